Background: an optimization exercise with open tools, aiming at small area. Do not read the settings as production practice. Where RTL was checked, it was by simulation tests only, not by an equivalence proof against the original. Order is by start time. A run may have started before the one above it ended, and the first run may already hold edits. The series may have gaps, and a smaller design here may also do less where the tests do not look. No functional check of the RTL was part of runs 1, 5 to 9, 15, 16 and 18. The clock port is modelled as an ideal driver; clocking choices that lean on that would not hold on a real chip.

[flow/run.sh]
#!/bin/bash
# synth_recipe.tcl (not shown) runs the flow's synth.tcl, then flattens the netlist and writes it again
# the make line also repeats each setting of config.mk as NAME=value (left out here)
make -C /OpenROAD-flow-scripts/flow DESIGN_CONFIG=/design/flow/config.mk WORK_HOME=/design/flow/orfs CLKGATE_MAP_FILE= SYNTH_SCRIPT=/design/flow/synth_recipe.tcl finish
[flow/config.mk]
export PLATFORM = sky130hd
export DESIGN_NAME = payload_capture
export DESIGN_NICKNAME = payload_capture
export VERILOG_FILES = /design/flow/design.v
export SDC_FILE = /design/flow/constraint.sdc
export NUM_CORES = 4
export LEC_CHECK = 0
export CAP_MARGIN = 20
export CORE_MARGIN = 2
export CORE_UTILIZATION = 40
export SLEW_MARGIN = 20
[flow/constraint.sdc]
create_clock -name core_clock -period 8.0 [get_ports {Clk}]
set_input_delay 1.6000 -clock core_clock [delete_from_list [all_inputs] [get_ports {Clk}]]
set_output_delay 1.6000 -clock core_clock [all_outputs]
set_load 0.01 [all_outputs]
[flow/design.v]
module payload_capture #(
  parameter int DATA_W     = 16,
  parameter int FIFO_DEPTH = 64,
  parameter int ADDR_W     = 6,
  parameter int MAX_LEN    = 1024
) (
  input  logic              Clk,
  input  logic              rst,
  input  logic              valid_i,
  input  logic [DATA_W-1:0] r_i,
  input  logic [DATA_W-1:0] i_i,
  input  logic              detect_i,
  input  logic [15:0]       payload_length_i,
  output logic              out_valid_o,
  input  logic              out_ready_i,
  output logic [DATA_W-1:0] out_r_o,
  output logic [DATA_W-1:0] out_i_o,
  output logic              out_last_o,
  output logic              busy_o,
  output logic              done_o,
  output logic              len_err_o,
  output logic              overflow_o
);
  localparam logic [1:0] IDLE    = 2'd0;
  localparam logic [1:0] CAPTURE = 2'd1;
  localparam logic [1:0] DONE    = 2'd2;
  localparam int ENTRY_W = 2 * DATA_W + 1;
  localparam int CNT_W   = $clog2(MAX_LEN + 1);
  localparam logic signed [15:0] MAX_LEN_S = 16'(MAX_LEN);
  logic [1:0]       state;
  logic [1:0]       state_next;
  logic [CNT_W-1:0] remaining;
  logic [CNT_W-1:0] remaining_next;
  logic             len_err;
  logic             len_err_next;
  logic             overflow;
  logic             overflow_next;
  logic [ADDR_W:0]  wr_ptr;
  logic [ADDR_W:0]  rd_ptr;
  logic             fifo_empty;
  logic             fifo_full;
  logic             push_req;
  logic             push;
  logic             pop;
  logic             drop;
  logic             len_ok;
  logic             entry_last;
  logic [ENTRY_W-1:0] mem [FIFO_DEPTH];
  logic [ENTRY_W-1:0] head;
  assign len_ok = ($signed(payload_length_i) > 16'sd0) &&
                  ($signed(payload_length_i) <= MAX_LEN_S);
  assign fifo_empty = (wr_ptr == rd_ptr);
  assign fifo_full  = (wr_ptr[ADDR_W] != rd_ptr[ADDR_W]) &&
                      (wr_ptr[ADDR_W-1:0] == rd_ptr[ADDR_W-1:0]);
  assign push_req   = (state == CAPTURE) && valid_i;
  assign pop        = !fifo_empty && out_ready_i;
  assign push       = push_req && (!fifo_full || pop);
  assign drop       = push_req && fifo_full && !pop;
  assign entry_last = (remaining == CNT_W'(1));
  always_comb begin
    state_next     = state;
    remaining_next = remaining;
    len_err_next   = len_err;
    overflow_next  = overflow;
    case (state)
      IDLE: begin
        if (detect_i) begin
          overflow_next = 1'b0;
          len_err_next  = !len_ok;
          if (len_ok) begin
            remaining_next = payload_length_i[CNT_W-1:0];
            state_next     = CAPTURE;
          end
        end
      end
      CAPTURE: begin
        if (valid_i) begin
          remaining_next = remaining - CNT_W'(1);
          if (entry_last) begin
            state_next = DONE;
          end
        end
      end
      DONE: begin
        state_next = IDLE;
      end
      default: begin
        state_next = IDLE;
      end
    endcase
    if (drop) begin
      overflow_next = 1'b1;
    end
  end
  always_ff @(posedge Clk or negedge rst) begin
    if (!rst) begin
      state     <= IDLE;
      remaining <= '0;
      len_err   <= 1'b0;
      overflow  <= 1'b0;
    end else begin
      state     <= state_next;
      remaining <= remaining_next;
      len_err   <= len_err_next;
      overflow  <= overflow_next;
    end
  end
  always_ff @(posedge Clk or negedge rst) begin
    if (!rst) begin
      wr_ptr <= '0;
      rd_ptr <= '0;
    end else begin
      if (push) begin
        wr_ptr <= wr_ptr + 1'b1;
      end
      if (pop) begin
        rd_ptr <= rd_ptr + 1'b1;
      end
    end
  end
  always_ff @(posedge Clk or negedge rst) begin
    if (!rst) begin
      for (int k = 0; k < FIFO_DEPTH; k++) begin
        mem[k] <= '0;
      end
    end else if (push) begin
      mem[wr_ptr[ADDR_W-1:0]] <= {entry_last, r_i, i_i};
    end
  end
  assign head        = mem[rd_ptr[ADDR_W-1:0]];
  assign out_valid_o = !fifo_empty;
  assign out_last_o  = head[ENTRY_W-1];
  assign out_r_o     = head[2*DATA_W-1:DATA_W];
  assign out_i_o     = head[DATA_W-1:0];
  assign busy_o     = (state == CAPTURE);
  assign done_o     = (state == DONE);
  assign len_err_o  = len_err;
  assign overflow_o = overflow;
endmodule
==> results of run 1 <==
-- registers in the layout, summed over array words and instances, names as in the netlist --
name,cells
state,2
remaining,11
wr_ptr,7
overflow,1
len_err,1
rd_ptr,7
mem,2112
-- logic make-up after synthesis --
kind of cell,Yosys count,synth area share
AOI/OAI and AO/OA,1206,0.0957
xor gates and xnor gates,19,0.00177
adders and majority gates,10,0.00133
buffers and inverters,698,0.0326
DFF,2141,0.571
muxes,2114,0.253
and+or+nand+nor,828,0.0442
-- area by class of cell --
type	instances	area, um2	area share
antenna	10	25.0	0.000236
clock buffer	335	6550	0.0618
clock inverter	62	782	0.00738
inverter	14	52.6	0.000496
multi-input combinational	4177	38100	0.360
sequential	2141	53600	0.505
tap	3132	3920	0.0370
timing repair buffer	309	2980	0.0281
-- critical path, delay by kind of cell (launching register included) --
family	cells	cell delay (ns)
AO/OA/AOI/OAI	2	1.22
buffers and inverters	4	1.25
flip-flops	1	1.04
AND/OR/NAND/NOR	3	1.63
-- metal layers --
metal,vias up,global-route usage,part of all wire
met5,-,0,0.00026
met4,16,0.189,0.066
met3,1251,0.0966,0.12
met2,4877,0.497,0.43
met1,36623,0.456,0.38
li1,25698,-,-
-- path summary, 6_finish.rpt --
path                                to  slack [ns]  cells past startpoint
max in group asynchronous  mem[43][12]        5.22                      3
hold / removal                state[0]        0.44                      1
setup reg to reg            mem[53][8]        2.73                      9
hold reg to reg               state[0]        0.44                      1
setup / recovery            out_r_o[2]        0.34                      9
min in group asynchronous  mem[55][29]        0.64                      1
-- per-stage QoR --
stage / instance area [um2] / hold slack [ns] / instances
floorplan: 93800 / 0.403 / 7016
global placement: 98300 / 0.417 / 9760
detailed placement: 98500 / 0.433 / 9767
CTS: 106000 / 0.445 / 10164
global route: 106000 / 0.481 / 10172
finish: 106000 / 0.444 / 10180
-- placed cells by master, fill, tap and decap left out, types with 57 or more instances in the layout --
master	Yosys	layout
a22o_1	63	63
buf_4	13	193
mux2_2	1788	1788
dfrtp_1	2141	2137
clkdlybuf4s50_1	0	57
a21oi_1	64	64
mux2_1	281	281
nor2_4	0	64
a22oi_1	803	803
clkbuf_8	0	57
nand4_1	126	126
nand2_1	323	268
o21ai_0	85	85
clkbuf_16	0	222
==> flow_metrics.tcl, run 1 <==
set metrics [dict create \
    cts_hold_buf 0 \
    wl_per_cell_um 40.3 \
    maxCapViolations 0 \
    maxSlewHeadroom 0.145 \
    post_cts_resized 0 \
    syn_area_per_cell_um2 13.4 \
    yosys.area.top_type "dfrtp_1" \
    slowest_delay_ns 1.05 \
    die_area_mm2 0.238 \
    clock_latency_ns 0.88 \
    min_from "state[1]" \
    gp_congestion 0.947 \
    ios 91 \
    worstSetupEndpointType "output pin" \
    gr-usage-all-layers 0.341 \
    drc_errors 0 \
    start_util 0.403 \
    preCtsSetupSlack_ns 1.40 \
    cp.arrival_ns 6.06 \
    tritoncts "done" \
    synth_common_cells "dfrtp_1, mux2_2, a22oi_1" \
    htree_levels 4 \
    slew_violations 0 \
    netlist_instances 7016 \
    synthArstFlopShare 1.00 \
    coreArea_mm2 0.233 \
    hp-class "reg2reg" \
    start_kind "flip-flop" \
    grt_antenna_before_repair 23 \
    worst_pin_slew_ns 1.28 \
    rsz0062_at_grt "false" \
    outcome "no timing/DRC/antenna violations" \
    tns_ns 0 \
    hpwl_um 237000 \
    worst_ep_required_time_ns 6.40 \
    crit_fanout 35 \
    syn2layout_area_growth_pct 13.0 \
    cts_setup_buffers 0 \
    path_class "reg2out" \
    grt_pass1_vias 66458 \
    die_height_um 488 \
    final_core_utilization 0.455 \
    rows 177 \
    cts_made_buffers 220 \
    clk_pin_slew_worst_paths_ns 0.06 \
    setup_viol 0 \
    drtIter0Drc 9803 \
    synth.area.top_cells "dfrtp_1, mux2_2, a22oi_1, mux2_1, buf_2" \
    skew_ns 0.0302 \
    min_period_ns 7.66 \
    clkSinkCount 2141 \
    synth_top_area_frac 0.571 \
    ys.flop_type "dfrtp_1" \
    yosysWarnings 2 \
    cp_slowest_cell "nand2b_2" \
    clock.fmax_ghz 0.131 \
    hold_viol 0 \
    vias_per_cell 6.73 \
    dr.pass1.iters 6 \
    synthMostInstantiatedCell "dfrtp_1" \
    synth_edf_count 0 \
    grt-ovfl-total 0 \
    crit_path_frequent_cell "buf_4" \
    fin_ws_ns 0.340 \
    totalWireLength_um 411000 \
    grt_max_degree 172 \
    ys_ff_latch 2141 \
    finalCritPeriodShare 0.957 \
    seq_area_frac_synth 0.571 \
    num-fill-cells 21020 \
    via_count 68465 \
    ant_nets 0 \
    drive_above_1_share 0.362 \
    r2r-start "rd_ptr[2]" \
    io_buffers 90 \
    clockRootBuffer "clkbuf_16" \
    netlist_area_mm2 0.0938 \
    cts.path.max_buffers 3 \
    layout.nets 6926 \
    fp.dieW_um 488 \
    synth_cell_types 71 \
    crit_chain "nand2b_2 -> nor2_4 -> buf_16 -> buf_4 -> a2111oi_1 -> buf_4 -> nand4_1 -> a21o_1 -> clkdlybuf4s50_1" \
    crit_path_start "rd_ptr[2]" \
    synth_nets 7079 \
    grt_pass1_wl_um 561000 \
]
Power of run 1 is not shown: the default activity estimate is doubtful for this run.
==> run 2: changes to the inputs <==
==> flow/design.v (replaced) <==
module payload_capture #(
  parameter int DATA_W     = 16,
  parameter int FIFO_DEPTH = 64,
  parameter int ADDR_W     = 6,
  parameter int MAX_LEN    = 1024
) (
  input  logic              Clk,
  input  logic              rst,
  input  logic              valid_i,
  input  logic [DATA_W-1:0] r_i,
  input  logic [DATA_W-1:0] i_i,
  input  logic              detect_i,
  input  logic [15:0]       payload_length_i,
  output logic              out_valid_o,
  input  logic              out_ready_i,
  output logic [DATA_W-1:0] out_r_o,
  output logic [DATA_W-1:0] out_i_o,
  output logic              out_last_o,
  output logic              busy_o,
  output logic              done_o,
  output logic              len_err_o,
  output logic              overflow_o
);
  localparam int ENTRY_W = 2 * DATA_W + 1;
  localparam int CNT_W   = $clog2(MAX_LEN + 1);
  logic             busy;
  logic             done;
  logic [CNT_W-1:0] remaining;
  logic             len_err;
  logic             overflow;
  logic [ADDR_W:0]  wr_ptr;
  logic [ADDR_W:0]  rd_ptr;
  logic             fifo_empty;
  logic             fifo_full;
  logic             push_req;
  logic             push;
  logic             pop;
  logic             len_ok;
  logic             entry_last;
  logic [ENTRY_W-1:0] mem [FIFO_DEPTH];
  logic [ENTRY_W-1:0] head;
  assign len_ok = !payload_length_i[15] && (payload_length_i != 16'd0) &&
                  (payload_length_i[14:10] == 5'd0 || payload_length_i[14:0] == 15'd1024);
  assign fifo_empty = (wr_ptr == rd_ptr);
  assign fifo_full  = (wr_ptr[ADDR_W] != rd_ptr[ADDR_W]) &&
                      (wr_ptr[ADDR_W-1:0] == rd_ptr[ADDR_W-1:0]);
  assign push_req   = busy && valid_i;
  assign pop        = !fifo_empty && out_ready_i;
  assign push       = push_req && (!fifo_full || pop);
  assign entry_last = (remaining == CNT_W'(1));
  always_ff @(posedge Clk or negedge rst) begin
    if (!rst) begin
      busy      <= 1'b0;
      done      <= 1'b0;
      remaining <= '0;
      len_err   <= 1'b0;
      overflow  <= 1'b0;
    end else begin
      done <= busy && valid_i && entry_last;
      if (!busy && !done && detect_i) begin
        len_err  <= !len_ok;
        overflow <= 1'b0;
        if (len_ok) begin
          busy      <= 1'b1;
          remaining <= payload_length_i[CNT_W-1:0];
        end
      end else if (busy && valid_i) begin
        remaining <= remaining - CNT_W'(1);
        if (entry_last) busy <= 1'b0;
        if (fifo_full && !pop) overflow <= 1'b1;
      end
    end
  end
  always_ff @(posedge Clk or negedge rst) begin
    if (!rst) begin
      wr_ptr <= '0;
      rd_ptr <= '0;
    end else begin
      if (push) wr_ptr <= wr_ptr + 1'b1;
      if (pop)  rd_ptr <= rd_ptr + 1'b1;
    end
  end
  always_ff @(posedge Clk) begin
    if (push) mem[wr_ptr[ADDR_W-1:0]] <= {entry_last, r_i, i_i};
  end
  logic [FIFO_DEPTH-1:0] rd_sel;
  always_comb begin
    rd_sel = '0;
    rd_sel[rd_ptr[ADDR_W-1:0]] = 1'b1;
  end
  always_comb begin
    head = '0;
    for (int k = 0; k < FIFO_DEPTH; k++) begin
      head = head | (mem[k] & {ENTRY_W{rd_sel[k]}});
    end
  end
  assign out_valid_o = !fifo_empty;
  assign out_last_o  = head[ENTRY_W-1];
  assign out_r_o     = head[2*DATA_W-1:DATA_W];
  assign out_i_o     = head[DATA_W-1:0];
  assign busy_o     = busy;
  assign done_o     = done;
  assign len_err_o  = len_err;
  assign overflow_o = overflow;
endmodule
==> run 2 against run 1 <==
  * Flip-flop and latch count is the same
  * Count of clock-buffer cells in the layout shrank 79
  * Die area down 16%
  * Cell area shrank 14%
  * Register-to-register slack improved by 0.07 ns
  * Via count shrank 28%
  * Critical endpoint is now out_r_o[9]
  * Area after synthesis fell by 16%
  * Wire length down 29%
  * The layout now fails its checks (setup timing)
==> flow_metrics.tcl, run 2 <==
set metrics [dict create \
    ios 91 \
    skew_ns 0.0545 \
    synth_edf_count 2112 \
    layout.nets 4692 \
    path_class "reg2out" \
    slew_violations 0 \
    num-fill-cells 16457 \
    slowest_delay_ns 0.75 \
    fp.dieW_um 447 \
    drc_errors 0 \
    cp_top_family "simple AND/OR/NAND/NOR gates" \
    cp.arrival_ns 6.41 \
    critPathBufInv 2 \
    outcome "finished with violations" \
    min_from "wr_ptr[6]" \
    clockRootBuffer "clkbuf_16" \
    check-failures "setup timing" \
    hpwl_um 172000 \
    synth_common_cells "edfxtp_1, a22oi_1, clkbuf_1" \
    synth.area.top_cells "edfxtp_1, a22oi_1, a22o_1, a221oi_1, a222oi_1" \
    final_cell_mix "edfxtp_1, a22oi_1, buf_4" \
    totalWireLength_um 291000 \
    worstSetupEndpointType "output pin" \
    crit_chain "inv_1 -> ha_2 -> nor2_1 -> a21oi_4 -> o21ai_1 -> and2_4 -> a221o_1 -> nor4_1 -> nand4_1 -> or4_1 -> clkdlybuf4s50_1" \
    synth_nets 4397 \
    drtIter0Drc 8859 \
    clock_latency_ns 0.87 \
    vias_per_cell 6.63 \
    die_height_um 447 \
    grt-ovfl-total 0 \
    ys.flop_type "edfxtp_1" \
    largest_register_ffs 2112 \
    synth_cell_types 76 \
    wl_per_cell_um 39.1 \
    drive_above_1_share 0.160 \
    crit_fanout 28 \
    synthArstFlopShare 0.0135 \
    fin_ws_ns -0.00750 \
    hp-class "reg2reg" \
    grt_antenna_before_repair 33 \
    grt_pass1_vias 45539 \
    rows 162 \
    worst_pin_slew_ns 1.33 \
    r2r-start "rd_ptr[2]" \
    coreArea_mm2 0.195 \
    cts_made_buffers 208 \
    multi_input_comb_area_mm2 0.0141 \
    cts_setup_buffers 0 \
    cp_slowest_cell "nand4_1" \
    io_buffers 90 \
    placedCellCount 7042 \
    syn2layout_area_growth_pct 16.0 \
    start_util 0.403 \
    worst_ep_required_time_ns 6.40 \
    via_count 49330 \
    gr-usage-all-layers 0.287 \
    tritoncts "done" \
    crit_path_start "rd_ptr[1]" \
    ant_nets 0 \
    preCtsSetupSlack_ns 0.243 \
    syn_area_per_cell_um2 18.1 \
    final_cells 7445 \
    yosysWarnings 1 \
    grt_pass1_wl_um 390000 \
    cts_hold_buf 0 \
    die_area_mm2 0.200 \
    ys_ff_latch 2141 \
    netlist_area_mm2 0.0786 \
    final_common_cell "edfxtp_1" \
    clkSinkCount 2141 \
    hold_viol 0 \
    seq_area_frac_synth 0.816 \
    synthMostInstantiatedCell "edfxtp_1" \
    clock.fmax_ghz 0.125 \
    dr.pass1.iters 8 \
    grt_max_degree 66 \
    min_period_ns 8.01 \
    seq_area_mm2 0.0641 \
    htree_levels 4 \
    rsz0062_at_grt "true" \
    holdWs_ns 0.490 \
    maxCapViolations 0 \
    setup_viol 1 \
    finalCritPeriodShare 1.00 \
    start_kind "flip-flop" \
    maxSlewHeadroom 0.112 \
    gp_congestion 0.914 \
    yosys.area.top_type "edfxtp_1" \
    clk_pin_slew_worst_paths_ns 0.07 \
    synth_top_area_frac 0.807 \
    cts.path.max_buffers 3 \
    netlist_instances 4336 \
]
-- run 2: worst reg2reg max path: stages, from the launching register on --
cell and delay [ns]:
dfrtp_1 0.95, xor2_1 0.21, nor4_1 0.07, buf_4 0.17
nand3_1 0.09, nor3_1 0.10, nor2_1 0.52, nand4b_1 0.95
nor2_4 1.19, buf_4 0.53
-- run 2: final timing paths --
path | cells after the start | endpoint | slack (ns)
setup reg to reg | 9 | mem[37][10] | 2.80
min in group asynchronous | 2 | rd_ptr[6] | 1.17
hold / removal | 1 | wr_ptr[6] | 0.49
max in group asynchronous | 2 | rd_ptr[1] | 6.49
setup / recovery | 11 | out_r_o[9] | -0.007
hold reg to reg | 1 | wr_ptr[6] | 0.49
-- run 2: cell type report --
class	count	share of cell area
Clock buffer	256	0.0598
Timing Repair Buffer	361	0.0326
Clock inverter	125	0.0130
Tap cell	2624	0.0360
Multi-Input combinational cell	1907	0.154
Antenna cell	19	0.000521
Sequential cell	2141	0.703
Inverter	12	0.000494
-- run 2: what timing repair did --
| action | CTS | global route |
|---|---|---|
| setup endpoints to repair | 25 | 18 |
| gates cloned | 0 | 0 |
| hold endpoints to repair | 0 | 0 |
| pin swaps | 2 | 3 |
| gates resized for setup | 7 | 10 |
-- run 2: layer usage --
metal | track usage | part of all wire | vias to the layer above | wire, um
met2 | 0.441 | 0.45 | 4282 | 132000
met3 | 0.0804 | 0.14 | 803 | 41300
met5 | 0 | 0.00069 | - | 202
met1 | 0.379 | 0.35 | 25310 | 103000
met4 | 0.129 | 0.053 | 22 | 15600
li1 | - | - | 18913 | -
-- run 2: logic make-up (layout without fill, tap and decap cells) --
group,after synthesis,count (layout),share of synthesized area
XOR/XNOR,21,21,0.00234
AND/OR/NAND/NOR,786,786,0.0532
flip-flops,2141,2141,0.816
adder cells (fa/ha/maj),8,8,0.00127
AO/OA/AOI/OAI,1074,1074,0.110
multiplexers,18,18,0.00247
other,0,19,0
buffers and inverters,288,754,0.0149
-- run 2: through the flow --
step	util	setup TNS (ns)	instance area, um2
2_1_floorplan	-	0	78600
3_3_place_gp	0.432	0	84300
3_5_place_dp	0.433	0	84400
4_1_cts	0.467	0	91000
5_1_grt	0.467	-0.0369	91100
6_report	0.468	-0.00750	91200
Power of run 2 is not shown: the default activity estimate is doubtful for this run.
==> run 3: changes to the inputs <==
--- a/flow/config.mk
+++ b/flow/config.mk
@@ -9,3 +9,7 @@
 export CORE_MARGIN = 2
 export CORE_UTILIZATION = 40
+export CTS_BUF_LIST = sky130_fd_sc_hd__clkbuf_16
+export CTS_CLUSTER_DIAMETER = 60
+export CTS_CLUSTER_SIZE = 30
+export SETUP_SLACK_MARGIN = 0.3
 export SLEW_MARGIN = 20
==> run 3 against run 2 <==
  * Now clean on timing, DRC and antenna
  * Count of clock-buffer cells in the layout decreased by 133
  * Flip-flop and latch count unchanged
  * Worst hold slack improved by 0.0020 ns
  * Clock skew increased by 0.025 ns
  * Cell count decreased by 2.3%
==> flow_metrics.tcl, run 3 <==
set metrics [dict create \
    syn2layout_area_growth_pct 13.2 \
    wl_met2_um 131000 \
    vias_per_cell 6.65 \
    r2r-start "rd_ptr[4]" \
    maxCapViolations 0 \
    setup_viol 0 \
    ios 91 \
    layout.nets 4603 \
    final_cells 7277 \
    synthArstFlopShare 0.0135 \
    coreArea_mm2 0.195 \
    yosysWarnings 1 \
    final_common_cell "edfxtp_1" \
    die_height_um 447 \
    grt-ovfl-total 0 \
    holdWs_ns 0.492 \
    stdcell_area_mm2 0.0890 \
    worst_ep_required_time_ns 6.40 \
    detailroute.wirelength.met3_um 39800 \
    fp.dieW_um 447 \
    gr-usage-all-layers 0.283 \
    htree_levels 3 \
    finalCritPeriodShare 0.975 \
    grt_antenna_before_repair 28 \
    ant_nets 0 \
    tns_ns 0 \
    final_cell_mix "edfxtp_1, a22oi_1, buf_4" \
    cts_made_buffers 120 \
    via_count 48416 \
    synth_common_cells "edfxtp_1, a22oi_1, clkbuf_1" \
    worst_pin_slew_ns 1.35 \
    drive_above_1_share 0.151 \
    netlist_instances 4336 \
    tritoncts "done" \
    clk_pin_slew_worst_paths_ns 0.10 \
    cts_setup_buffers 0 \
    wl_per_cell_um 39.7 \
    cts.path.max_buffers 3 \
    synth.area.top_cells "edfxtp_1, a22oi_1, a22o_1, a221oi_1, a222oi_1" \
    io_buffers 90 \
    largest_register_ffs 2112 \
    clkSinkCount 2141 \
    dr.pass1.iters 6 \
    grt_pass1_wl_um 385000 \
    ys_ff_latch 2141 \
    ys.flop_type "edfxtp_1" \
    gp_congestion 0.914 \
    wl_met1_um 103000 \
    clock_latency_ns 0.84 \
    multi_input_comb_area_mm2 0.0141 \
    grt_max_degree 66 \
    r2r-end "mem[37][10]" \
    cp_slowest_cell "a222oi_1" \
    worstSetupEndpointType "output pin" \
    crit_chain "inv_1 -> ha_4 -> o21ba_2 -> o31ai_2 -> nand2_2 -> and2_4 -> buf_4 -> a222oi_1 -> nand3_2 -> or4_1 -> clkdlybuf4s50_1" \
    hold_viol 0 \
    drtIter0Drc 9516 \
    synthMostInstantiatedCell "edfxtp_1" \
    synth_edf_count 2112 \
    clock.fmax_ghz 0.128 \
    whs_path_depth 1 \
    placedCellCount 7042 \
    min_period_ns 7.80 \
    grt_pass1_vias 44334 \
    totalWireLength_um 289000 \
    maxSlewHeadroom 0.102 \
    seq_area_frac_synth 0.816 \
    whs_endpoint "wr_ptr[6]" \
    cp.arrival_ns 6.20 \
    slew_violations 0 \
    cts_hold_buf 0 \
    synth_nets 4397 \
    start_util 0.403 \
    slowest_delay_ns 1.11 \
    seq_area_mm2 0.0642 \
    maxUsedRoutingLayer "met5" \
    drc_errors 0 \
    num-fill-cells 16653 \
    hpwl_um 172000 \
    path_class "reg2out" \
    yosys.area.top_type "edfxtp_1" \
    dpl_cell_area_mm2 0.0844 \
    synth_top_area_frac 0.807 \
    crit_fanout 20 \
    netlist_area_mm2 0.0786 \
    start_kind "flip-flop" \
    clockRootBuffer "clkbuf_16" \
    syn_area_per_cell_um2 18.1 \
    rows 162 \
    rsz0062_at_grt "false" \
    hp-class "reg2reg" \
    min_from "wr_ptr[6]" \
    reg2regPathDepth 7 \
    skew_ns 0.0798 \
    die_area_mm2 0.200 \
    reg2reg_slack_ns 2.97 \
    outcome "no timing/DRC/antenna violations" \
    synth_cell_types 76 \
]
## run 3: cell count changes in the layout (fill, tap and decap cells not counted), moves of 4 or more
cell	before	now
clkbuf_16	211	123
clkbuf_1	45	0
clkinv_1	45	7
clkinv_2	39	4
clkinv_8	4	22
inv_8	0	17
diode_2	19	6
inv_12	0	13
bufinv_16	16	4
inv_6	4	15
and2_4	4	10
inv_16	3	8
and2_2	28	24
## run 3: critical path, delay by kind of cell, from the launching register on
kind	cells	cell delay [ns]
AND/OR/NAND/NOR	4	1.81
AO/OA/AOI/OAI	3	1.68
buffers and inverters	3	1.00
flip-flops	1	0.55
adder cells (fa/ha/maj)	1	0.29
## run 3: worst max path at each step
stage	slack, ns	start	endpoint	cells after the start
floorplan	2.97	rd_ptr[1]	out_r_o[10]	14
global placement	0.34	rd_ptr[0]	out_i_o[15]	11
detailed placement	0.24	rd_ptr[1]	out_i_o[15]	11
CTS	0.27	rd_ptr[1]	out_i_o[15]	11
global route	0.31	rd_ptr[1]	out_r_o[10]	13
finish	0.20	rd_ptr[1]	out_i_o[15]	11
## run 3: cell families (layout without fill, tap and decap cells)
family / Yosys count / after routing / share of synthesized area
fa+ha+maj: 8 / 8 / 0.00127
flops: 2141 / 2141 / 0.816
compound gates: 1074 / 1074 / 0.110
other cells: 0 / 6 / 0
simple gates: 786 / 786 / 0.0532
buf+inv: 288 / 599 / 0.0149
xor+xnor: 21 / 21 / 0.00234
mux: 18 / 18 / 0.00247
## run 3: area by class of cell
type	instances	share of cell area
Antenna cell	6	0.000169
Clock buffer	123	0.0346
Clock inverter	104	0.0152
Inverter	12	0.000506
Multi-Input combinational cell	1907	0.159
Sequential cell	2141	0.721
Tap cell	2624	0.0369
Timing Repair Buffer	360	0.0331
## run 3: metal layers
metal	global-route usage	vias up
met5	0	-
met4	0.131	22
met3	0.0741	741
met2	0.435	4009
met1	0.378	24973
li1	-	18671
## run 3: what timing repair did
item,CTS,global route
setup endpoints to repair,33,22
pin swaps,3,7
resized for setup,20,17
## run 3: stage by stage
step | setup slack (ns) | util
after floorplan | 2.97 | -
after global placement | 0.345 | 0.432
after detailed placement | 0.243 | 0.433
after CTS | 0.271 | 0.456
after global routing | 0.306 | 0.456
final | 0.198 | 0.456
Power of run 3 is not shown: the default activity estimate is doubtful for this run.
==> run 4: changes to the inputs <==
--- a/flow/design.v
+++ b/flow/design.v
@@ -82,16 +82,31 @@
   end
   always_ff @(posedge Clk) begin
-    if (push) mem[wr_ptr[ADDR_W-1:0]] <= {entry_last, r_i, i_i};
+    if (push) mem[wr_ptr[ADDR_W-1:0]] <= ~{entry_last, r_i, i_i};
   end
-  logic [FIFO_DEPTH-1:0] rd_sel;
+  logic [7:0] rd_lo;
+  logic [7:0] rd_hi;
+  always_ff @(posedge Clk or negedge rst) begin
+    if (!rst) begin
+      rd_lo <= 8'd1;
+      rd_hi <= 8'd1;
+    end else if (pop) begin
+      rd_lo <= {rd_lo[6:0], rd_lo[7]};
+      if (rd_lo[7]) rd_hi <= {rd_hi[6:0], rd_hi[7]};
+    end
+  end
+  logic [ENTRY_W-1:0] grp_n [8];
+  logic [ENTRY_W-1:0] head_n;
   always_comb begin
-    rd_sel = '0;
-    rd_sel[rd_ptr[ADDR_W-1:0]] = 1'b1;
-  end
-  always_comb begin
-    head = '0;
-    for (int k = 0; k < FIFO_DEPTH; k++) begin
-      head = head | (mem[k] & {ENTRY_W{rd_sel[k]}});
+    for (int j = 0; j < 8; j++) begin
+      grp_n[j] = '1;
+      for (int i = 0; i < 8; i++) begin
+        grp_n[j] = grp_n[j] & (mem[8*j+i] | {ENTRY_W{~rd_lo[i]}});
+      end
     end
+    head_n = '1;
+    for (int j = 0; j < 8; j++) begin
+      head_n = head_n & (grp_n[j] | {ENTRY_W{~rd_hi[j]}});
+    end
+    head = ~head_n;
   end
   assign out_valid_o = !fifo_empty;
--- a/flow/config.mk
+++ b/flow/config.mk
@@ -10,6 +10,5 @@
 export CORE_UTILIZATION = 40
 export CTS_BUF_LIST = sky130_fd_sc_hd__clkbuf_16
-export CTS_CLUSTER_DIAMETER = 60
-export CTS_CLUSTER_SIZE = 30
-export SETUP_SLACK_MARGIN = 0.3
+export CTS_CLUSTER_DIAMETER = 80
+export CTS_CLUSTER_SIZE = 24
 export SLEW_MARGIN = 20
==> run 4 against run 3 <==
  * Still clean
  * Sequential share of layout area is 3.4 points higher
  * Area after synthesis is 2.3% lower
  * Worst hold slack worse by 0.0016 ns
  * Count of clock-buffer cells in the layout is 17 lower
  * Synthesized cell count is 4.5% lower
  * Die area is 2.2% lower
  * Cell count is 5.9% lower
  * Critical endpoint is now out_last_o
  * Largest cell class unchanged
==> flow_metrics.tcl, run 4 <==
set metrics [dict create \
    outcome "no timing/DRC/antenna violations" \
    synth_top_area_frac 0.826 \
    yosys.area.top_type "edfxtp_1" \
    synth_edf_count 2112 \
    io_buffers 90 \
    drc_errors 0 \
    drive_above_1_share 0.122 \
    drtIter0Drc 7025 \
    worst_pin_slew_ns 1.20 \
    hold_viol 0 \
    finalCritPeriodShare 0.804 \
    skew_ns 0.0516 \
    final_cell_mix "edfxtp_1, o22ai_1, o41ai_1" \
    clock.fmax_ghz 0.156 \
    slew_violations 0 \
    gp_congestion 0.838 \
    maxCapViolations 0 \
    synth.area.top_cells "edfxtp_1, o22ai_1, o41ai_1, dfrtp_1, clkbuf_1" \
    maxSlewHeadroom 0.192 \
    rsz0062_at_grt "false" \
    met1_usage 0.333 \
    clk_pin_slew_worst_paths_ns 0.09 \
    coreArea_mm2 0.191 \
    final_common_cell "edfxtp_1" \
    totalWireLength_um 240000 \
    dr.pass1.iters 6 \
    ant_nets 0 \
    tritoncts "done" \
    grt_pass1_wl_um 333000 \
    start_util 0.403 \
    crit_fanout 66 \
    largest_register_ffs 2112 \
    netlist_instances 4143 \
    synth_cell_types 53 \
    layout.nets 4343 \
    gr-usage-all-layers 0.239 \
    cts_made_buffers 104 \
    vias_per_cell 6.45 \
    met3_usage 0.0425 \
    clockRootBuffer "clkbuf_16" \
    worst_ep_required_time_ns 6.40 \
    hp-class "reg2reg" \
    cts_setup_buffers 0 \
    grt-ovfl-total 0 \
    tns_ns 0 \
    hpwl_um 137000 \
    netlist_area_mm2 0.0768 \
    busiest_layer "met2" \
    rows 160 \
    grt_max_degree 78 \
    synthMostInstantiatedCell "edfxtp_1" \
    use_met2 0.376 \
    path_class "reg2out" \
    clkSinkCount 2157 \
    seq_area_frac_synth 0.840 \
    via_count 44155 \
    grt_antenna_before_repair 5 \
    htree_levels 3 \
    cp.arrival_ns 4.83 \
    cts.path.max_buffers 3 \
    ys.flop_type "edfxtp_1" \
    fp.dieW_um 442 \
    worstSetupEndpointType "output pin" \
    start_kind "flip-flop" \
    synth_common_cells "edfxtp_1, o22ai_1, o41ai_1" \
    syn_area_per_cell_um2 18.5 \
    ys_ff_latch 2157 \
    die_area_mm2 0.196 \
    min_period_ns 6.43 \
    setup_viol 0 \
    synthArstFlopShare 0.0209 \
    ios 91 \
    synth_nets 4200 \
    wl_per_cell_um 35.1 \
    grt_pass1_vias 41556 \
    yosysWarnings 2 \
    clock_latency_ns 0.78 \
    syn2layout_area_growth_pct 11.3 \
    die_height_um 442 \
    post_cts_resized 0 \
    n_antenna_cell 0 \
    cts_hold_buf 0 \
]
run 4: area by class of cell:
cell class | instances | area (um2)
well taps | 2511 | 3140
fillers | 16269 | 105000
inverters | 43 | 221
clock inverters | 51 | 389
repair buffers | 322 | 2840
clock buffers | 106 | 2650
multi-input cells | 1658 | 11700
flip-flops and latches | 2157 | 64600
run 4: worst max-delay path, cell delays in order, from the launching register on:
cell,delay [ns]
dfrtp_1,0.45
inv_8,0.45
buf_4,0.72
o22ai_1,0.13
o41ai_1,0.79
nand4_1,0.42
or2_2,0.45
clkdlybuf4s50_1,0.50
run 4: path summary, 6_finish.rpt:
path	from	end	slack [ns]	depth (start not counted)
max reg2reg	wr_ptr[1]	mem[53][3]	3.89	6
max	rd_lo[7]	out_last_o	1.57	7
min reg2reg	rd_ptr[6]	rd_ptr[6]	0.49	1
max in group asynchronous	rst	rd_hi[2]	6.47	2
min in group asynchronous	rst	wr_ptr[1]	0.99	2
min	rd_ptr[6]	rd_ptr[6]	0.49	1
run 4: per-stage QoR:
| step | std cells | util | instance area, um2 | setup WS [ns] | hold WS (ns) |
|---|---|---|---|---|---|
| after floorplan | 4143 | - | 76800 | 3.61 | 0.450 |
| after global placement | 6687 | 0.432 | 82300 | 2.13 | 0.478 |
| after detailed placement | 6691 | 0.433 | 82400 | 2.17 | 0.478 |
| after CTS | 6848 | 0.449 | 85500 | 1.34 | 0.495 |
| after global routing | 6848 | 0.449 | 85500 | 1.46 | 0.501 |
| final | 6848 | 0.449 | 85500 | 1.57 | 0.490 |
run 4: per-layer routing:
metal	part of all wire	up-vias	routed length, um
met5	0.00030	-	73
met4	0.044	4	10500
met2	0.47	2735	112000
li1	-	17842	-
met3	0.10	396	25000
met1	0.39	23178	92700
run 4: cells by family (layout without fill, tap and decap cells):
kind of cell    after synthesis  in the layout  share of synthesized area
mux                          11             11                    0.00165
buf+inv                     328            522                     0.0168
fa+ha+maj                     4              4                   0.000652
flops                      2157           2157                      0.840
simple gates                255            255                     0.0181
compound gates             1370           1370                      0.120
xor+xnor                     18             18                    0.00205
Power of run 4 is not shown: the default activity estimate is doubtful for this run.
==> run 5: changes to the inputs <==
--- a/flow/design.v
+++ b/flow/design.v
@@ -30,5 +30,6 @@
   logic             overflow;
   logic [ADDR_W:0]  wr_ptr;
-  logic [ADDR_W:0]  rd_ptr;
+  logic             rd_wrap;
+  logic             ptr_eq;
   logic             fifo_empty;
   logic             fifo_full;
@@ -42,7 +43,7 @@
   assign len_ok = !payload_length_i[15] && (payload_length_i != 16'd0) &&
                   (payload_length_i[14:10] == 5'd0 || payload_length_i[14:0] == 15'd1024);
-  assign fifo_empty = (wr_ptr == rd_ptr);
-  assign fifo_full  = (wr_ptr[ADDR_W] != rd_ptr[ADDR_W]) &&
-                      (wr_ptr[ADDR_W-1:0] == rd_ptr[ADDR_W-1:0]);
+  assign ptr_eq     = !rd_lo_n[wr_ptr[2:0]] && !rd_hi_n[wr_ptr[5:3]];
+  assign fifo_empty = ptr_eq && (wr_ptr[ADDR_W] == rd_wrap);
+  assign fifo_full  = ptr_eq && (wr_ptr[ADDR_W] != rd_wrap);
   assign push_req   = busy && valid_i;
   assign pop        = !fifo_empty && out_ready_i;
@@ -75,8 +76,6 @@
     if (!rst) begin
       wr_ptr <= '0;
-      rd_ptr <= '0;
-    end else begin
-      if (push) wr_ptr <= wr_ptr + 1'b1;
-      if (pop)  rd_ptr <= rd_ptr + 1'b1;
+    end else if (push) begin
+      wr_ptr <= wr_ptr + 1'b1;
     end
   end
@@ -84,13 +83,17 @@
     if (push) mem[wr_ptr[ADDR_W-1:0]] <= ~{entry_last, r_i, i_i};
   end
-  logic [7:0] rd_lo;
-  logic [7:0] rd_hi;
+  logic [7:0] rd_lo_n;
+  logic [7:0] rd_hi_n;
   always_ff @(posedge Clk or negedge rst) begin
     if (!rst) begin
-      rd_lo <= 8'd1;
-      rd_hi <= 8'd1;
+      rd_lo_n <= 8'hFE;
+      rd_hi_n <= 8'hFE;
+      rd_wrap <= 1'b0;
     end else if (pop) begin
-      rd_lo <= {rd_lo[6:0], rd_lo[7]};
-      if (rd_lo[7]) rd_hi <= {rd_hi[6:0], rd_hi[7]};
+      rd_lo_n <= {rd_lo_n[6:0], rd_lo_n[7]};
+      if (!rd_lo_n[7]) begin
+        rd_hi_n <= {rd_hi_n[6:0], rd_hi_n[7]};
+        if (!rd_hi_n[7]) rd_wrap <= !rd_wrap;
+      end
     end
   end
@@ -101,10 +104,10 @@
       grp_n[j] = '1;
       for (int i = 0; i < 8; i++) begin
-        grp_n[j] = grp_n[j] & (mem[8*j+i] | {ENTRY_W{~rd_lo[i]}});
+        grp_n[j] = grp_n[j] & (mem[8*j+i] | {ENTRY_W{rd_lo_n[i]}});
       end
     end
     head_n = '1;
     for (int j = 0; j < 8; j++) begin
-      head_n = head_n & (grp_n[j] | {ENTRY_W{~rd_hi[j]}});
+      head_n = head_n & (grp_n[j] | {ENTRY_W{rd_hi_n[j]}});
     end
     head = ~head_n;
==> flow/flow/run.sh (new file) <==
#!/bin/bash
# Standard ORFS layout with a leaner clock tree (no dummy loads), smaller
# port buffers and a denser floorplan. Every tool's output goes to a log here.
set -uo pipefail
export CTS_ARGS="-sink_clustering_enable -repair_clock_nets -dont_use_dummy_load -sink_clustering_size 24 -sink_clustering_max_diameter 80 -buf_list sky130_fd_sc_hd__clkbuf_16"
export BUFFER_PORTS_ARGS="-buffer_cell sky130_fd_sc_hd__buf_2"
bash standard.sh CORE_UTILIZATION=60 SLEW_MARGIN=10 CAP_MARGIN=10 finish > standard.log 2>&1
==> flow/standard.sh (new file) <==
#!/bin/bash
# synth_recipe.tcl (not shown) runs the flow's synth.tcl, then flattens the netlist and writes it again
# the make line also repeats each setting of config.mk as NAME=value (left out here)
make -C /OpenROAD-flow-scripts/flow DESIGN_CONFIG=/design/flow/config.mk WORK_HOME=/design/flow/orfs CLKGATE_MAP_FILE= SYNTH_SCRIPT=/design/flow/synth_recipe.tcl "${@:-finish}"
removed: flow/run.sh
==> run 5 against run 4 <==
  * Wire length decreased by 2.2%
  * Area after synthesis decreased by 0.25%
  * Non-clock buffer count decreased by 18
  * Critical path depth unchanged
  * Global-route usage increased by 12 points
  * Clock skew increased by 0.035 ns
  * Critical path type unchanged
  * Highest routed layer unchanged
==> flow_metrics.tcl, run 5 <==
set metrics [dict create \
    cts_setup_buffers 0 \
    fp.dieW_um 361 \
    gr-usage-all-layers 0.359 \
    finalCritPeriodShare 0.794 \
    cp.arrival_ns 4.75 \
    netlist_instances 4186 \
    synth_common_cells "edfxtp_1, o22ai_1, nor4_1" \
    timing.critical_path.to "out_i_o[9]" \
    skew_ns 0.0863 \
    start_kind "flip-flop" \
    ios 91 \
    drc_errors 0 \
    tritoncts "done" \
    io_buffers 90 \
    start_util 0.602 \
    tns_ns 0 \
    whs_path_depth 1 \
    seq_area_frac_synth 0.841 \
    yosys.area_share.simple 0.0345 \
    dpl_cell_area_mm2 0.0803 \
    rsz0062_at_grt "false" \
    reg2reg_slack_ns 2.45 \
    final_cell_mix "edfxtp_1, o22ai_1, nor4_1" \
    path_class "reg2out" \
    worstSetupEndpointType "output pin" \
    worst_pin_slew_ns 1.19 \
    worst_ep_required_time_ns 6.40 \
    hpwl_um 133000 \
    clockRootBuffer "clkbuf_16" \
    hp-class "reg2reg" \
    synth_xor_area_frac 0.000914 \
    ys.flop_type "edfxtp_1" \
    syn2layout_area_growth_pct 8.13 \
    netlist_area_mm2 0.0766 \
    setup_viol 0 \
    stdcell_area_mm2 0.0828 \
    htree_levels 3 \
    synth_comb_area_leader "compound AO/OA/AOI/OAI gates" \
    cts_hold_buf 0 \
    grt_pass1_wl_um 325000 \
    synth_edf_count 2112 \
    die_height_um 361 \
    maxSlewHeadroom 0.202 \
    post_cts_resized 0 \
    clk_pin_slew_worst_paths_ns 0.09 \
    maxCapViolations 0 \
    largest_register_ffs 2112 \
    dr.pass1.iters 6 \
    synthMostInstantiatedCell "edfxtp_1" \
    synth_compound_area_frac 0.101 \
    gp_congestion 0.829 \
    yosys.area.top_type "edfxtp_1" \
    clock_latency_ns 0.75 \
    hold_viol 0 \
    fin_ws_ns 1.65 \
    final_core_utilization 0.651 \
    coreArea_mm2 0.127 \
    die_area_mm2 0.131 \
    reg2regPathDepth 8 \
    cts_made_buffers 102 \
    grt-ovfl-total 0 \
    grt_max_degree 67 \
    synthAdderAreaFrac 0.000490 \
    totalWireLength_um 235000 \
    final_common_cell "edfxtp_1" \
    outcome "no timing/DRC/antenna violations" \
    via_count 44079 \
    synth_nets 4242 \
    synthMuxAreaShare 0.00343 \
    crit_fanout 43 \
    rows 131 \
    min_period_ns 6.35 \
    crit_path_start "rd_lo_n[4]" \
    layout.nets 4361 \
    r2r-end "mem[8][11]" \
    wl_per_cell_um 39.4 \
    syn_area_per_cell_um2 18.3 \
    yosysWarnings 2 \
    ys_ff_latch 2151 \
    synth.area.top_cells "edfxtp_1, o22ai_1, nor4_1, dfrtp_1, buf_2" \
    synthArstFlopShare 0.0181 \
    drtIter0Drc 7227 \
    cts.path.max_buffers 3 \
    slew_violations 0 \
    synth_cell_types 55 \
    r2r-start "rd_lo_n[7]" \
    synth_top_area_frac 0.828 \
    preCtsSetupSlack_ns 2.45 \
    grt_pass1_vias 40826 \
    clkSinkCount 2151 \
    vias_per_cell 7.38 \
    drive_above_1_share 0.122 \
    grt_antenna_before_repair 15 \
    clock.fmax_ghz 0.157 \
    ant_nets 0 \
]
-- run 5: how the worst min path moves through the flow --
| stage | startpoint | endpoint |
|---|---|---|
| 3_5_place_dp | len_err | len_err |
| 5_1_grt | rd_wrap | rd_wrap |
| 2_1_floorplan | rd_wrap | rd_wrap |
| 4_1_cts | rd_wrap | rd_wrap |
| 6_report | rd_wrap | rd_wrap |
| 3_3_place_gp | len_err | len_err |
-- run 5: cell families after synthesis --
kind of cell,count (synthesis)
AND/OR/NAND/NOR,438
AO/OA/AOI/OAI,1238
adder cells (fa/ha/maj),3
multiplexers,21
flip-flops,2151
XOR/XNOR,8
buffers and inverters,327
-- run 5: through the flow --
step | std cells | hold slack [ns]
after floorplan | 4186 | 0.462
after global placement | 5860 | 0.468
after detailed placement | 5863 | 0.475
after CTS | 5965 | 0.494
after global routing | 5965 | 0.520
final | 5969 | 0.490
-- run 5: routing by layer --
metal,global-route usage,wire length [um],vias to the layer above
met2,0.554,109000,2911
li1,-,-,17831
met5,0,20,-
met3,0.0727,28000,380
met1,0.530,90900,22953
met4,0.0978,7280,4
-- run 5: cell type report --
cell class,instances,area [um2]
Multi-Input combinational cell,1708,11300
Sequential cell,2151,64400
Fill cell,8609,44300
Tap cell,1662,2080
Inverter,38,143
Antenna cell,4,10.0
Clock buffer,102,2550
Timing Repair Buffer,304,2340
-- run 5: worst max-delay path, stage by stage, from the launching register on --
cell and delay [ns]:
dfstp_4 1.15, buf_12 0.33, buf_4 0.29, o22ai_1 0.10, nor4_1 0.79, o22ai_1 0.14
or4_1 0.83, buf_2 0.27
Power of run 5 is not shown: the default activity estimate is doubtful for this run.
==> run 6: changes to the inputs <==
==> flow/flow/run.sh (replaced) <==
#!/bin/bash
# Standard ORFS layout with a leaner clock tree (no dummy loads), smaller
# port buffers, a denser floorplan and post-CTS downsizing of cells with slack.
# Every tool's output goes to a log here.
set -uo pipefail
export CTS_ARGS="-sink_clustering_enable -repair_clock_nets -dont_use_dummy_load -sink_clustering_size 28 -sink_clustering_max_diameter 100 -buf_list sky130_fd_sc_hd__clkbuf_16"
export BUFFER_PORTS_ARGS="-buffer_cell sky130_fd_sc_hd__buf_2"
export POST_CTS_TCL="$PWD/flow/post_cts.tcl"
bash standard.sh CORE_UTILIZATION=60 SLEW_MARGIN=10 CAP_MARGIN=10 finish > standard.log 2>&1
==> flow/flow/post_cts.tcl (new file) <==
# Downsize cells that have timing slack to spare, then re-legalize.
estimate_parasitics -placement
repair_timing -recover_power 100 -setup_margin 0.3 -verbose
detailed_placement
check_placement -verbose
==> run 6 against run 5 <==
  * Still clean
  * Count of clock-buffer cells in the layout decreased by 16
  * Critical path depth is the same
  * Cell count grew 0.85%
  * Global-route usage down 0.13 points
  * Cell area increased by 0.40%
==> flow_metrics.tcl, run 6 <==
set metrics [dict create \
    placedCellCount 5863 \
    grt_antenna_before_repair 12 \
    cp.arrival_ns 5.52 \
    yosysWarnings 2 \
    reg2regPathDepth 9 \
    io_buffers 90 \
    gp_congestion 0.829 \
    tns_ns 0 \
    r2r-start "rd_lo_n[1]" \
    met3_usage 0.0757 \
    synth.area.top_cells "edfxtp_1, o22ai_1, nor4_1, dfrtp_1, buf_2" \
    seq_area_mm2 0.0644 \
    hpwl_um 133000 \
    busiest_layer "met2" \
    maxSlewHeadroom 0.0868 \
    skew_ns 0.0424 \
    met1_usage 0.525 \
    path_class "reg2out" \
    clk_pin_slew_worst_paths_ns 0.11 \
    maxCapViolations 0 \
    drtIter0Drc 7216 \
    worst_ep_required_time_ns 6.40 \
    ys.flop_type "edfxtp_1" \
    setup_viol 0 \
    final_cells 6020 \
    slew_violations 0 \
    outcome "no timing/DRC/antenna violations" \
    rows 131 \
    coreArea_mm2 0.127 \
    clock_latency_ns 0.72 \
    stdcell_area_mm2 0.0832 \
    netlist_instances 4186 \
    synthMostInstantiatedCell "edfxtp_1" \
    drc_errors 0 \
    worstSetupEndpointType "output pin" \
    holdWs_ns 0.493 \
    layout.nets 4412 \
    slowest_delay_ns 1.19 \
    min_period_ns 7.12 \
    final_cell_mix "edfxtp_1, o22ai_1, nor4_1" \
    synthArstFlopShare 0.0181 \
    reg2reg_slack_ns 1.90 \
    grt_max_degree 67 \
    grt-ovfl-total 0 \
    crit_path_start "rd_lo_n[5]" \
    hold_viol 0 \
    crit_chain "buf_2 -> buf_4 -> o22ai_1 -> nor4_1 -> o22ai_1 -> or4_1 -> buf_2" \
    netlist_area_mm2 0.0766 \
    syn_area_per_cell_um2 18.3 \
    via_count 44400 \
    seq_area_frac_synth 0.841 \
    timing.critical_path.to "out_i_o[9]" \
    start_util 0.602 \
    synth_top_area_frac 0.828 \
    start_kind "flip-flop" \
    yosys.area.top_type "edfxtp_1" \
    grt_pass1_vias 40770 \
    vias_per_cell 7.38 \
    synth_nets 4242 \
    final_common_cell "edfxtp_1" \
    tritoncts "done" \
    wl_per_cell_um 38.9 \
    die_area_mm2 0.131 \
    synth_cell_types 55 \
    crit_fanout 49 \
    totalWireLength_um 234000 \
    synth_edf_count 2112 \
    clkSinkCount 2151 \
    finalCritPeriodShare 0.889 \
    multi_input_comb_area_mm2 0.0110 \
    r2r-end "mem[24][4]" \
    hp-class "reg2reg" \
    dr.pass1.iters 5 \
    ant_nets 0 \
    synth_common_cells "edfxtp_1, o22ai_1, nor4_1" \
    syn2layout_area_growth_pct 8.56 \
    rsz0062_at_grt "false" \
    clock.fmax_ghz 0.141 \
    cp_slowest_cell "dfstp_4" \
    worst_pin_slew_ns 1.37 \
    die_height_um 361 \
    use_met2 0.551 \
    gr-usage-all-layers 0.357 \
    num-fill-cells 8660 \
    grt_pass1_wl_um 325000 \
    dpl_cell_area_mm2 0.0803 \
    ios 91 \
    drive_above_1_share 0.118 \
    fp.dieW_um 361 \
    largest_register_ffs 2112 \
    ys_ff_latch 2151 \
]
run 6: cell count changes in the layout (fill, tap and decap cells not counted), moves of 8 or more:
cell       change
clkbuf_16     -16
clkbuf_2      +53
buf_4         -97
buf_8         +20
nor2_2        +29
buf_16         +9
mux2_1         +8
nor2_4        -34
buf_2         -15
buf_12        +33
clkbuf_1      +37
mux2_4         -8
clkbuf_4      +26
run 6: per-layer routing:
| metal | wire, um | vias up |
|---|---|---|
| met5 | 43 | - |
| met4 | 7160 | 6 |
| met3 | 28700 | 357 |
| met2 | 109000 | 3012 |
| met1 | 89500 | 23115 |
| li1 | - | 17910 |
run 6: how the worst min path moves through the flow:
stage	start	to	cells past startpoint
after global placement	len_err	len_err	1
after global routing	rd_wrap	rd_wrap	1
after floorplan	rd_wrap	rd_wrap	1
final	rd_wrap	rd_wrap	1
after detailed placement	len_err	len_err	1
run 6: cell families after synthesis:
logic type	after synthesis	share of synthesized area
simple gates	438	0.0345
fa+ha+maj	3	0.000490
buf+inv	327	0.0185
mux	21	0.00343
xor+xnor	8	0.000915
compound gates	1238	0.101
flops	2151	0.841
run 6: critical path: cells and delay by family, from the launching register on:
family / cells / cell delay [ns]
buf+inv: 3 / 1.66
simple gates: 2 / 1.60
compound gates: 2 / 0.24
flops: 1 / 1.19
run 6: cell type report:
cell class | count | area share
antenna | 4 | 0.000120
tap | 1662 | 0.0250
inverter | 38 | 0.00171
timing repair buffer | 371 | 0.0404
sequential | 2151 | 0.775
multi-input combinational | 1708 | 0.132
clock buffer | 86 | 0.0259
run 6: stage by stage:
stage	setup WS [ns]	util
final	0.884	0.654
after global placement	2.40	0.631
after global routing	0.798	0.654
after floorplan	3.88	-
after detailed placement	2.45	0.631
Power of run 6 is not shown: the default activity estimate is doubtful for this run.
==> run 7: changes to the inputs <==
==> flow/flow/run.sh (replaced) <==
#!/bin/bash
# Standard ORFS layout with a leaner clock tree (no dummy loads), smaller
# port buffers, a denser floorplan.
# Every tool's output goes to a log here.
set -uo pipefail
export CTS_ARGS="-sink_clustering_enable -repair_clock_nets -dont_use_dummy_load -sink_clustering_size 28 -sink_clustering_max_diameter 100 -buf_list sky130_fd_sc_hd__clkbuf_16"
export BUFFER_PORTS_ARGS="-buffer_cell sky130_fd_sc_hd__buf_2"
bash standard.sh CORE_UTILIZATION=70 SLEW_MARGIN=10 CAP_MARGIN=10 finish > standard.log 2>&1
removed: flow/flow/post_cts.tcl
==> run 7 against run 6 <==
  * Critical path depth is 1 lower
  * Global-route usage is 4.7 points higher
  * Count of clock-buffer cells in the layout did not move
  * Cell count decreased by 6.4%
  * Maximum frequency grew 15%
  * Via count up 1.1%
  * Setup slack improved by 0.95 ns
  * First-iteration DRC count rose by 21%
  * Register-to-register slack improved by 0.61 ns
  * Flip-flop and latch count unchanged
  * Sequential share of layout area increased by 1.6 points
  * Largest cell class unchanged
==> flow_metrics.tcl, run 7 <==
set metrics [dict create \
    cts_made_buffers 86 \
    cts.path.max_buffers 3 \
    clk_pin_slew_worst_paths_ns 0.11 \
    worst_ep_required_time_ns 6.40 \
    drtIter0Drc 8752 \
    ys.flop_type "edfxtp_1" \
    cp.arrival_ns 4.57 \
    synth_edf_count 2112 \
    critPathBufInv 2 \
    io_buffers 90 \
    fp.dieW_um 335 \
    totalWireLength_um 226000 \
    tritoncts "done" \
    tns_ns 0 \
    gp_congestion 0.891 \
    yosys.area.top_type "edfxtp_1" \
    worst_pin_slew_ns 1.32 \
    grt-ovfl-total 0 \
    htree_levels 3 \
    start_util 0.705 \
    layout.nets 4274 \
    seq_area_frac_synth 0.841 \
    cp_slowest_cell "dfstp_4" \
    maxSlewHeadroom 0.118 \
    clock_latency_ns 0.74 \
    crit_path_frequent_cell "o22ai_1" \
    slowest_delay_ns 1.19 \
    ios 91 \
    largest_register_ffs 2112 \
    path_class "reg2out" \
    clockRootBuffer "clkbuf_16" \
    drc_errors 0 \
    final_common_cell "edfxtp_1" \
    wl_per_cell_um 40.1 \
    ys_ff_latch 2151 \
    netlist_area_mm2 0.0766 \
    synth_top_area_frac 0.828 \
    synth_nets 4242 \
    worstSetupEndpointType "output pin" \
    hold_viol 0 \
    maxCapViolations 0 \
    hpwl_um 116000 \
    grt_pass1_wl_um 314000 \
    dr.pass1.iters 7 \
    netlist_instances 4186 \
    outcome "no timing/DRC/antenna violations" \
    synthMostInstantiatedCell "edfxtp_1" \
    final_cells 5632 \
    crit_chain "buf_12 -> o22ai_1 -> nor4_1 -> o22ai_1 -> or4_1 -> buf_2" \
    rows 121 \
    hp-class "reg2reg" \
    finalCritPeriodShare 0.771 \
    via_count 44898 \
    clkSinkCount 2151 \
    synth.area.top_cells "edfxtp_1, o22ai_1, nor4_1, dfrtp_1, buf_2" \
    cts_hold_buf 0 \
    start_kind "flip-flop" \
    grt_max_degree 128 \
    ant_nets 0 \
    synth_common_cells "edfxtp_1, o22ai_1, nor4_1" \
    yosysWarnings 2 \
    setup_viol 0 \
    gr-usage-all-layers 0.405 \
    die_height_um 335 \
    grt_antenna_before_repair 9 \
    cp_top_family "simple AND/OR/NAND/NOR gates" \
    vias_per_cell 7.97 \
    die_area_mm2 0.112 \
    slew_violations 0 \
    synthArstFlopShare 0.0181 \
    syn2layout_area_growth_pct 6.42 \
    synth_cell_types 55 \
    drive_above_1_share 0.103 \
    final_cell_mix "edfxtp_1, o22ai_1, nor4_1" \
    min_period_ns 6.17 \
    crit_fanout 92 \
    post_cts_resized 0 \
    rsz0062_at_grt "false" \
    clock.fmax_ghz 0.162 \
    grt_pass1_vias 42045 \
    coreArea_mm2 0.109 \
    placedCellCount 5542 \
    cts_setup_buffers 0 \
    skew_ns 0.0530 \
    syn_area_per_cell_um2 18.3 \
]
[run 7: through the flow]
step	util	setup WS, ns	hold WS, ns	instance area (um2)
floorplan	-	3.88	0.462	76600
global placement	0.730	2.70	0.479	79300
detailed placement	0.730	2.61	0.489	79300
CTS	0.750	1.96	0.508	81500
global route	0.750	1.84	0.529	81500
finish	0.750	1.83	0.503	81500
[run 7: path summary, 6_finish.rpt]
check / start / to / slack, ns / cells after the start
worst max-delay path: rd_lo_n[5] / out_i_o[0] / 1.83 / 6
max in group asynchronous: rst / rd_lo_n[0] / 6.22 / 1
min in group asynchronous: rst / overflow / 1.06 / 1
worst min register to register: rd_wrap / rd_wrap / 0.50 / 1
worst max register to register: rd_lo_n[2] / mem[33][17] / 2.51 / 7
worst min-delay path: rd_wrap / rd_wrap / 0.50 / 1
[run 7: area by class of cell]
cell class                      instances  area [um2]
Sequential cell                      2151       64500
Fill cell                            6134       27200
Multi-Input combinational cell       1708       11300
Clock buffer                           86        2150
Tap cell                             1414        1770
Timing Repair Buffer                  233        1750
Inverter                               38         143
Antenna cell                            2        5.00
[run 7: cell families after synthesis]
| family | synth area share |
|---|---|
| and+or+nand+nor | 0.0345 |
| DFF | 0.841 |
| xor gates and xnor gates | 0.000915 |
| buffers and inverters | 0.0185 |
| adders and majority gates | 0.000490 |
| muxes | 0.00343 |
| AOI/OAI and AO/OA | 0.101 |
[run 7: per-layer routing]
metal / wire [um] / track usage / share of wire
met1: 75600 / 0.574 / 0.33
met2: 102000 / 0.602 / 0.45
met3: 35900 / 0.104 / 0.16
met4: 12400 / 0.191 / 0.055
met5: 35 / 0 / 0.00015
Power of run 7 is not shown: the default activity estimate is doubtful for this run.
==> run 8: changes to the inputs <==
==> flow/flow/run.sh (replaced) <==
#!/bin/bash
# Standard ORFS layout with a leaner clock tree (no dummy loads), smaller
# port buffers, a denser floorplan and wirelength-driven global placement.
# Every tool's output goes to a log here.
set -uo pipefail
export CTS_ARGS="-sink_clustering_enable -repair_clock_nets -dont_use_dummy_load -sink_clustering_size 28 -sink_clustering_max_diameter 100 -buf_list sky130_fd_sc_hd__clkbuf_16"
export BUFFER_PORTS_ARGS="-buffer_cell sky130_fd_sc_hd__buf_2"
export PRE_GLOBAL_PLACE_TCL="$PWD/flow/pre_gpl.tcl"
bash standard.sh CORE_UTILIZATION=75 SLEW_MARGIN=10 CAP_MARGIN=10 GPL_TIMING_DRIVEN=0 finish > standard.log 2>&1
==> flow/flow/pre_gpl.tcl (new file) <==
# Without timing-driven placement ORFS keeps synthesis buffers; drop them here.
remove_buffers
==> run 8 against run 7 <==
  * Count of clock-buffer cells in the layout did not move
  * Cell count fell by 0.44%
  * Still clean
  * First-iteration DRC count fell by 8.2%
  * Via count rose by 1.6%
  * Die area fell by 6.6%
  * Global-route usage rose by 2.8 points
  * Critical path depth rose by 2
==> flow_metrics.tcl, run 8 <==
set metrics [dict create \
    outcome "no timing/DRC/antenna violations" \
    synth.area.top_cells "edfxtp_1, o22ai_1, nor4_1, dfrtp_1, buf_2" \
    yosys.area.top_type "edfxtp_1" \
    finalCritPeriodShare 0.812 \
    cts_made_buffers 86 \
    num-fill-cells 4487 \
    via_count 45618 \
    clk_pin_slew_worst_paths_ns 0.11 \
    grt-ovfl-total 0 \
    fp.dieW_um 324 \
    clock_latency_ns 0.73 \
    crit_path_frequent_cell "buf_16" \
    syn_area_per_cell_um2 18.3 \
    met1_usage 0.584 \
    netlist_area_mm2 0.0766 \
    grt_antenna_before_repair 4 \
    gp_congestion 0.781 \
    netlist_instances 4186 \
    worstSetupEndpointType "output pin" \
    ant_nets 0 \
    largest_register_ffs 2112 \
    drc_errors 0 \
    hpwl_um 131000 \
    tritoncts "done" \
    use_met2 0.652 \
    seq_area_frac_synth 0.841 \
    fin_ws_ns 1.51 \
    cp_slowest_cell "dfstp_4" \
    cts.path.max_buffers 3 \
    cts_setup_buffers 0 \
    preCtsSetupSlack_ns 2.32 \
    synth_cell_types 55 \
    die_area_mm2 0.105 \
    slowest_delay_ns 1.16 \
    syn2layout_area_growth_pct 9.75 \
    hold_viol 0 \
    grt_max_degree 65 \
    wl_per_cell_um 40.1 \
    ys_ff_latch 2151 \
    post_cts_resized 0 \
    tns_ns 0 \
    min_period_ns 6.49 \
    totalWireLength_um 225000 \
    maxCapViolations 0 \
    io_buffers 90 \
    synth_top_area_frac 0.828 \
    final_core_utilization 0.828 \
    htree_levels 3 \
    slew_violations 0 \
    skew_ns 0.0605 \
    die_height_um 324 \
    yosysWarnings 2 \
    cts_hold_buf 0 \
    met3_usage 0.121 \
    clockRootBuffer "clkbuf_16" \
    final_cell_mix "edfxtp_1, o22ai_1, nor4_1" \
    rows 117 \
    hp-class "reg2reg" \
    start_util 0.754 \
    maxSlewHeadroom 0.237 \
    rsz0062_at_grt "false" \
    coreArea_mm2 0.102 \
    ys.flop_type "edfxtp_1" \
    synth_common_cells "edfxtp_1, o22ai_1, nor4_1" \
    worst_pin_slew_ns 1.14 \
    layout.nets 4295 \
    synth_edf_count 2112 \
    ios 91 \
    setup_viol 0 \
    start_kind "flip-flop" \
    worst_ep_required_time_ns 6.40 \
    cp.arrival_ns 4.89 \
    clkSinkCount 2151 \
    busiest_layer "met2" \
    final_common_cell "edfxtp_1" \
    grt_pass1_wl_um 312000 \
    clock.fmax_ghz 0.154 \
    crit_fanout 60 \
    dr.pass1.iters 7 \
    synthMostInstantiatedCell "edfxtp_1" \
    crit_chain "buf_16 -> buf_16 -> buf_16 -> o22ai_1 -> nor4_1 -> o22ai_1 -> or4_1 -> buf_2" \
    drtIter0Drc 8033 \
    synth_nets 4242 \
    grt_pass1_vias 43262 \
    vias_per_cell 8.14 \
    path_class "reg2out" \
    gr-usage-all-layers 0.433 \
    synthArstFlopShare 0.0181 \
    drive_above_1_share 0.114 \
]
## run 8: worst paths after layout
path                             from  depth (start not counted)  slack (ns)          end
max in group asynchronous         rst                          1        6.30   rd_hi_n[0]
min in group asynchronous         rst                          1        1.03    wr_ptr[0]
hold / removal                len_err                          1        0.51      len_err
setup reg to reg           rd_lo_n[6]                          9        2.32   mem[45][6]
hold reg to reg               len_err                          1        0.51      len_err
setup / recovery           rd_lo_n[4]                          8        1.51  out_i_o[13]
## run 8: layout make-up
| type | count | area, um2 | share of cell area |
|---|---|---|---|
| multi-input cells | 1708 | 11300 | 0.134 |
| well taps | 1368 | 1710 | 0.0204 |
| repair buffers | 254 | 4340 | 0.0516 |
| inverters | 38 | 143 | 0.00170 |
| clock buffers | 86 | 2150 | 0.0256 |
| diodes | 2 | 5.00 | 0.0000595 |
| flip-flops and latches | 2151 | 64500 | 0.767 |
## run 8: metal layers
metal | up-vias | wire length, um
li1 | 17670 | -
met2 | 4703 | 103000
met5 | - | 30
met3 | 935 | 37700
met4 | 4 | 14700
met1 | 22306 | 69400
## run 8: cell families (layout without fill, tap and decap cells)
logic type	Yosys count	count (layout)	share of synthesized area
DFF	2151	2151	0.841
adders and majority gates	3	3	0.000490
AOI/OAI and AO/OA	1238	1238	0.101
and+or+nand+nor	438	438	0.0345
other	0	2	0
muxes	21	21	0.00343
xor gates and xnor gates	8	8	0.000915
buffers and inverters	327	378	0.0185
## run 8: per-stage QoR
stage / hold slack [ns] / cells / instance area, um2
2_1_floorplan: 0.462 / 4186 / 76600
3_3_place_gp: 0.476 / 5355 / 77500
3_5_place_dp: 0.488 / 5519 / 81900
4_1_cts: 0.511 / 5605 / 84100
5_1_grt: 0.534 / 5606 / 84100
6_report: 0.505 / 5607 / 84100
## run 8: worst max-delay path, delay by kind of cell (launching register included)
family          cells  cell delay [ns]
flops               1             1.16
compound gates      2             0.31
simple gates        2             1.31
buf+inv             4             1.24
Power of run 8 is not shown: the default activity estimate is doubtful for this run.
==> run 9: changes to the inputs <==
==> flow/flow/run.sh (replaced) <==
#!/bin/bash
# Standard ORFS layout with a leaner clock tree (no dummy loads), smaller
# port buffers, a denser floorplan.
# Every tool's output goes to a log here.
set -uo pipefail
export CTS_ARGS="-sink_clustering_enable -repair_clock_nets -dont_use_dummy_load -sink_clustering_size 30 -sink_clustering_max_diameter 100 -buf_list sky130_fd_sc_hd__clkbuf_16"
export BUFFER_PORTS_ARGS="-buffer_cell sky130_fd_sc_hd__buf_2"
bash standard.sh CORE_UTILIZATION=80 SLEW_MARGIN=10 CAP_MARGIN=10 finish > standard.log 2>&1
removed: flow/flow/pre_gpl.tcl
==> run 9 against run 8 <==
  * Still clean on timing, DRC and antenna
  * Flip-flop and latch count stayed put
  * Maximum frequency is 1.7% higher
  * Area after synthesis stayed put
  * Register-to-register slack better by 0.08 ns
  * Sequential share of layout area is 2.5 points higher
  * Synthesized cell count stayed put
  * First-iteration DRC count is 26% higher
  * Cell area is 3.2% lower
  * Worst hold slack worse by 0.0044 ns
==> flow_metrics.tcl, run 9 <==
set metrics [dict create \
    outcome "no timing/DRC/antenna violations" \
    slowest_delay_ns 1.18 \
    cp_slowest_cell "nor4_1" \
    clkSinkCount 2151 \
    reg2regPathDepth 7 \
    rows 113 \
    rsz0062_at_grt "false" \
    maxCapViolations 0 \
    maxSlewHeadroom 0.0677 \
    crit_path_frequent_cell "o22ai_1" \
    gp_congestion 0.926 \
    min_period_ns 6.38 \
    drc_errors 0 \
    synth_comb_area_leader "compound AO/OA/AOI/OAI gates" \
    setup_viol 0 \
    skew_ns 0.0366 \
    synth_compound_area_frac 0.101 \
    drive_above_1_share 0.105 \
    worstSetupEndpointType "output pin" \
    detailroute.wirelength.met3_um 40800 \
    grt_pass1_vias 44268 \
    worst_pin_slew_ns 1.39 \
    io_buffers 90 \
    slew_violations 0 \
    synth_common_cells "edfxtp_1, o22ai_1, nor4_1" \
    synth_edf_count 2112 \
    maxUsedRoutingLayer "met5" \
    grt_max_degree 90 \
    synthMuxAreaShare 0.00343 \
    clock_latency_ns 0.71 \
    cp.arrival_ns 4.78 \
    finalCritPeriodShare 0.798 \
    start_util 0.806 \
    worst_ep_required_time_ns 6.40 \
    totalWireLength_um 225000 \
    hpwl_um 120000 \
    yosys.area_share.simple 0.0345 \
    die_height_um 313 \
    hp-class "reg2reg" \
    grt_antenna_before_repair 10 \
    wl_met2_um 102000 \
    largest_register_ffs 2112 \
    netlist_instances 4186 \
    num-fill-cells 3889 \
    seq_area_mm2 0.0644 \
    clk_pin_slew_worst_paths_ns 0.11 \
    crit_chain "buf_12 -> o22ai_1 -> nor4_1 -> o22ai_1 -> or4_1 -> buf_2" \
    cts_hold_buf 0 \
    ys.flop_type "edfxtp_1" \
    syn2layout_area_growth_pct 6.25 \
    path_class "reg2out" \
    synth_top_area_frac 0.828 \
    final_cell_mix "edfxtp_1, o22ai_1, nor4_1" \
    fp.dieW_um 313 \
    clockRootBuffer "clkbuf_16" \
    synth_nets 4242 \
    synthMostInstantiatedCell "edfxtp_1" \
    grt_pass1_wl_um 315000 \
    cts_made_buffers 81 \
    synthAdderAreaFrac 0.000490 \
    netlist_area_mm2 0.0766 \
    final_common_cell "edfxtp_1" \
    ant_nets 0 \
    layout.nets 4284 \
    multi_input_comb_area_mm2 0.0113 \
    post_cts_resized 0 \
    tritoncts "done" \
    start_kind "flip-flop" \
    tns_ns 0 \
    vias_per_cell 8.46 \
    htree_levels 3 \
    cts.path.max_buffers 3 \
    via_count 46503 \
    synth_cell_types 55 \
    dr.pass1.iters 8 \
    grt-ovfl-total 0 \
    crit_fanout 81 \
    whs_path_depth 1 \
    yosysWarnings 2 \
    coreArea_mm2 0.0950 \
    syn_area_per_cell_um2 18.3 \
    synth.area.top_cells "edfxtp_1, o22ai_1, nor4_1, dfrtp_1, buf_2" \
    wl_met1_um 65300 \
    ios 91 \
    synth_xor_area_frac 0.000914 \
    seq_area_frac_synth 0.841 \
    drtIter0Drc 10127 \
    wl_per_cell_um 40.9 \
    cts_setup_buffers 0 \
    hold_viol 0 \
    ys_ff_latch 2151 \
    yosys.area.top_type "edfxtp_1" \
    clock.fmax_ghz 0.157 \
    gr-usage-all-layers 0.461 \
    synthArstFlopShare 0.0181 \
    die_area_mm2 0.0983 \
]
==> run 9: critical path: cells and delay by family (launching register included) <==
family | cells | cell delay [ns]
and+or+nand+nor | 2 | 1.84
buffers and inverters | 2 | 0.69
DFF | 1 | 1.07
AOI/OAI and AO/OA | 2 | 0.43
==> run 9: worst paths after layout <==
path,from,to,slack (ns)
max in group asynchronous,rst,rd_lo_n[0],6.29
worst max register to register,rd_lo_n[6],mem[13][4],2.40
min in group asynchronous,rst,busy,1.05
worst min-delay path,len_err,len_err,0.50
worst min register to register,len_err,len_err,0.50
worst max-delay path,rd_lo_n[7],out_i_o[13],1.62
==> run 9: cell type report <==
class,instances,share of cell area
Sequential cell,2151,0.792
Multi-Input combinational cell,1708,0.139
Clock buffer,81,0.0249
Timing Repair Buffer,248,0.0236
Tap cell,1265,0.0194
Inverter,38,0.00175
Antenna cell,3,0.0000922
==> run 9: through the flow <==
step	cell area, um2	hold slack [ns]	utilization	worst slack (ns)	instances
3_5_place_dp	79400	0.479	0.835	2.61	5409
3_3_place_gp	79300	0.473	0.835	2.68	5406
2_1_floorplan	76600	0.462	-	3.88	4186
6_report	81400	0.501	0.857	1.62	5494
4_1_cts	81400	0.504	0.857	1.96	5490
5_1_grt	81400	0.518	0.857	1.77	5491
==> run 9: cell families after synthesis <==
| group | Yosys count |
|---|---|
| DFF | 2151 |
| AOI/OAI and AO/OA | 1238 |
| and+or+nand+nor | 438 |
| buffers and inverters | 327 |
| muxes | 21 |
| xor gates and xnor gates | 8 |
| adders and majority gates | 3 |
==> run 9: per-layer routing <==
layer  GRT usage  up-vias
met4       0.283        6
met3       0.136     1006
met5           0        -
li1            -    17622
met1       0.619    22278
met2       0.684     5591
Power of run 9 is not shown: the default activity estimate is doubtful for this run.
==> run 10: changes to the inputs <==
--- a/flow/design.v
+++ b/flow/design.v
@@ -81,5 +81,5 @@
   end
   always_ff @(posedge Clk) begin
-    if (push) mem[wr_ptr[ADDR_W-1:0]] <= ~{entry_last, r_i, i_i};
+    if (push) mem[wr_ptr[ADDR_W-1:0]] <= {entry_last, r_i, i_i};
   end
   logic [7:0] rd_lo_n;
@@ -98,18 +98,16 @@
     end
   end
-  logic [ENTRY_W-1:0] grp_n [8];
-  logic [ENTRY_W-1:0] head_n;
+  logic [ENTRY_W-1:0] grp [8];
   always_comb begin
     for (int j = 0; j < 8; j++) begin
-      grp_n[j] = '1;
+      grp[j] = '1;
       for (int i = 0; i < 8; i++) begin
-        grp_n[j] = grp_n[j] & (mem[8*j+i] | {ENTRY_W{rd_lo_n[i]}});
+        grp[j] = grp[j] & (mem[8*j+i] | {ENTRY_W{rd_lo_n[i]}});
       end
     end
-    head_n = '1;
+    head = '1;
     for (int j = 0; j < 8; j++) begin
-      head_n = head_n & (grp_n[j] | {ENTRY_W{rd_hi_n[j]}});
+      head = head & (grp[j] | {ENTRY_W{rd_hi_n[j]}});
     end
-    head = ~head_n;
   end
   assign out_valid_o = !fifo_empty;
==> flow/flow/run.sh (replaced) <==
#!/bin/bash
# Standard ORFS layout with a leaner clock tree (no dummy loads), smaller
# port buffers, a denser floorplan.
# Every tool's output goes to a log here.
set -uo pipefail
export CTS_ARGS="-sink_clustering_enable -repair_clock_nets -dont_use_dummy_load -sink_clustering_size 28 -sink_clustering_max_diameter 100 -buf_list sky130_fd_sc_hd__clkbuf_16"
export BUFFER_PORTS_ARGS="-buffer_cell sky130_fd_sc_hd__buf_2"
bash standard.sh CORE_UTILIZATION=70 SLEW_MARGIN=10 CAP_MARGIN=10 finish > standard.log 2>&1
==> run 10 against run 9 <==
  * Worst hold slack improved by 0.0094 ns
  * Via count fell by 4.0%
  * Sequential share of layout area rose by 0.19 points
  * Count of clock-buffer cells in the layout rose by 5
  * Register-to-register slack improved by 0.47 ns
  * Cell count rose by 1.8%
  * Setup slack got worse by 0.11 ns
  * Flip-flop and latch count did not move
  * Maximum frequency fell by 1.7%
  * Non-clock buffer count fell by 34
  * Die area rose by 14%
  * Clock skew rose by 0.0080 ns
==> flow_metrics.tcl, run 10 <==
set metrics [dict create \
    yosys.area.top_type "edfxtp_1" \
    synth.area.top_cells "edfxtp_1, o22ai_1, nor4_1, clkbuf_1, dfrtp_1" \
    rsz0062_at_grt "false" \
    syn_area_per_cell_um2 18.3 \
    drc_errors 0 \
    whs_path_depth 1 \
    clkSinkCount 2151 \
    grt_pass1_wl_um 315000 \
    htree_levels 3 \
    r2r-end "mem[32][25]" \
    finalCritPeriodShare 0.811 \
    drive_above_1_share 0.101 \
    via_count 44661 \
    start_kind "flip-flop" \
    rows 121 \
    clockRootBuffer "clkbuf_16" \
    min_period_ns 6.49 \
    synth_edf_count 2112 \
    gr-usage-all-layers 0.408 \
    seq_area_frac_synth 0.843 \
    cts_setup_buffers 0 \
    cts_hold_buf 0 \
    fp.dieW_um 334 \
    cp_slowest_cell "dfstp_4" \
    start_util 0.704 \
    worst_pin_slew_ns 1.37 \
    maxSlewHeadroom 0.0874 \
    cts.path.max_buffers 3 \
    maxCapViolations 0 \
    syn2layout_area_growth_pct 6.29 \
    synthMostInstantiatedCell "edfxtp_1" \
    final_common_cell "edfxtp_1" \
    synth_nets 4224 \
    totalWireLength_um 228000 \
    slowest_delay_ns 1.13 \
    synth_top_area_frac 0.830 \
    wl_per_cell_um 40.7 \
    crit_path_start "rd_lo_n[1]" \
    vias_per_cell 7.99 \
    hp-class "reg2reg" \
    layout.nets 4230 \
    ant_nets 0 \
    drtIter0Drc 8251 \
    slew_violations 0 \
    ys_ff_latch 2151 \
    clock_latency_ns 0.72 \
    grt-ovfl-total 0 \
    crit_fanout 55 \
    netlist_instances 4168 \
    ios 91 \
    tritoncts "done" \
    largest_register_ffs 2112 \
    ys.flop_type "edfxtp_1" \
    netlist_area_mm2 0.0764 \
    skew_ns 0.0446 \
    cp.arrival_ns 4.89 \
    yosysWarnings 2 \
    synth_cell_types 56 \
    coreArea_mm2 0.109 \
    grt_max_degree 103 \
    reg2reg_slack_ns 2.87 \
    r2r-start "rd_lo_n[7]" \
    gp_congestion 0.876 \
    clk_pin_slew_worst_paths_ns 0.10 \
    io_buffers 90 \
    crit_chain "buf_4 -> o22ai_1 -> nor4_1 -> o22ai_1 -> nor4_1 -> buf_2" \
    grt_pass1_vias 41913 \
    synthArstFlopShare 0.0181 \
    setup_viol 0 \
    cts_made_buffers 86 \
    reg2regPathDepth 8 \
    die_height_um 334 \
    outcome "no timing/DRC/antenna violations" \
    hpwl_um 120000 \
    worstSetupEndpointType "output pin" \
    dr.pass1.iters 6 \
    die_area_mm2 0.112 \
    worst_ep_required_time_ns 6.40 \
    clock.fmax_ghz 0.154 \
    hold_viol 0 \
    synth_common_cells "edfxtp_1, o22ai_1, nor4_1" \
    grt_antenna_before_repair 18 \
    post_cts_resized 0 \
    path_class "reg2out" \
    timing.critical_path.to "out_r_o[15]" \
    final_cell_mix "edfxtp_1, o22ai_1, nor4_1" \
    tns_ns 0 \
]
run 10: how the worst min path moves through the flow:
stage	startpoint	endpoint	slack [ns]
5_1_grt	wr_ptr[6]	wr_ptr[6]	0.51
3_5_place_dp	wr_ptr[6]	wr_ptr[6]	0.49
6_report	len_err	len_err	0.51
3_3_place_gp	rd_wrap	rd_wrap	0.48
4_1_cts	wr_ptr[6]	wr_ptr[6]	0.51
2_1_floorplan	wr_ptr[6]	wr_ptr[6]	0.46
run 10: area by class of cell:
cell class                 instances  area [um2]
antenna                            5        12.5
clock buffer                      86        2150
fill                            6127       27300
inverter                           9        33.8
multi-input combinational       1712       11200
sequential                      2151       64400
tap                             1414        1770
timing repair buffer             214        1580
run 10: kinds of logic (layout without fill, tap and decap cells):
| logic type | after synthesis | after routing | share of synthesized area |
|---|---|---|---|
| DFF | 2151 | 2151 | 0.843 |
| AOI/OAI and AO/OA | 1235 | 1235 | 0.102 |
| and+or+nand+nor | 443 | 443 | 0.0337 |
| buffers and inverters | 305 | 309 | 0.0164 |
| muxes | 23 | 23 | 0.00329 |
| xor gates and xnor gates | 8 | 8 | 0.000917 |
| adders and majority gates | 3 | 3 | 0.000491 |
| other | 0 | 5 | 0 |
run 10: per-stage QoR:
stage          cells  hold slack [ns]   util  setup WS, ns  area (um2)
3_5_place_dp    5498            0.491  0.728          2.42       79000
2_1_floorplan   4168            0.462      -          2.97       76400
4_1_cts         5584            0.505  0.748          1.66       81200
6_report        5591            0.510  0.748          1.51       81200
3_3_place_gp    5498            0.480  0.728          2.42       79000
5_1_grt         5590            0.514  0.748          1.46       81200
run 10: worst max-delay path: cells and delay by family (launching register included):
family / cells / cell delay [ns]
AOI/OAI and AO/OA: 2 / 0.43
buffers and inverters: 2 / 0.86
DFF: 1 / 1.13
and+or+nand+nor: 2 / 1.69
run 10: per-layer routing:
layer	GRT usage	vias to the layer above	routed length [um]
li1	-	17540	-
met1	0.581	22391	76300
met2	0.611	4024	103000
met3	0.0979	696	34300
met4	0.193	10	13500
met5	0	-	59
Power of run 10 is not shown: the default activity estimate is doubtful for this run.
==> run 11: changes to the inputs <==
==> flow/flow/run.sh (replaced) <==
#!/bin/bash
# Standard ORFS layout with a leaner clock tree (no dummy loads), smaller
# port buffers, a denser floorplan.
# Every tool's output goes to a log here.
set -uo pipefail
export CTS_ARGS="-sink_clustering_enable -repair_clock_nets -dont_use_dummy_load -sink_clustering_size 16 -sink_clustering_max_diameter 60 -buf_list sky130_fd_sc_hd__clkbuf_8"
export BUFFER_PORTS_ARGS="-buffer_cell sky130_fd_sc_hd__buf_2"
bash standard.sh CORE_UTILIZATION=70 SLEW_MARGIN=10 CAP_MARGIN=10 finish > standard.log 2>&1
==> run 11 against run 10 <==
  * Still clean
  * Die area stayed put
  * Cell area hardly changed
  * Flip-flop and latch count stayed put
  * Worst hold slack worse by 0.0037 ns
  * Setup slack worse by 0.26 ns
  * Wire length is 0.71% higher
  * Clock skew is 0.010 ns higher
  * Count of clock-buffer cells in the layout is 68 higher
  * Non-clock buffer count stayed put
  * Critical path depth stayed put
  * Critical endpoint unchanged
==> flow_metrics.tcl, run 11 <==
set metrics [dict create \
    r2r-start "rd_lo_n[7]" \
    post_cts_resized 0 \
    clkSinkCount 2151 \
    syn2layout_area_growth_pct 6.27 \
    num-fill-cells 6104 \
    gp_congestion 0.876 \
    worstSetupEndpointType "output pin" \
    drc_errors 0 \
    start_kind "flip-flop" \
    htree_levels 4 \
    synth_common_cells "edfxtp_1, o22ai_1, nor4_1" \
    synth_xor_area_frac 0.000917 \
    ys_ff_latch 2151 \
    skew_ns 0.0546 \
    rsz0062_at_grt "false" \
    crit_path_start "rd_lo_n[1]" \
    synthMostInstantiatedCell "edfxtp_1" \
    cts_made_buffers 154 \
    timing.critical_path.to "out_r_o[15]" \
    fp.dieW_um 334 \
    wl_per_cell_um 40.5 \
    grt_max_degree 103 \
    drive_above_1_share 0.115 \
    synth_edf_count 2112 \
    maxSlewHeadroom 0.0663 \
    stdcell_area_mm2 0.0812 \
    largest_register_ffs 2112 \
    grt_pass1_vias 42576 \
    worst_ep_required_time_ns 6.40 \
    finalCritPeriodShare 0.843 \
    seq_area_frac_synth 0.843 \
    cts_hold_buf 0 \
    reg2reg_slack_ns 2.80 \
    drtIter0Drc 7683 \
    seq_area_mm2 0.0644 \
    ant_nets 0 \
    cts_setup_buffers 0 \
    tritoncts "done" \
    slew_violations 0 \
    syn_area_per_cell_um2 18.3 \
    path_class "reg2out" \
    hpwl_um 120000 \
    holdWs_ns 0.507 \
    grt-ovfl-total 0 \
    die_area_mm2 0.112 \
    clock.fmax_ghz 0.148 \
    hold_viol 0 \
    io_buffers 90 \
    yosysWarnings 2 \
    clk_pin_slew_worst_paths_ns 0.09 \
    synth_comb_area_leader "compound AO/OA/AOI/OAI gates" \
    grt_pass1_wl_um 317000 \
    gr-usage-all-layers 0.412 \
    final_cell_mix "edfxtp_1, o22ai_1, nor4_1" \
    totalWireLength_um 229000 \
    via_count 44951 \
    netlist_area_mm2 0.0764 \
    die_height_um 334 \
    hp-class "reg2reg" \
    grt_antenna_before_repair 18 \
    coreArea_mm2 0.109 \
    multi_input_comb_area_mm2 0.0112 \
    synth.area.top_cells "edfxtp_1, o22ai_1, nor4_1, clkbuf_1, dfrtp_1" \
    worst_pin_slew_ns 1.39 \
    final_core_utilization 0.748 \
    clock_latency_ns 0.90 \
    netlist_instances 4168 \
    cp.arrival_ns 5.15 \
    maxCapViolations 0 \
    dr.pass1.iters 5 \
    min_period_ns 6.75 \
    cts.path.max_buffers 3 \
    yosys.area_share.simple 0.0337 \
    tns_ns 0 \
    final_common_cell "edfxtp_1" \
    outcome "no timing/DRC/antenna violations" \
    synthArstFlopShare 0.0181 \
    reg2regPathDepth 8 \
    synth_top_area_frac 0.830 \
    setup_viol 0 \
    start_util 0.704 \
    layout.nets 4298 \
    ys.flop_type "edfxtp_1" \
    synth_cell_types 56 \
    r2r-end "mem[32][18]" \
    yosys.area.top_type "edfxtp_1" \
    rows 121 \
    synthAdderAreaFrac 0.000491 \
    synth_compound_area_frac 0.102 \
    ios 91 \
    synthMuxAreaShare 0.00329 \
    crit_fanout 55 \
    clockRootBuffer "clkbuf_8" \
    synth_nets 4224 \
    dpl_cell_area_mm2 0.0790 \
    vias_per_cell 7.94 \
]
-- run 11: changes by cell type in the layout (fill, tap and decap cells not counted) --
cell,before,now
diode_2,5,7
buf_16,0,2
clkbuf_16,86,0
buf_12,16,14
clkbuf_8,0,154
-- run 11: worst min-delay path by stage --
| stage | slack, ns | end | from | cells after the start |
|---|---|---|---|---|
| global placement | 0.48 | rd_wrap | rd_wrap | 1 |
| CTS | 0.50 | wr_ptr[6] | wr_ptr[6] | 1 |
| detailed placement | 0.49 | wr_ptr[6] | wr_ptr[6] | 1 |
| global route | 0.51 | wr_ptr[6] | wr_ptr[6] | 1 |
| floorplan | 0.46 | wr_ptr[6] | wr_ptr[6] | 1 |
| finish | 0.51 | len_err | len_err | 1 |
-- run 11: worst max-delay path, cell delays in order, from the launching register on --
cell,delay [ns]
dfstp_4,1.13
buf_4,0.57
o22ai_1,0.21
nor4_1,0.79
o22ai_1,0.21
nor4_1,1.00
buf_2,0.29
-- run 11: routing by layer --
metal,up-vias,track usage,wire (um)
li1,17651,-,-
met1,22508,0.582,77100
met2,4099,0.619,105000
met3,683,0.107,35100
met4,10,0.187,12300
met5,-,0,70
-- run 11: cells by family after synthesis --
kind of cell / count (synthesis)
flip-flops: 2151
AO/OA/AOI/OAI: 1235
AND/OR/NAND/NOR: 443
buffers and inverters: 305
multiplexers: 23
XOR/XNOR: 8
adder cells (fa/ha/maj): 3
-- run 11: through the flow --
stage / std cells / setup WS [ns]
2_1_floorplan: 4168 / 2.97
3_3_place_gp: 5498 / 2.42
3_5_place_dp: 5498 / 2.42
4_1_cts: 5652 / 1.45
5_1_grt: 5657 / 1.43
6_report: 5661 / 1.25
-- run 11: layout make-up --
class / count / share of cell area
diodes: 7 / 0.000216
clock buffers: 154 / 0.0261
inverters: 9 / 0.000416
multi-input cells: 1712 / 0.138
flip-flops and latches: 2151 / 0.794
well taps: 1414 / 0.0218
repair buffers: 214 / 0.0197
Power of run 11 is not shown: the default activity estimate is doubtful for this run.
==> run 12: changes to the inputs <==
==> flow/flow/run.sh (replaced) <==
#!/bin/bash
# Standard ORFS layout with a leaner clock tree (no dummy loads), smaller
# port buffers, a denser floorplan.
# Every tool's output goes to a log here.
set -uo pipefail
export CTS_ARGS="-sink_clustering_enable -repair_clock_nets -dont_use_dummy_load -sink_clustering_size 28 -sink_clustering_max_diameter 100 -buf_list sky130_fd_sc_hd__clkbuf_16"
export BUFFER_PORTS_ARGS="-buffer_cell sky130_fd_sc_hd__buf_2"
bash standard.sh CORE_UTILIZATION=70 SLEW_MARGIN=0 CAP_MARGIN=0 finish > standard.log 2>&1
==> run 12 against run 11 <==
  * Now fails the layout checks on capacitance limit, slew limit
  * Sequential share of layout area is essentially flat
  * Area after synthesis is the same
  * Count of clock-buffer cells in the layout shrank 68
  * Critical path depth is the same
  * Register-to-register slack is essentially flat
  * Via count shrank 0.47%
==> flow_metrics.tcl, run 12 <==
set metrics [dict create \
    start_util 0.704 \
    synth.area.top_cells "edfxtp_1, o22ai_1, nor4_1, clkbuf_1, dfrtp_1" \
    clock.fmax_ghz 0.151 \
    synth_common_cells "edfxtp_1, o22ai_1, nor4_1" \
    die_area_mm2 0.112 \
    clk_pin_slew_worst_paths_ns 0.10 \
    htree_levels 3 \
    cts.path.max_buffers 3 \
    slew_violations 2 \
    fp.dieW_um 334 \
    largest_register_ffs 2112 \
    worstSetupEndpointType "output pin" \
    cts_hold_buf 0 \
    critPathBufInv 2 \
    syn2layout_area_growth_pct 6.23 \
    slowest_delay_ns 1.12 \
    check-failures "capacitance limit, slew limit" \
    yosysWarnings 2 \
    synth_edf_count 2112 \
    vias_per_cell 8.00 \
    ant_nets 0 \
    yosys.area.top_type "edfxtp_1" \
    clkSinkCount 2151 \
    drtIter0Drc 8280 \
    tritoncts "done" \
    hpwl_um 120000 \
    hp-class "reg2reg" \
    crit_chain "buf_4 -> o22ai_1 -> nor4_1 -> o22ai_1 -> nor4_1 -> buf_2" \
    gr-usage-all-layers 0.409 \
    gp_congestion 0.876 \
    ys.flop_type "edfxtp_1" \
    grt_antenna_before_repair 19 \
    start_kind "flip-flop" \
    synth_top_area_frac 0.830 \
    totalWireLength_um 228000 \
    clockRootBuffer "clkbuf_16" \
    clock_latency_ns 0.73 \
    rows 121 \
    dr.pass1.iters 7 \
    cts_made_buffers 86 \
    drive_above_1_share 0.100 \
    grt_max_degree 103 \
    netlist_area_mm2 0.0764 \
    cp.arrival_ns 5.02 \
    final_cell_mix "edfxtp_1, o22ai_1, nor4_1" \
    synth_nets 4224 \
    finalCritPeriodShare 0.827 \
    coreArea_mm2 0.109 \
    min_period_ns 6.62 \
    ios 91 \
    die_height_um 334 \
    cp_slowest_cell "dfstp_4" \
    cts_setup_buffers 0 \
    hold_viol 0 \
    path_class "reg2out" \
    syn_area_per_cell_um2 18.3 \
    crit_fanout 55 \
    seq_area_frac_synth 0.843 \
    reg2reg_slack_ns 2.80 \
    grt_pass1_vias 41877 \
    io_buffers 90 \
    worst_pin_slew_ns 1.51 \
    ys_ff_latch 2151 \
    skew_ns 0.0472 \
    worst_ep_required_time_ns 6.40 \
    synth_cell_types 56 \
    setup_viol 0 \
    final_common_cell "edfxtp_1" \
    post_cts_resized 0 \
    netlist_instances 4168 \
    drc_errors 0 \
    wl_per_cell_um 40.8 \
    maxSlewHeadroom -0.0171 \
    rsz0062_at_grt "false" \
    synthArstFlopShare 0.0181 \
    grt-ovfl-total 0 \
    grt_pass1_wl_um 315000 \
    cp_top_family "simple AND/OR/NAND/NOR gates" \
    tns_ns 0 \
    synthMostInstantiatedCell "edfxtp_1" \
    layout.nets 4228 \
    via_count 44738 \
    maxCapViolations 1 \
    outcome "finished with violations" \
]
==> run 12: path summary, 6_finish.rpt <==
path                                 start     endpoint  depth (start not counted)
worst max-delay path            rd_lo_n[1]  out_r_o[15]                          6
worst min-delay path               len_err      len_err                          1
worst max register to register  rd_lo_n[7]   mem[8][23]                          8
worst min register to register     len_err      len_err                          1
max in group asynchronous              rst   rd_lo_n[0]                          2
min in group asynchronous              rst    wr_ptr[5]                          2
==> run 12: layout make-up <==
cell class,instances,area (um2)
inverters,9,33.8
clock buffers,86,2150
fillers,6110,27400
multi-input cells,1712,11200
diodes,5,12.5
well taps,1414,1770
repair buffers,212,1540
flip-flops and latches,2151,64400
==> run 12: metrics by stage <==
stage	area, um2	hold WS (ns)	setup slack [ns]	util	std cells
floorplan	76400	0.462	2.97	-	4168
global placement	79000	0.480	2.42	0.728	5498
detailed placement	79000	0.493	2.44	0.728	5498
CTS	81100	0.508	1.67	0.748	5584
global route	81200	0.530	1.42	0.748	5587
finish	81200	0.510	1.38	0.748	5589
==> run 12: logic make-up after synthesis <==
kind of cell / Yosys count / synth area share
AO/OA/AOI/OAI: 1235 / 0.102
buffers and inverters: 305 / 0.0164
AND/OR/NAND/NOR: 443 / 0.0337
flip-flops: 2151 / 0.843
adder cells (fa/ha/maj): 3 / 0.000491
XOR/XNOR: 8 / 0.000917
multiplexers: 23 / 0.00329
==> run 12: metal layers <==
layer	GRT usage	part of all wire	vias up
met3	0.103	0.15	610
met5	0	0.00027	-
met2	0.613	0.46	4199
met1	0.583	0.33	22380
met4	0.183	0.053	10
li1	-	-	17539
Power of run 12 is not shown: the default activity estimate is doubtful for this run.
==> run 13: changes to the inputs <==
==> flow/flow/run.sh (replaced) <==
#!/bin/bash
# Standard ORFS layout with a leaner clock tree (no dummy loads), smaller
# port buffers, a denser floorplan.
# Every tool's output goes to a log here.
set -uo pipefail
export CTS_ARGS="-sink_clustering_enable -repair_clock_nets -dont_use_dummy_load -sink_clustering_size 16 -sink_clustering_max_diameter 60 -buf_list sky130_fd_sc_hd__clkbuf_8"
export BUFFER_PORTS_ARGS="-buffer_cell sky130_fd_sc_hd__buf_2"
bash standard.sh CORE_UTILIZATION=70 SLEW_MARGIN=10 CAP_MARGIN=10 RECOVER_POWER=100 finish > standard.log 2>&1
==> run 13 against run 12 <==
  * The layout still fails its checks (capacitance limit, slew limit)
  * Via count up 1.0%
  * Worst hold slack lost 0.0025 ns
  * Wire length up 0.65%
  * Setup slack worse by 0.90 ns
  * First-iteration DRC count decreased by 3.1%
  * Synthesized cell count unchanged
  * Die area unchanged
  * Cell area shrank 0.69%
  * Maximum frequency shrank 12%
  * Critical path type is now reg2reg
  * Critical endpoint is now mem[14][1]
==> flow_metrics.tcl, run 13 <==
set metrics [dict create \
    ys_ff_latch 2151 \
    grt-ovfl-total 0 \
    slowest_delay_ns 2.32 \
    setup_viol 0 \
    worst_pin_slew_ns 3.33 \
    clock.fmax_ghz 0.133 \
    r2r-start "rd_lo_n[7]" \
    grt_max_degree 103 \
    vias_per_cell 7.98 \
    drtIter0Drc 8021 \
    tritoncts "done" \
    gp_congestion 0.876 \
    rows 121 \
    synth_edf_count 2112 \
    netlist_instances 4168 \
    yosys.area.top_type "edfxtp_1" \
    min_period_ns 7.52 \
    start_kind "flip-flop" \
    netlist_area_mm2 0.0764 \
    reg2reg_slack_ns 0.48 \
    final_common_cell "edfxtp_1" \
    whs_path_depth 1 \
    maxCapViolations 94 \
    check-failures "capacitance limit, slew limit" \
    seq_area_frac_synth 0.843 \
    via_count 45186 \
    synthArstFlopShare 0.0181 \
    coreArea_mm2 0.109 \
    post_cts_resized 0 \
    reg2regPathDepth 8 \
    ant_nets 0 \
    path_class "reg2reg" \
    worstSetupEndpointType "flip-flop" \
    worst_ep_required_time_ns 8.57 \
    layout.nets 4298 \
    hold_viol 0 \
    slew_violations 3237 \
    drive_above_1_share 0.0811 \
    synth_common_cells "edfxtp_1, o22ai_1, nor4_1" \
    die_area_mm2 0.112 \
    clockRootBuffer "clkbuf_8" \
    synth_cell_types 56 \
    cts.path.max_buffers 3 \
    wl_per_cell_um 40.5 \
    crit_fanout 99 \
    syn_area_per_cell_um2 18.3 \
    crit_chain "buf_12 -> mux2i_1 -> o22ai_1 -> a2111o_1 -> o21ai_0 -> or3_1 -> nor2_1 -> buf_4" \
    cp.arrival_ns 8.09 \
    grt_antenna_before_repair 17 \
    crit_path_start "rd_lo_n[7]" \
    maxSlewHeadroom -1.22 \
    synth_nets 4224 \
    whs_endpoint "wr_ptr[6]" \
    clk_pin_slew_worst_paths_ns 0.10 \
    cts_hold_buf 0 \
    clkSinkCount 2151 \
    rsz0062_at_grt "false" \
    clock_latency_ns 0.91 \
    cp_top_family "simple AND/OR/NAND/NOR gates" \
    cts_setup_buffers 0 \
    synth_top_area_frac 0.830 \
    num-fill-cells 6241 \
    timing.critical_path.to "mem[14][1]" \
    dr.pass1.iters 8 \
    htree_levels 4 \
    cts_made_buffers 154 \
    min_from "wr_ptr[6]" \
    cp_slowest_cell "nor2_1" \
    finalCritPeriodShare 0.940 \
    fp.dieW_um 334 \
    gr-usage-all-layers 0.412 \
    grt_pass1_wl_um 317000 \
    ios 91 \
    outcome "finished with violations" \
    final_cell_mix "edfxtp_1, o22ai_1, nor4_1" \
    path_depth 8 \
    grt_pass1_vias 42576 \
    io_buffers 90 \
    critPathBufInv 2 \
    synth.area.top_cells "edfxtp_1, o22ai_1, nor4_1, clkbuf_1, dfrtp_1" \
    r2r-end "mem[14][1]" \
    die_height_um 334 \
    syn2layout_area_growth_pct 5.49 \
    synthMostInstantiatedCell "edfxtp_1" \
    hpwl_um 120000 \
    yosysWarnings 2 \
    drc_errors 0 \
    start_util 0.704 \
    ys.flop_type "edfxtp_1" \
    hp-class "reg2reg" \
    skew_ns 0.0620 \
    totalWireLength_um 229000 \
    largest_register_ffs 2112 \
    tns_ns 0 \
]
run 13: cell count changes in the layout (fill, tap and decap cells not counted), moves of 33 or more:
cell and delta:
clkbuf_16 -86, buf_4 -59, nor2_4 -33, clkbuf_8 +154, clkbuf_1 +94, buf_2 -62
run 13: cell families after synthesis:
group,share of synthesized area
DFF,0.843
muxes,0.00329
xor gates and xnor gates,0.000917
AOI/OAI and AO/OA,0.102
buffers and inverters,0.0164
adders and majority gates,0.000491
and+or+nand+nor,0.0337
run 13: per-layer routing:
metal | up-vias | track usage | share of wire
met5 | - | 0 | 0.00025
met4 | 8 | 0.187 | 0.056
met3 | 706 | 0.107 | 0.15
met2 | 4251 | 0.619 | 0.45
met1 | 22567 | 0.582 | 0.34
li1 | 17654 | - | -
run 13: how the worst max path moves through the flow:
stage | startpoint | end
2_1_floorplan | valid_i | mem[15][0]
3_3_place_gp | rd_lo_n[1] | out_r_o[15]
3_5_place_dp | rd_lo_n[1] | out_r_o[15]
4_1_cts | rd_lo_n[1] | out_r_o[15]
run 13: layout make-up:
class / instances / area (um2) / share of cell area
multi-input combinational: 1712 / 10900 / 0.135
antenna: 9 / 22.5 / 0.000279
inverter: 9 / 33.8 / 0.000419
timing repair buffer: 214 / 1330 / 0.0165
tap: 1414 / 1770 / 0.0220
clock buffer: 154 / 2120 / 0.0263
sequential: 2151 / 64400 / 0.800
run 13: metrics by stage:
step           cell area, um2  worst slack (ns)  std cells  hold WS [ns]   util
2_1_floorplan           76400              2.97       4168         0.462      -
3_3_place_gp            79000              2.42       5498         0.480  0.728
3_5_place_dp            79000              2.42       5498         0.491  0.728
4_1_cts                 81100              1.45       5652         0.503  0.747
5_1_grt                 80600             0.713       5659         0.511  0.742
6_report                80600             0.479       5663         0.507  0.743
Power of run 13 is not shown: the default activity estimate is doubtful for this run.
==> run 14: changes to the inputs <==
--- a/flow/flow/run.sh
+++ b/flow/flow/run.sh
@@ -6,3 +6,4 @@
 export CTS_ARGS="-sink_clustering_enable -repair_clock_nets -dont_use_dummy_load -sink_clustering_size 16 -sink_clustering_max_diameter 60 -buf_list sky130_fd_sc_hd__clkbuf_8"
 export BUFFER_PORTS_ARGS="-buffer_cell sky130_fd_sc_hd__buf_2"
+export POST_GLOBAL_ROUTE_TCL="$PWD/flow/post_grt.tcl"
 bash standard.sh CORE_UTILIZATION=70 SLEW_MARGIN=10 CAP_MARGIN=10 RECOVER_POWER=100 finish > standard.log 2>&1
==> flow/flow/post_grt.tcl (new file) <==
# Power recovery downsizes cells without regard to slew; repair slew and
# capacitance again with global-route parasitics, then refresh the routes.
global_route -start_incremental
repair_design -slew_margin 10 -cap_margin 10 -match_cell_footprint -verbose
detailed_placement
global_route -end_incremental
estimate_parasitics -global_routing
report_check_types -max_slew -max_capacitance -violators
write_guides $::env(RESULTS_DIR)/route.guide
==> run 14 against run 13 <==
  * Wire length grew 0.16%
  * Utilization grew 1.2 points
  * Cell count grew 0.92%
  * Flip-flop and latch count is the same
  * Now clean on timing, DRC and antenna
  * Global-route usage is the same
  * Setup slack gained 0.49 ns
  * Die area is the same
  * Critical path depth shrank 2
  * Non-clock buffer count grew 50
==> flow_metrics.tcl, run 14 <==
set metrics [dict create \
    outcome "no timing/DRC/antenna violations" \
    post_cts_resized 0 \
    grt_pass1_vias 42576 \
    ant_nets 0 \
    largest_register_ffs 2112 \
    clock_latency_ns 0.91 \
    crit_chain "buf_12 -> o22ai_1 -> nor4_1 -> o22ai_1 -> nor4_1 -> clkbuf_1" \
    worst_pin_slew_ns 1.37 \
    syn2layout_area_growth_pct 7.16 \
    slowest_delay_ns 1.40 \
    die_area_mm2 0.112 \
    drive_above_1_share 0.111 \
    grt_pass1_wl_um 317000 \
    cp.arrival_ns 5.43 \
    cp_top_family "simple AND/OR/NAND/NOR gates" \
    hold_viol 0 \
    clkSinkCount 2151 \
    grt_max_degree 103 \
    die_height_um 334 \
    layout.nets 4348 \
    critPathBufInv 2 \
    finalCritPeriodShare 0.879 \
    rows 121 \
    synth_edf_count 2112 \
    synthArstFlopShare 0.0181 \
    tns_ns 0 \
    coreArea_mm2 0.109 \
    dr.pass1.iters 6 \
    yosysWarnings 2 \
    crit_fanout 102 \
    clk_pin_slew_worst_paths_ns 0.10 \
    wl_per_cell_um 40.2 \
    drc_errors 0 \
    synthMostInstantiatedCell "edfxtp_1" \
    hp-class "reg2reg" \
    cts_setup_buffers 0 \
    r2r-end "mem[33][11]" \
    path_class "reg2out" \
    fp.dieW_um 334 \
    gr-usage-all-layers 0.412 \
    ios 91 \
    synth_nets 4224 \
    maxCapViolations 0 \
    via_count 45313 \
    htree_levels 4 \
    skew_ns 0.0599 \
    fin_ws_ns 0.970 \
    ys_ff_latch 2151 \
    totalWireLength_um 230000 \
    whs_endpoint "wr_ptr[6]" \
    slew_violations 0 \
    reg2reg_slack_ns 1.74 \
    r2r-start "rd_lo_n[7]" \
    tritoncts "done" \
    grt-ovfl-total 0 \
    vias_per_cell 7.93 \
    seq_area_frac_synth 0.843 \
    worstSetupEndpointType "output pin" \
    synth_top_area_frac 0.830 \
    preCtsSetupSlack_ns 2.42 \
    ys.flop_type "edfxtp_1" \
    final_cell_mix "edfxtp_1, o22ai_1, nor4_1" \
    hpwl_um 120000 \
    synth.area.top_cells "edfxtp_1, o22ai_1, nor4_1, clkbuf_1, dfrtp_1" \
    reg2regPathDepth 8 \
    start_util 0.704 \
    cp_slowest_cell "dfstp_1" \
    final_common_cell "edfxtp_1" \
    yosys.area.top_type "edfxtp_1" \
    min_from "wr_ptr[6]" \
    netlist_area_mm2 0.0764 \
    cts_hold_buf 0 \
    final_core_utilization 0.754 \
    drtIter0Drc 8317 \
    clock.fmax_ghz 0.142 \
    stdcell_area_mm2 0.0819 \
    maxSlewHeadroom 0.0786 \
    cts_made_buffers 154 \
    whs_path_depth 1 \
    gp_congestion 0.876 \
    cts.path.max_buffers 3 \
    synth_common_cells "edfxtp_1, o22ai_1, nor4_1" \
    start_kind "flip-flop" \
    clockRootBuffer "clkbuf_8" \
    dpl_cell_area_mm2 0.0790 \
    setup_viol 0 \
    io_buffers 90 \
    netlist_instances 4168 \
    min_period_ns 7.03 \
    grt_antenna_before_repair 17 \
    synth_cell_types 56 \
    worst_ep_required_time_ns 6.40 \
    syn_area_per_cell_um2 18.3 \
]
run 14: worst reg2reg max path, stage by stage (launching register included):
cell and delay, ns:
dfstp_1 1.40, buf_12 0.57, mux2i_1 0.30, o22ai_1 0.29, a2111o_1 0.21, o21ai_2 0.26
or4_1 0.80, nor2_1 0.88, clkbuf_2 1.08
run 14: metrics by stage:
stage	std cells	hold slack, ns
3_5_place_dp	5498	0.491
2_1_floorplan	4168	0.462
3_3_place_gp	5498	0.480
4_1_cts	5652	0.503
6_report	5715	0.509
run 14: cells by family (layout without fill, tap and decap cells):
| logic type | Yosys count | count (layout) | synth area share |
|---|---|---|---|
| fa+ha+maj | 3 | 3 | 0.000491 |
| xor+xnor | 8 | 8 | 0.000917 |
| simple gates | 443 | 443 | 0.0337 |
| mux | 23 | 23 | 0.00329 |
| flops | 2151 | 2151 | 0.843 |
| buf+inv | 305 | 427 | 0.0164 |
| other cells | 0 | 11 | 0 |
| compound gates | 1235 | 1235 | 0.102 |
run 14: worst max path at each step:
| stage | from | end | depth (start not counted) |
|---|---|---|---|
| floorplan | valid_i | mem[15][0] | 5 |
| CTS | rd_lo_n[1] | out_r_o[15] | 6 |
| global placement | rd_lo_n[1] | out_r_o[15] | 6 |
| finish | rd_lo_n[7] | out_r_o[15] | 6 |
| detailed placement | rd_lo_n[1] | out_r_o[15] | 6 |
run 14: final cells by class:
cell class	count	area, um2
antenna	11	27.5
multi-input combinational	1712	11000
tap	1414	1770
fill	6068	26700
inverter	9	33.8
clock buffer	154	2120
sequential	2151	64400
timing repair buffer	264	2470
run 14: per-layer routing:
layer | global-route usage | wire length, um | vias to the layer above
met5 | 0 | 37 | -
met4 | 0.187 | 11600 | 6
met3 | 0.107 | 35100 | 639
met2 | 0.619 | 106000 | 4245
met1 | 0.582 | 77200 | 22659
li1 | - | - | 17764
Power of run 14 is not shown: the default activity estimate is doubtful for this run.
==> run 15: changes to the inputs <==
--- a/flow/design.v
+++ b/flow/design.v
@@ -39,5 +39,5 @@
   logic             len_ok;
   logic             entry_last;
-  logic [ENTRY_W-1:0] mem [FIFO_DEPTH];
+  logic [FIFO_DEPTH*ENTRY_W-1:0] mem;
   logic [ENTRY_W-1:0] head;
   assign len_ok = !payload_length_i[15] && (payload_length_i != 16'd0) &&
@@ -80,6 +80,21 @@
     end
   end
+  logic [ENTRY_W-1:0]    din;
+  logic                  wr_slot_free;
+  logic [FIFO_DEPTH-1:0] row_clr;
+  logic [FIFO_DEPTH-1:0] row_we;
+  assign din          = {entry_last, r_i, i_i};
+  assign wr_slot_free = !fifo_full || push;
+  always_comb begin
+    row_clr = '0;
+    row_we  = '0;
+    row_clr[wr_ptr[ADDR_W-1:0]] = wr_slot_free;
+    row_we[wr_ptr[ADDR_W-1:0]]  = push;
+  end
   always_ff @(posedge Clk) begin
-    if (push) mem[wr_ptr[ADDR_W-1:0]] <= {entry_last, r_i, i_i};
+    for (int k = 0; k < FIFO_DEPTH; k++) begin
+      mem[k*ENTRY_W +: ENTRY_W] <= (mem[k*ENTRY_W +: ENTRY_W] & {ENTRY_W{!row_clr[k]}}) |
+                                   (din & {ENTRY_W{row_we[k]}});
+    end
   end
   logic [7:0] rd_lo_n;
@@ -103,5 +118,5 @@
       grp[j] = '1;
       for (int i = 0; i < 8; i++) begin
-        grp[j] = grp[j] & (mem[8*j+i] | {ENTRY_W{rd_lo_n[i]}});
+        grp[j] = grp[j] & (mem[(8*j+i)*ENTRY_W +: ENTRY_W] | {ENTRY_W{rd_lo_n[i]}});
       end
     end
==> flow/flow/run.sh (replaced) <==
#!/bin/bash
# Standard ORFS layout with a leaner clock tree (no dummy loads), smaller
# port buffers, a denser floorplan.
# Every tool's output goes to a log here.
set -uo pipefail
export CTS_ARGS="-sink_clustering_enable -repair_clock_nets -dont_use_dummy_load -sink_clustering_size 16 -sink_clustering_max_diameter 60 -buf_list sky130_fd_sc_hd__clkbuf_8"
export BUFFER_PORTS_ARGS="-buffer_cell sky130_fd_sc_hd__buf_2"
bash standard.sh CORE_UTILIZATION=70 SLEW_MARGIN=10 CAP_MARGIN=10 finish > standard.log 2>&1
removed: flow/flow/post_grt.tcl
==> run 15 against run 14 <==
  * Now fails the layout checks on capacitance limit, slew limit
  * Critical path depth is 2 higher
  * Via count grew 62%
  * Maximum frequency decreased by 4.2%
  * Register-to-register slack better by 1.1 ns
  * Non-clock buffer count rose by 42
  * First-iteration DRC count is 55% higher
  * Area after synthesis up 2.8%
  * Wire length grew 46%
  * Critical path type unchanged
  * Die area up 2.8%
==> flow_metrics.tcl, run 15 <==
set metrics [dict create \
    seq_area_frac_synth 0.551 \
    htree_levels 4 \
    tns_ns 0 \
    hold_viol 0 \
    final_cell_mix "dfxtp_1, o2bb2ai_1, o22ai_1" \
    synth_nets 7420 \
    worst_pin_slew_ns 1.57 \
    synthArstFlopShare 0.0181 \
    seq_area_mm2 0.0433 \
    synth_common_cells "dfxtp_1, o2bb2ai_1, o22ai_1" \
    rsz0062_at_grt "false" \
    num-fill-cells 7974 \
    setup_viol 0 \
    cts_setup_buffers 0 \
    hp-class "reg2reg" \
    cts.path.max_buffers 3 \
    drtIter0Drc 12919 \
    min_period_ns 7.34 \
    synth.area.top_cells "dfxtp_1, o2bb2ai_1, a22o_1, o22ai_1, clkbuf_1" \
    cp_slowest_cell "dfstp_4" \
    clockRootBuffer "clkbuf_8" \
    io_buffers 90 \
    check-failures "capacitance limit, slew limit" \
    cp_top_family "simple AND/OR/NAND/NOR gates" \
    start_util 0.708 \
    synth_edf_count 0 \
    syn2layout_area_growth_pct 4.46 \
    skew_ns 0.0468 \
    via_count 73416 \
    grt_max_degree 84 \
    finalCritPeriodShare 0.917 \
    tritoncts "done" \
    maxSlewHeadroom -0.0548 \
    crit_chain "buf_12 -> buf_4 -> o22ai_1 -> nor4_1 -> o22ai_1 -> nor4_1 -> buf_4 -> buf_2" \
    totalWireLength_um 335000 \
    cts_hold_buf 0 \
    vias_per_cell 8.64 \
    slowest_delay_ns 1.20 \
    ant_nets 0 \
    netlist_area_mm2 0.0786 \
    start_kind "flip-flop" \
    clock.fmax_ghz 0.136 \
    clock_latency_ns 0.93 \
    grt_pass1_vias 69522 \
    netlist_instances 7363 \
    cp.arrival_ns 5.74 \
    grt-ovfl-total 0 \
    die_height_um 339 \
    maxCapViolations 5 \
    yosys.area.top_type "dfxtp_1" \
    yosysWarnings 2 \
    synth_cell_types 67 \
    grt_antenna_before_repair 37 \
    die_area_mm2 0.115 \
    outcome "finished with violations" \
    dr.pass1.iters 10 \
    coreArea_mm2 0.111 \
    crit_fanout 49 \
    ios 91 \
    holdWs_ns 0.472 \
    gp_congestion 0.957 \
    worstSetupEndpointType "output pin" \
    multi_input_comb_area_mm2 0.0323 \
    syn_area_per_cell_um2 10.7 \
    grt_pass1_wl_um 479000 \
    largest_register_ffs 2112 \
    synth_top_area_frac 0.538 \
    gr-usage-all-layers 0.559 \
    cts_made_buffers 155 \
    drc_errors 0 \
    post_cts_resized 0 \
    clk_pin_slew_worst_paths_ns 0.10 \
    fp.dieW_um 339 \
    final_common_cell "dfxtp_1" \
    critPathBufInv 4 \
    clkSinkCount 2151 \
    synthMostInstantiatedCell "dfxtp_1" \
    path_class "reg2out" \
    layout.nets 7038 \
    slew_violations 9 \
    rows 122 \
    worst_ep_required_time_ns 6.40 \
    wl_per_cell_um 39.5 \
    drive_above_1_share 0.0943 \
    hpwl_um 187000 \
    ys_ff_latch 2151 \
    ys.flop_type "dfxtp_1" \
]
==> run 15: cell types whose count changed in the layout (fill, tap and decap cells not counted), sizes merged, moves of 119 or more <==
cell / delta
a22o: +901
edfxtp: -2112
clkbuf: -119
buf: +162
dfxtp: +2112
o2bb2ai: +1209
nand2: +355
==> run 15: through the flow <==
step / worst slack [ns] / util / cell area (um2) / cells
after floorplan: 4.23 / - / 78600 / 7363
after global placement: 2.26 / 0.718 / 79700 / 8305
after detailed placement: 2.30 / 0.719 / 79700 / 8308
after CTS: 1.32 / 0.738 / 81900 / 8463
after global routing: 1.06 / 0.739 / 82000 / 8474
final: 0.661 / 0.739 / 82100 / 8497
==> run 15: final timing paths <==
path,slack (ns),start,cells past startpoint,to
max reg2reg,2.83,rd_lo_n[6],8,mem[1020]
min in group asynchronous,0.80,rst,2,remaining[0]
max in group asynchronous,6.70,rst,2,rd_lo_n[0]
min reg2reg,0.47,mem[2019],1,mem[2019]
max,0.66,rd_lo_n[7],8,out_r_o[13]
min,0.47,mem[2019],1,mem[2019]
==> run 15: per-layer routing <==
| metal | global-route usage | share of wire | up-vias |
|---|---|---|---|
| met1 | 0.681 | 0.33 | 34755 |
| met3 | 0.300 | 0.20 | 2380 |
| met5 | 0.000833 | 0.0012 | - |
| met2 | 0.752 | 0.38 | 7839 |
| li1 | - | - | 28410 |
| met4 | 0.389 | 0.090 | 32 |
==> run 15: cell type report <==
class / count / area share
Antenna cell: 30 / 0.000915
Clock buffer: 155 / 0.0260
Inverter: 10 / 0.000457
Multi-Input combinational cell: 4357 / 0.394
Sequential cell: 2151 / 0.528
Tap cell: 1488 / 0.0227
Timing Repair Buffer: 306 / 0.0281
==> run 15: worst reg2reg max path, cell delays in order (launching register included) <==
cell,delay [ns]
dfstp_4,1.23
buf_12,0.39
mux4_2,0.34
mux2i_4,0.13
nand3_4,0.54
buf_4,0.53
nand3_2,1.00
buf_4,0.67
a22o_1,0.23
==> run 15: kinds of logic (layout without fill, tap and decap cells) <==
kind of cell	count (synthesis)	count (layout)	synth area share
multiplexers	24	24	0.00428
other	0	30	0
XOR/XNOR	10	10	0.00121
AND/OR/NAND/NOR	965	965	0.0614
AO/OA/AOI/OAI	3354	3354	0.335
adder cells (fa/ha/maj)	4	4	0.000637
flip-flops	2151	2151	0.551
buffers and inverters	855	471	0.0463
Power of run 15 is not shown: the default activity estimate is doubtful for this run.
==> run 16: changes to the inputs <==
--- a/flow/design.v
+++ b/flow/design.v
@@ -81,20 +81,24 @@
   end
   logic [ENTRY_W-1:0]    din;
-  logic                  wr_slot_free;
-  logic [FIFO_DEPTH-1:0] row_clr;
-  logic [FIFO_DEPTH-1:0] row_we;
-  assign din          = {entry_last, r_i, i_i};
-  assign wr_slot_free = !fifo_full || push;
+  logic [FIFO_DEPTH-1:0] row_load;
+  logic [FIFO_DEPTH-1:0] row_keep;
+  logic [FIFO_DEPTH*ENTRY_W-1:0] mem_d;
+  assign din = {entry_last, r_i, i_i};
   always_comb begin
-    row_clr = '0;
-    row_we  = '0;
-    row_clr[wr_ptr[ADDR_W-1:0]] = wr_slot_free;
-    row_we[wr_ptr[ADDR_W-1:0]]  = push;
+    row_load = '0;
+    row_load[wr_ptr[ADDR_W-1:0]] = push;
+  end
+  assign row_keep = ~row_load;
+  for (genvar k = 0; k < FIFO_DEPTH; k++) begin : g_row
+    payload_capture_hold #(.W(ENTRY_W)) u_hold (
+      .q    (mem[k*ENTRY_W +: ENTRY_W]),
+      .keep (row_keep[k]),
+      .d    (din),
+      .load (row_load[k]),
+      .y    (mem_d[k*ENTRY_W +: ENTRY_W])
+    );
   end
   always_ff @(posedge Clk) begin
-    for (int k = 0; k < FIFO_DEPTH; k++) begin
-      mem[k*ENTRY_W +: ENTRY_W] <= (mem[k*ENTRY_W +: ENTRY_W] & {ENTRY_W{!row_clr[k]}}) |
-                                   (din & {ENTRY_W{row_we[k]}});
-    end
+    mem <= mem_d;
   end
   logic [7:0] rd_lo_n;
@@ -135,2 +139,13 @@
   assign overflow_o = overflow;
 endmodule
+module payload_capture_hold #(
+  parameter int W = 33
+) (
+  input  logic [W-1:0] q,
+  input  logic         keep,
+  input  logic [W-1:0] d,
+  input  logic         load,
+  output logic [W-1:0] y
+);
+  assign y = (q & {W{keep}}) | (d & {W{load}});
+endmodule
--- a/flow/flow/run.sh
+++ b/flow/flow/run.sh
@@ -6,3 +6,3 @@
 export CTS_ARGS="-sink_clustering_enable -repair_clock_nets -dont_use_dummy_load -sink_clustering_size 16 -sink_clustering_max_diameter 60 -buf_list sky130_fd_sc_hd__clkbuf_8"
 export BUFFER_PORTS_ARGS="-buffer_cell sky130_fd_sc_hd__buf_2"
-bash standard.sh CORE_UTILIZATION=70 SLEW_MARGIN=10 CAP_MARGIN=10 finish > standard.log 2>&1
+bash standard.sh CORE_UTILIZATION=80 SLEW_MARGIN=10 CAP_MARGIN=10 finish > standard.log 2>&1
--- a/flow/config.mk
+++ b/flow/config.mk
@@ -13,2 +13,3 @@
 export CTS_CLUSTER_SIZE = 24
 export SLEW_MARGIN = 20
+export SYNTH_HIERARCHICAL = 1
==> run 16 against run 15 <==
  * The layout still fails its checks (capacitance limit, slew limit)
  * Area after synthesis grew 1.9%
  * Worst hold slack better by 0.017 ns
  * Wire length decreased by 11%
  * Non-clock buffer count increased by 74
  * Via count decreased by 5.7%
  * Critical path depth increased by 1
  * Utilization up 7.2 points
  * Flip-flop and latch count unchanged
  * Maximum frequency shrank 0.49%
  * Cell count is 6.3% lower
  * Global-route usage up 0.37 points
==> flow_metrics.tcl, run 16 <==
set metrics [dict create \
    grt_max_degree 70 \
    drive_above_1_share 0.105 \
    placedCellCount 7786 \
    cp.arrival_ns 5.77 \
    grt-ovfl-total 0 \
    wl_per_cell_um 37.5 \
    gr-usage-all-layers 0.563 \
    ios 91 \
    clkSinkCount 2151 \
    via_count 69229 \
    post_cts_resized 0 \
    fp.dieW_um 320 \
    crit_fanout 39 \
    synth_cell_types 60 \
    rsz0062_at_grt "false" \
    worst_ep_required_time_ns 6.40 \
    synth.area.top_cells "dfxtp_1, a22o_1, o22ai_1, buf_6, nor4_1" \
    totalWireLength_um 299000 \
    worst_pin_slew_ns 1.57 \
    crit_path_frequent_cell "buf_4" \
    final_cells 7963 \
    slew_violations 12 \
    clock.fmax_ghz 0.136 \
    tritoncts "done" \
    synth_common_cells "a22o_1, dfxtp_1, o22ai_1" \
    start_util 0.804 \
    syn_area_per_cell_um2 11.5 \
    ys_ff_latch 2151 \
    detailroute.wirelength.met3_um 57100 \
    finalCritPeriodShare 0.922 \
    grt_pass1_wl_um 433000 \
    synthArstFlopShare 0.0181 \
    skew_ns 0.102 \
    yosys.area.top_type "dfxtp_1" \
    maxCapViolations 9 \
    cts_setup_buffers 0 \
    tns_ns 0 \
    outcome "finished with violations" \
    hpwl_um 167000 \
    clock_latency_ns 0.95 \
    clockRootBuffer "clkbuf_8" \
    final_cell_mix "a22o_1, dfxtp_1, o22ai_1" \
    num-fill-cells 6154 \
    seq_area_frac_synth 0.541 \
    syn2layout_area_growth_pct 0.905 \
    die_height_um 320 \
    cp_slowest_cell "nor4_1" \
    path_class "reg2out" \
    largest_register_ffs 2112 \
    netlist_area_mm2 0.0800 \
    min_period_ns 7.37 \
    vias_per_cell 8.69 \
    htree_levels 4 \
    multi_input_comb_area_mm2 0.0308 \
    hold_viol 0 \
    synth_edf_count 0 \
    clk_pin_slew_worst_paths_ns 0.10 \
    rows 116 \
    check-failures "capacitance limit, slew limit" \
    maxUsedRoutingLayer "met5" \
    start_kind "flip-flop" \
    slowest_delay_ns 1.21 \
    ant_nets 0 \
    cts.path.max_buffers 3 \
    gp_congestion 1.10 \
    fin_ws_ns 0.625 \
    synth_top_area_frac 0.528 \
    synth_nets 7001 \
    wl_met2_um 114000 \
    preCtsSetupSlack_ns 1.93 \
    setup_viol 0 \
    worstSetupEndpointType "output pin" \
    drtIter0Drc 12126 \
    layout.nets 6709 \
    ys.flop_type "dfxtp_1" \
    coreArea_mm2 0.0996 \
    cts_hold_buf 0 \
    io_buffers 90 \
    crit_chain "buf_12 -> buf_4 -> buf_4 -> o22ai_1 -> nor4_1 -> o22ai_1 -> nor4_1 -> buf_4 -> buf_2" \
    grt_pass1_vias 66239 \
    drc_errors 0 \
    hp-class "reg2reg" \
    dr.pass1.iters 14 \
    die_area_mm2 0.103 \
    maxSlewHeadroom -0.0591 \
    seq_area_mm2 0.0433 \
    netlist_instances 6944 \
    cts_made_buffers 154 \
    yosysWarnings 8 \
    wl_met1_um 100000 \
    grt_antenna_before_repair 31 \
]
-- run 16: cell types whose count changed after synthesis, moves of 210 or more --
cell       before   now
a22o_1        901  2112
o2bb2ai_1    1209     0
buf_6           3   450
nand2_1       366    19
clkbuf_1      514   281
buf_2         288    78
-- run 16: cell families after synthesis --
family	after synthesis	share of synthesized area
DFF	2151	0.541
and+or+nand+nor	546	0.0404
buffers and inverters	835	0.0826
adders and majority gates	4	0.000625
AOI/OAI and AO/OA	3377	0.331
xor gates and xnor gates	7	0.000766
muxes	24	0.00391
-- run 16: worst paths after layout --
path | start | slack (ns) | end | cells after the start
max | rd_lo_n[1] | 0.63 | out_r_o[11] | 9
min | mem[411] | 0.49 | mem[411] | 1
max reg2reg | rd_lo_n[7] | 2.94 | mem[590] | 9
min reg2reg | mem[411] | 0.49 | mem[411] | 1
max in group asynchronous | rst | 6.68 | rd_hi_n[0] | 2
min in group asynchronous | rst | 0.78 | overflow | 2
-- run 16: stage by stage --
| stage | utilization | hold WS [ns] | instance area (um2) |
|---|---|---|---|
| global route | 0.811 | 0.500 | 80700 |
| finish | 0.811 | 0.489 | 80800 |
| detailed placement | 0.788 | 0.471 | 78400 |
| global placement | 0.787 | 0.466 | 78400 |
| floorplan | - | 0.456 | 80000 |
| CTS | 0.809 | 0.482 | 80600 |
-- run 16: cell type report --
| cell class | count | share of cell area |
|---|---|---|
| multi-input cells | 3958 | 0.381 |
| well taps | 1298 | 0.0201 |
| diodes | 15 | 0.000465 |
| clock buffers | 154 | 0.0262 |
| flip-flops and latches | 2151 | 0.536 |
| repair buffers | 380 | 0.0356 |
| inverters | 7 | 0.000325 |
-- run 16: per-layer routing --
metal,GRT usage,vias up
met2,0.746,7013
li1,-,27276
met1,0.699,32981
met5,0.0165,-
met4,0.418,34
met3,0.280,1925
-- run 16: critical path, delay by kind of cell, from the launching register on --
kind                   cells  cell delay [ns]
flip-flops                 1             1.05
AO/OA/AOI/OAI              2             0.52
buffers and inverters      5             1.28
AND/OR/NAND/NOR            2             1.96
Power of run 16 is not shown: the default activity estimate is doubtful for this run.
==> run 17: changes to the inputs <==
--- a/flow/design.v
+++ b/flow/design.v
@@ -85,10 +85,19 @@
   logic [FIFO_DEPTH*ENTRY_W-1:0] mem_d;
   assign din = {entry_last, r_i, i_i};
+  logic [7:0] wr_lo_dec;
+  logic [7:0] wr_hi_dec;
   always_comb begin
-    row_load = '0;
-    row_load[wr_ptr[ADDR_W-1:0]] = push;
+    wr_lo_dec = '0;
+    wr_hi_dec = '0;
+    wr_lo_dec[wr_ptr[2:0]] = 1'b1;
+    wr_hi_dec[wr_ptr[5:3]] = push;
   end
-  assign row_keep = ~row_load;
   for (genvar k = 0; k < FIFO_DEPTH; k++) begin : g_row
+    payload_capture_rowctl u_ctl (
+      .a    (wr_lo_dec[k % 8]),
+      .b    (wr_hi_dec[k / 8]),
+      .keep (row_keep[k]),
+      .load (row_load[k])
+    );
     payload_capture_hold #(.W(ENTRY_W)) u_hold (
       .q    (mem[k*ENTRY_W +: ENTRY_W]),
@@ -150,2 +159,11 @@
   assign y = (q & {W{keep}}) | (d & {W{load}});
 endmodule
+module payload_capture_rowctl (
+  input  logic a,
+  input  logic b,
+  output logic keep,
+  output logic load
+);
+  assign keep = ~(a & b);
+  assign load = ~keep;
+endmodule
==> flow/flow/run.sh (replaced) <==
#!/bin/bash
# Standard ORFS layout (standard.sh, unchanged synthesis) with a leaner
# clock tree (no dummy loads, clkbuf_8 leaves), buf_2 port buffers and a 70%
# floorplan utilization. The tools' full output goes to standard.log here.
set -uo pipefail
export CTS_ARGS="-sink_clustering_enable -repair_clock_nets -dont_use_dummy_load -sink_clustering_size 16 -sink_clustering_max_diameter 60 -buf_list sky130_fd_sc_hd__clkbuf_8"
export BUFFER_PORTS_ARGS="-buffer_cell sky130_fd_sc_hd__buf_2"
bash standard.sh CORE_UTILIZATION=70 SLEW_MARGIN=20 CAP_MARGIN=40 finish > standard.log 2>&1
==> run 17 against run 16 <==
  * Cell count is 3.5% higher
  * Wire length is 2.3% lower
  * The run now finishes clean
  * Register-to-register slack better by 0.15 ns
  * First-iteration DRC count is 18% lower
  * Highest routed layer unchanged
  * Critical path depth is 1 lower
  * Flip-flop and latch count stayed put
==> flow_metrics.tcl, run 17 <==
set metrics [dict create \
    outcome "no timing/DRC/antenna violations" \
    seq_area_frac_synth 0.543 \
    synth_edf_count 0 \
    hold_viol 0 \
    maxCapViolations 0 \
    worstSetupEndpointType "output pin" \
    coreArea_mm2 0.113 \
    largest_register_ffs 2112 \
    via_count 66077 \
    synth_cell_types 60 \
    synthAdderAreaFrac 0.00141 \
    grt_max_degree 78 \
    gr-usage-all-layers 0.484 \
    fp.dieW_um 341 \
    clock.fmax_ghz 0.148 \
    drc_errors 0 \
    yosys.area_share.simple 0.0371 \
    min_period_ns 6.74 \
    drive_above_1_share 0.112 \
    cts_hold_buf 0 \
    totalWireLength_um 292000 \
    cp_slowest_cell "dfstp_4" \
    post_cts_resized 0 \
    ys.flop_type "dfxtp_1" \
    synth_common_cells "a22o_1, dfxtp_1, o22ai_1" \
    slew_violations 0 \
    crit_path_frequent_cell "buf_4" \
    maxSlewHeadroom 0.254 \
    wl_per_cell_um 35.4 \
    syn_area_per_cell_um2 11.6 \
    start_util 0.707 \
    yosysWarnings 8 \
    die_area_mm2 0.116 \
    stdcell_area_mm2 0.0819 \
    tns_ns 0 \
    synth_nets 6920 \
    hp-class "reg2reg" \
    grt_pass1_vias 62996 \
    cts_made_buffers 154 \
    met3_usage 0.156 \
    gp_congestion 0.944 \
    path_class "reg2out" \
    netlist_area_mm2 0.0796 \
    synth_comb_area_leader "compound AO/OA/AOI/OAI gates" \
    netlist_instances 6858 \
    htree_levels 4 \
    cts.path.max_buffers 3 \
    die_height_um 341 \
    clkSinkCount 2151 \
    ys_ff_latch 2151 \
    hpwl_um 173000 \
    met1_usage 0.628 \
    clockRootBuffer "clkbuf_8" \
    grt-ovfl-total 0 \
    dr.pass1.iters 8 \
    clock_latency_ns 0.93 \
    cp.arrival_ns 5.14 \
    rsz0062_at_grt "false" \
    critPathBufInv 4 \
    final_cell_mix "a22o_1, dfxtp_1, o22ai_1" \
    rows 123 \
    synth.area.top_cells "dfxtp_1, a22o_1, o22ai_1, buf_6, nor4_1" \
    io_buffers 90 \
    yosys.area.top_type "dfxtp_1" \
    slowest_delay_ns 1.22 \
    crit_chain "buf_4 -> buf_4 -> o22ai_1 -> nor4_1 -> o22ai_1 -> buf_4 -> nor4_1 -> buf_2" \
    cts_setup_buffers 0 \
    use_met2 0.675 \
    finalCritPeriodShare 0.842 \
    grt_antenna_before_repair 10 \
    worst_pin_slew_ns 1.12 \
    cp_top_family "buffers and inverters" \
    start_kind "flip-flop" \
    dpl_cell_area_mm2 0.0795 \
    num-fill-cells 8128 \
    syn2layout_area_growth_pct 2.90 \
    layout.nets 6793 \
    worst_ep_required_time_ns 6.40 \
    ant_nets 0 \
    synth_compound_area_frac 0.331 \
    synth_xor_area_frac 0.00110 \
    synth_top_area_frac 0.531 \
    synthArstFlopShare 0.0181 \
    synthMuxAreaShare 0.00415 \
    skew_ns 0.0657 \
    grt_pass1_wl_um 424000 \
    tritoncts "done" \
    vias_per_cell 8.02 \
    crit_fanout 44 \
    clk_pin_slew_worst_paths_ns 0.10 \
    drtIter0Drc 9890 \
    busiest_layer "met2" \
    ios 91 \
    setup_viol 0 \
]
-- run 17: changes by cell type in the layout (fill, tap and decap cells not counted), moves of 15 or more --
cell	before	now
and2_1	2	74
and3_1	18	1
buf_16	0	24
buf_4	262	301
clkbuf_2	0	18
clkdlybuf4s15_2	0	15
nand2_1	19	82
nand3_1	51	8
nand3_2	21	0
nor3_2	43	1
-- run 17: per-module statistics from Yosys, one instance, submodules excluded, a selection --
| module | cell area (um2) | copies in the design | flip-flops and latches | cells |
|---|---|---|---|---|
| payload_capture_rowctl | 10.0 | 64 | 0 | 2 |
| payload_capture | 55100 | 1 | 2151 | 4106 |
-- run 17: final cells by class --
type,count,area (um2),area share
Sequential cell,2151,43300,0.529
Timing Repair Buffer,515,4550,0.0555
Clock buffer,154,2120,0.0259
Antenna cell,9,22.5,0.000275
Inverter,9,33.8,0.000412
Tap cell,1500,1880,0.0229
Multi-Input combinational cell,3900,30000,0.366
-- run 17: worst reg2reg max path, delay by kind of cell, from the launching register on --
family                 cells  cell delay [ns]
muxes                      2             0.47
AOI/OAI and AO/OA          2             0.62
and+or+nand+nor            2             1.49
DFF                        1             1.22
buffers and inverters      2             1.01
-- run 17: metrics by stage --
| step | setup slack (ns) | util | hold WS [ns] | std cells |
|---|---|---|---|---|
| 2_1_floorplan | 3.66 | - | 0.457 | 6858 |
| 3_3_place_gp | 2.02 | 0.693 | 0.466 | 7953 |
| 3_5_place_dp | 2.51 | 0.706 | 0.471 | 8044 |
| 4_1_cts | 1.52 | 0.725 | 0.493 | 8198 |
| 5_1_grt | 1.39 | 0.727 | 0.502 | 8230 |
| 6_report | 1.26 | 0.727 | 0.493 | 8238 |
-- run 17: cell families (layout without fill, tap and decap cells) --
group | count (synthesis) | in the layout
AO/OA/AOI/OAI | 3349 | 3349
XOR/XNOR | 10 | 10
adder cells (fa/ha/maj) | 9 | 9
buffers and inverters | 807 | 678
flip-flops | 2151 | 2151
multiplexers | 25 | 25
other | 0 | 9
AND/OR/NAND/NOR | 507 | 507
-- run 17: final timing paths --
path	start	endpoint	slack, ns	cells past startpoint
min in group asynchronous	rst	busy	0.76	2
max reg2reg	rd_lo_n[1]	mem[166]	3.09	8
max	rd_lo_n[1]	out_r_o[0]	1.26	8
min	mem[998]	mem[998]	0.49	1
min reg2reg	mem[998]	mem[998]	0.49	1
max in group asynchronous	rst	rd_hi_n[0]	6.79	2
-- run 17: routing by layer --
layer / vias to the layer above / routed length, um / share of wire
li1: 27162 / - / -
met1: 32329 / 105000 / 0.36
met2: 5456 / 118000 / 0.41
met3: 1120 / 44100 / 0.15
met4: 10 / 24200 / 0.083
met5: - / 59 / 0.00020
Power of run 17 is not shown: the default activity estimate is doubtful for this run.
==> run 18: changes to the inputs <==
--- a/flow/design.v
+++ b/flow/design.v
@@ -81,6 +81,7 @@
   end
   logic [ENTRY_W-1:0]    din;
-  logic [FIFO_DEPTH-1:0] row_load;
-  logic [FIFO_DEPTH-1:0] row_keep;
+  localparam int HALF_W = (ENTRY_W + 1) / 2;
+  logic [FIFO_DEPTH-1:0] row_load_a, row_load_b;
+  logic [FIFO_DEPTH-1:0] row_keep_a, row_keep_b;
   logic [FIFO_DEPTH*ENTRY_W-1:0] mem_d;
   assign din = {entry_last, r_i, i_i};
@@ -94,16 +95,29 @@
   end
   for (genvar k = 0; k < FIFO_DEPTH; k++) begin : g_row
-    payload_capture_rowctl u_ctl (
+    payload_capture_rowctl u_ctl_a (
       .a    (wr_lo_dec[k % 8]),
       .b    (wr_hi_dec[k / 8]),
-      .keep (row_keep[k]),
-      .load (row_load[k])
+      .keep (row_keep_a[k]),
+      .load (row_load_a[k])
     );
-    payload_capture_hold #(.W(ENTRY_W)) u_hold (
-      .q    (mem[k*ENTRY_W +: ENTRY_W]),
-      .keep (row_keep[k]),
-      .d    (din),
-      .load (row_load[k]),
-      .y    (mem_d[k*ENTRY_W +: ENTRY_W])
+    payload_capture_rowctl u_ctl_b (
+      .a    (wr_lo_dec[k % 8]),
+      .b    (wr_hi_dec[k / 8]),
+      .keep (row_keep_b[k]),
+      .load (row_load_b[k])
+    );
+    payload_capture_hold #(.W(HALF_W)) u_hold_a (
+      .q    (mem[k*ENTRY_W +: HALF_W]),
+      .keep (row_keep_a[k]),
+      .d    (din[HALF_W-1:0]),
+      .load (row_load_a[k]),
+      .y    (mem_d[k*ENTRY_W +: HALF_W])
+    );
+    payload_capture_hold #(.W(ENTRY_W-HALF_W)) u_hold_b (
+      .q    (mem[k*ENTRY_W+HALF_W +: ENTRY_W-HALF_W]),
+      .keep (row_keep_b[k]),
+      .d    (din[ENTRY_W-1:HALF_W]),
+      .load (row_load_b[k]),
+      .y    (mem_d[k*ENTRY_W+HALF_W +: ENTRY_W-HALF_W])
     );
   end
==> run 18 against run 17 <==
  * Register-to-register slack better by 0.04 ns
  * Area after synthesis is 3.2% higher
  * Maximum frequency is 0.90% lower
  * Count of clock-buffer cells in the layout is 1 higher
  * Die area is 3.2% higher
  * Critical path depth is 1 lower
  * Via count is 2.5% lower
  * Flip-flop and latch count stayed put
  * First-iteration DRC count is 16% lower
  * Setup slack worse by 0.061 ns
  * Still clean on timing, DRC and antenna
==> flow_metrics.tcl, run 18 <==
set metrics [dict create \
    drive_above_1_share 0.207 \
    synthMuxAreaShare 0.00402 \
    grt_antenna_before_repair 2 \
    synth_common_cells "dfxtp_1, a22o_1, o22ai_1" \
    tritoncts "done" \
    fp.dieW_um 347 \
    vias_per_cell 7.86 \
    crit_chain "buf_4 -> o22ai_1 -> nor4_1 -> o22ai_1 -> nor4_1 -> clkdlybuf4s18_2 -> buf_2" \
    totalWireLength_um 272000 \
    slew_violations 0 \
    start_kind "flip-flop" \
    seq_area_frac_synth 0.527 \
    die_area_mm2 0.120 \
    netlist_instances 6986 \
    outcome "no timing/DRC/antenna violations" \
    crit_fanout 52 \
    coreArea_mm2 0.116 \
    min_period_ns 6.80 \
    finalCritPeriodShare 0.850 \
    hp-class "reg2reg" \
    min_from "mem[1359]" \
    worst_pin_slew_ns 1.00 \
    rows 125 \
    cts_made_buffers 155 \
    skew_ns 0.0482 \
    maxCapViolations 0 \
    cts_setup_buffers 0 \
    setup_viol 0 \
    synth.area.top_cells "dfxtp_1, a22o_1, a22o_2, o22ai_1, buf_6" \
    layout.nets 6729 \
    tns_ns 0 \
    synth_top_area_frac 0.514 \
    cp_top_family "simple AND/OR/NAND/NOR gates" \
    gr-usage-all-layers 0.435 \
    clk_pin_slew_worst_paths_ns 0.10 \
    yosysWarnings 8 \
    r2r-start "rd_lo_n[3]" \
    grt-ovfl-total 0 \
    cts.path.max_buffers 3 \
    via_count 64410 \
    synth_xor_area_frac 0.00107 \
    start_util 0.706 \
    worstSetupEndpointType "output pin" \
    grt_max_degree 79 \
    critPathBufInv 3 \
    hold_viol 0 \
    hpwl_um 156000 \
    dr.pass1.iters 6 \
    crit_path_start "rd_lo_n[1]" \
    num-fill-cells 8666 \
    io_buffers 90 \
    cp_slowest_cell "dfstp_4" \
    clock.fmax_ghz 0.147 \
    drtIter0Drc 8308 \
    cp.arrival_ns 5.20 \
    fin_ws_ns 1.20 \
    clkSinkCount 2151 \
    wl_per_cell_um 33.2 \
    grt_pass1_wl_um 403000 \
    gp_congestion 0.919 \
    synthArstFlopShare 0.0181 \
    ios 91 \
    syn2layout_area_growth_pct -0.0107 \
    worst_ep_required_time_ns 6.40 \
    yosys.area_share.simple 0.0437 \
    final_common_cell "dfxtp_1" \
    netlist_area_mm2 0.0822 \
    ant_nets 0 \
    drc_errors 0 \
    synth_edf_count 0 \
    path_class "reg2out" \
    die_height_um 347 \
    maxSlewHeadroom 0.326 \
    rsz0062_at_grt "false" \
    synthAdderAreaFrac 0.00137 \
    synthMostInstantiatedCell "dfxtp_1" \
    ys.flop_type "dfxtp_1" \
    htree_levels 4 \
    grt_pass1_vias 62360 \
    clockRootBuffer "clkbuf_8" \
    post_cts_resized 0 \
    synth_cell_types 62 \
    synth_comb_area_leader "compound AO/OA/AOI/OAI gates" \
    slowest_delay_ns 1.19 \
    syn_area_per_cell_um2 11.8 \
    largest_register_ffs 2112 \
    preCtsSetupSlack_ns 2.44 \
    synth_compound_area_frac 0.333 \
    yosys.area.top_type "dfxtp_1" \
    ys_ff_latch 2151 \
    synth_nets 7048 \
    reg2reg_slack_ns 3.13 \
    clock_latency_ns 0.90 \
    cts_hold_buf 0 \
    final_cell_mix "dfxtp_1, a22o_1, o22ai_1" \
]
-- run 18: cell type report --
cell class / instances / area, um2 / share of cell area
repair buffers: 322 / 3170 / 0.0385
inverters: 9 / 33.8 / 0.000411
multi-input cells: 4028 / 31600 / 0.385
well taps: 1524 / 1910 / 0.0232
diodes: 5 / 12.5 / 0.000152
flip-flops and latches: 2151 / 43300 / 0.527
clock buffers: 155 / 2130 / 0.0260
-- run 18: logic make-up (layout without fill, tap and decap cells) --
group / count (synthesis) / count (layout)
xor gates and xnor gates: 10 / 10
DFF: 2151 / 2151
other: 0 / 5
AOI/OAI and AO/OA: 3349 / 3349
adders and majority gates: 9 / 9
and+or+nand+nor: 635 / 635
muxes: 25 / 25
buffers and inverters: 807 / 486
-- run 18: worst paths after layout --
path                               to  cells past startpoint
min in group asynchronous        done                      1
max in group asynchronous  rd_hi_n[6]                      2
min reg2reg                 mem[1359]                      1
max reg2reg                  mem[860]                      9
max                        out_r_o[7]                      7
min                         mem[1359]                      1
-- run 18: layer usage --
layer	vias up	part of all wire	GRT usage
met5	-	0.000040	0
met4	2	0.063	0.261
met3	892	0.12	0.0921
met2	4449	0.44	0.660
met1	31893	0.38	0.573
li1	27174	-	-
-- run 18: worst register-to-register path, stage by stage (launching register included) --
cell	delay [ns]
dfstp_4	1.13
buf_4	0.63
mux4_2	0.41
mux2i_1	0.09
buf_4	0.20
and2_1	0.36
a2111oi_2	0.39
buf_4	0.43
nand2_1	0.68
a22o_2	0.45
-- run 18: modules after synthesis, one instance, submodules excluded, excerpt --
module                  times used  area (um2)  cells  flops+latches
payload_capture_rowctl         128        10.0      2              0
payload_capture                  1       55100   4106           2151
-- run 18: stage by stage --
| step | hold slack (ns) | util | area, um2 | cells |
|---|---|---|---|---|
| floorplan | 0.457 | - | 82200 | 6986 |
| global placement | 0.466 | 0.674 | 78400 | 7926 |
| detailed placement | 0.471 | 0.680 | 79200 | 7976 |
| CTS | 0.488 | 0.699 | 81300 | 8131 |
| global route | 0.502 | 0.706 | 82200 | 8191 |
| finish | 0.491 | 0.706 | 82200 | 8194 |
Power of run 18 is not shown: the default activity estimate is doubtful for this run.
==> run 19: changes to the inputs <==
--- a/flow/design.v
+++ b/flow/design.v
@@ -81,7 +81,6 @@
   end
   logic [ENTRY_W-1:0]    din;
-  localparam int HALF_W = (ENTRY_W + 1) / 2;
-  logic [FIFO_DEPTH-1:0] row_load_a, row_load_b;
-  logic [FIFO_DEPTH-1:0] row_keep_a, row_keep_b;
+  logic [FIFO_DEPTH-1:0] row_load;
+  logic [FIFO_DEPTH-1:0] row_keep;
   logic [FIFO_DEPTH*ENTRY_W-1:0] mem_d;
   assign din = {entry_last, r_i, i_i};
@@ -95,29 +94,16 @@
   end
   for (genvar k = 0; k < FIFO_DEPTH; k++) begin : g_row
-    payload_capture_rowctl u_ctl_a (
+    payload_capture_rowctl u_ctl (
       .a    (wr_lo_dec[k % 8]),
       .b    (wr_hi_dec[k / 8]),
-      .keep (row_keep_a[k]),
-      .load (row_load_a[k])
+      .keep (row_keep[k]),
+      .load (row_load[k])
     );
-    payload_capture_rowctl u_ctl_b (
-      .a    (wr_lo_dec[k % 8]),
-      .b    (wr_hi_dec[k / 8]),
-      .keep (row_keep_b[k]),
-      .load (row_load_b[k])
-    );
-    payload_capture_hold #(.W(HALF_W)) u_hold_a (
-      .q    (mem[k*ENTRY_W +: HALF_W]),
-      .keep (row_keep_a[k]),
-      .d    (din[HALF_W-1:0]),
-      .load (row_load_a[k]),
-      .y    (mem_d[k*ENTRY_W +: HALF_W])
-    );
-    payload_capture_hold #(.W(ENTRY_W-HALF_W)) u_hold_b (
-      .q    (mem[k*ENTRY_W+HALF_W +: ENTRY_W-HALF_W]),
-      .keep (row_keep_b[k]),
-      .d    (din[ENTRY_W-1:HALF_W]),
-      .load (row_load_b[k]),
-      .y    (mem_d[k*ENTRY_W+HALF_W +: ENTRY_W-HALF_W])
+    payload_capture_hold #(.W(ENTRY_W)) u_hold (
+      .q    (mem[k*ENTRY_W +: ENTRY_W]),
+      .keep (row_keep[k]),
+      .d    (din),
+      .load (row_load[k]),
+      .y    (mem_d[k*ENTRY_W +: ENTRY_W])
     );
   end
--- a/flow/flow/run.sh
+++ b/flow/flow/run.sh
@@ -6,3 +6,3 @@
 export CTS_ARGS="-sink_clustering_enable -repair_clock_nets -dont_use_dummy_load -sink_clustering_size 16 -sink_clustering_max_diameter 60 -buf_list sky130_fd_sc_hd__clkbuf_8"
 export BUFFER_PORTS_ARGS="-buffer_cell sky130_fd_sc_hd__buf_2"
-bash standard.sh CORE_UTILIZATION=70 SLEW_MARGIN=20 CAP_MARGIN=40 finish > standard.log 2>&1
+bash standard.sh CORE_UTILIZATION=70 SLEW_MARGIN=20 CAP_MARGIN=25 finish > standard.log 2>&1
==> run 19 against run 18 <==
  * Setup slack lost 0.26 ns
  * Still clean on timing, DRC and antenna
  * Wire length grew 6.8%
  * Maximum frequency shrank 3.7%
  * Highest routed layer unchanged
  * Count of clock-buffer cells in the layout is the same
  * Via count grew 2.1%
  * Cell count shrank 0.68%
==> flow_metrics.tcl, run 19 <==
set metrics [dict create \
    outcome "no timing/DRC/antenna violations" \
    cts.path.max_buffers 3 \
    post_cts_resized 0 \
    grt_max_degree 78 \
    synthArstFlopShare 0.0181 \
    syn_area_per_cell_um2 11.6 \
    rsz0062_at_grt "false" \
    hp-class "reg2reg" \
    slowest_delay_ns 1.32 \
    maxCapViolations 0 \
    setup_viol 0 \
    layout.nets 6690 \
    grt_pass1_wl_um 422000 \
    drc_errors 0 \
    die_height_um 341 \
    cts_hold_buf 0 \
    cts_setup_buffers 0 \
    maxSlewHeadroom 0.0690 \
    htree_levels 4 \
    io_buffers 90 \
    yosysWarnings 8 \
    clk_pin_slew_worst_paths_ns 0.09 \
    clkSinkCount 2151 \
    gr-usage-all-layers 0.482 \
    drtIter0Drc 9523 \
    finalCritPeriodShare 0.882 \
    totalWireLength_um 291000 \
    synth_cell_types 60 \
    synth_common_cells "a22o_1, dfxtp_1, o22ai_1" \
    ys.flop_type "dfxtp_1" \
    path_class "reg2out" \
    syn2layout_area_growth_pct 1.11 \
    final_core_utilization 0.715 \
    tritoncts "done" \
    clockRootBuffer "clkbuf_8" \
    gp_congestion 0.944 \
    netlist_instances 6858 \
    grt-ovfl-total 0 \
    synth.area.top_cells "dfxtp_1, a22o_1, o22ai_1, buf_6, nor4_1" \
    vias_per_cell 8.08 \
    yosys.area.top_type "dfxtp_1" \
    cp.arrival_ns 5.45 \
    final_cell_mix "a22o_1, dfxtp_1, o22ai_1" \
    largest_register_ffs 2112 \
    via_count 65776 \
    clock.fmax_ghz 0.142 \
    fp.dieW_um 341 \
    skew_ns 0.0535 \
    rows 123 \
    ant_nets 0 \
    clock_latency_ns 0.91 \
    start_util 0.707 \
    drive_above_1_share 0.0996 \
    coreArea_mm2 0.113 \
    seq_area_frac_synth 0.543 \
    start_kind "flip-flop" \
    hpwl_um 164000 \
    worst_pin_slew_ns 1.38 \
    ys_ff_latch 2151 \
    reg2reg_slack_ns 2.88 \
    die_area_mm2 0.116 \
    worstSetupEndpointType "output pin" \
    tns_ns 0 \
    worst_ep_required_time_ns 6.40 \
    grt_antenna_before_repair 18 \
    ios 91 \
    cts_made_buffers 155 \
    synth_edf_count 0 \
    synth_top_area_frac 0.531 \
    crit_chain "buf_12 -> o22ai_1 -> nor4_1 -> o22ai_1 -> nor4_1 -> buf_2" \
    wl_per_cell_um 35.7 \
    num-fill-cells 8368 \
    grt_pass1_vias 62710 \
    netlist_area_mm2 0.0796 \
    cp_slowest_cell "dfstp_4" \
    hold_viol 0 \
    dr.pass1.iters 8 \
    slew_violations 0 \
    crit_fanout 53 \
    synth_nets 6920 \
    min_period_ns 7.05 \
]
==> run 19: cell types whose count changed after synthesis, sizes merged <==
cell   previous run  this run
and2            138        74
nand2           147        83
==> run 19: layout make-up <==
type / instances / area (um2) / area share
repair buffers: 411 / 3050 / 0.0378
clock buffers: 155 / 2130 / 0.0265
flip-flops and latches: 2151 / 43300 / 0.538
inverters: 9 / 33.8 / 0.000420
diodes: 12 / 30.0 / 0.000373
multi-input cells: 3900 / 30100 / 0.374
well taps: 1500 / 1880 / 0.0233
==> run 19: worst max-delay path, delay by kind of cell (launching register included) <==
| family | cells | cell delay [ns] |
|---|---|---|
| buffers and inverters | 2 | 0.57 |
| and+or+nand+nor | 2 | 1.93 |
| AOI/OAI and AO/OA | 2 | 0.68 |
| DFF | 1 | 1.32 |
==> run 19: modules after synthesis (local to each module, per instance), a selection <==
module | flip-flops and latches | cell area (um2) | copies in the design
payload_capture | 2151 | 55100 | 1
payload_capture_rowctl | 0 | 10.0 | 64
==> run 19: per-stage QoR <==
step / instances / instance area (um2) / hold slack (ns) / worst slack [ns]
2_1_floorplan: 6858 / 79600 / 0.457 / 3.66
3_3_place_gp: 7953 / 78100 / 0.466 / 2.02
3_5_place_dp: 7959 / 78200 / 0.471 / 2.20
4_1_cts: 8114 / 80400 / 0.492 / 1.23
5_1_grt: 8127 / 80500 / 0.500 / 1.17
6_report: 8138 / 80500 / 0.491 / 0.945
==> run 19: cell families (layout without fill, tap and decap cells) <==
logic type | Yosys count | in the layout | synth area share
flops | 2151 | 2151 | 0.543
compound gates | 3349 | 3349 | 0.331
mux | 25 | 25 | 0.00415
buf+inv | 807 | 575 | 0.0820
xor+xnor | 10 | 10 | 0.00110
other cells | 0 | 12 | 0
fa+ha+maj | 9 | 9 | 0.00141
simple gates | 507 | 507 | 0.0371
==> run 19: layer usage <==
metal / GRT usage / wire (um) / part of all wire
met3: 0.158 / 44200 / 0.15
met1: 0.624 / 105000 / 0.36
met5: 0 / 60 / 0.00021
met2: 0.682 / 117000 / 0.40
met4: 0.336 / 24200 / 0.083
==> run 19: path summary, 6_finish.rpt <==
path                            startpoint           end  cells past startpoint
worst min register to register   mem[1957]     mem[1957]                      1
max in group asynchronous              rst    rd_hi_n[0]                      2
worst max register to register  rd_lo_n[7]       mem[20]                      8
worst max-delay path            rd_lo_n[7]    out_i_o[5]                      6
min in group asynchronous              rst  remaining[8]                      2
worst min-delay path             mem[1957]     mem[1957]                      1
Power of run 19 is not shown: the default activity estimate is doubtful for this run.
==> run 20: changes to the inputs <==
==> flow/flow/run.sh (replaced) <==
#!/bin/bash
# Standard ORFS layout (standard.sh, unchanged synthesis) with a leaner
# clock tree (no dummy loads, clkbuf_8 leaves), buf_2 port buffers and a 70%
# floorplan utilization. Routing-stage repair aims further below the
# capacitance limits than placement-stage repair does.
# The tools' full output goes to standard_place.log and standard_route.log here.
set -uo pipefail
export CTS_ARGS="-sink_clustering_enable -repair_clock_nets -dont_use_dummy_load -sink_clustering_size 16 -sink_clustering_max_diameter 60 -buf_list sky130_fd_sc_hd__clkbuf_8"
export BUFFER_PORTS_ARGS="-buffer_cell sky130_fd_sc_hd__buf_2"
bash standard.sh CORE_UTILIZATION=70 SLEW_MARGIN=20 CAP_MARGIN=20 cts > standard_place.log 2>&1
bash standard.sh CORE_UTILIZATION=70 SLEW_MARGIN=20 CAP_MARGIN=35 finish > standard_route.log 2>&1
==> run 20 against run 19 <==
  * Cell area rose by 1.1%
  * First-iteration DRC count grew 5.1%
  * Area after synthesis unchanged
  * Global-route usage decreased by 0.092 points
  * Wire length about the same
  * Via count shrank 0.16%
  * Count of clock-buffer cells in the layout down 1
  * Maximum frequency is 2.2% higher
  * Cell count grew 0.55%
  * Worst hold slack better by 0.0026 ns
  * Setup slack better by 0.15 ns
  * Die area unchanged
  * Critical endpoint is now out_r_o[11]
==> flow_metrics.tcl, run 20 <==
set metrics [dict create \
    layout.nets 6740 \
    setup_viol 0 \
    largest_register_ffs 2112 \
    fp.dieW_um 341 \
    synth_comb_area_leader "compound AO/OA/AOI/OAI gates" \
    synthArstFlopShare 0.0181 \
    final_cell_mix "a22o_1, dfxtp_1, o22ai_1" \
    hpwl_um 164000 \
    cp_top_family "simple AND/OR/NAND/NOR gates" \
    synthMuxAreaShare 0.00415 \
    cts_setup_buffers 0 \
    seq_area_frac_synth 0.543 \
    crit_fanout 53 \
    netlist_instances 6858 \
    post_cts_resized 0 \
    drc_errors 0 \
    ant_nets 0 \
    clkSinkCount 2151 \
    tritoncts "done" \
    seq_area_mm2 0.0433 \
    reg2regPathDepth 8 \
    skew_ns 0.0597 \
    cts_made_buffers 154 \
    critPathBufInv 2 \
    whs_path_depth 1 \
    grt-ovfl-total 0 \
    coreArea_mm2 0.113 \
    synth_xor_area_frac 0.00110 \
    synth_cell_types 60 \
    syn2layout_area_growth_pct 2.21 \
    start_util 0.707 \
    worst_pin_slew_ns 1.14 \
    cp_slowest_cell "dfstp_4" \
    grt_pass1_vias 62809 \
    synth_common_cells "a22o_1, dfxtp_1, o22ai_1" \
    grt_antenna_before_repair 11 \
    clock_latency_ns 0.91 \
    ys.flop_type "dfxtp_1" \
    r2r-start "rd_lo_n[7]" \
    ys_ff_latch 2151 \
    cts.path.max_buffers 3 \
    outcome "no timing/DRC/antenna violations" \
    slew_violations 0 \
    min_from "mem[2104]" \
    gp_congestion 0.944 \
    worstSetupEndpointType "output pin" \
    cp.arrival_ns 5.31 \
    drive_above_1_share 0.106 \
    die_area_mm2 0.116 \
    tns_ns 0 \
    whs_endpoint "mem[2104]" \
    rows 123 \
    yosys.area.top_type "dfxtp_1" \
    num-fill-cells 8262 \
    reg2reg_slack_ns 2.79 \
    htree_levels 4 \
    hold_viol 0 \
    totalWireLength_um 291000 \
    slowest_delay_ns 1.25 \
    grt_pass1_wl_um 422000 \
    worst_ep_required_time_ns 6.40 \
    maxSlewHeadroom 0.234 \
    die_height_um 341 \
    min_period_ns 6.91 \
    start_kind "flip-flop" \
    hp-class "reg2reg" \
    dr.pass1.iters 8 \
    synth_nets 6920 \
    finalCritPeriodShare 0.863 \
    io_buffers 90 \
    clockRootBuffer "clkbuf_8" \
    yosysWarnings 8 \
    netlist_area_mm2 0.0796 \
    maxCapViolations 0 \
    cts_hold_buf 0 \
    multi_input_comb_area_mm2 0.0301 \
    syn_area_per_cell_um2 11.6 \
    vias_per_cell 8.03 \
    clock.fmax_ghz 0.145 \
    synth_compound_area_frac 0.331 \
    r2r-end "mem[18]" \
    clk_pin_slew_worst_paths_ns 0.10 \
    rsz0062_at_grt "false" \
    synthAdderAreaFrac 0.00141 \
    drtIter0Drc 10007 \
    wl_per_cell_um 35.5 \
    gr-usage-all-layers 0.481 \
    yosys.area_share.simple 0.0371 \
    synth.area.top_cells "dfxtp_1, a22o_1, o22ai_1, buf_6, nor4_1" \
    path_class "reg2out" \
    synth_top_area_frac 0.531 \
    synth_edf_count 0 \
    crit_chain "buf_4 -> o22ai_1 -> nor4_1 -> o22ai_1 -> nor4_1 -> buf_2" \
    grt_max_degree 78 \
    via_count 65673 \
    ios 91 \
]
run 20: cell counts after synthesis:
No cell type changed its count.
run 20: cell type report:
class,count,share of cell area
clock buffer,154,0.0260
sequential,2151,0.532
inverter,9,0.000415
multi-input combinational,3900,0.370
tap,1500,0.0231
antenna,7,0.000215
timing repair buffer,462,0.0483
run 20: metal layers:
layer | track usage | vias to the layer above | share of wire
met1 | 0.623 | 32164 | 0.36
li1 | - | 27055 | -
met2 | 0.674 | 5340 | 0.41
met5 | 0 | - | 0.00023
met4 | 0.342 | 10 | 0.078
met3 | 0.161 | 1104 | 0.15
run 20: modules after synthesis (local to each module, per instance), a selection:
module                  cells  flops+latches
payload_capture_rowctl      2              0
payload_capture          4106           2151
run 20: worst max-delay path by stage:
stage                        to  slack (ns)   startpoint  cells after the start
floorplan             mem[1000]        3.66  out_ready_i                      7
global route         out_r_o[0]        1.27   rd_lo_n[1]                      6
finish              out_r_o[11]        1.09   rd_lo_n[7]                      6
global placement     out_r_o[3]        2.02   rd_lo_n[7]                      6
detailed placement  out_r_o[14]        2.19   rd_lo_n[7]                      6
CTS                 out_r_o[14]        1.22   rd_lo_n[7]                      6
run 20: through the flow:
| stage | area [um2] | setup WS, ns | util | hold WS, ns | std cells |
|---|---|---|---|---|---|
| global placement | 78100 | 2.02 | 0.693 | 0.466 | 7953 |
| finish | 81400 | 1.09 | 0.722 | 0.493 | 8183 |
| detailed placement | 78200 | 2.19 | 0.694 | 0.471 | 7953 |
| CTS | 80300 | 1.22 | 0.713 | 0.492 | 8107 |
| global route | 81400 | 1.27 | 0.722 | 0.503 | 8177 |
| floorplan | 79600 | 3.66 | - | 0.457 | 6858 |
run 20: logic make-up (layout without fill, tap and decap cells):
| logic type | count (synthesis) | after routing |
|---|---|---|
| other | 0 | 7 |
| DFF | 2151 | 2151 |
| AOI/OAI and AO/OA | 3349 | 3349 |
| muxes | 25 | 25 |
| adders and majority gates | 9 | 9 |
| xor gates and xnor gates | 10 | 10 |
| and+or+nand+nor | 507 | 507 |
| buffers and inverters | 807 | 625 |
Power of run 20 is not shown: the default activity estimate is doubtful for this run.
==> run 21: changes to the inputs <==
--- a/flow/design.v
+++ b/flow/design.v
@@ -30,4 +30,6 @@
   logic             overflow;
   logic [ADDR_W:0]  wr_ptr;
+  logic [7:0]       rd_lo_n;
+  logic [7:0]       rd_hi_n;
   logic             rd_wrap;
   logic             ptr_eq;
@@ -40,5 +42,11 @@
   logic             entry_last;
   logic [FIFO_DEPTH*ENTRY_W-1:0] mem;
+  logic [FIFO_DEPTH*ENTRY_W-1:0] mem_d;
   logic [ENTRY_W-1:0] head;
+  logic [ENTRY_W-1:0]    din;
+  logic [FIFO_DEPTH-1:0] row_load;
+  logic [FIFO_DEPTH-1:0] row_keep;
+  logic [7:0]            wr_lo_dec;
+  logic [7:0]            wr_hi_dec;
   assign len_ok = !payload_length_i[15] && (payload_length_i != 16'd0) &&
                   (payload_length_i[14:10] == 5'd0 || payload_length_i[14:0] == 15'd1024);
@@ -80,11 +88,5 @@
     end
   end
-  logic [ENTRY_W-1:0]    din;
-  logic [FIFO_DEPTH-1:0] row_load;
-  logic [FIFO_DEPTH-1:0] row_keep;
-  logic [FIFO_DEPTH*ENTRY_W-1:0] mem_d;
   assign din = {entry_last, r_i, i_i};
-  logic [7:0] wr_lo_dec;
-  logic [7:0] wr_hi_dec;
   always_comb begin
     wr_lo_dec = '0;
@@ -111,6 +113,4 @@
     mem <= mem_d;
   end
-  logic [7:0] rd_lo_n;
-  logic [7:0] rd_hi_n;
   always_ff @(posedge Clk or negedge rst) begin
     if (!rst) begin
==> flow/flow/run.sh (replaced) <==
#!/bin/bash
# Standard ORFS layout (standard.sh, unchanged synthesis) with a leaner
# clock tree (no dummy loads, clkbuf_8 leaves), buf_2 port buffers and a 70%
# floorplan utilization; repair may resize cells to other footprints. The tools' full output goes to standard.log here.
set -uo pipefail
export CTS_ARGS="-sink_clustering_enable -repair_clock_nets -dont_use_dummy_load -sink_clustering_size 16 -sink_clustering_max_diameter 60 -buf_list sky130_fd_sc_hd__clkbuf_8"
export BUFFER_PORTS_ARGS="-buffer_cell sky130_fd_sc_hd__buf_2"
bash standard.sh CORE_UTILIZATION=70 SLEW_MARGIN=20 CAP_MARGIN=25 MATCH_CELL_FOOTPRINT=0 finish > standard.log 2>&1
==> run 21 against run 20 <==
  * Via count increased by 0.68%
  * Critical endpoint is now out_r_o[5]
  * Area after synthesis about the same
  * Die area unchanged
  * Non-clock buffer count decreased by 71
  * Cell count decreased by 0.86%
  * Worst hold slack got worse by 0.00081 ns
  * Utilization decreased by 1.0 points
  * First-iteration DRC count decreased by 0.44%
  * Cell area decreased by 1.4%
  * Setup slack got worse by 0.090 ns
  * Highest routed layer unchanged
  * Critical path depth increased by 1
==> flow_metrics.tcl, run 21 <==
set metrics [dict create \
    outcome "no timing/DRC/antenna violations" \
    final_core_utilization 0.712 \
    path_class "reg2out" \
    yosys.area.top_type "dfxtp_1" \
    synth_common_cells "a22o_1, dfxtp_1, o22ai_1" \
    tritoncts "done" \
    ant_nets 0 \
    final_cell_mix "a22o_1, dfxtp_1, o22ai_1" \
    fp.dieW_um 341 \
    layout.nets 6669 \
    cp.arrival_ns 5.40 \
    cts_made_buffers 154 \
    clockRootBuffer "clkbuf_8" \
    synth_edf_count 0 \
    hp-class "reg2reg" \
    ios 91 \
    start_kind "flip-flop" \
    netlist_instances 6858 \
    netlist_area_mm2 0.0796 \
    synthArstFlopShare 0.0181 \
    tns_ns 0 \
    post_cts_resized 0 \
    skew_ns 0.0675 \
    cts.path.max_buffers 3 \
    cts_setup_buffers 0 \
    drive_above_1_share 0.0924 \
    clock.fmax_ghz 0.143 \
    finalCritPeriodShare 0.875 \
    cts_hold_buf 0 \
    drc_errors 0 \
    clock_latency_ns 0.93 \
    gp_congestion 0.943 \
    holdWs_ns 0.492 \
    synth.area.top_cells "dfxtp_1, a22o_1, o22ai_1, buf_6, nor4_1" \
    hold_viol 0 \
    grt_pass1_wl_um 424000 \
    totalWireLength_um 292000 \
    htree_levels 4 \
    grt_antenna_before_repair 8 \
    grt_pass1_vias 62778 \
    die_height_um 341 \
    seq_area_frac_synth 0.543 \
    grt-ovfl-total 0 \
    yosysWarnings 8 \
    min_period_ns 7.00 \
    grt_max_degree 74 \
    ys.flop_type "dfxtp_1" \
    io_buffers 90 \
    crit_fanout 46 \
    setup_viol 0 \
    maxSlewHeadroom 0.120 \
    dr.pass1.iters 8 \
    synth_nets 6920 \
    rows 123 \
    hpwl_um 165000 \
    clkSinkCount 2151 \
    syn_area_per_cell_um2 11.6 \
    syn2layout_area_growth_pct 0.792 \
    via_count 66118 \
    synth_top_area_frac 0.531 \
    coreArea_mm2 0.113 \
    reg2reg_slack_ns 3.07 \
    synth_cell_types 61 \
    gr-usage-all-layers 0.484 \
    drtIter0Drc 9963 \
    worst_ep_required_time_ns 6.40 \
    clk_pin_slew_worst_paths_ns 0.10 \
    start_util 0.707 \
    placedCellCount 7942 \
    final_cells 8113 \
    wl_per_cell_um 36.0 \
    maxCapViolations 0 \
    num-fill-cells 8433 \
    worstSetupEndpointType "output pin" \
    die_area_mm2 0.116 \
    vias_per_cell 8.15 \
    rsz0062_at_grt "false" \
    slew_violations 0 \
    worst_pin_slew_ns 1.31 \
    ys_ff_latch 2151 \
    largest_register_ffs 2112 \
]
==> run 21: layer usage <==
layer | up-vias | part of all wire | track usage
met5 | - | 0.00014 | 0
li1 | 26927 | - | -
met1 | 32340 | 0.36 | 0.639
met3 | 1120 | 0.16 | 0.161
met4 | 6 | 0.076 | 0.312
met2 | 5725 | 0.40 | 0.678
==> run 21: through the flow <==
step / setup slack [ns] / instance area, um2
after floorplan: 3.66 / 79600
after global placement: 2.10 / 78000
after detailed placement: 2.28 / 78100
after CTS: 1.30 / 80200
after global routing: 1.08 / 80200
final: 1.00 / 80300
==> run 21: per-module statistics from Yosys (local to each module, per instance), excerpt <==
module	times used	cells inside	flip-flops and latches
payload_capture	1	4106	2151
payload_capture_rowctl	64	2	0
==> run 21: worst paths after layout <==
kind,startpoint,to,cells past startpoint
max,rd_lo_n[1],out_r_o[5],7
min,mem[1289],mem[1289],1
max reg2reg,rd_lo_n[3],mem[1603],11
min reg2reg,mem[1289],mem[1289],1
max in group asynchronous,rst,rd_lo_n[0],1
min in group asynchronous,rst,rd_lo_n[0],1
==> run 21: cells by family (layout without fill, tap and decap cells) <==
kind of cell / count (synthesis) / count (layout) / share of synthesized area
DFF: 2151 / 2151 / 0.543
other: 0 / 8 / 0
buffers and inverters: 807 / 554 / 0.0820
and+or+nand+nor: 507 / 507 / 0.0371
AOI/OAI and AO/OA: 3349 / 3349 / 0.331
muxes: 25 / 25 / 0.00415
xor gates and xnor gates: 10 / 10 / 0.00110
adders and majority gates: 9 / 9 / 0.00141
==> run 21: worst max-delay path: stages, from the launching register on <==
cell	delay [ns]
dfstp_4	1.18
buf_12	0.36
buf_4	0.38
o22ai_1	0.14
nor4_1	0.77
o22ai_1	0.36
nor4_1	0.92
buf_2	0.27
==> run 21: area by class of cell <==
cell class | count | area (um2) | share of cell area
Inverter | 9 | 33.8 | 0.000421
Sequential cell | 2151 | 43300 | 0.540
Multi-Input combinational cell | 3900 | 29900 | 0.373
Timing Repair Buffer | 391 | 2980 | 0.0371
Antenna cell | 8 | 20.0 | 0.000249
Tap cell | 1500 | 1880 | 0.0234
Clock buffer | 154 | 2120 | 0.0264
Power of run 21 is not shown: the default activity estimate is doubtful for this run.
==> run 22: changes to the inputs <==
==> flow/flow/run.sh (replaced) <==
#!/bin/bash
# Standard ORFS layout (standard.sh, unchanged synthesis) with a leaner
# clock tree (no dummy loads, clkbuf_8 leaves), buf_2 port buffers and a 70%
# floorplan utilization; repair may resize cells to other footprints. The tools' full output goes to standard.log here.
set -uo pipefail
export CTS_ARGS="-sink_clustering_enable -repair_clock_nets -dont_use_dummy_load -sink_clustering_size 18 -sink_clustering_max_diameter 60 -buf_list sky130_fd_sc_hd__clkbuf_8"
export BUFFER_PORTS_ARGS="-buffer_cell sky130_fd_sc_hd__buf_2"
bash standard.sh CORE_UTILIZATION=70 SLEW_MARGIN=20 CAP_MARGIN=25 MATCH_CELL_FOOTPRINT=0 finish > standard.log 2>&1
==> run 22 against run 21 <==
  * Non-clock buffer count did not move
  * Area after synthesis stayed put
  * Count of clock-buffer cells in the layout fell by 10
  * First-iteration DRC count grew 2.6%
  * Cell count fell by 0.16%
  * Sequential share of layout area up 0.090 points
  * Synthesized cell count unchanged
  * Worst hold slack worse by 0.0016 ns
  * Critical endpoint is now out_i_o[1]
  * Largest cell class unchanged
==> flow_metrics.tcl, run 22 <==
set metrics [dict create \
    met3_usage 0.165 \
    cp_slowest_cell "dfstp_4" \
    multi_input_comb_area_mm2 0.0299 \
    start_kind "flip-flop" \
    largest_register_ffs 2112 \
    min_period_ns 7.02 \
    cts_made_buffers 144 \
    hpwl_um 165000 \
    synth_edf_count 0 \
    die_height_um 341 \
    vias_per_cell 8.10 \
    slew_violations 0 \
    r2r-start "rd_lo_n[3]" \
    drc_errors 0 \
    cp.arrival_ns 5.42 \
    syn2layout_area_growth_pct 0.624 \
    synth.area.top_cells "dfxtp_1, a22o_1, o22ai_1, buf_6, nor4_1" \
    ios 91 \
    via_count 65593 \
    outcome "no timing/DRC/antenna violations" \
    grt-ovfl-total 0 \
    die_area_mm2 0.116 \
    crit_chain "buf_4 -> o22ai_1 -> nor4_1 -> o22ai_1 -> nor4_1 -> buf_2" \
    drtIter0Drc 10227 \
    worstSetupEndpointType "output pin" \
    rows 123 \
    worst_pin_slew_ns 1.29 \
    clk_pin_slew_worst_paths_ns 0.11 \
    htree_levels 4 \
    ys.flop_type "dfxtp_1" \
    crit_fanout 46 \
    synth_top_area_frac 0.531 \
    timing.critical_path.to "out_i_o[1]" \
    syn_area_per_cell_um2 11.6 \
    num-fill-cells 8435 \
    busiest_layer "met2" \
    drive_above_1_share 0.0914 \
    grt_pass1_vias 62767 \
    crit_path_start "rd_lo_n[3]" \
    use_met2 0.674 \
    grt_max_degree 74 \
    ys_ff_latch 2151 \
    synth_nets 6920 \
    seq_area_frac_synth 0.543 \
    met1_usage 0.636 \
    path_class "reg2out" \
    gp_congestion 0.943 \
    clkSinkCount 2151 \
    netlist_instances 6858 \
    maxCapViolations 0 \
    reg2regPathDepth 10 \
    setup_viol 0 \
    clockRootBuffer "clkbuf_8" \
    clock.fmax_ghz 0.142 \
    fp.dieW_um 341 \
    wl_per_cell_um 36.0 \
    maxSlewHeadroom 0.135 \
    netlist_area_mm2 0.0796 \
    synth_common_cells "a22o_1, dfxtp_1, o22ai_1" \
    totalWireLength_um 292000 \
    synth_cell_types 61 \
    finalCritPeriodShare 0.877 \
    dr.pass1.iters 6 \
    tns_ns 0 \
    grt_pass1_wl_um 423000 \
    hp-class "reg2reg" \
    final_cell_mix "a22o_1, dfxtp_1, o22ai_1" \
    reg2reg_slack_ns 2.98 \
    coreArea_mm2 0.113 \
    cts_hold_buf 0 \
    seq_area_mm2 0.0433 \
    gr-usage-all-layers 0.483 \
    worst_ep_required_time_ns 6.40 \
    cts.path.max_buffers 3 \
    hold_viol 0 \
    synthArstFlopShare 0.0181 \
    r2r-end "mem[747]" \
    clock_latency_ns 0.91 \
    ant_nets 0 \
    rsz0062_at_grt "false" \
    layout.nets 6659 \
    yosys.area.top_type "dfxtp_1" \
    skew_ns 0.0588 \
    cts_setup_buffers 0 \
    start_util 0.707 \
    tritoncts "done" \
    yosysWarnings 8 \
    slowest_delay_ns 1.24 \
    io_buffers 90 \
    grt_antenna_before_repair 7 \
    post_cts_resized 0 \
]
run 22: cell counts after synthesis:
Identical to the previous run, type by type.
run 22: stage by stage:
| stage | hold slack [ns] | setup WS [ns] | std cells | cell area, um2 | utilization |
|---|---|---|---|---|---|
| finish | 0.491 | 0.982 | 8100 | 80100 | 0.711 |
| global route | 0.499 | 1.05 | 8096 | 80100 | 0.711 |
| CTS | 0.493 | 1.32 | 8086 | 80000 | 0.710 |
| detailed placement | 0.471 | 2.28 | 7942 | 78100 | 0.693 |
| global placement | 0.467 | 2.10 | 7940 | 78000 | 0.692 |
| floorplan | 0.457 | 3.66 | 6858 | 79600 | - |
run 22: how the worst min path moves through the flow:
stage | endpoint | cells after the start | slack, ns | from
2_1_floorplan | mem[0] | 1 | 0.46 | mem[0]
3_3_place_gp | mem[405] | 1 | 0.47 | mem[405]
3_5_place_dp | mem[1832] | 1 | 0.47 | mem[1832]
4_1_cts | mem[2070] | 1 | 0.49 | mem[2070]
5_1_grt | mem[489] | 1 | 0.50 | mem[489]
6_report | mem[1668] | 1 | 0.49 | mem[1668]
run 22: worst max-delay path, delay by kind of cell (launching register included):
family                 cells  cell delay [ns]
AND/OR/NAND/NOR            2             1.85
flip-flops                 1             1.24
buffers and inverters      2             0.79
AO/OA/AOI/OAI              2             0.57
run 22: layer usage:
layer | share of wire | wire, um
met1 | 0.36 | 106000
met2 | 0.40 | 117000
met3 | 0.16 | 46500
met4 | 0.078 | 22800
met5 | 0.00020 | 57
run 22: logic make-up (layout without fill, tap and decap cells):
| family | count (synthesis) | in the layout | synth area share |
|---|---|---|---|
| muxes | 25 | 25 | 0.00415 |
| and+or+nand+nor | 507 | 507 | 0.0371 |
| buffers and inverters | 807 | 544 | 0.0820 |
| adders and majority gates | 9 | 9 | 0.00141 |
| AOI/OAI and AO/OA | 3349 | 3349 | 0.331 |
| xor gates and xnor gates | 10 | 10 | 0.00110 |
| other | 0 | 5 | 0 |
| DFF | 2151 | 2151 | 0.543 |
run 22: area by class of cell:
type                    instances  share of cell area
clock buffers                 144              0.0247
well taps                    1500              0.0234
repair buffers                391              0.0370
flip-flops and latches       2151               0.540
inverters                       9            0.000422
diodes                          5            0.000156
multi-input cells            3900               0.374
run 22: Yosys stat by module (local to each module, per instance), excerpt:
| module | flops+latches | area (um2) |
|---|---|---|
| payload_capture | 2151 | 55100 |
| payload_capture_rowctl | 0 | 10.0 |
Power of run 22 is not shown: the default activity estimate is doubtful for this run.
==> run 23: changes to the inputs <==
==> flow/flow/run.sh (replaced) <==
#!/bin/bash
# Standard ORFS layout (standard.sh, unchanged synthesis) with a leaner
# clock tree (no dummy loads, clkbuf_8 leaves), buf_2 port buffers and a 70%
# floorplan utilization; repair may resize cells to other footprints. The tools' full output goes to standard.log here.
set -uo pipefail
export CTS_ARGS="-sink_clustering_enable -repair_clock_nets -dont_use_dummy_load -sink_clustering_size 16 -sink_clustering_max_diameter 60 -buf_list sky130_fd_sc_hd__clkbuf_8"
export BUFFER_PORTS_ARGS="-buffer_cell sky130_fd_sc_hd__buf_2"
bash standard.sh CORE_UTILIZATION=70 SLEW_MARGIN=20 CAP_MARGIN=25 MATCH_CELL_FOOTPRINT=0 PLACE_DENSITY=0.92 finish > standard.log 2>&1
==> run 23 against run 22 <==
  * Still clean
  * Sequential share of layout area down 0.17 points
  * Area after synthesis unchanged
  * Count of clock-buffer cells in the layout up 10
  * Largest cell class unchanged
  * Highest routed layer unchanged
==> flow_metrics.tcl, run 23 <==
set metrics [dict create \
    cts_hold_buf 0 \
    worst_pin_slew_ns 1.34 \
    synth_cell_types 61 \
    synthArstFlopShare 0.0181 \
    hold_viol 0 \
    grt-ovfl-total 0 \
    syn2layout_area_growth_pct 0.941 \
    wl_met1_um 94200 \
    cts_setup_buffers 0 \
    ys_ff_latch 2151 \
    skew_ns 0.0947 \
    vias_per_cell 8.52 \
    tns_ns 0 \
    holdWs_ns 0.492 \
    grt_max_degree 80 \
    start_kind "flip-flop" \
    maxSlewHeadroom 0.101 \
    final_cells 8111 \
    hpwl_um 160000 \
    fp.dieW_um 341 \
    clockRootBuffer "clkbuf_8" \
    seq_area_mm2 0.0433 \
    slew_violations 0 \
    cp.arrival_ns 5.89 \
    finalCritPeriodShare 0.936 \
    yosysWarnings 8 \
    wl_per_cell_um 36.1 \
    io_buffers 90 \
    drc_errors 0 \
    tritoncts "done" \
    drtIter0Drc 13694 \
    gp_congestion 0.981 \
    multi_input_comb_area_mm2 0.0301 \
    post_cts_resized 0 \
    seq_area_frac_synth 0.543 \
    clock_latency_ns 0.98 \
    netlist_area_mm2 0.0796 \
    synth.area.top_cells "dfxtp_1, a22o_1, o22ai_1, buf_6, nor4_1" \
    yosys.area.top_type "dfxtp_1" \
    crit_fanout 31 \
    path_class "reg2out" \
    layout.nets 6658 \
    htree_levels 4 \
    detailroute.wirelength.met3_um 56800 \
    setup_viol 0 \
    maxUsedRoutingLayer "met5" \
    ios 91 \
    hp-class "reg2reg" \
    maxCapViolations 0 \
    largest_register_ffs 2112 \
    totalWireLength_um 293000 \
    grt_pass1_vias 67216 \
    wl_met2_um 112000 \
    coreArea_mm2 0.113 \
    ant_nets 0 \
    rows 123 \
    die_height_um 341 \
    netlist_instances 6858 \
    num-fill-cells 7519 \
    synth_top_area_frac 0.531 \
    outcome "no timing/DRC/antenna violations" \
    drive_above_1_share 0.0955 \
    synth_common_cells "a22o_1, dfxtp_1, o22ai_1" \
    clock.fmax_ghz 0.133 \
    placedCellCount 7926 \
    cts_made_buffers 154 \
    worstSetupEndpointType "output pin" \
    dr.pass1.iters 11 \
    rsz0062_at_grt "false" \
    die_area_mm2 0.116 \
    synth_edf_count 0 \
    final_cell_mix "a22o_1, dfxtp_1, o22ai_1" \
    via_count 69108 \
    clkSinkCount 2151 \
    syn_area_per_cell_um2 11.6 \
    cts.path.max_buffers 3 \
    grt_pass1_wl_um 428000 \
    worst_ep_required_time_ns 6.40 \
    clk_pin_slew_worst_paths_ns 0.10 \
    min_period_ns 7.49 \
    synth_nets 6920 \
    ys.flop_type "dfxtp_1" \
    start_util 0.707 \
    grt_antenna_before_repair 20 \
    gr-usage-all-layers 0.483 \
]
==> run 23: cell counts after synthesis <==
Identical to the previous run, type by type.
==> run 23: routing by layer <==
layer / vias to the layer above / GRT usage
met3: 2141 / 0.254
met2: 7303 / 0.652
met5: - / 0.0335
met1: 32738 / 0.565
met4: 37 / 0.386
li1: 26889 / -
==> run 23: layout make-up <==
class / instances / area share
Tap cell: 1500 / 0.0234
Sequential cell: 2151 / 0.539
Timing Repair Buffer: 380 / 0.0361
Antenna cell: 17 / 0.000529
Clock buffer: 154 / 0.0264
Multi-Input combinational cell: 3900 / 0.374
Inverter: 9 / 0.000420
==> run 23: final timing paths <==
path | startpoint | to | depth (start not counted) | slack, ns
max reg2reg | rd_lo_n[1] | mem[627] | 10 | 3.11
min in group asynchronous | rst | rd_lo_n[0] | 1 | 0.82
max | rd_lo_n[6] | out_r_o[11] | 7 | 0.51
min | mem[519] | mem[519] | 1 | 0.49
max in group asynchronous | rst | rd_lo_n[0] | 1 | 6.47
min reg2reg | mem[519] | mem[519] | 1 | 0.49
==> run 23: cells by family after synthesis <==
logic type,Yosys count,share of synthesized area
fa+ha+maj,9,0.00141
mux,25,0.00415
compound gates,3349,0.331
simple gates,507,0.0371
buf+inv,807,0.0820
xor+xnor,10,0.00110
flops,2151,0.543
==> run 23: critical path: stages, from the launching register on <==
cell and delay (ns):
dfstp_4 1.10, buf_4 0.53, buf_4 0.23, o22ai_1 0.07
nor4_1 0.93, o22ai_1 0.61, nor4_1 1.15, buf_2 0.30
==> run 23: stage by stage <==
stage	area, um2	worst slack [ns]	util
floorplan	79600	3.66	-
global placement	77800	1.72	0.691
detailed placement	77900	2.36	0.692
CTS	80100	1.39	0.711
global route	80300	0.961	0.713
finish	80400	0.509	0.713
==> run 23: Yosys stat by module, one instance, submodules excluded, excerpt <==
module	cells	copies in the design
payload_capture_rowctl	2	64
payload_capture	4106	1
Power of run 23 is not shown: the default activity estimate is doubtful for this run.
==> run 24: changes to the inputs <==
--- a/flow/flow/run.sh
+++ b/flow/flow/run.sh
@@ -6,3 +6,3 @@
 export CTS_ARGS="-sink_clustering_enable -repair_clock_nets -dont_use_dummy_load -sink_clustering_size 16 -sink_clustering_max_diameter 60 -buf_list sky130_fd_sc_hd__clkbuf_8"
 export BUFFER_PORTS_ARGS="-buffer_cell sky130_fd_sc_hd__buf_2"
-bash standard.sh CORE_UTILIZATION=70 SLEW_MARGIN=20 CAP_MARGIN=25 MATCH_CELL_FOOTPRINT=0 PLACE_DENSITY=0.92 finish > standard.log 2>&1
+bash standard.sh CORE_UTILIZATION=70 SLEW_MARGIN=20 CAP_MARGIN=25 MATCH_CELL_FOOTPRINT=0 PLACE_DENSITY=0.80 finish > standard.log 2>&1
==> run 24 against run 23 <==
  * Critical path type unchanged
  * Utilization about the same
  * Via count shrank 4.1%
  * Synthesized cell count stayed put
  * Maximum frequency up 5.3%
  * Die area unchanged
  * Count of clock-buffer cells in the layout grew 1
  * Global-route usage shrank 0.72 points
  * Wire length down 1.7%
  * Flip-flop and latch count is the same
  * Largest cell class unchanged
  * Register-to-register slack lost 0.20 ns
==> flow_metrics.tcl, run 24 <==
set metrics [dict create \
    clk_pin_slew_worst_paths_ns 0.10 \
    totalWireLength_um 288000 \
    critPathBufInv 4 \
    wl_per_cell_um 35.5 \
    clkSinkCount 2151 \
    via_count 66282 \
    synth_edf_count 0 \
    synth_common_cells "a22o_1, dfxtp_1, o22ai_1" \
    gr-usage-all-layers 0.475 \
    syn2layout_area_growth_pct 0.875 \
    cp_slowest_cell "dfstp_4" \
    start_util 0.707 \
    setup_viol 0 \
    tns_ns 0 \
    largest_register_ffs 2112 \
    io_buffers 90 \
    path_depth 8 \
    synth_nets 6920 \
    netlist_area_mm2 0.0796 \
    whs_path_depth 1 \
    min_period_ns 7.11 \
    hpwl_um 160000 \
    slowest_delay_ns 1.26 \
    syn_area_per_cell_um2 11.6 \
    placedCellCount 7951 \
    coreArea_mm2 0.113 \
    dpl_cell_area_mm2 0.0781 \
    reg2regPathDepth 10 \
    hp-class "reg2reg" \
    whs_endpoint "mem[250]" \
    ant_nets 0 \
    vias_per_cell 8.16 \
    rsz0062_at_grt "false" \
    fp.dieW_um 341 \
    crit_chain "buf_4 -> buf_4 -> o22ai_1 -> nor4_1 -> o22ai_1 -> nor4_1 -> buf_4 -> buf_2" \
    cts_hold_buf 0 \
    maxSlewHeadroom 0.0717 \
    cp.arrival_ns 5.51 \
    ios 91 \
    cp_top_family "simple AND/OR/NAND/NOR gates" \
    crit_path_frequent_cell "buf_4" \
    min_from "mem[250]" \
    grt_pass1_vias 63472 \
    cts.path.max_buffers 3 \
    synth_cell_types 61 \
    clockRootBuffer "clkbuf_8" \
    gp_congestion 0.978 \
    tritoncts "done" \
    layout.nets 6679 \
    cts_made_buffers 155 \
    synth_top_area_frac 0.531 \
    drive_above_1_share 0.0940 \
    grt_pass1_wl_um 419000 \
    r2r-end "mem[1588]" \
    ys_ff_latch 2151 \
    clock.fmax_ghz 0.141 \
    yosys.area.top_type "dfxtp_1" \
    rows 123 \
    grt_max_degree 85 \
    grt_antenna_before_repair 10 \
    hold_viol 0 \
    reg2reg_slack_ns 2.91 \
    synthArstFlopShare 0.0181 \
    crit_fanout 42 \
    grt-ovfl-total 0 \
    start_kind "flip-flop" \
    post_cts_resized 0 \
    num-fill-cells 8171 \
    worstSetupEndpointType "output pin" \
    die_area_mm2 0.116 \
    finalCritPeriodShare 0.889 \
    outcome "no timing/DRC/antenna violations" \
    stdcell_area_mm2 0.0803 \
    seq_area_frac_synth 0.543 \
    r2r-start "rd_lo_n[1]" \
    clock_latency_ns 0.91 \
    cts_setup_buffers 0 \
    worst_ep_required_time_ns 6.40 \
    final_cells 8120 \
    dr.pass1.iters 8 \
    drc_errors 0 \
    maxCapViolations 0 \
    synth.area.top_cells "dfxtp_1, a22o_1, o22ai_1, buf_6, nor4_1" \
    htree_levels 4 \
    skew_ns 0.0904 \
    final_cell_mix "a22o_1, dfxtp_1, o22ai_1" \
    netlist_instances 6858 \
    yosysWarnings 8 \
    ys.flop_type "dfxtp_1" \
    worst_pin_slew_ns 1.38 \
    drtIter0Drc 10686 \
    die_height_um 341 \
    path_class "reg2out" \
    slew_violations 0 \
]
## run 24: cell types whose count changed in the layout (fill, tap and decap cells not counted), moves of 5 or more
cell | before | now
nor4_2 | 28 | 11
buf_4 | 250 | 279
o22ai_2 | 7 | 0
nand2_1 | 78 | 83
diode_2 | 17 | 5
nor4_1 | 272 | 289
nand2_2 | 5 | 0
o22ai_1 | 1181 | 1188
## run 24: cells by family after synthesis
| family | Yosys count | share of synthesized area |
|---|---|---|
| compound gates | 3349 | 0.331 |
| flops | 2151 | 0.543 |
| buf+inv | 807 | 0.0820 |
| simple gates | 507 | 0.0371 |
| mux | 25 | 0.00415 |
| xor+xnor | 10 | 0.00110 |
| fa+ha+maj | 9 | 0.00141 |
## run 24: final cells by class
type	instances	area (um2)	share of cell area
antenna	5	12.5	0.000156
multi-input combinational	3900	29900	0.373
inverter	9	33.8	0.000421
clock buffer	155	2130	0.0266
sequential	2151	43300	0.539
timing repair buffer	400	3030	0.0377
tap	1500	1880	0.0234
## run 24: worst max path at each step
stage | start | to | slack (ns)
3_5_place_dp | rd_lo_n[4] | out_r_o[1] | 2.16
3_3_place_gp | rd_lo_n[4] | out_r_o[1] | 2.16
5_1_grt | rd_lo_n[1] | out_i_o[6] | 1.05
2_1_floorplan | out_ready_i | mem[1000] | 3.66
4_1_cts | rd_lo_n[4] | out_r_o[1] | 1.25
6_report | rd_lo_n[1] | out_i_o[6] | 0.89
## run 24: Yosys stat by module, one instance, submodules excluded, a selection
| module | cell area (um2) | flip-flops and latches |
|---|---|---|
| payload_capture | 55100 | 2151 |
| payload_capture_rowctl | 10.0 | 0 |
## run 24: per-stage QoR
stage | utilization | hold WS (ns) | worst slack [ns]
after floorplan | - | 0.457 | 3.66
final | 0.713 | 0.488 | 0.888
after CTS | 0.712 | 0.490 | 1.25
after global placement | 0.693 | 0.466 | 2.16
after global routing | 0.713 | 0.501 | 1.05
after detailed placement | 0.693 | 0.471 | 2.16
## run 24: layer usage
metal | vias up | global-route usage | routed length (um)
li1 | 26906 | - | -
met1 | 32080 | 0.619 | 102000
met2 | 6037 | 0.651 | 114000
met3 | 1251 | 0.186 | 50000
met4 | 8 | 0.317 | 22400
met5 | - | 0 | 149
Power of run 24 is not shown: the default activity estimate is doubtful for this run.
==> run 25: changes to the inputs <==
==> flow/flow/run.sh (replaced) <==
#!/bin/bash
# Standard ORFS layout (standard.sh, unchanged synthesis) with a leaner
# clock tree (no dummy loads, clkbuf_8 leaves), buf_2 port buffers and a 70%
# floorplan utilization; repair may resize cells to other footprints; the row write-strobe drivers start upsized (flow/upsize_rowctl.tcl). The tools' full output goes to standard.log here.
set -uo pipefail
export CTS_ARGS="-sink_clustering_enable -repair_clock_nets -dont_use_dummy_load -sink_clustering_size 16 -sink_clustering_max_diameter 60 -buf_list sky130_fd_sc_hd__clkbuf_8"
export BUFFER_PORTS_ARGS="-buffer_cell sky130_fd_sc_hd__buf_2"
export PRE_GLOBAL_PLACE_TCL="$PWD/flow/upsize_rowctl.tcl"
bash standard.sh CORE_UTILIZATION=70 SLEW_MARGIN=20 CAP_MARGIN=25 MATCH_CELL_FOOTPRINT=0 finish > standard.log 2>&1
==> flow/flow/upsize_rowctl.tcl (new file) <==
# Give each FIFO row's write strobes (g_row[k].u_ctl.load / .keep, 33 loads
# each) a stronger driver up front, so placement repair need not buffer them.
set db [ord::get_db]
set block [ord::get_db_block]
set swaps [dict create \
  sky130_fd_sc_hd__and2_1  sky130_fd_sc_hd__and2_4 \
  sky130_fd_sc_hd__and2_0  sky130_fd_sc_hd__and2_4 \
  sky130_fd_sc_hd__nand2_1 sky130_fd_sc_hd__nand2_2]
set n 0
foreach net [$block getNets] {
  set name [$net getName]
  if {![string match {*g_row*u_ctl.load} $name] && ![string match {*g_row*u_ctl.keep} $name]} {
    continue
  }
  foreach it [$net getITerms] {
    if {![$it isOutputSignal]} { continue }
    set inst [$it getInst]
    set m [[$inst getMaster] getName]
    if {![dict exists $swaps $m]} { continue }
    set master [$db findMaster [dict get $swaps $m]]
    if {$master eq "NULL" || $master eq ""} { continue }
    $inst swapMaster $master
    incr n
  }
}
puts "upsize_rowctl: upsized $n row write-strobe drivers"
==> run 25 against run 24 <==
  * Still clean on timing, DRC and antenna
  * First-iteration DRC count fell by 4.2%
  * Wire length rose by 0.71%
  * Worst hold slack improved by 0.00086 ns
  * Register-to-register slack got worse by 0.28 ns
  * Area after synthesis did not move
  * Flip-flop and latch count did not move
  * Utilization fell by 0.49 points
  * Synthesized cell count did not move
  * Global-route usage rose by 0.33 points
  * Non-clock buffer count fell by 124
  * Sequential share of layout area rose by 0.38 points
  * Count of clock-buffer cells in the layout did not move
  * Critical endpoint is now out_i_o[15]
  * Highest routed layer unchanged
==> flow_metrics.tcl, run 25 <==
set metrics [dict create \
    crit_chain "buf_4 -> buf_4 -> o22ai_1 -> nor4_1 -> o22ai_1 -> nor4_1 -> buf_2" \
    cts_made_buffers 155 \
    placedCellCount 7829 \
    synth_cell_types 61 \
    synth_top_area_frac 0.531 \
    ys_ff_latch 2151 \
    ant_nets 0 \
    cp_top_family "simple AND/OR/NAND/NOR gates" \
    finalCritPeriodShare 0.941 \
    clockRootBuffer "clkbuf_8" \
    worst_ep_required_time_ns 6.40 \
    start_util 0.707 \
    gr-usage-all-layers 0.479 \
    clock.fmax_ghz 0.133 \
    yosys.area.top_type "dfxtp_1" \
    path_class "reg2out" \
    via_count 65193 \
    cts_setup_buffers 0 \
    clk_pin_slew_worst_paths_ns 0.09 \
    drc_errors 0 \
    netlist_instances 6858 \
    layout.nets 6555 \
    worst_pin_slew_ns 1.35 \
    die_area_mm2 0.116 \
    rsz0062_at_grt "false" \
    grt_pass1_wl_um 419000 \
    totalWireLength_um 290000 \
    clkSinkCount 2151 \
    clock_latency_ns 0.91 \
    outcome "no timing/DRC/antenna violations" \
    hold_viol 0 \
    synth_nets 6920 \
    synthArstFlopShare 0.0181 \
    num-fill-cells 8428 \
    setup_viol 0 \
    ys.flop_type "dfxtp_1" \
    syn2layout_area_growth_pct 0.176 \
    min_period_ns 7.53 \
    wl_per_cell_um 36.3 \
    vias_per_cell 8.15 \
    cp_slowest_cell "dfstp_4" \
    multi_input_comb_area_mm2 0.0304 \
    largest_register_ffs 2112 \
    start_kind "flip-flop" \
    drive_above_1_share 0.0989 \
    ios 91 \
    gp_congestion 0.959 \
    post_cts_resized 0 \
    synth.area.top_cells "dfxtp_1, a22o_1, o22ai_1, buf_6, nor4_1" \
    final_cell_mix "a22o_1, dfxtp_1, o22ai_1" \
    slowest_delay_ns 1.24 \
    critPathBufInv 3 \
    seq_area_mm2 0.0433 \
    maxSlewHeadroom 0.0892 \
    maxCapViolations 0 \
    dr.pass1.iters 6 \
    reg2reg_slack_ns 2.63 \
    cp.arrival_ns 5.93 \
    hpwl_um 161000 \
    grt_max_degree 65 \
    synth_common_cells "a22o_1, dfxtp_1, o22ai_1" \
    drtIter0Drc 10239 \
    fp.dieW_um 341 \
    crit_fanout 48 \
    final_cells 7996 \
    tritoncts "done" \
    coreArea_mm2 0.113 \
    rows 123 \
    slew_violations 0 \
    die_height_um 341 \
    cts.path.max_buffers 3 \
    grt_antenna_before_repair 5 \
    hp-class "reg2reg" \
    synth_edf_count 0 \
    cts_hold_buf 0 \
    grt-ovfl-total 0 \
    io_buffers 90 \
    htree_levels 4 \
    yosysWarnings 8 \
    worstSetupEndpointType "output pin" \
    netlist_area_mm2 0.0796 \
    grt_pass1_vias 61949 \
    seq_area_frac_synth 0.543 \
    syn_area_per_cell_um2 11.6 \
    skew_ns 0.0634 \
    tns_ns 0 \
]
-- run 25: cell counts after synthesis --
No cell type changed its count.
-- run 25: cells by family (layout without fill, tap and decap cells) --
logic type / count (synthesis) / after routing / synth area share
compound gates: 3349 / 3349 / 0.331
flops: 2151 / 2151 / 0.543
buf+inv: 807 / 440 / 0.0820
simple gates: 507 / 507 / 0.0371
mux: 25 / 25 / 0.00415
xor+xnor: 10 / 10 / 0.00110
fa+ha+maj: 9 / 9 / 0.00141
other cells: 0 / 5 / 0
-- run 25: per-module statistics from Yosys, one instance, submodules excluded, a selection --
| module | flip-flops and latches | cells | area [um2] | copies in the design |
|---|---|---|---|---|
| payload_capture | 2151 | 4106 | 55100 | 1 |
| payload_capture_rowctl | 0 | 2 | 10.0 | 64 |
-- run 25: cell type report --
cell class                      instances  share of cell area
Antenna cell                            5            0.000157
Multi-Input combinational cell       3900               0.381
Clock buffer                          155              0.0267
Inverter                                9            0.000424
Sequential cell                      2151               0.543
Timing Repair Buffer                  276              0.0255
Tap cell                             1500              0.0235
-- run 25: path summary, 6_finish.rpt --
path                                  from      endpoint  depth (start not counted)
worst min register to register    mem[444]      mem[444]                          1
min in group asynchronous              rst  remaining[2]                          1
worst max register to register  rd_lo_n[3]     mem[1786]                          7
worst max-delay path            rd_lo_n[1]   out_i_o[15]                          7
worst min-delay path              mem[444]      mem[444]                          1
max in group asynchronous              rst    rd_hi_n[6]                          2
-- run 25: worst register-to-register path, stage by stage (launching register included) --
cell,delay (ns)
dfstp_4,1.25
buf_12,0.51
mux4_2,0.37
mux2i_2,0.21
a31oi_1,0.50
nor4bb_4,0.99
nand2_2,0.95
a22o_1,0.47
-- run 25: metal layers --
metal / part of all wire / GRT usage / vias to the layer above
li1: - / - / 26688
met1: 0.36 / 0.627 / 32120
met2: 0.41 / 0.675 / 5290
met4: 0.073 / 0.307 / 6
met3: 0.15 / 0.164 / 1089
met5: 0.00016 / 0 / -
-- run 25: stage by stage --
stage                util  setup WS, ns  area [um2]  hold slack, ns
floorplan               -          3.66       79600           0.457
global placement    0.687          1.57       77400           0.466
detailed placement  0.688          2.01       77500           0.471
CTS                 0.707          1.03       79600           0.485
global route        0.708         0.812       79800           0.496
finish              0.708         0.469       79800           0.489
Power of run 25 is not shown: the default activity estimate is doubtful for this run.

==> port drivers added, routing unchanged <==
In the flow no input, the clock included, has a driving cell. The finished layouts below were timed again as built, in two steps. Step 1 (the two cells are an assumption about what drives the block):
set clk [get_ports {Clk}]
set_driving_cell -lib_cell sky130_fd_sc_hd__clkbuf_16 $clk
set_driving_cell -lib_cell sky130_fd_sc_hd__buf_2 [delete_from_list [all_inputs] $clk]
Step 2 also shifts input and output timing later by t, the mid clock arrival at the registers, as if the neighbouring blocks saw the same clock. Slacks: ideal ports / drivers / drivers and shift; pairs: ideal ports / drivers.
| run | shift t [ns] | setup WS [ns] | worst register clock-pin slew, ns | worst data-port slew with drivers (ns) | pins driven straight from the clock port |
|---|---|---|---|---|---|
| run 1 | 0.978 | 0.340 / 0.236 / 1.214 | 0.07 / 0.07 | 0.10 | 1 |
| run 2 | 0.926 | -0.007 / -0.086 / 0.841 | 0.07 / 0.07 | 0.21 | 1 |
| run 3 | 0.882 | 0.198 / 0.119 / 1.001 | 0.11 / 0.11 | 0.20 | 1 |
| run 4 | 0.851 | 1.571 / 1.478 / 2.329 | 0.10 / 0.10 | 0.07 | 1 |
| run 5 | 0.788 | 1.645 / 1.566 / 2.354 | 0.10 / 0.10 | 0.11 | 1 |
| run 6 | 0.778 | 0.884 / 0.802 / 1.580 | 0.11 / 0.11 | 0.10 | 1 |
| run 7 | 0.794 | 1.835 / 1.749 / 2.472 | 0.11 / 0.11 | 0.25 | 1 |
| run 8 | 0.770 | 1.507 / 1.434 / 2.204 | 0.11 / 0.11 | 0.10 | 1 |
| run 9 | 0.768 | 1.618 / 1.538 / 2.305 | 0.12 / 0.12 | 0.05 | 1 |
| run 10 | 0.773 | 1.511 / 1.433 / 2.206 | 0.11 / 0.11 | 0.29 | 1 |
| run 11 | 0.955 | 1.255 / 1.178 / 2.133 | 0.10 / 0.10 | 0.28 | 1 |
| run 12 | 0.784 | 1.383 / 1.307 / 2.091 | 0.11 / 0.11 | 0.29 | 1 |
| run 13 | 0.954 | 0.479 / 0.479 / 0.479 | 0.10 / 0.10 | 0.29 | 1 |
| run 14 | 0.957 | 0.970 / 0.893 / 1.737 | 0.10 / 0.10 | 0.28 | 1 |
| run 15 | 0.983 | 0.661 / 0.584 / 1.567 | 0.11 / 0.11 | 0.13 | 1 |
| run 16 | 0.974 | 0.625 / 0.548 / 1.522 | 0.11 / 0.11 | 0.05 | 1 |
| run 17 | 0.974 | 1.264 / 1.184 / 2.158 | 0.11 / 0.11 | 0.06 | 1 |
| run 18 | 0.957 | 1.203 / 1.124 / 2.081 | 0.11 / 0.11 | 0.03 | 1 |
| run 19 | 0.961 | 0.945 / 0.863 / 1.824 | 0.11 / 0.11 | 0.07 | 1 |
| run 20 | 0.963 | 1.094 / 1.015 / 1.978 | 0.11 / 0.11 | 0.04 | 1 |
| run 21 | 0.972 | 1.004 / 0.924 / 1.896 | 0.11 / 0.11 | 0.07 | 1 |
| run 22 | 0.960 | 0.982 / 0.901 / 1.861 | 0.12 / 0.12 | 0.08 | 1 |
| run 23 | 1.018 | 0.509 / 0.431 / 1.449 | 0.11 / 0.11 | 0.05 | 1 |
| run 24 | 0.949 | 0.888 / 0.805 / 1.754 | 0.11 / 0.11 | 0.03 | 1 |
| run 25 | 0.964 | 0.469 / 0.386 / 1.350 | 0.11 / 0.11 | 0.05 | 1 |
